Source: an optimization exercise on an open RTL-to-GDS flow (aim: small area, a short achievable clock period and few clock cycles per item). Production flows keep margins and buffers that such runs may drop.
At most, simulation tests tie the RTL to the original design; equivalence was not proved.
Order is by start time. A run may have started before the one above it ended, and the first run may already hold edits.
Not every run is shown, and edits may drop behaviour that the tests do not exercise.
No functional check of the RTL was part of runs 2 and 3.
Power is estimated from default activity; no workload was simulated.

===== config.mk =====
export PLATFORM = sky130hd
export DESIGN_NAME = gpio_port_register_block
export DESIGN_NICKNAME = gpio_port_register_block
export VERILOG_FILES = /design/flow/design.v
export SDC_FILE = /design/flow/constraint.sdc
export NUM_CORES = 4
export LEC_CHECK = 0
export CAP_MARGIN = 20
export CORE_MARGIN = 2
export CORE_UTILIZATION = 40
export PLACE_DENSITY = 0.6
export SLEW_MARGIN = 20

===== constraint.sdc =====
create_clock -name core_clock -period 5.0 [get_ports {clk}]
set_input_delay 1.0000 -clock core_clock [delete_from_list [all_inputs] [get_ports {clk}]]
set_output_delay 1.0000 -clock core_clock [all_outputs]
set_load 0.01 [all_outputs]

===== design.v =====
package gpio_prb_pkg;
  localparam int PORT_COUNT_DEF = 5;
  localparam int PINS_PER_PORT_DEF = 16;
  localparam int PIN_W = 16;
  localparam int WORD_W = 32;
  localparam int PORT_SEL_W = 5;
  localparam int KEY_BIT = 16;
  localparam logic [3:0] AF_MASK = 4'hF;
  localparam logic [3:0] REG_MODE = 4'd0;
  localparam logic [3:0] REG_TYPE = 4'd1;
  localparam logic [3:0] REG_SPEED = 4'd2;
  localparam logic [3:0] REG_PULL = 4'd3;
  localparam logic [3:0] REG_INPUT = 4'd4;
  localparam logic [3:0] REG_OUTPUT = 4'd5;
  localparam logic [3:0] REG_SETRESET = 4'd6;
  localparam logic [3:0] REG_LOCK = 4'd7;
  localparam logic [3:0] REG_AFLOW = 4'd8;
  localparam logic [3:0] REG_AFHIGH = 4'd9;
  typedef struct packed {
    logic capture;
    logic execute;
  } prb_cmd_t;
  function automatic logic [WORD_W-1:0] spread2(input logic [PIN_W-1:0] bits);
    logic [WORD_W-1:0] r;
    r = '0;
    for (int p = 0; p < PIN_W; p++) begin
      r[2*p +: 2] = {2{bits[p]}};
    end
    spread2 = r;
  endfunction
  function automatic logic [WORD_W-1:0] spread4(input logic [7:0] bits);
    logic [WORD_W-1:0] r;
    r = '0;
    for (int p = 0; p < 8; p++) begin
      r[4*p +: 4] = bits[p] ? AF_MASK : 4'h0;
    end
    spread4 = r;
  endfunction
  function automatic logic [PIN_W-1:0] outputs_enabled(input logic [WORD_W-1:0] mw);
    logic [PIN_W-1:0] r;
    for (int p = 0; p < PIN_W; p++) begin
      r[p] = (mw[2*p +: 2] == 2'b01);
    end
    outputs_enabled = r;
  endfunction
endpackage
module gpio_prb_ctrl
(
  input  logic     clk,
  input  logic     rst,
  input  logic     s_tvalid,
  output logic     s_tready,
  output logic     m_tvalid,
  input  logic     m_tready,
  output gpio_prb_pkg::prb_cmd_t cmd
);
  localparam logic ST_IDLE = 1'b0;
  localparam logic ST_EXEC = 1'b1;
  logic state;
  logic state_next;
  logic out_valid;
  logic out_valid_next;
  logic accept;
  assign s_tready = (state == ST_IDLE) && (!out_valid || m_tready);
  assign accept = s_tvalid && s_tready;
  assign m_tvalid = out_valid;
  assign cmd.capture = accept;
  assign cmd.execute = (state == ST_EXEC);
  always_comb begin
    state_next = state;
    case (state)
      ST_IDLE: begin
        if (accept) state_next = ST_EXEC;
      end
      ST_EXEC: begin
        state_next = ST_IDLE;
      end
      default: state_next = ST_IDLE;
    endcase
  end
  always_comb begin
    out_valid_next = out_valid;
    if (out_valid && m_tready) out_valid_next = 1'b0;
    if (state == ST_EXEC) out_valid_next = 1'b1;
  end
  always_ff @(posedge clk) begin
    if (rst) begin
      state <= ST_IDLE;
      out_valid <= 1'b0;
    end else begin
      state <= state_next;
      out_valid <= out_valid_next;
    end
  end
endmodule
module gpio_prb_datapath
#(
  parameter int PORT_COUNT = gpio_prb_pkg::PORT_COUNT_DEF,
  parameter int PINS_PER_PORT = gpio_prb_pkg::PINS_PER_PORT_DEF
) (
  input  logic         clk,
  input  logic         rst,
  input  gpio_prb_pkg::prb_cmd_t     cmd,
  input  logic         in_mode,
  input  logic [2:0]   in_port_index,
  input  logic [3:0]   in_reg_select,
  input  logic [31:0]  in_write_data,
  input  logic [15:0]  in_pin_levels,
  output logic [31:0]  read_data,
  output logic [15:0]  pin_drive,
  output logic [15:0]  output_enable,
  output logic         port_locked
);
  localparam int PORT_W = (PORT_COUNT > 1) ? $clog2(PORT_COUNT) : 1;
  localparam logic [gpio_prb_pkg::PIN_W-1:0] PIN_MASK =
    gpio_prb_pkg::PIN_W'((17'd1 << PINS_PER_PORT) - 17'd1);
  localparam logic [1:0] PH_IDLE = 2'd0;
  localparam logic [1:0] PH_FIRST = 2'd1;
  localparam logic [1:0] PH_CLEAR = 2'd2;
  logic [gpio_prb_pkg::WORD_W-1:0] pin_mode_word [PORT_COUNT];
  logic [gpio_prb_pkg::PIN_W-1:0]  output_type_bits [PORT_COUNT];
  logic [gpio_prb_pkg::WORD_W-1:0] speed_word [PORT_COUNT];
  logic [gpio_prb_pkg::WORD_W-1:0] pull_word [PORT_COUNT];
  logic [gpio_prb_pkg::PIN_W-1:0]  output_latch [PORT_COUNT];
  logic [gpio_prb_pkg::WORD_W-1:0] altfunc_low_word [PORT_COUNT];
  logic [gpio_prb_pkg::WORD_W-1:0] altfunc_high_word [PORT_COUNT];
  logic [gpio_prb_pkg::PIN_W:0]    lock_word [PORT_COUNT];
  logic [1:0]        lock_phase [PORT_COUNT];
  logic              wr_q;
  logic [2:0]        port_q;
  logic [3:0]        sel_q;
  logic [31:0]       data_q;
  logic [15:0]       lev_q;
  logic [gpio_prb_pkg::PORT_SEL_W-1:0] port_ext;
  logic [PORT_W-1:0] idx;
  logic              port_ok;
  logic              do_write;
  logic [gpio_prb_pkg::WORD_W-1:0] cur_mode;
  logic [gpio_prb_pkg::PIN_W-1:0]  cur_type;
  logic [gpio_prb_pkg::WORD_W-1:0] cur_speed;
  logic [gpio_prb_pkg::WORD_W-1:0] cur_pull;
  logic [gpio_prb_pkg::PIN_W-1:0]  cur_latch;
  logic [gpio_prb_pkg::WORD_W-1:0] cur_aflow;
  logic [gpio_prb_pkg::WORD_W-1:0] cur_afhigh;
  logic [gpio_prb_pkg::PIN_W:0]    cur_lock;
  logic [1:0]        cur_phase;
  logic [gpio_prb_pkg::PIN_W-1:0]  locked;
  logic [gpio_prb_pkg::PIN_W-1:0]  free_pins;
  logic [gpio_prb_pkg::WORD_W-1:0] free2;
  logic [gpio_prb_pkg::PIN_W-1:0]  lk_pins;
  logic [gpio_prb_pkg::PIN_W-1:0]  lk_held;
  logic              lk_key;
  logic [gpio_prb_pkg::WORD_W-1:0] mode_next;
  logic [gpio_prb_pkg::PIN_W-1:0]  type_next;
  logic [gpio_prb_pkg::WORD_W-1:0] speed_next;
  logic [gpio_prb_pkg::WORD_W-1:0] pull_next;
  logic [gpio_prb_pkg::PIN_W-1:0]  latch_next;
  logic [gpio_prb_pkg::WORD_W-1:0] aflow_next;
  logic [gpio_prb_pkg::WORD_W-1:0] afhigh_next;
  logic [gpio_prb_pkg::PIN_W:0]    lock_next;
  logic [1:0]        phase_next;
  logic [gpio_prb_pkg::WORD_W-1:0] rd;
  assign port_ext = {2'b00, port_q};
  assign port_ok = (port_ext < gpio_prb_pkg::PORT_SEL_W'(PORT_COUNT));
  assign idx = port_ext[PORT_W-1:0];
  assign do_write = cmd.execute && port_ok && wr_q;
  always_comb begin
    cur_mode = '0;
    cur_type = '0;
    cur_speed = '0;
    cur_pull = '0;
    cur_latch = '0;
    cur_aflow = '0;
    cur_afhigh = '0;
    cur_lock = '0;
    cur_phase = '0;
    for (int i = 0; i < PORT_COUNT; i++) begin
      if (port_q == 3'(i)) begin
        cur_mode = pin_mode_word[i];
        cur_type = output_type_bits[i];
        cur_speed = speed_word[i];
        cur_pull = pull_word[i];
        cur_latch = output_latch[i];
        cur_aflow = altfunc_low_word[i];
        cur_afhigh = altfunc_high_word[i];
        cur_lock = lock_word[i];
        cur_phase = lock_phase[i];
      end
    end
  end
  assign locked = cur_lock[gpio_prb_pkg::KEY_BIT] ? (cur_lock[gpio_prb_pkg::PIN_W-1:0] & PIN_MASK) : '0;
  assign free_pins = PIN_MASK & ~locked;
  assign free2 = gpio_prb_pkg::spread2(free_pins);
  assign lk_pins = data_q[gpio_prb_pkg::PIN_W-1:0] & PIN_MASK;
  assign lk_held = cur_lock[gpio_prb_pkg::PIN_W-1:0] & PIN_MASK;
  assign lk_key = data_q[gpio_prb_pkg::KEY_BIT];
  always_comb begin
    mode_next = cur_mode;
    type_next = cur_type;
    speed_next = cur_speed;
    pull_next = cur_pull;
    latch_next = cur_latch;
    aflow_next = cur_aflow;
    afhigh_next = cur_afhigh;
    lock_next = cur_lock;
    phase_next = cur_phase;
    if (wr_q) begin
      case (sel_q)
        gpio_prb_pkg::REG_MODE: mode_next = (cur_mode & ~free2) | (data_q & free2);
        gpio_prb_pkg::REG_TYPE: type_next = (cur_type & ~free_pins) | (data_q[gpio_prb_pkg::PIN_W-1:0] & free_pins);
        gpio_prb_pkg::REG_SPEED: speed_next = (cur_speed & ~free2) | (data_q & free2);
        gpio_prb_pkg::REG_PULL: pull_next = (cur_pull & ~free2) | (data_q & free2);
        gpio_prb_pkg::REG_OUTPUT: latch_next = data_q[gpio_prb_pkg::PIN_W-1:0] & PIN_MASK;
        gpio_prb_pkg::REG_SETRESET: begin
          latch_next = ((cur_latch & ~data_q[31:16]) | data_q[15:0]) & PIN_MASK;
        end
        gpio_prb_pkg::REG_LOCK: begin
          if (!cur_lock[gpio_prb_pkg::KEY_BIT]) begin
            if (cur_phase == PH_FIRST && !lk_key && lk_pins == lk_held) begin
              phase_next = PH_CLEAR;
            end else if (cur_phase == PH_CLEAR && lk_key && lk_pins == lk_held) begin
              lock_next = {1'b1, lk_held};
              phase_next = PH_IDLE;
            end else begin
              lock_next = {1'b0, lk_pins};
              phase_next = lk_key ? PH_FIRST : PH_IDLE;
            end
          end
        end
        gpio_prb_pkg::REG_AFLOW: begin
          aflow_next = (cur_aflow & ~gpio_prb_pkg::spread4(free_pins[7:0]))
                     | (data_q & gpio_prb_pkg::spread4(free_pins[7:0]));
        end
        gpio_prb_pkg::REG_AFHIGH: begin
          afhigh_next = (cur_afhigh & ~gpio_prb_pkg::spread4(free_pins[15:8]))
                      | (data_q & gpio_prb_pkg::spread4(free_pins[15:8]));
        end
        default: ;
      endcase
    end
  end
  always_comb begin
    rd = '0;
    if (!wr_q) begin
      case (sel_q)
        gpio_prb_pkg::REG_MODE: rd = cur_mode;
        gpio_prb_pkg::REG_TYPE: rd = {16'h0, cur_type};
        gpio_prb_pkg::REG_SPEED: rd = cur_speed;
        gpio_prb_pkg::REG_PULL: rd = cur_pull;
        gpio_prb_pkg::REG_INPUT: rd = {16'h0, lev_q & PIN_MASK};
        gpio_prb_pkg::REG_OUTPUT: rd = {16'h0, cur_latch};
        gpio_prb_pkg::REG_LOCK: rd = {15'h0, cur_lock};
        gpio_prb_pkg::REG_AFLOW: rd = cur_aflow;
        gpio_prb_pkg::REG_AFHIGH: rd = cur_afhigh;
        default: rd = '0;
      endcase
    end
  end
  always_ff @(posedge clk) begin
    if (cmd.capture) begin
      wr_q <= in_mode;
      port_q <= in_port_index;
      sel_q <= in_reg_select;
      data_q <= in_write_data;
      lev_q <= in_pin_levels;
    end
  end
  always_ff @(posedge clk) begin
    if (rst) begin
      for (int i = 0; i < PORT_COUNT; i++) begin
        pin_mode_word[i] <= '0;
        output_type_bits[i] <= '0;
        speed_word[i] <= '0;
        pull_word[i] <= '0;
        output_latch[i] <= '0;
        altfunc_low_word[i] <= '0;
        altfunc_high_word[i] <= '0;
        lock_word[i] <= '0;
        lock_phase[i] <= PH_IDLE;
      end
    end else if (do_write) begin
      for (int i = 0; i < PORT_COUNT; i++) begin
        if (port_q == 3'(i)) begin
          pin_mode_word[i] <= mode_next;
          output_type_bits[i] <= type_next;
          speed_word[i] <= speed_next;
          pull_word[i] <= pull_next;
          output_latch[i] <= latch_next;
          altfunc_low_word[i] <= aflow_next;
          altfunc_high_word[i] <= afhigh_next;
          lock_word[i] <= lock_next;
          lock_phase[i] <= phase_next;
        end
      end
    end
  end
  always_ff @(posedge clk) begin
    if (cmd.execute) begin
      if (port_ok) begin
        read_data <= rd;
        pin_drive <= latch_next;
        output_enable <= gpio_prb_pkg::outputs_enabled(mode_next);
        port_locked <= lock_next[gpio_prb_pkg::KEY_BIT];
      end else begin
        read_data <= '0;
        pin_drive <= '0;
        output_enable <= '0;
        port_locked <= 1'b0;
      end
    end
  end
endmodule
module gpio_port_register_block
#(
  parameter int PORT_COUNT = gpio_prb_pkg::PORT_COUNT_DEF,
  parameter int PINS_PER_PORT = gpio_prb_pkg::PINS_PER_PORT_DEF
) (
  input  logic        clk,
  input  logic        rst,
  input  logic        s_tvalid,
  output logic        s_tready,
  input  logic [47:0] s_tdata,   
  input  logic [7:0]  s_tuser,   
  output logic        m_tvalid,
  input  logic        m_tready,
  output logic [71:0] m_tdata    
);
  gpio_prb_pkg::prb_cmd_t    cmd;
  logic [31:0] read_data;
  logic [15:0] pin_drive;
  logic [15:0] output_enable;
  logic        port_locked;
  gpio_prb_ctrl u_ctrl (
    .clk      (clk),
    .rst      (rst),
    .s_tvalid (s_tvalid),
    .s_tready (s_tready),
    .m_tvalid (m_tvalid),
    .m_tready (m_tready),
    .cmd      (cmd)
  );
  gpio_prb_datapath #(
    .PORT_COUNT    (PORT_COUNT),
    .PINS_PER_PORT (PINS_PER_PORT)
  ) u_datapath (
    .clk           (clk),
    .rst           (rst),
    .cmd           (cmd),
    .in_mode       (s_tuser[0]),
    .in_port_index (s_tuser[3:1]),
    .in_reg_select (s_tuser[7:4]),
    .in_write_data (s_tdata[31:0]),
    .in_pin_levels (s_tdata[47:32]),
    .read_data     (read_data),
    .pin_drive     (pin_drive),
    .output_enable (output_enable),
    .port_locked   (port_locked)
  );
  assign m_tdata = {7'h0, port_locked, output_enable, pin_drive, read_data};
endmodule

===== run.sh =====
#!/bin/bash
# synth_recipe.tcl (not shown) runs the flow's synth.tcl, then flattens the netlist and writes it again
# the make line also repeats each setting of config.mk as NAME=value (left out here)
make -C /OpenROAD-flow-scripts/flow DESIGN_CONFIG=/design/flow/config.mk WORK_HOME=/design/flow/orfs CLKGATE_MAP_FILE= SYNTH_SCRIPT=/design/flow/synth_recipe.tcl finish

==> summary.txt, run 1 <==
Pwr
  – PD cells: 339 nW/µm²
  – Worst IR drop on VDD: ~330 µV
  – Leakage: roughly 19 nW
  – Overall Power: 20.7 mW

Logic synthesis
  – Post-synth top flop: dfxtp_1
  – Synth warn: 11
  – Count leader, synth: nand2_1
  – Synth Register Bits: around 1200
  – Synth top area cells: dfxtp_1 (39%), nand2_1 (14%), a21oi_1 (11%), edfxtp_1 (6.8%), mux2i_1 (4.1%)
  – Post-synthesis cell area: 53800 µm²
  – Largest area contributor in the netlist: dfxtp_1
  – Post-Syn Instances: between 6000 and 7000
  – Post-Syn Area per Cell: 7.71 µm²
  – Distinct cells, synth: 61
  – Async set or reset register ratio after synthesis: 0
  – Top cells by count, synth: nand2_1 (2059), a21oi_1 (1211), dfxtp_1 (1057)
  – Number of flops mapped to enable cells by yosys: approximately 120
  – Synth top area share: 0.393
  – Seq/Total Area, Yosys: 0.461

Clocking
  – CTS root buffer: clkbuf_16
  – TritonCTS buffer count: 130
  – Clock tree sinks: approximately 1200
  – Post-CTS Hold Fix Bufs: 0
  – Post-cts resize count: 0
  – Post-CTS Setup Bufs: 0
  – Clk slew on worst S/H paths: 0.06 ns
  – H-tree depth: 4
  – Clk buf depth: 3
  – CTS tree: built
  – Clk latency of the worst-skew pair: 0.79 ns

Worst setup path
  – Critical path class: flop to flop
  – CP Launch Type: flop
  – Crit path required time: 5.71 ns
  – CP endpoint kind: flop
  – CP arrival: 4.88 ns
  – Crit-path max FO: slightly below 50

Die
  – Die height: between 300 and 400 µm
  – Initial core utilization: 0.403
  – Core ar.: approximately 130000 µm²
  – I/O pin count: 134
  – Die area: between 100000 and 150000 µm²
  – Chip Width: 371 µm
  – # rows: ~130

Flow run
  – Max-Cap Viols: 0

Global routing
  – Largest net degree at the start of global routing: 147
  – GRT Total Usage: 0.311
  – First-pass GRT wire length: 323000 µm
  – Total grt overflow: 0
  – Vias in the first global route: 48100
  – Initial antenna violation count: 18

Timing
  – Final setup viols: 0
  – Final worst-path cycle share: 0.833
  – RSZ-0062 raised after global routing: no
  – Count of final hold-check violations: 0
  – Minimum clock period after layout: 4.17 ns
  – Clk_skew: around 0.029 ns
  – Worst slew pin tran: 1.22 ns
  – Setup TNS: 0 ns
  – Fmax: 0.240 GHz
  – Max Slew Vio Count: 0
  – Worst slew margin: 0.178

Route
  – WL/cell: between 20 and 30 µm
  – Antenna viol nets, final: 0
  – Number of remaining DRC errors: 0
  – Vias per cell: 6.07
  – Via count: about 53000
  – Total wire length: approximately 220000 µm
  – DR pass1 iterations: 6
  – Initial DRC Count: 7008

Layout
  – Share of post-route cells with drive strength above 1: 0.0741
  – Area Overhead vs Synth: 13.4%
  – Final Net Count: between 6000 and 7000

Status
  – Status: finished clean

Placed design
  – Gp weighted congestion: 0.931
  – Dpl hpwl: around 130000 µm
  – PortBufs: 126

Hold path
  – Min-Delay Path Class: flop to flop
[layout make-up]
class	instances	area, µm²
Fill cell	13300	72500
Multi-Input combinational cell	5172	26600
Sequential cell	1178	24800
Clock buffer	185	3810
Timing Repair Buffer	295	3080
Tap cell	1768	2210
Clock inverter	51	430
Inverter	5	26.3
Antenna cell	6	15.0
[power breakdown]
part / switching [mW] / internal (mW)
Combinational: 0.943 / 0.286
Sequential: 0.152 / 9.62
Clock: 4.12 / 5.53
[state kept, by name (all words and copies together), names as in the netlist, 3 cells and up]
name	count
u_datapath.altfunc_high_word	160
u_datapath.altfunc_low_word	160
u_datapath.data_q	32
u_datapath.lev_q	16
u_datapath.lock_phase	10
u_datapath.lock_word	85
u_datapath.output_enable	16
u_datapath.output_latch	80
u_datapath.output_type_bits	80
u_datapath.pin_drive	16
u_datapath.pin_mode_word	160
u_datapath.port_q	3
u_datapath.pull_word	160
u_datapath.read_data	32
u_datapath.sel_q	4
u_datapath.speed_word	160
[cell families after synthesis]
kind of cell	synth area share
buffers and inverters	0.0482
and+or+nand+nor	0.203
AOI/OAI and AO/OA	0.233
muxes	0.0522
DFF	0.461
xor gates and xnor gates	0.00274
other	0.0000697
[final timing paths]
path	cells after the start	startpoint	to	slack (ns)
min	2	u_datapath.altfunc_low_word[4][10]$_SDFFE_PP0P_	u_datapath.altfunc_low_word[4][10]$_SDFFE_PP0P_	0.45
max reg2reg	9	u_datapath.port_q[2]$_DFFE_PP_	u_datapath.output_type_bits[0][9]$_SDFFE_PP0P_	0.83
max	9	u_datapath.port_q[2]$_DFFE_PP_	u_datapath.output_type_bits[0][9]$_SDFFE_PP0P_	0.83
min reg2reg	2	u_datapath.altfunc_low_word[4][10]$_SDFFE_PP0P_	u_datapath.altfunc_low_word[4][10]$_SDFFE_PP0P_	0.45
[worst max-delay path, stage by stage (launching register included)]
cell	delay, ns
edfxtp_1	0.48
buf_4	0.69
nor2b_4	0.36
a22oi_1	0.16
a2bb2o_1	0.72
and2_0	0.68
nor3_1	0.25
a21oi_1	0.52
nand2_1	0.10
a21oi_1	0.14
[cell usage in the layout, fill, tap and decap left out, types with 14 or more instances in the layout]
master	synthesis	routed
a211oi_1	180	180
a21oi_1	1211	1211
a22oi_1	247	247
buf_12	1	43
buf_4	11	125
clkbuf_1	491	28
clkbuf_16	0	137
clkbuf_8	0	20
clkdlybuf4s50_1	0	125
clkinv_1	0	14
clkinv_2	0	21
dfxtp_1	1057	1056
edfxtp_1	121	121
mux2_2	47	47
mux2i_1	221	221
nand2_1	2059	2055
nand4b_1	16	16
nor2_1	501	495
nor3_1	89	86
nor3b_1	16	16
o211ai_1	16	16
o21ai_0	226	226
o221a_1	31	31
o221a_2	49	49
o22ai_1	97	97
xnor2_1	15	15
[through the flow]
stage          instance area [µm²]  hold WS [ns]  std cells  worst slack [ns]   util
4_1_cts                      61000         0.454       8654             0.954  0.457
3_3_place_gp                 56700         0.440       8417              1.00  0.425
3_5_place_dp                 56700         0.446       8418             0.976  0.425
5_1_grt                      61000         0.464       8654             0.774  0.457
6_report                     61000         0.452       8660             0.835  0.457
2_1_floorplan                53800         0.436       6986              1.52      -
[routing by layer]
layer | track usage | vias up | share of wire
met2 | 0.461 | 3136 | 0.43
li1 | - | 23700 | -
met4 | 0.167 | 12 | 0.055
met1 | 0.415 | 25100 | 0.40
met3 | 0.0777 | 660 | 0.12
met5 | 0 | - | 0.00034
Testbench counts, summed over its fixed seeds: cycles 9,608, items 4,800.
==> run 2, diff against run 1 <==
==> design.v (replaced) <==
package gpio_prb_pkg;
  localparam int PORT_COUNT_DEF = 5;
  localparam int PINS_PER_PORT_DEF = 16;
  localparam int PIN_W = 16;
  localparam int WORD_W = 32;
  localparam int KEY_BIT = 16;
  localparam int REG_MODE = 0;
  localparam int REG_TYPE = 1;
  localparam int REG_SPEED = 2;
  localparam int REG_PULL = 3;
  localparam int REG_INPUT = 4;
  localparam int REG_OUTPUT = 5;
  localparam int REG_SETRESET = 6;
  localparam int REG_LOCK = 7;
  localparam int REG_AFLOW = 8;
  localparam int REG_AFHIGH = 9;
  localparam int NSEL = 10;
  localparam logic [1:0] PH_IDLE = 2'd0;
  localparam logic [1:0] PH_FIRST = 2'd1;
  localparam logic [1:0] PH_CLEAR = 2'd2;
endpackage
module gpio_prb_ctrl
(
  input  logic clk,
  input  logic rst,
  input  logic s_tvalid,
  output logic s_tready,
  output logic m_tvalid,
  input  logic m_tready,
  output logic a_valid,     
  output logic exec,        
  output logic r_load,      
  output logic r_from_s,    
  output logic s_load       
);
  logic a_v;
  logic r_v;
  logic s_v;
  logic rdy_q;
  logic a_v_next;
  logic s_v_next;
  assign s_tready = rdy_q;
  assign m_tvalid = r_v;
  assign a_valid = a_v;
  assign exec = a_v & ~s_v;
  assign r_load = ~r_v | m_tready;
  assign r_from_s = s_v;
  assign s_load = ~s_v;
  always_comb begin
    a_v_next = rdy_q ? s_tvalid : a_v;
    if (r_load) s_v_next = 1'b0;
    else s_v_next = s_v | exec;
  end
  always_ff @(posedge clk) begin
    if (rst) begin
      a_v <= 1'b0;
      r_v <= 1'b0;
      s_v <= 1'b0;
      rdy_q <= 1'b1;
    end else begin
      a_v <= a_v_next;
      if (r_load) r_v <= s_v | exec;
      s_v <= s_v_next;
      rdy_q <= ~(a_v_next & s_v_next);
    end
  end
endmodule
module gpio_prb_datapath
#(
  parameter int PORT_COUNT = gpio_prb_pkg::PORT_COUNT_DEF,
  parameter int PINS_PER_PORT = gpio_prb_pkg::PINS_PER_PORT_DEF
) (
  input  logic         clk,
  input  logic         rst,
  input  logic         capture,
  input  logic         exec,
  input  logic         r_load,
  input  logic         r_from_s,
  input  logic         s_load,
  input  logic         in_mode,
  input  logic [2:0]   in_port_index,
  input  logic [3:0]   in_reg_select,
  input  logic [31:0]  in_write_data,
  input  logic [15:0]  in_pin_levels,
  output logic [64:0]  reply
);
  localparam int NP = PORT_COUNT;
  localparam int NSEL = gpio_prb_pkg::NSEL;
  logic              a_wr;
  logic [NP-1:0]     a_port;    
  logic [NSEL-1:0]   a_sel;     
  logic [31:0]       a_data;
  logic [15:0]       a_lev;
  logic [NP-1:0]     in_port_oh;
  logic [NSEL-1:0]   in_sel_oh;
  always_comb begin
    for (int i = 0; i < NP; i++) in_port_oh[i] = (in_port_index == 3'(i));
    for (int j = 0; j < NSEL; j++) in_sel_oh[j] = (in_reg_select == 4'(j)) && (in_port_index < 3'(NP));
  end
  always_ff @(posedge clk) begin
    if (capture) begin
      a_wr <= in_mode;
      a_port <= in_port_oh;
      a_sel <= in_sel_oh;
      a_data <= in_write_data;
      a_lev <= in_pin_levels;
    end
  end
  logic [31:0] mode_q   [NP];
  logic [15:0] type_q   [NP];
  logic [31:0] speed_q  [NP];
  logic [31:0] pull_q   [NP];
  logic [15:0] latch_q  [NP];
  logic [31:0] aflow_q  [NP];
  logic [31:0] afhigh_q [NP];
  logic [15:0] lpins_q  [NP];
  logic        key_q    [NP];
  logic [1:0]  phase_q  [NP];
  logic [31:0] mode_d   [NP];
  logic [15:0] latch_d  [NP];
  logic        key_d    [NP];
  logic [31:0] dz;       
  logic [15:0] sr_hit;   
  logic [NSEL-1:0] wsel;
  assign dz = a_data & {32{~rst}};
  assign sr_hit = a_data[15:0] | a_data[31:16];
  assign wsel = a_sel & {NSEL{a_wr & exec}};
  for (genvar i = 0; i < NP; i++) begin : g_port
    logic        hit;
    logic [15:0] freep;
    logic [15:0] en_mode, en_type, en_speed, en_pull, en_latch, en_af;
    logic        lk_w, lk_match, go_clear, go_lock, lk_load;
    assign hit = a_port[i];
    assign freep = ~(lpins_q[i] & {16{key_q[i]}});
    for (genvar p = 0; p < 16; p++) begin : g_pin
      assign en_mode[p]  = rst | (hit & wsel[gpio_prb_pkg::REG_MODE]  & freep[p]);
      assign en_type[p]  = rst | (hit & wsel[gpio_prb_pkg::REG_TYPE]  & freep[p]);
      assign en_speed[p] = rst | (hit & wsel[gpio_prb_pkg::REG_SPEED] & freep[p]);
      assign en_pull[p]  = rst | (hit & wsel[gpio_prb_pkg::REG_PULL]  & freep[p]);
      assign en_af[p]    = rst | (hit & wsel[(p < 8) ? gpio_prb_pkg::REG_AFLOW : gpio_prb_pkg::REG_AFHIGH] & freep[p]);
      assign en_latch[p] = rst | (hit & wsel[gpio_prb_pkg::REG_OUTPUT])
                               | (hit & wsel[gpio_prb_pkg::REG_SETRESET] & sr_hit[p]);
      assign mode_d[i][2*p +: 2] = en_mode[p] ? dz[2*p +: 2] : mode_q[i][2*p +: 2];
      assign latch_d[i][p] = en_latch[p] ? dz[p] : latch_q[i][p];
      always_ff @(posedge clk) begin
        mode_q[i][2*p +: 2] <= mode_d[i][2*p +: 2];
        if (en_type[p]) type_q[i][p] <= dz[p];
        if (en_speed[p]) speed_q[i][2*p +: 2] <= dz[2*p +: 2];
        if (en_pull[p]) pull_q[i][2*p +: 2] <= dz[2*p +: 2];
        latch_q[i][p] <= latch_d[i][p];
      end
      if (p < 8) begin : g_afl
        always_ff @(posedge clk) if (en_af[p]) aflow_q[i][4*p +: 4] <= dz[4*p +: 4];
      end else begin : g_afh
        always_ff @(posedge clk) if (en_af[p]) afhigh_q[i][4*(p-8) +: 4] <= dz[4*(p-8) +: 4];
      end
    end
    assign lk_w = hit & wsel[gpio_prb_pkg::REG_LOCK] & ~key_q[i];
    assign lk_match = (a_data[15:0] == lpins_q[i]);
    assign go_clear = (phase_q[i] == gpio_prb_pkg::PH_FIRST) & ~a_data[16] & lk_match;
    assign go_lock = (phase_q[i] == gpio_prb_pkg::PH_CLEAR) & a_data[16] & lk_match;
    assign lk_load = rst | (lk_w & ~go_clear & ~go_lock);
    assign key_d[i] = ~rst & (key_q[i] | (lk_w & go_lock));
    always_ff @(posedge clk) begin
      if (lk_load) lpins_q[i] <= dz[15:0];
      key_q[i] <= key_d[i];
      if (rst) phase_q[i] <= gpio_prb_pkg::PH_IDLE;
      else if (lk_w) begin
        if (go_clear) phase_q[i] <= gpio_prb_pkg::PH_CLEAR;
        else if (go_lock) phase_q[i] <= gpio_prb_pkg::PH_IDLE;
        else phase_q[i] <= a_data[16] ? gpio_prb_pkg::PH_FIRST : gpio_prb_pkg::PH_IDLE;
      end
    end
  end
  logic [31:0] rd;
  logic [31:0] mode_a;
  logic [15:0] drive_a;
  logic [15:0] oe_a;
  logic        key_a;
  logic [NSEL-1:0] rsel;
  logic [64:0] new_reply;
  assign rsel = a_sel & {NSEL{~a_wr}};
  always_comb begin
    rd = '0;
    mode_a = '0;
    drive_a = '0;
    key_a = 1'b0;
    for (int i = 0; i < NP; i++) begin
      if (a_port[i]) begin
        rd = rd
           | (rsel[gpio_prb_pkg::REG_MODE]   ? mode_q[i]              : 32'h0)
           | (rsel[gpio_prb_pkg::REG_TYPE]   ? {16'h0, type_q[i]}     : 32'h0)
           | (rsel[gpio_prb_pkg::REG_SPEED]  ? speed_q[i]             : 32'h0)
           | (rsel[gpio_prb_pkg::REG_PULL]   ? pull_q[i]              : 32'h0)
           | (rsel[gpio_prb_pkg::REG_OUTPUT] ? {16'h0, latch_q[i]}    : 32'h0)
           | (rsel[gpio_prb_pkg::REG_LOCK]   ? {15'h0, key_q[i], lpins_q[i]} : 32'h0)
           | (rsel[gpio_prb_pkg::REG_AFLOW]  ? aflow_q[i]             : 32'h0)
           | (rsel[gpio_prb_pkg::REG_AFHIGH] ? afhigh_q[i]            : 32'h0);
        mode_a = mode_a | mode_d[i];
        drive_a = drive_a | latch_d[i];
        key_a = key_a | key_d[i];
      end
    end
    rd = rd | (rsel[gpio_prb_pkg::REG_INPUT] ? {16'h0, a_lev} : 32'h0);
    for (int p = 0; p < 16; p++) oe_a[p] = (mode_a[2*p +: 2] == 2'b01);
  end
  assign new_reply = {key_a, oe_a, drive_a, rd};
  logic [64:0] r_q;
  logic [64:0] s_q;
  always_ff @(posedge clk) begin
    if (s_load) s_q <= new_reply;
    if (r_load) r_q <= r_from_s ? s_q : new_reply;
  end
  assign reply = r_q;
endmodule
module gpio_port_register_block
#(
  parameter int PORT_COUNT = gpio_prb_pkg::PORT_COUNT_DEF,
  parameter int PINS_PER_PORT = gpio_prb_pkg::PINS_PER_PORT_DEF
) (
  input  logic        clk,
  input  logic        rst,
  input  logic        s_tvalid,
  output logic        s_tready,
  input  logic [47:0] s_tdata,   
  input  logic [7:0]  s_tuser,   
  output logic        m_tvalid,
  input  logic        m_tready,
  output logic [71:0] m_tdata    
);
  logic        a_valid;
  logic        exec;
  logic        r_load;
  logic        r_from_s;
  logic        s_load;
  logic [64:0] reply;
  gpio_prb_ctrl u_ctrl (
    .clk      (clk),
    .rst      (rst),
    .s_tvalid (s_tvalid),
    .s_tready (s_tready),
    .m_tvalid (m_tvalid),
    .m_tready (m_tready),
    .a_valid  (a_valid),
    .exec     (exec),
    .r_load   (r_load),
    .r_from_s (r_from_s),
    .s_load   (s_load)
  );
  gpio_prb_datapath #(
    .PORT_COUNT    (PORT_COUNT),
    .PINS_PER_PORT (PINS_PER_PORT)
  ) u_datapath (
    .clk           (clk),
    .rst           (rst),
    .capture       (s_tready),
    .exec          (exec),
    .r_load        (r_load),
    .r_from_s      (r_from_s),
    .s_load        (s_load),
    .in_mode       (s_tuser[0]),
    .in_port_index (s_tuser[3:1]),
    .in_reg_select (s_tuser[7:4]),
    .in_write_data (s_tdata[31:0]),
    .in_pin_levels (s_tdata[47:32]),
    .reply         (reply)
  );
  assign m_tdata = {7'h0, reply};
endmodule
==> run 2 against run 1 <==
Effect of this change: via count shrank 23%; critical path depth down 4; final cell count fell by 31%; register-to-register slack better by 0.40 ns; worst setup slack better by 0.40 ns; sequential share of layout area increased by 16 points; first-iteration DRC count is 11% higher; largest cell class is now flip-flops and latches.
==> summary.txt, run 2 <==
Die
  – Chip Width: 365 µm (-1.6%)
  – Die area: 133000 µm² (-3.2%)
  – I/O pin count: 134 (unchanged)
  – Initial core utilization: 0.403 (-0.000585)
  – Core ar.: 129000 µm² (-3.1%)
  – # rows: 132 (-1.5%)
  – Die height: 365 µm (-1.6%)

Route
  – WL/cell: 37.6 µm (+48%)
  – Initial DRC Count: 7754 (+11%)
  – Antenna viol nets, final: 0 (unchanged)
  – DR pass1 iterations: 6 (unchanged)
  – Number of remaining DRC errors: 0 (unchanged)
  – Total wire length: 226000 µm (+2.6%)
  – Via count: 40400 (-23%)
  – Vias per cell: 6.72 (+11%)

Flow run
  – Max-Cap Viols: 0 (unchanged)

Global routing
  – Initial antenna violation count: 19 (+1)
  – Vias in the first global route: 37700 (-22%)
  – Largest net degree at the start of global routing: 167 (+14%)
  – GRT Total Usage: 0.334 (+0.0233)
  – Total grt overflow: 0 (unchanged)
  – First-pass GRT wire length: 308000 µm (-4.7%)

Clocking
  – Clk latency of the worst-skew pair: 0.79 ns (about the same)
  – CTS root buffer: clkbuf_16
  – Clock tree sinks: 1253 (+6.4%)
  – Post-cts resize count: 0 (unchanged)
  – TritonCTS buffer count: 137 (+5.4%)
  – Clk slew on worst S/H paths: 0.06 ns (about the same)
  – H-tree depth: 4 (unchanged)
  – Post-CTS Hold Fix Bufs: 0 (unchanged)
  – Post-CTS Setup Bufs: 0 (unchanged)
  – CTS tree: built
  – Clk buf depth: 3 (unchanged)

Logic synthesis
  – Top cells by count, synth: edfxtp_1 (929), a22oi_1 (433), dfxtp_1 (324)
  – Synth top area share: 0.536 (+0.143)
  – Largest area contributor in the netlist: edfxtp_1
  – Async set or reset register ratio after synthesis: 0 (unchanged)
  – Post-synthesis cell area: 52100 µm² (-3.2%)
  – Number of flops mapped to enable cells by yosys: 929 (+670%)
  – Distinct cells, synth: 63 (+3.3%)
  – Synth Register Bits: 1253 (+6.4%)
  – Synth warn: 15 (+4)
  – Count leader, synth: edfxtp_1
  – Post-Syn Instances: 4077 (-42%)
  – Post-synth top flop: edfxtp_1
  – Post-Syn Area per Cell: 12.8 µm² (+66%)
  – Synth top area cells: edfxtp_1 (54%), dfxtp_1 (12%), a22oi_1 (6.2%), a21o_1 (3.6%), mux2i_1 (3.1%)
  – Seq/Total Area, Yosys: 0.660 (+0.200)

Worst setup path
  – Crit-path max cell delay: 1.17 ns (+0.45 ns)
  – CP Launch Type: flop
  – Slowest cell on crit path: edfxtp_1
  – Worst r2r path cells: 5 (-4)
  – Critical path cell sequence: xnor2_1 > nand4_1 > nor4_1 > o21ai_0 > a21o_1
  – CP arrival: 4.12 ns (-0.76 ns)
  – Crit-path max FO: 19 (-61%)
  – Crit path required time: 5.36 ns (-0.35 ns)
  – CP endpoint kind: flop
  – Critical path class: flop to flop

Timing
  – Final setup viols: 0 (unchanged)
  – Fmax: 0.266 GHz (+11%)
  – Final worst-path cycle share: 0.752 (-0.0809)
  – Worst slew pin tran: 1.24 ns (+0.0187 ns)
  – RSZ-0062 raised after global routing: no
  – Count of final hold-check violations: 0 (unchanged)
  – Worst slew margin: 0.171 (-0.00697)
  – Setup TNS: 0 ns (unchanged)
  – Minimum clock period after layout: 3.76 ns (-0.405 ns)
  – Clk_skew: 0.0281 ns (-0.000748 ns)
  – Max Slew Vio Count: 0 (unchanged)

Layout
  – Area Overhead vs Synth: 15.6%
  – Final Non-Filler Cells: 6015 (-31%)
  – Fill count: 11600 (-13%)
  – Final Net Count: 4218 (-38%)
  – Most common cell after layout, fill and taps aside: edfxtp_1
  – Register area: 34400 µm² (+39%)
  – Share of post-route cells with drive strength above 1: 0.123 (+0.0489)
  – Area used by multi-input combinational logic: 16200 µm² (-39%)
  – Most frequent cells in the layout: edfxtp_1 (929), a22oi_1 (433), dfxtp_1 (321)

Placed design
  – Placed insts: 5760 (-32%)
  – Gp weighted congestion: 1.05 (+13%)
  – Dpl hpwl: 151000 µm (+15%)
  – PortBufs: 126 (unchanged)

Hold path
  – WHS Path Cells: 2 (unchanged)
  – Min-Delay Path Class: flop to flop

Pwr
  – Leakage: 21.6 nW (+14%)
  – Worst IR drop on VDD: 280 µV (-15%)
  – PD cells: 389 nW/µm² (+15%)

Status
  – Status: finished clean
-- run 2: changes by cell type after synthesis, sizes merged, moves of 80 or more --
cell    before  now
nand3       11  101
clkbuf     492  284
a211oi     180   23
nor2       501  263
a21oi     1211  100
o221a       80    0
edfxtp     121  929
a21o         0  249
nand2     2059  249
a31o         0   80
a22oi      247  433
dfxtp     1057  324
-- run 2: per-layer routing --
metal  GRT usage  vias to the layer above  wire [µm]
met5           0                        -        166
met4       0.197                       12      15100
met3       0.102                      634      31500
met2       0.475                     3397      94600
met1       0.449                    20300      84800
li1            -                    16100          -
-- run 2: final cells by class --
type / instances / share of cell area
Inverter: 19 / 0.00121
Clock buffer: 195 / 0.0647
Sequential cell: 1253 / 0.571
Timing Repair Buffer: 317 / 0.0487
Tap cell: 1742 / 0.0362
Multi-Input combinational cell: 2430 / 0.269
Antenna cell: 2 / 0.0000831
Clock inverter: 57 / 0.00863
-- run 2: worst paths after layout --
| check | startpoint | endpoint | slack [ns] |
|---|---|---|---|
| worst min register to register | u_datapath.s_q[35]$_DFF_P_ | u_datapath.s_q[35]$_DFF_P_ | 0.45 |
| worst min-delay path | u_datapath.s_q[35]$_DFF_P_ | u_datapath.s_q[35]$_DFF_P_ | 0.45 |
| worst max register to register | u_datapath.a_data[3]$_DFFE_PP_ | u_datapath.lpins_q[1][3]$_DFFE_PP_ | 1.24 |
| worst max-delay path | u_datapath.a_data[3]$_DFFE_PP_ | u_datapath.lpins_q[1][3]$_DFFE_PP_ | 1.24 |
-- run 2: worst max-delay path, delay by kind of cell, from the launching register on --
kind	cells	cell delay, ns
flip-flops	1	1.17
AO/OA/AOI/OAI	2	0.90
AND/OR/NAND/NOR	2	1.03
XOR/XNOR	1	0.20
-- run 2: power breakdown --
part           internal [mW]  switching [mW]  leakage, nW
combinational          0.383           0.903         7.22
sequential              11.7           0.291         12.2
clock                   5.85            4.27         2.17
total                   17.9            5.46         21.6
-- run 2: logic make-up (layout without fill, tap and decap cells) --
group | count (synthesis) | count (layout) | share of synthesized area
buf+inv | 400 | 588 | 0.0314
other cells | 1 | 9 | 0.0000720
xor+xnor | 80 | 80 | 0.0135
compound gates | 1365 | 1365 | 0.191
simple gates | 806 | 806 | 0.0707
mux | 172 | 172 | 0.0333
flops | 1253 | 1253 | 0.660
-- run 2: through the flow --
stage	util	setup WS [ns]	power, mW	area [µm²]	hold WS [ns]
finish	0.466	1.24	23.4	60200	0.447
global route	0.465	1.29	23.9	60200	0.467
CTS	0.465	1.44	23.4	60200	0.443
detailed placement	0.431	1.34	13.4	55700	0.434
global placement	0.431	1.16	13.4	55700	0.425
floorplan	-	1.92	12.7	52100	0.417
==> run 3, diff against run 2 <==
--- a/config.mk
+++ b/config.mk
@@ -9,4 +9,5 @@
 export CORE_MARGIN = 2
 export CORE_UTILIZATION = 40
 export PLACE_DENSITY = 0.6
+export SETUP_SLACK_MARGIN = 2.0
 export SLEW_MARGIN = 20
==> run 3 against run 2 <==
Effect of this change: core utilization grew 0.38 points; power decreased by 0.61%; still clean on timing, DRC and antenna; critical path depth increased by 2; clock power about the same.
==> summary.txt, run 3 <==
Worst setup path
  – CP Launch Type: flop
  – Reg-to-Reg Start: u_datapath.a_data[8]$_DFFE_PP_
  – Worst setup startpoint: u_datapath.a_data[8]$_DFFE_PP_
  – Worst reg-to-reg setup slack: 1.90 ns (+0.67 ns)
  – Crit path required time: 5.45 ns (+0.09 ns)
  – CP endpoint kind: flop
  – Worst r2r path cells: 7 (+2)
  – Crit-path max FO: 16 (-3)
  – CP arrival: 3.54 ns (-0.58 ns)
  – Crit Reg-Reg Endpoint: u_datapath.lpins_q[1][10]$_DFFE_PP_
  – Critical path class: flop to flop

Global routing
  – Largest net degree at the start of global routing: 143 (-14%)
  – GRT Total Usage: 0.330 (-0.00430)
  – Total grt overflow: 0 (unchanged)
  – First-pass GRT wire length: 306000 µm (-0.65%)
  – Initial antenna violation count: 18 (-1)
  – Vias in the first global route: 37600 (-0.15%)

Timing
  – Final worst-path cycle share: 0.619 (-0.133)
  – Fmax: 0.323 GHz (+21%)
  – Minimum clock period after layout: 3.10 ns (-0.665 ns)
  – Max Slew Vio Count: 0 (unchanged)
  – Final WS setup: 1.90 ns (+0.665 ns)
  – Setup TNS: 0 ns (unchanged)
  – Final setup viols: 0 (unchanged)
  – Worst slew pin tran: 1.12 ns (-0.120 ns)
  – Clk_skew: 0.0332 ns (+0.00510 ns)
  – RSZ-0062 raised after global routing: yes
  – Count of final hold-check violations: 0 (unchanged)
  – Worst slew margin: 0.243 (+0.0720)

Route
  – Via count: 40500 (+0.26%)
  – WL/cell: 36.9 µm (-1.8%)
  – Vias per cell: 6.69 (-0.40%)
  – Number of remaining DRC errors: 0 (unchanged)
  – Initial DRC Count: 7931 (+2.3%)
  – Total wire length: 223000 µm (-1.2%)
  – Antenna viol nets, final: 0 (unchanged)
  – DR pass1 iterations: 9 (+3)

Status
  – Status: finished clean

Logic synthesis
  – Synth warn: 15 (unchanged)
  – Largest area contributor in the netlist: edfxtp_1
  – Synth Register Bits: 1253 (unchanged)
  – Synth top area share: 0.536 (unchanged)
  – Number of flops mapped to enable cells by yosys: 929 (unchanged)
  – Post-Syn Instances: 4077 (unchanged)
  – Post-synth top flop: edfxtp_1
  – Top cells by count, synth: edfxtp_1 (929), a22oi_1 (433), dfxtp_1 (324)
  – Seq/Total Area, Yosys: 0.660 (unchanged)
  – Synth top area cells: edfxtp_1 (54%), dfxtp_1 (12%), a22oi_1 (6.2%), a21o_1 (3.6%), mux2i_1 (3.1%)
  – Post-synthesis cell area: 52100 µm² (unchanged)
  – Post-Syn Area per Cell: 12.8 µm² (unchanged)
  – Async set or reset register ratio after synthesis: 0 (unchanged)
  – Distinct cells, synth: 63 (unchanged)
  – Count leader, synth: edfxtp_1

Clocking
  – CTS root buffer: clkbuf_16
  – Post-CTS Hold Fix Bufs: 0 (unchanged)
  – Clk slew on worst S/H paths: 0.06 ns (about the same)
  – H-tree depth: 4 (unchanged)
  – Clock tree sinks: 1253 (unchanged)
  – CTS tree: built
  – Clk latency of the worst-skew pair: 0.79 ns (about the same)
  – TritonCTS buffer count: 134 (-2.2%)
  – Clk buf depth: 3 (unchanged)

Pwr
  – Worst IR drop on VDD: 240 µV (-14%)
  – PD cells: 383 nW/µm² (-1.4%)
  – Overall Power: 23.3 mW (-0.61%)
  – Leakage: 21.9 nW (+1.3%)

Placed design
  – Area after DPL: 55800 µm² (about the same)
  – Post-place setup slack: 1.35 ns (+0.00967 ns)
  – Dpl hpwl: 151000 µm (+0.25%)
  – Gp weighted congestion: 1.05 (+0.37%)
  – PortBufs: 126 (unchanged)

Layout
  – Most common cell after layout, fill and taps aside: edfxtp_1
  – Area Overhead vs Synth: 16.6%
  – Share of post-route cells with drive strength above 1: 0.139 (+0.0164)
  – Fin area: 60700 µm² (+0.82%)
  – Layout Utilization: 0.469 (+0.00380)
  – Final Net Count: 4255 (+0.88%)
  – Most frequent cells in the layout: edfxtp_1 (929), a22oi_1 (432), dfxtp_1 (320)

Hold path
  – Hold worst-path end: u_datapath.s_q[49]$_DFF_P_
  – Min-Delay Path Class: flop to flop
  – WHS Path Cells: 2 (unchanged)
  – Min-delay src: u_datapath.s_q[49]$_DFF_P_

Die
  – Die area: 133000 µm² (unchanged)
  – Die height: 365 µm (unchanged)
  – Core ar.: 129000 µm² (unchanged)
  – Initial core utilization: 0.403 (unchanged)
  – I/O pin count: 134 (unchanged)
  – Chip Width: 365 µm (unchanged)
  – # rows: 132 (unchanged)

Flow run
  – Max-Cap Viols: 0 (unchanged)
[run 3: area by class of cell]
| type | count | area, µm² |
|---|---|---|
| Timing Repair Buffer | 357 | 3300 |
| Fill cell | 11500 | 68600 |
| Clock buffer | 194 | 3850 |
| Clock inverter | 55 | 495 |
| Sequential cell | 1253 | 34400 |
| Antenna cell | 5 | 12.5 |
| Multi-Input combinational cell | 2430 | 16400 |
| Inverter | 19 | 72.6 |
| Tap cell | 1742 | 2180 |
[run 3: logic make-up after synthesis]
group                  after synthesis  share of synthesized area
buffers and inverters              400                     0.0314
other                                1                  0.0000720
flip-flops                        1253                      0.660
AND/OR/NAND/NOR                    806                     0.0707
XOR/XNOR                            80                     0.0135
multiplexers                       172                     0.0333
AO/OA/AOI/OAI                     1365                      0.191
[run 3: how the worst max path moves through the flow]
stage | endpoint | slack [ns] | cells after the start
finish | u_datapath.lpins_q[1][10]$_DFFE_PP_ | 1.90 | 7
global route | u_datapath.r_q[38]$_DFFE_PP_ | 1.86 | 8
CTS | s_tready | 1.84 | 1
detailed placement | u_datapath.r_q[42]$_DFFE_PP_ | 1.35 | 6
global placement | u_datapath.r_q[37]$_DFFE_PP_ | 1.28 | 6
floorplan | u_datapath.afhigh_q[0][2]$_DFFE_PP_ | 2.02 | 6
[run 3: timing repair]
item                                    in CTS  in global routing
resized for setup                           33                 37
setup buffers                               25                  8
endpoints found under the setup margin     148                 78
pin swaps                                    2                  1
[run 3: worst max-delay path: stages, from the launching register on]
cell	delay (ns)
edfxtp_1	0.97
buf_4	0.35
xnor2_1	0.15
nand4_1	0.11
nor4_1	0.31
buf_4	0.25
o21ai_0	0.16
a21o_2	0.44
[run 3: power by group]
group | internal, mW | switching (mW)
registers | 11.7 | 0.310
clock network | 5.74 | 4.25
logic | 0.395 | 0.863
[run 3: metal layers]
layer,share of wire,global-route usage
met1,0.38,0.448
met4,0.062,0.182
met2,0.41,0.463
met3,0.15,0.109
met5,0.00070,0
[run 3: stage by stage]
step	hold WS [ns]	instances
6_report	0.448	6055
5_1_grt	0.468	6050
4_1_cts	0.448	6042
3_5_place_dp	0.437	5768
3_3_place_gp	0.429	5767
2_1_floorplan	0.417	4083
==> run 4, diff against run 3 <==
--- a/design.v
+++ b/design.v
@@ -27,42 +27,17 @@
   output logic s_tready,
   output logic m_tvalid,
   input  logic m_tready,
-  output logic a_valid,     
   output logic exec,        
-  output logic r_load,      
-  output logic r_from_s,    
-  output logic s_load       
+  output logic r_load       
 );
-  logic a_v;
   logic r_v;
-  logic s_v;
-  logic rdy_q;
-  logic a_v_next;
-  logic s_v_next;
-  assign s_tready = rdy_q;
   assign m_tvalid = r_v;
-  assign a_valid = a_v;
-  assign exec = a_v & ~s_v;
   assign r_load = ~r_v | m_tready;
-  assign r_from_s = s_v;
-  assign s_load = ~s_v;
-  always_comb begin
-    a_v_next = rdy_q ? s_tvalid : a_v;
-    if (r_load) s_v_next = 1'b0;
-    else s_v_next = s_v | exec;
-  end
+  assign s_tready = r_load;
+  assign exec = s_tvalid & r_load;    
   always_ff @(posedge clk) begin
-    if (rst) begin
-      a_v <= 1'b0;
-      r_v <= 1'b0;
-      s_v <= 1'b0;
-      rdy_q <= 1'b1;
-    end else begin
-      a_v <= a_v_next;
-      if (r_load) r_v <= s_v | exec;
-      s_v <= s_v_next;
-      rdy_q <= ~(a_v_next & s_v_next);
-    end
+    if (rst) r_v <= 1'b0;
+    else if (r_load) r_v <= s_tvalid;
   end
 endmodule
 module gpio_prb_datapath
@@ -72,11 +47,8 @@
 ) (
   input  logic         clk,
   input  logic         rst,
-  input  logic         capture,
   input  logic         exec,
   input  logic         r_load,
-  input  logic         r_from_s,
-  input  logic         s_load,
   input  logic         in_mode,
   input  logic [2:0]   in_port_index,
   input  logic [3:0]   in_reg_select,
@@ -91,21 +63,13 @@
   logic [NSEL-1:0]   a_sel;     
   logic [31:0]       a_data;
   logic [15:0]       a_lev;
-  logic [NP-1:0]     in_port_oh;
-  logic [NSEL-1:0]   in_sel_oh;
   always_comb begin
-    for (int i = 0; i < NP; i++) in_port_oh[i] = (in_port_index == 3'(i));
-    for (int j = 0; j < NSEL; j++) in_sel_oh[j] = (in_reg_select == 4'(j)) && (in_port_index < 3'(NP));
-  end
-  always_ff @(posedge clk) begin
-    if (capture) begin
-      a_wr <= in_mode;
-      a_port <= in_port_oh;
-      a_sel <= in_sel_oh;
-      a_data <= in_write_data;
-      a_lev <= in_pin_levels;
-    end
-  end
+    for (int i = 0; i < NP; i++) a_port[i] = (in_port_index == 3'(i));
+    for (int j = 0; j < NSEL; j++) a_sel[j] = (in_reg_select == 4'(j)) && (in_port_index < 3'(NP));
+  end
+  assign a_wr = in_mode;
+  assign a_data = in_write_data;
+  assign a_lev = in_pin_levels;
   logic [31:0] mode_q   [NP];
   logic [15:0] type_q   [NP];
   logic [31:0] speed_q  [NP];
@@ -159,7 +123,7 @@
     assign lk_match = (a_data[15:0] == lpins_q[i]);
     assign go_clear = (phase_q[i] == gpio_prb_pkg::PH_FIRST) & ~a_data[16] & lk_match;
     assign go_lock = (phase_q[i] == gpio_prb_pkg::PH_CLEAR) & a_data[16] & lk_match;
-    assign lk_load = rst | (lk_w & ~go_clear & ~go_lock);
+    assign lk_load = rst | lk_w;
     assign key_d[i] = ~rst & (key_q[i] | (lk_w & go_lock));
     always_ff @(posedge clk) begin
       if (lk_load) lpins_q[i] <= dz[15:0];
@@ -206,10 +170,8 @@
   end
   assign new_reply = {key_a, oe_a, drive_a, rd};
   logic [64:0] r_q;
-  logic [64:0] s_q;
   always_ff @(posedge clk) begin
-    if (s_load) s_q <= new_reply;
-    if (r_load) r_q <= r_from_s ? s_q : new_reply;
+    if (r_load) r_q <= new_reply;
   end
   assign reply = r_q;
 endmodule
@@ -228,11 +190,8 @@
   input  logic        m_tready,
   output logic [71:0] m_tdata    
 );
-  logic        a_valid;
   logic        exec;
   logic        r_load;
-  logic        r_from_s;
-  logic        s_load;
   logic [64:0] reply;
   gpio_prb_ctrl u_ctrl (
     .clk      (clk),
@@ -241,11 +200,8 @@
     .s_tready (s_tready),
     .m_tvalid (m_tvalid),
     .m_tready (m_tready),
-    .a_valid  (a_valid),
     .exec     (exec),
-    .r_load   (r_load),
-    .r_from_s (r_from_s),
-    .s_load   (s_load)
+    .r_load   (r_load)
   );
   gpio_prb_datapath #(
     .PORT_COUNT    (PORT_COUNT),
@@ -253,11 +209,8 @@
   ) u_datapath (
     .clk           (clk),
     .rst           (rst),
-    .capture       (s_tready),
     .exec          (exec),
     .r_load        (r_load),
-    .r_from_s      (r_from_s),
-    .s_load        (s_load),
     .in_mode       (s_tuser[0]),
     .in_port_index (s_tuser[3:1]),
     .in_reg_select (s_tuser[7:4]),
==> flow/run.sh (new file) <==
#!/bin/bash
# The standard layout (standard.sh: ORFS synthesis to finish, unchanged), except that the
# port buffers ORFS inserts on every input and output are buf_4 cells instead of its default
# pick (clkdlybuf4s50_1, a slow delay buffer). ORFS's own logs stay under orfs/logs/.
set -euo pipefail
export BUFFER_PORTS_ARGS="-buffer_cell sky130_fd_sc_hd__buf_4"
bash standard.sh finish > standard.log 2>&1
==> standard.sh (new file) <==
#!/bin/bash
# synth_recipe.tcl (not shown) runs the flow's synth.tcl, then flattens the netlist and writes it again
# the make line also repeats each setting of config.mk as NAME=value (left out here)
make -C /OpenROAD-flow-scripts/flow DESIGN_CONFIG=/design/flow/config.mk WORK_HOME=/design/flow/orfs CLKGATE_MAP_FILE= SYNTH_SCRIPT=/design/flow/synth_recipe.tcl "${@:-finish}"
--- a/config.mk
+++ b/config.mk
@@ -9,5 +9,5 @@
 export CORE_MARGIN = 2
 export CORE_UTILIZATION = 40
 export PLACE_DENSITY = 0.6
-export SETUP_SLACK_MARGIN = 2.0
+export SETUP_SLACK_MARGIN = 2.5
 export SLEW_MARGIN = 20
removed: run.sh
==> run 4 against run 3 <==
Effect of this change: still clean; clock skew is 0.012 ns lower; core utilization up 3.4 points; clock power fell by 7.6%; final cell count increased by 19%; die area rose by 2.9%; maximum frequency grew 7.7%; critical path type is now primary input to flop.
==> summary.txt, run 4 <==
Die
  – Chip Width: 370 µm (+1.5%)
  – # rows: 134 (+1.5%)
  – Core ar.: 133000 µm² (+3.1%)
  – Initial core utilization: 0.402 (-0.000448)
  – Die height: 370 µm (+1.5%)
  – Die area: 137000 µm² (+2.9%)
  – I/O pin count: 134 (unchanged)

Timing
  – Final setup viols: 0 (unchanged)
  – Max Slew Vio Count: 0 (unchanged)
  – Worst slew pin tran: 1.05 ns (-0.0770 ns)
  – Clk_skew: 0.0214 ns (-0.0118 ns)
  – Count of final hold-check violations: 0 (unchanged)
  – Setup TNS: 0 ns (unchanged)
  – Worst slew margin: 0.301 (+0.0578)
  – RSZ-0062 raised after global routing: yes
  – Final worst-path cycle share: 0.575 (-0.0442)
  – Hold_ws: 0.474 ns (+0.0260 ns)
  – Fmax: 0.348 GHz (+7.7%)
  – Minimum clock period after layout: 2.87 ns (-0.221 ns)

Route
  – Total wire length: 285000 µm (+27%)
  – DR pass1 iterations: 9 (unchanged)
  – Vias per cell: 6.76 (+0.96%)
  – Initial DRC Count: 9475 (+19%)
  – WL/cell: 39.5 µm (+7.1%)
  – Number of remaining DRC errors: 0 (unchanged)
  – Via count: 48700 (+20%)
  – Antenna viol nets, final: 0 (unchanged)

Layout
  – Final Net Count: 5373 (+26%)
  – Share of post-route cells with drive strength above 1: 0.239 (+0.0994)
  – Area Overhead vs Synth: 25.3%
  – Most common cell after layout, fill and taps aside: nand2_1
  – Most frequent cells in the layout: nand2_1 (902), edfxtp_1 (865), mux2i_1 (458)
  – Final Non-Filler Cells: 7204 (+19%)

Worst setup path
  – CP top delay family: simple AND/OR/NAND/NOR gates
  – Critical path class: primary input to flop
  – Reg-to-Reg Start: u_datapath.key_q[3]$_DFF_P_
  – Crit-path max cell delay: 0.59 ns (-0.38 ns)
  – Crit path required time: 5.49 ns (+0.04 ns)
  – Worst reg-to-reg setup slack: 2.20 ns (+0.30 ns)
  – CP arrival: 3.36 ns (-0.18 ns)
  – CP endpoint kind: flop
  – CP bufs+invs: 5 (+3)
  – Crit-path max FO: 13 (-3)
  – Critical path cell sequence: buf_12 > or4_4 > nor3_4 > buf_6 > buf_4 > buf_16 > buf_8 > a21oi_1 > a41oi_1 > and3_1 > a311oi_2
  – Worst setup startpoint: s_tuser[7]
  – CP Launch Type: primary input
  – Slowest cell on crit path: or4_4

Logic synthesis
  – Post-Syn Area per Cell: 10.7 µm² (-16%)
  – Count leader, synth: nand2_1
  – Post-Syn Instances: 4996 (+23%)
  – Synth Register Bits: 1121 (-11%)
  – Post-synth top flop: edfxtp_1
  – Synth top area share: 0.485 (-0.0512)
  – Async set or reset register ratio after synthesis: 0 (unchanged)
  – Largest area contributor in the netlist: edfxtp_1
  – Post-synthesis cell area: 53600 µm² (+3.0%)
  – Seq/Total Area, Yosys: 0.580 (-0.0802)
  – Synth top area cells: edfxtp_1 (48%), dfxtp_1 (9.6%), mux2i_1 (8.8%), nand2_1 (7.1%), a21oi_1 (3.1%)
  – Distinct cells, synth: 86 (+37%)
  – Number of flops mapped to enable cells by yosys: 865 (-6.9%)
  – Top cells by count, synth: nand2_1 (1018), edfxtp_1 (865), mux2i_1 (472)
  – Synth warn: 15 (unchanged)

Global routing
  – First-pass GRT wire length: 372000 µm (+22%)
  – GRT Total Usage: 0.398 (+0.0676)
  – Initial antenna violation count: 33 (+15)
  – Total grt overflow: 0 (unchanged)
  – Largest net degree at the start of global routing: 68 (-52%)
  – Vias in the first global route: 43500 (+16%)

Placed design
  – Gp weighted congestion: 1.07 (+1.1%)
  – Dpl hpwl: 187000 µm (+23%)
  – PortBufs: 126 (unchanged)
  – Placed insts: 6703 (+16%)

Flow run
  – Max-Cap Viols: 0 (unchanged)

Status
  – Status: finished clean

Pwr
  – Leakage: 24.3 nW (+11%)
  – PD cells: 331 nW/µm² (-14%)
  – Worst IR drop on VDD: 316 µV (+31%)

Clocking
  – Clk buf depth: 3 (unchanged)
  – H-tree depth: 3 (-1)
  – CTS tree: built
  – TritonCTS buffer count: 119 (-11%)
  – Clk latency of the worst-skew pair: 0.77 ns (-0.02 ns)
  – CTS root buffer: clkbuf_16
  – Clk slew on worst S/H paths: 0.06 ns (about the same)
  – Clock tree sinks: 1121 (-11%)

Hold path
  – Min-delay src: u_datapath.mode_q[4][31]$_DFF_P_
  – Min-Delay Path Class: flop to flop
run 4: cell count changes in the layout (fill, tap and decap cells not counted), sizes merged, moves of 236 or more:
cell / delta
nand2: +776
buf: +353
a22oi: -312
mux2i: +311
a21o: -248
a21oi: +236
run 4: cell families (layout without fill, tap and decap cells):
kind of cell | count (synthesis) | count (layout) | share of synthesized area
AOI/OAI and AO/OA | 1077 | 1077 | 0.130
xor gates and xnor gates | 81 | 81 | 0.0132
buffers and inverters | 446 | 859 | 0.0347
DFF | 1121 | 1121 | 0.580
muxes | 514 | 514 | 0.101
other | 1 | 25 | 0.0000700
and+or+nand+nor | 1756 | 1759 | 0.140
run 4: metal layers:
layer  track usage  routed length [µm]  vias to the layer above  part of all wire
met5             0                 344                        -            0.0012
met1         0.520              103000                    24000              0.36
li1              -                   -                    19200                 -
met4         0.267               23400                       22             0.082
met2         0.539              113000                     4433              0.40
met3         0.156               45500                     1032              0.16
run 4: report_power, final:
group	leakage, nW	internal (mW)	switching, mW	total [mW]
clock network	1.97	5.26	3.97	9.23
logic	11.4	0.651	1.58	2.23
registers	10.9	10.5	0.223	10.7
total	24.3	16.4	5.77	22.2
run 4: area by class of cell:
| type | instances | area (µm²) |
|---|---|---|
| antenna | 18 | 45.0 |
| clock buffer | 163 | 3410 |
| clock inverter | 63 | 573 |
| fill | 11800 | 66200 |
| inverter | 27 | 155 |
| multi-input combinational | 3438 | 23000 |
| sequential | 1121 | 31100 |
| tap | 1768 | 2210 |
| timing repair buffer | 606 | 6590 |
run 4: path summary, 6_finish.rpt:
check,end,depth (start not counted)
setup / recovery,u_datapath.r_q[62]$_DFFE_PN_,11
hold / removal,u_datapath.mode_q[4][31]$_DFF_P_,2
setup reg to reg,u_datapath.r_q[58]$_DFFE_PN_,7
hold reg to reg,u_datapath.mode_q[4][31]$_DFF_P_,2
run 4: timing repair:
action                                  in CTS  in global routing
gates resized for setup                    267                151
hold buffers                                 0                  0
endpoints found under the setup margin    1042                356
setup buffers                              151                 76
pin swaps                                   62                 52
cloned                                      20                 10
endpoints found under the hold margin        0                  0
run 4: through the flow:
| stage | util | setup WS (ns) | power, mW | cell area, µm² |
|---|---|---|---|---|
| finish | 0.504 | 2.13 | 22.2 | 67100 |
| global route | 0.504 | 2.14 | 22.6 | 67100 |
| CTS | 0.492 | 2.28 | 22.0 | 65500 |
| detailed placement | 0.438 | 0.666 | 12.8 | 58300 |
| global placement | 0.438 | 0.704 | 12.8 | 58300 |
| floorplan | - | 1.86 | 11.9 | 55800 |
run 4: worst reg2reg max path: stages (launching register included):
cell and delay [ns]:
dfxtp_2 0.73, buf_4 0.29, nand2_1 0.38, buf_4 0.34
and3_4 0.21, a21oi_1 0.22, nand4_1 0.17, a311oi_2 0.29
Testbench counts for the RTL of run 4, summed over its fixed seeds: cycles 4,808, items 4,800.
==> run 5, diff against run 4 <==
--- a/design.v
+++ b/design.v
@@ -65,7 +65,7 @@
   logic [15:0]       a_lev;
   always_comb begin
     for (int i = 0; i < NP; i++) a_port[i] = (in_port_index == 3'(i));
-    for (int j = 0; j < NSEL; j++) a_sel[j] = (in_reg_select == 4'(j)) && (in_port_index < 3'(NP));
+    for (int j = 0; j < NSEL; j++) a_sel[j] = (in_reg_select == 4'(j));
   end
   assign a_wr = in_mode;
   assign a_data = in_write_data;
@@ -80,38 +80,34 @@
   logic [15:0] lpins_q  [NP];
   logic        key_q    [NP];
   logic [1:0]  phase_q  [NP];
-  logic [31:0] mode_d   [NP];
-  logic [15:0] latch_d  [NP];
-  logic        key_d    [NP];
   logic [31:0] dz;       
   logic [15:0] sr_hit;   
   logic [NSEL-1:0] wsel;
+  logic [15:0] freep    [NP];
+  logic        go_lock  [NP];
   assign dz = a_data & {32{~rst}};
   assign sr_hit = a_data[15:0] | a_data[31:16];
   assign wsel = a_sel & {NSEL{a_wr & exec}};
   for (genvar i = 0; i < NP; i++) begin : g_port
     logic        hit;
-    logic [15:0] freep;
     logic [15:0] en_mode, en_type, en_speed, en_pull, en_latch, en_af;
-    logic        lk_w, lk_match, go_clear, go_lock, lk_load;
+    logic        lk_w, lk_match, go_clear;
     assign hit = a_port[i];
-    assign freep = ~(lpins_q[i] & {16{key_q[i]}});
+    assign freep[i] = ~(lpins_q[i] & {16{key_q[i]}});
     for (genvar p = 0; p < 16; p++) begin : g_pin
-      assign en_mode[p]  = rst | (hit & wsel[gpio_prb_pkg::REG_MODE]  & freep[p]);
-      assign en_type[p]  = rst | (hit & wsel[gpio_prb_pkg::REG_TYPE]  & freep[p]);
-      assign en_speed[p] = rst | (hit & wsel[gpio_prb_pkg::REG_SPEED] & freep[p]);
-      assign en_pull[p]  = rst | (hit & wsel[gpio_prb_pkg::REG_PULL]  & freep[p]);
-      assign en_af[p]    = rst | (hit & wsel[(p < 8) ? gpio_prb_pkg::REG_AFLOW : gpio_prb_pkg::REG_AFHIGH] & freep[p]);
+      assign en_mode[p]  = rst | (hit & wsel[gpio_prb_pkg::REG_MODE]  & freep[i][p]);
+      assign en_type[p]  = rst | (hit & wsel[gpio_prb_pkg::REG_TYPE]  & freep[i][p]);
+      assign en_speed[p] = rst | (hit & wsel[gpio_prb_pkg::REG_SPEED] & freep[i][p]);
+      assign en_pull[p]  = rst | (hit & wsel[gpio_prb_pkg::REG_PULL]  & freep[i][p]);
+      assign en_af[p]    = rst | (hit & wsel[(p < 8) ? gpio_prb_pkg::REG_AFLOW : gpio_prb_pkg::REG_AFHIGH] & freep[i][p]);
       assign en_latch[p] = rst | (hit & wsel[gpio_prb_pkg::REG_OUTPUT])
                                | (hit & wsel[gpio_prb_pkg::REG_SETRESET] & sr_hit[p]);
-      assign mode_d[i][2*p +: 2] = en_mode[p] ? dz[2*p +: 2] : mode_q[i][2*p +: 2];
-      assign latch_d[i][p] = en_latch[p] ? dz[p] : latch_q[i][p];
       always_ff @(posedge clk) begin
-        mode_q[i][2*p +: 2] <= mode_d[i][2*p +: 2];
+        if (en_mode[p]) mode_q[i][2*p +: 2] <= dz[2*p +: 2];
         if (en_type[p]) type_q[i][p] <= dz[p];
         if (en_speed[p]) speed_q[i][2*p +: 2] <= dz[2*p +: 2];
         if (en_pull[p]) pull_q[i][2*p +: 2] <= dz[2*p +: 2];
-        latch_q[i][p] <= latch_d[i][p];
+        if (en_latch[p]) latch_q[i][p] <= dz[p];
       end
       if (p < 8) begin : g_afl
         always_ff @(posedge clk) if (en_af[p]) aflow_q[i][4*p +: 4] <= dz[4*p +: 4];
@@ -122,51 +118,67 @@
     assign lk_w = hit & wsel[gpio_prb_pkg::REG_LOCK] & ~key_q[i];
     assign lk_match = (a_data[15:0] == lpins_q[i]);
     assign go_clear = (phase_q[i] == gpio_prb_pkg::PH_FIRST) & ~a_data[16] & lk_match;
-    assign go_lock = (phase_q[i] == gpio_prb_pkg::PH_CLEAR) & a_data[16] & lk_match;
-    assign lk_load = rst | lk_w;
-    assign key_d[i] = ~rst & (key_q[i] | (lk_w & go_lock));
+    assign go_lock[i] = (phase_q[i] == gpio_prb_pkg::PH_CLEAR) & a_data[16] & lk_match;
     always_ff @(posedge clk) begin
-      if (lk_load) lpins_q[i] <= dz[15:0];
-      key_q[i] <= key_d[i];
+      if (rst | lk_w) lpins_q[i] <= dz[15:0];
+      if (rst) key_q[i] <= 1'b0;
+      else if (lk_w & go_lock[i]) key_q[i] <= 1'b1;
       if (rst) phase_q[i] <= gpio_prb_pkg::PH_IDLE;
       else if (lk_w) begin
         if (go_clear) phase_q[i] <= gpio_prb_pkg::PH_CLEAR;
-        else if (go_lock) phase_q[i] <= gpio_prb_pkg::PH_IDLE;
+        else if (go_lock[i]) phase_q[i] <= gpio_prb_pkg::PH_IDLE;
         else phase_q[i] <= a_data[16] ? gpio_prb_pkg::PH_FIRST : gpio_prb_pkg::PH_IDLE;
       end
     end
   end
   logic [31:0] rd;
+  logic [31:0] mode_s;
+  logic [15:0] latch_s;
+  logic [15:0] free_s;
+  logic        key_s;
+  logic        lock_s;     
   logic [31:0] mode_a;
   logic [15:0] drive_a;
   logic [15:0] oe_a;
   logic        key_a;
   logic [NSEL-1:0] rsel;
+  logic [NSEL-1:0] wsel_r;
   logic [64:0] new_reply;
   assign rsel = a_sel & {NSEL{~a_wr}};
+  assign wsel_r = a_sel & {NSEL{a_wr && (in_port_index < 3'(NP))}};
   always_comb begin
     rd = '0;
-    mode_a = '0;
-    drive_a = '0;
-    key_a = 1'b0;
+    mode_s = '0;
+    latch_s = '0;
+    free_s = '0;
+    key_s = 1'b0;
+    lock_s = 1'b0;
     for (int i = 0; i < NP; i++) begin
-      if (a_port[i]) begin
-        rd = rd
-           | (rsel[gpio_prb_pkg::REG_MODE]   ? mode_q[i]              : 32'h0)
-           | (rsel[gpio_prb_pkg::REG_TYPE]   ? {16'h0, type_q[i]}     : 32'h0)
-           | (rsel[gpio_prb_pkg::REG_SPEED]  ? speed_q[i]             : 32'h0)
-           | (rsel[gpio_prb_pkg::REG_PULL]   ? pull_q[i]              : 32'h0)
-           | (rsel[gpio_prb_pkg::REG_OUTPUT] ? {16'h0, latch_q[i]}    : 32'h0)
-           | (rsel[gpio_prb_pkg::REG_LOCK]   ? {15'h0, key_q[i], lpins_q[i]} : 32'h0)
-           | (rsel[gpio_prb_pkg::REG_AFLOW]  ? aflow_q[i]             : 32'h0)
-           | (rsel[gpio_prb_pkg::REG_AFHIGH] ? afhigh_q[i]            : 32'h0);
-        mode_a = mode_a | mode_d[i];
-        drive_a = drive_a | latch_d[i];
-        key_a = key_a | key_d[i];
-      end
-    end
-    rd = rd | (rsel[gpio_prb_pkg::REG_INPUT] ? {16'h0, a_lev} : 32'h0);
-    for (int p = 0; p < 16; p++) oe_a[p] = (mode_a[2*p +: 2] == 2'b01);
+      rd = rd
+         | ({32{a_port[i] & rsel[gpio_prb_pkg::REG_TYPE]}}   & {16'h0, type_q[i]})
+         | ({32{a_port[i] & rsel[gpio_prb_pkg::REG_SPEED]}}  & speed_q[i])
+         | ({32{a_port[i] & rsel[gpio_prb_pkg::REG_PULL]}}   & pull_q[i])
+         | ({32{a_port[i] & rsel[gpio_prb_pkg::REG_LOCK]}}   & {15'h0, key_q[i], lpins_q[i]})
+         | ({32{a_port[i] & rsel[gpio_prb_pkg::REG_AFLOW]}}  & aflow_q[i])
+         | ({32{a_port[i] & rsel[gpio_prb_pkg::REG_AFHIGH]}} & afhigh_q[i]);
+      mode_s = mode_s | ({32{a_port[i]}} & mode_q[i]);
+      latch_s = latch_s | ({16{a_port[i]}} & latch_q[i]);
+      free_s = free_s | ({16{a_port[i]}} & freep[i]);
+      key_s = key_s | (a_port[i] & key_q[i]);
+      lock_s = lock_s | (a_port[i] & go_lock[i]);
+    end
+    rd = rd
+       | ({32{rsel[gpio_prb_pkg::REG_MODE]}} & mode_s)
+       | ({32{rsel[gpio_prb_pkg::REG_OUTPUT]}} & {16'h0, latch_s})
+       | ({32{rsel[gpio_prb_pkg::REG_INPUT] && (in_port_index < 3'(NP))}} & {16'h0, a_lev});
+    for (int p = 0; p < 16; p++) begin
+      mode_a[2*p +: 2] = (wsel_r[gpio_prb_pkg::REG_MODE] & free_s[p]) ? a_data[2*p +: 2] : mode_s[2*p +: 2];
+      oe_a[p] = (mode_a[2*p +: 2] == 2'b01);
+    end
+    drive_a = wsel_r[gpio_prb_pkg::REG_OUTPUT] ? a_data[15:0]
+            : wsel_r[gpio_prb_pkg::REG_SETRESET] ? ((latch_s & ~a_data[31:16]) | a_data[15:0])
+            : latch_s;
+    key_a = key_s | (wsel_r[gpio_prb_pkg::REG_LOCK] & lock_s);
   end
   assign new_reply = {key_a, oe_a, drive_a, rd};
   logic [64:0] r_q;
--- a/config.mk
+++ b/config.mk
@@ -8,6 +8,8 @@
 export CAP_MARGIN = 20
 export CORE_MARGIN = 2
 export CORE_UTILIZATION = 40
+export CTS_CLUSTER_DIAMETER = 60
+export CTS_CLUSTER_SIZE = 24
 export PLACE_DENSITY = 0.6
 export SETUP_SLACK_MARGIN = 2.5
 export SLEW_MARGIN = 20
==> run 5 against run 4 <==
Effect of this change: area after synthesis is 11% lower; clock power is 19% lower; final area is 12% lower; still clean on timing, DRC and antenna; clock-buffer cell count is 76 lower; global-route usage is 5.4 points lower.
==> summary.txt, run 5 <==
Status
  – Status: finished clean

Timing
  – Clk_skew: 0.0365 ns (+0.0151 ns)
  – Fmax: 0.358 GHz (+3.0%)
  – Max Slew Vio Count: 0 (unchanged)
  – Count of final hold-check violations: 0 (unchanged)
  – RSZ-0062 raised after global routing: yes
  – Setup TNS: 0 ns (unchanged)
  – Hold_ws: 0.548 ns (+0.0739 ns)
  – Final worst-path cycle share: 0.558 (-0.0169)
  – Minimum clock period after layout: 2.79 ns (-0.0844 ns)
  – Worst slew pin tran: 1.18 ns (+0.133 ns)
  – Worst slew margin: 0.208 (-0.0934)
  – Final setup viols: 0 (unchanged)

Logic synthesis
  – Distinct cells, synth: 77 (-10%)
  – Post-Syn Area per Cell: 14.8 µm² (+38%)
  – Post-Syn Instances: 3214 (-36%)
  – Synth Register Bits: 1121 (unchanged)
  – Largest area contributor in the netlist: edfxtp_1
  – Synth warn: 14 (-1)
  – Synth top area share: 0.697 (+0.212)
  – Post-synth top flop: edfxtp_1
  – Seq/Total Area, Yosys: 0.704 (+0.123)
  – Top cells by count, synth: edfxtp_1 (1105), a21o_1 (415), a22oi_1 (356)
  – Number of flops mapped to enable cells by yosys: 1105 (+28%)
  – Async set or reset register ratio after synthesis: 0 (unchanged)
  – Post-synthesis cell area: 47600 µm² (-11%)
  – Synth top area cells: edfxtp_1 (70%), a21o_1 (6.5%), a22oi_1 (5.6%), xor2_1 (1.5%), nand2_1 (1.4%)
  – Count leader, synth: edfxtp_1

Worst setup path
  – CP arrival: 3.22 ns (-0.14 ns)
  – Crit-path max FO: 12 (-1)
  – Crit path required time: 5.43 ns (-0.06 ns)
  – CP Launch Type: primary input
  – CP endpoint kind: flop
  – Critical path class: primary input to flop

Flow run
  – Max-Cap Viols: 0 (unchanged)

Route
  – Number of remaining DRC errors: 0 (unchanged)
  – Total wire length: 216000 µm (-24%)
  – Antenna viol nets, final: 0 (unchanged)
  – WL/cell: 41.4 µm (+4.6%)
  – Initial DRC Count: 7755 (-18%)
  – Via count: 36900 (-24%)
  – DR pass1 iterations: 7 (-2)
  – Vias per cell: 7.06 (+4.4%)

Clocking
  – H-tree depth: 3 (unchanged)
  – TritonCTS buffer count: 83 (-30%)
  – Clk latency of the worst-skew pair: 0.71 ns (-0.06 ns)
  – CTS tree: built
  – CTS root buffer: clkbuf_16
  – Clk buf depth: 3 (unchanged)
  – Clock tree sinks: 1121 (unchanged)
  – Clk slew on worst S/H paths: 0.09 ns (+0.03 ns)

Layout
  – Final Non-Filler Cells: 5234 (-27%)
  – Area Overhead vs Synth: 23.6%
  – Most frequent cells in the layout: edfxtp_1 (1105), a21o_1 (405), buf_4 (405)
  – Final Net Count: 3683 (-31%)
  – Fin area: 58900 µm² (-12%)
  – Share of post-route cells with drive strength above 1: 0.280 (+0.0413)
  – Most common cell after layout, fill and taps aside: edfxtp_1
  – Fill count: 9742 (-17%)

Die
  – Initial core utilization: 0.403 (+0.00114)
  – Core ar.: 118000 µm² (-11%)
  – Chip Width: 349 µm (-5.7%)
  – Die height: 349 µm (-5.7%)
  – Die area: 122000 µm² (-11%)
  – I/O pin count: 134 (unchanged)
  – # rows: 126 (-6.0%)

Placed design
  – PortBufs: 126 (unchanged)
  – Gp weighted congestion: 1.01 (-5.7%)
  – Area after DPL: 51500 µm² (-12%)
  – Placed insts: 4796 (-28%)
  – Dpl hpwl: 140000 µm (-25%)

Global routing
  – Largest net degree at the start of global routing: 109 (+60%)
  – Initial antenna violation count: 17 (-48%)
  – Total grt overflow: 0 (unchanged)
  – Vias in the first global route: 33900 (-22%)
  – First-pass GRT wire length: 286000 µm (-23%)
  – GRT Total Usage: 0.344 (-0.0540)

Pwr
  – PD cells: 346 nW/µm² (+4.6%)
  – Leakage: 22.5 nW (-7.2%)
  – Worst IR drop on VDD: 311 µV (-1.5%)

Hold path
  – Min-Delay Path Class: flop to flop
run 5: area by class of cell:
class	count	area, µm²	share of cell area
Sequential cell	1121	33500	0.569
Multi-Input combinational cell	1836	14400	0.245
Clock buffer	87	2110	0.0359
Timing Repair Buffer	564	5940	0.101
Antenna cell	5	12.5	0.000213
Inverter	17	63.8	0.00108
Tap cell	1536	1920	0.0326
Clock inverter	68	881	0.0150
run 5: critical path, cell delays in order:
cell,delay (ns)
buf_6,0.07
nand2b_4,0.20
buf_4,0.18
nand3_4,0.15
nor3_4,0.25
nand2_1,0.29
nor2_2,0.46
buf_4,0.40
a21o_1,0.19
run 5: kinds of logic (layout without fill, tap and decap cells):
kind of cell | count (synthesis) | in the layout | share of synthesized area
DFF | 1121 | 1121 | 0.704
xor gates and xnor gates | 80 | 80 | 0.0147
buffers and inverters | 266 | 736 | 0.0280
other | 1 | 12 | 0.0000788
muxes | 52 | 52 | 0.0153
and+or+nand+nor | 563 | 566 | 0.0610
AOI/OAI and AO/OA | 1131 | 1131 | 0.177
run 5: power by group:
group	switching [mW]	total (mW)	internal [mW]	leakage [nW]
registers	0.293	11.3	11.0	11.5
logic	1.07	1.64	0.567	9.62
clock network	3.84	7.47	3.63	1.43
total	5.21	20.4	15.2	22.5
run 5: what timing repair did:
action	4_1_cts	5_1_grt
setup endpoints to repair	1071	311
pin swaps	84	57
cloned	12	5
hold buffers	0	0
setup buffers	196	65
resized for setup	175	110
run 5: metrics by stage:
| stage | power [mW] | utilization | worst slack (ns) |
|---|---|---|---|
| after detailed placement | 12.8 | 0.436 | 0.726 |
| after floorplan | 12.1 | - | 1.98 |
| after global placement | 12.8 | 0.436 | 0.737 |
| after CTS | 20.2 | 0.488 | 2.27 |
| final | 20.4 | 0.498 | 2.21 |
| after global routing | 20.7 | 0.498 | 2.21 |
run 5: path summary, 6_finish.rpt:
| kind | startpoint | cells past startpoint | endpoint | slack [ns] |
|---|---|---|---|---|
| worst max-delay path | m_tready | 9 | u_datapath.type_q[2][6]$_DFFE_PP_ | 2.21 |
| worst min-delay path | u_datapath.phase_q[3][1]$_SDFFE_PP0P_ | 2 | u_datapath.phase_q[3][1]$_SDFFE_PP0P_ | 0.55 |
| worst max register to register | u_ctrl.r_v$_SDFFE_PP0N_ | 8 | u_datapath.type_q[2][6]$_DFFE_PP_ | 2.26 |
| worst min register to register | u_datapath.phase_q[3][1]$_SDFFE_PP0P_ | 2 | u_datapath.phase_q[3][1]$_SDFFE_PP0P_ | 0.55 |
run 5: metal layers:
layer,GRT usage,part of all wire,up-vias
met5,0.0132,0.0026,-
met4,0.201,0.077,30
met3,0.135,0.16,852
met2,0.481,0.41,3698
met1,0.449,0.35,18600
li1,-,-,13800
Testbench counts for the RTL of run 5, summed over its fixed seeds: cycles 4,808, items 4,800.
==> run 6, diff against run 5 <==
--- a/config.mk
+++ b/config.mk
@@ -11,5 +11,5 @@
 export CTS_CLUSTER_DIAMETER = 60
 export CTS_CLUSTER_SIZE = 24
 export PLACE_DENSITY = 0.6
-export SETUP_SLACK_MARGIN = 2.5
+export SETUP_SLACK_MARGIN = 2.0
 export SLEW_MARGIN = 20
==> run 6 against run 5 <==
Effect of this change: still clean on timing, DRC and antenna; worst setup slack lost 0.35 ns; maximum frequency down 11%; critical path depth is 4 lower; power shrank 2.6%; register-to-register slack got worse by 0.40 ns; combinational power is 12% lower; clock power fell by 4.1%; core utilization down 3.7 points; die area stayed put; worst hold slack lost 0.017 ns; final area fell by 7.5%.
==> summary.txt, run 6 <==
Pwr
  – Net Sw Frac: 0.257 (+0.000795)
  – Internal power: 14.8 mW (-2.7%)
  – Sequential power share: 0.566 (+0.013)
  – Worst IR drop on VDD: 270 µV (-13%)
  – Overall Power: 19.8 mW (-2.6%)
  – Switching pwr: 5.09 mW (-2.3%)
  – Leakage: 20.6 nW (-8.5%)
  – Logic pwr share: 0.073 (-0.007)
  – Clock power frac: 0.361 (-0.006)
  – PD cells: 364 nW/µm² (+5.3%)

Logic synthesis
  – Synth top area share: 0.697 (unchanged)
  – Number of flops mapped to enable cells by yosys: 1105 (unchanged)
  – Synth Register Bits: 1121 (unchanged)
  – Post-Syn Area per Cell: 14.8 µm² (unchanged)
  – Async set or reset register ratio after synthesis: 0 (unchanged)
  – Top cells by count, synth: edfxtp_1 (1105), a21o_1 (415), a22oi_1 (356)
  – Distinct cells, synth: 77 (unchanged)
  – Post-synthesis cell area: 47600 µm² (unchanged)
  – Largest area contributor in the netlist: edfxtp_1
  – Synth top area cells: edfxtp_1 (70%), a21o_1 (6.5%), a22oi_1 (5.6%), xor2_1 (1.5%), nand2_1 (1.4%)
  – Post-Syn Instances: 3214 (unchanged)
  – Seq/Total Area, Yosys: 0.704 (unchanged)
  – Count leader, synth: edfxtp_1
  – Synth warn: 14 (unchanged)
  – Post-synth top flop: edfxtp_1

Global routing
  – Total grt overflow: 0 (unchanged)
  – Largest net degree at the start of global routing: 103 (-5.5%)
  – GRT Total Usage: 0.321 (-0.0226)
  – First-pass GRT wire length: 270000 µm (-5.7%)
  – Vias in the first global route: 32500 (-4.0%)
  – Initial antenna violation count: 9 (-8)

Clocking
  – Clock tree sinks: 1121 (unchanged)
  – Clk slew on worst S/H paths: 0.09 ns (about the same)
  – CTS root buffer: clkbuf_16
  – Clk buf depth: 3 (unchanged)
  – H-tree depth: 3 (unchanged)
  – Clk latency of the worst-skew pair: 0.71 ns (about the same)
  – TritonCTS buffer count: 77 (-7.2%)
  – CTS tree: built

Timing
  – Count of final hold-check violations: 0 (unchanged)
  – Final setup viols: 0 (unchanged)
  – Hold_ws: 0.531 ns (-0.0168 ns)
  – Worst slew pin tran: 1.32 ns (+0.141 ns)
  – Clk_skew: 0.0317 ns (-0.00483 ns)
  – Final WS setup: 1.86 ns (-0.353 ns)
  – Fmax: 0.318 GHz (-11%)
  – RSZ-0062 raised after global routing: yes
  – Worst slew margin: 0.119 (-0.0888)
  – Minimum clock period after layout: 3.14 ns (+0.353 ns)
  – Final worst-path cycle share: 0.629 (+0.0706)
  – Max Slew Vio Count: 0 (unchanged)
  – Setup TNS: 0 ns (unchanged)

Worst setup path
  – Crit path required time: 5.57 ns (+0.14 ns)
  – Reg-to-Reg Start: u_datapath.key_q[4]$_SDFFE_PP0P_
  – Crit-path max FO: 20 (+8)
  – CP top delay family: flip-flops
  – Worst r2r path cells: 5 (-3)
  – Critical path cell sequence: nand2_1 > a22oi_1 > a21oi_1 > nor3b_1 > a31o_2
  – Slowest cell on crit path: dfxtp_1
  – CP Launch Type: flop
  – Worst setup startpoint: u_datapath.key_q[4]$_SDFFE_PP0P_
  – Worst reg-to-reg setup slack: 1.86 ns (-0.40 ns)
  – Crit Reg-Reg Endpoint: u_datapath.r_q[60]$_DFFE_PN_
  – Crit-path max cell delay: 1.13 ns (+0.67 ns)
  – CP bufs+invs: 0 (-3)
  – CP arrival: 3.71 ns (+0.49 ns)
  – Critical path class: flop to flop
  – CP endpoint kind: flop

Status
  – Status: finished clean

Layout
  – Area Overhead vs Synth: 14.4%
  – Area used by multi-input combinational logic: 13300 µm² (-7.7%)
  – Final Net Count: 3458 (-6.1%)
  – Final Non-Filler Cells: 4999 (-4.5%)
  – Register area: 33500 µm² (about the same)
  – Most common cell after layout, fill and taps aside: edfxtp_1
  – Share of post-route cells with drive strength above 1: 0.186 (-0.0938)
  – Fill count: 10300 (+6.1%)
  – Most frequent cells in the layout: edfxtp_1 (1105), a21o_1 (415), a22oi_1 (356)

Placed design
  – PortBufs: 126 (unchanged)
  – Placed insts: 4831 (+0.73%)
  – Post-place setup slack: 0.834 ns (+0.108 ns)
  – Dpl hpwl: 139000 µm (-0.87%)
  – Gp weighted congestion: 1.00 (-0.21%)

Die
  – I/O pin count: 134 (unchanged)
  – Chip Width: 349 µm (unchanged)
  – Die area: 122000 µm² (unchanged)
  – # rows: 126 (unchanged)
  – Initial core utilization: 0.403 (unchanged)
  – Core ar.: 118000 µm² (unchanged)
  – Die height: 349 µm (unchanged)

Route
  – Initial DRC Count: 7343 (-5.3%)
  – Antenna viol nets, final: 0 (unchanged)
  – Via count: 34800 (-5.9%)
  – Total wire length: 201000 µm (-7.0%)
  – WL/cell: 40.3 µm (-2.6%)
  – DR pass1 iterations: 9 (+2)
  – Number of remaining DRC errors: 0 (unchanged)
  – Vias per cell: 6.95 (-1.5%)

Hold path
  – Min-Delay Path Class: flop to flop
  – WHS Path Cells: 2 (unchanged)
  – Min-delay src: u_datapath.phase_q[1][1]$_SDFFE_PP0P_
  – Hold worst-path end: u_datapath.phase_q[1][1]$_SDFFE_PP0P_

Flow run
  – Max-Cap Viols: 0 (unchanged)
-- run 6: how the worst max path moves through the flow --
stage / end / slack (ns) / cells past startpoint
6_report: u_datapath.r_q[60]$_DFFE_PN_ / 1.86 / 5
5_1_grt: u_datapath.r_q[7]$_DFFE_PN_ / 1.93 / 9
4_1_cts: u_datapath.r_q[7]$_DFFE_PN_ / 1.89 / 9
3_5_place_dp: u_datapath.r_q[7]$_DFFE_PN_ / 0.83 / 9
3_3_place_gp: u_datapath.r_q[7]$_DFFE_PN_ / 0.80 / 9
2_1_floorplan: u_datapath.pull_q[1][0]$_DFFE_PP_ / 1.98 / 7
-- run 6: repair_timing --
item / 4_1_cts / 5_1_grt
gates cloned: 0 / 2
hold buffers: 0 / 0
gates resized for setup: 27 / 17
setup buffers: 13 / 9
setup endpoints to repair: 205 / 125
pin swaps: 6 / 7
hold endpoints to repair: 0 / 0
-- run 6: cell families (layout without fill, tap and decap cells) --
family	after synthesis	after routing	share of synthesized area
AO/OA/AOI/OAI	1131	1131	0.177
XOR/XNOR	80	80	0.0147
buffers and inverters	266	503	0.0280
flip-flops	1121	1121	0.704
multiplexers	52	52	0.0153
other	1	11	0.0000788
AND/OR/NAND/NOR	563	565	0.0610
-- run 6: metal layers --
| metal | vias to the layer above | track usage | part of all wire |
|---|---|---|---|
| met5 | - | 0 | 0.00048 |
| met4 | 12 | 0.182 | 0.069 |
| met3 | 636 | 0.0966 | 0.14 |
| met2 | 3302 | 0.469 | 0.43 |
| met1 | 17500 | 0.425 | 0.36 |
| li1 | 13300 | - | - |
-- run 6: layout make-up --
type                    count  share of cell area
clock buffers              79              0.0355
multi-input cells        1835               0.244
well taps                1536              0.0353
inverters                  17             0.00124
clock inverters            61              0.0157
repair buffers            346              0.0524
diodes                      4            0.000184
flip-flops and latches   1121               0.615
-- run 6: power groups by stage --
stage / Combinational, mW / Sequential [mW] / Clock [mW]
after global routing: 1.48 / 11.3 / 7.48
after CTS: 1.39 / 11.2 / 7.14
final: 1.44 / 11.2 / 7.16
after floorplan: 0.716 / 11.3 / 0
after global placement: 1.36 / 11.4 / 0
after detailed placement: 1.37 / 11.4 / 0
-- run 6: through the flow --
| step | instance area, µm² | util |
|---|---|---|
| after global placement | 51100 | 0.433 |
| after global routing | 54500 | 0.461 |
| after detailed placement | 51200 | 0.433 |
| final | 54500 | 0.461 |
| after CTS | 54200 | 0.459 |
| after floorplan | 47700 | - |
-- run 6: worst reg2reg max path, delay by kind of cell (launching register included) --
family             cells  cell delay (ns)
AOI/OAI and AO/OA      3             0.75
DFF                    1             1.13
and+or+nand+nor        2             1.14
==> run 7, diff against run 6 <==
--- a/design.v
+++ b/design.v
@@ -87,7 +87,7 @@
   logic        go_lock  [NP];
   assign dz = a_data & {32{~rst}};
   assign sr_hit = a_data[15:0] | a_data[31:16];
-  assign wsel = a_sel & {NSEL{a_wr & exec}};
+  assign wsel = a_sel & {NSEL{a_wr}};
   for (genvar i = 0; i < NP; i++) begin : g_port
     logic        hit;
     logic [15:0] en_mode, en_type, en_speed, en_pull, en_latch, en_af;
@@ -95,13 +95,13 @@
     assign hit = a_port[i];
     assign freep[i] = ~(lpins_q[i] & {16{key_q[i]}});
     for (genvar p = 0; p < 16; p++) begin : g_pin
-      assign en_mode[p]  = rst | (hit & wsel[gpio_prb_pkg::REG_MODE]  & freep[i][p]);
-      assign en_type[p]  = rst | (hit & wsel[gpio_prb_pkg::REG_TYPE]  & freep[i][p]);
-      assign en_speed[p] = rst | (hit & wsel[gpio_prb_pkg::REG_SPEED] & freep[i][p]);
-      assign en_pull[p]  = rst | (hit & wsel[gpio_prb_pkg::REG_PULL]  & freep[i][p]);
-      assign en_af[p]    = rst | (hit & wsel[(p < 8) ? gpio_prb_pkg::REG_AFLOW : gpio_prb_pkg::REG_AFHIGH] & freep[i][p]);
-      assign en_latch[p] = rst | (hit & wsel[gpio_prb_pkg::REG_OUTPUT])
-                               | (hit & wsel[gpio_prb_pkg::REG_SETRESET] & sr_hit[p]);
+      assign en_mode[p]  = rst | (exec & (hit & wsel[gpio_prb_pkg::REG_MODE]  & freep[i][p]));
+      assign en_type[p]  = rst | (exec & (hit & wsel[gpio_prb_pkg::REG_TYPE]  & freep[i][p]));
+      assign en_speed[p] = rst | (exec & (hit & wsel[gpio_prb_pkg::REG_SPEED] & freep[i][p]));
+      assign en_pull[p]  = rst | (exec & (hit & wsel[gpio_prb_pkg::REG_PULL]  & freep[i][p]));
+      assign en_af[p]    = rst | (exec & (hit & wsel[(p < 8) ? gpio_prb_pkg::REG_AFLOW : gpio_prb_pkg::REG_AFHIGH] & freep[i][p]));
+      assign en_latch[p] = rst | (exec & ((hit & wsel[gpio_prb_pkg::REG_OUTPUT])
+                                        | (hit & wsel[gpio_prb_pkg::REG_SETRESET] & sr_hit[p])));
       always_ff @(posedge clk) begin
         if (en_mode[p]) mode_q[i][2*p +: 2] <= dz[2*p +: 2];
         if (en_type[p]) type_q[i][p] <= dz[p];
@@ -115,7 +115,7 @@
         always_ff @(posedge clk) if (en_af[p]) afhigh_q[i][4*(p-8) +: 4] <= dz[4*(p-8) +: 4];
       end
     end
-    assign lk_w = hit & wsel[gpio_prb_pkg::REG_LOCK] & ~key_q[i];
+    assign lk_w = exec & (hit & wsel[gpio_prb_pkg::REG_LOCK] & ~key_q[i]);
     assign lk_match = (a_data[15:0] == lpins_q[i]);
     assign go_clear = (phase_q[i] == gpio_prb_pkg::PH_FIRST) & ~a_data[16] & lk_match;
     assign go_lock[i] = (phase_q[i] == gpio_prb_pkg::PH_CLEAR) & a_data[16] & lk_match;
@@ -145,7 +145,7 @@
   logic [NSEL-1:0] wsel_r;
   logic [64:0] new_reply;
   assign rsel = a_sel & {NSEL{~a_wr}};
-  assign wsel_r = a_sel & {NSEL{a_wr && (in_port_index < 3'(NP))}};
+  assign wsel_r = wsel & {NSEL{in_port_index < 3'(NP)}};
   always_comb begin
     rd = '0;
     mode_s = '0;
--- a/config.mk
+++ b/config.mk
@@ -11,5 +11,5 @@
 export CTS_CLUSTER_DIAMETER = 60
 export CTS_CLUSTER_SIZE = 24
 export PLACE_DENSITY = 0.6
-export SETUP_SLACK_MARGIN = 2.0
+export SETUP_SLACK_MARGIN = 2.5
 export SLEW_MARGIN = 20
==> run 7 against run 6 <==
Effect of this change: flip-flop and latch count stayed put; power is 6.9% higher; wire length is 11% higher; clock skew is 0.0097 ns higher; combinational power is 34% higher; clock-buffer cell count is 19 higher; sequential share of layout area is 4.4 points lower; highest routed layer unchanged; still clean; synthesized cell count is 7.3% higher.
==> summary.txt, run 7 <==
Timing
  – Final setup viols: 0 (unchanged)
  – Final WS setup: 2.28 ns (+0.423 ns)
  – Final worst-path cycle share: 0.544 (-0.0845)
  – Minimum clock period after layout: 2.72 ns (-0.423 ns)
  – Worst slew pin tran: 1.07 ns (-0.249 ns)
  – Clk_skew: 0.0414 ns (+0.00967 ns)
  – Worst slew margin: 0.283 (+0.164)
  – RSZ-0062 raised after global routing: yes
  – Fmax: 0.368 GHz (+16%)
  – Hold_ws: 0.466 ns (-0.0645 ns)
  – Setup TNS: 0 ns (unchanged)
  – Count of final hold-check violations: 0 (unchanged)
  – Max Slew Vio Count: 0 (unchanged)

Layout
  – Layout Utilization: 0.483 (+0.0222)
  – Register area: 33500 µm² (unchanged)
  – Final Non-Filler Cells: 5431 (+8.6%)
  – Fill count: 10600 (+2.4%)
  – Area used by multi-input combinational logic: 15700 µm² (+18%)
  – Final Net Count: 3780 (+9.3%)
  – Fin area: 58700 µm² (+7.8%)
  – Area Overhead vs Synth: 20.5%
  – Most frequent cells in the layout: edfxtp_1 (1105), o21bai_1 (400), buf_4 (368)
  – Most common cell after layout, fill and taps aside: edfxtp_1
  – Share of post-route cells with drive strength above 1: 0.262 (+0.0762)

Hold path
  – Min-Delay Path Class: flop to flop

Worst setup path
  – CP top delay family: simple AND/OR/NAND/NOR gates
  – Critical path class: primary input to flop
  – Critical path cell sequence: buf_12 > or3b_4 > buf_6 > nor3_4 > a22oi_1 > and4_1 > nand4_1 > or3_1
  – CP endpoint kind: flop
  – Crit-path max cell delay: 0.84 ns (-0.29 ns)
  – CP bufs+invs: 2 (+2)
  – Crit path required time: 5.62 ns (+0.05 ns)
  – CP arrival: 3.34 ns (-0.37 ns)
  – Crit-path max FO: 7 (-65%)
  – CP Launch Type: primary input
  – Slowest cell on crit path: nor3_4

Logic synthesis
  – Count leader, synth: edfxtp_1
  – Seq/Total Area, Yosys: 0.688 (-0.0159)
  – Post-synth top flop: edfxtp_1
  – Largest area contributor in the netlist: edfxtp_1
  – Async set or reset register ratio after synthesis: 0 (unchanged)
  – Post-synthesis cell area: 48700 µm² (+2.3%)
  – Top cells by count, synth: edfxtp_1 (1105), o21bai_1 (480), a22oi_1 (395)
  – Synth warn: 14 (unchanged)
  – Number of flops mapped to enable cells by yosys: 1105 (unchanged)
  – Post-Syn Area per Cell: 14.1 µm² (-4.7%)
  – Post-Syn Instances: 3449 (+7.3%)
  – Synth top area share: 0.681 (-0.0158)
  – Distinct cells, synth: 67 (-13%)
  – Synth top area cells: edfxtp_1 (68%), o21bai_1 (7.4%), a22oi_1 (6.1%), nand2_1 (2.2%), a21oi_1 (1.4%)
  – Synth Register Bits: 1121 (unchanged)

Die
  – Initial core utilization: 0.401 (-0.00193)
  – # rows: 128 (+1.6%)
  – I/O pin count: 134 (unchanged)
  – Die height: 353 µm (+1.1%)
  – Die area: 125000 µm² (+2.3%)
  – Chip Width: 353 µm (+1.1%)
  – Core ar.: 121000 µm² (+2.8%)

Route
  – Via count: 37300 (+7.2%)
  – Total wire length: 223000 µm (+11%)
  – Vias per cell: 6.86 (-1.3%)
  – Number of remaining DRC errors: 0 (unchanged)
  – Initial DRC Count: 7450 (+1.5%)
  – DR pass1 iterations: 8 (-1)
  – WL/cell: 41.1 µm (+2.0%)
  – Antenna viol nets, final: 0 (unchanged)

Pwr
  – Leakage: 20.5 nW (-0.85%)
  – Worst IR drop on VDD: 305 µV (+13%)
  – PD cells: 362 nW/µm² (-0.75%)
  – Overall Power: 21.2 mW (+6.9%)

Flow run
  – Max-Cap Viols: 0 (unchanged)

Clocking
  – Post-CTS Hold Fix Bufs: 0 (unchanged)
  – Clk latency of the worst-skew pair: 0.73 ns (+0.02 ns)
  – CTS root buffer: clkbuf_16
  – Clk slew on worst S/H paths: 0.09 ns (about the same)
  – Clk buf depth: 3 (unchanged)
  – Clock tree sinks: 1121 (unchanged)
  – CTS tree: built
  – TritonCTS buffer count: 94 (+22%)
  – H-tree depth: 3 (unchanged)

Placed design
  – Post-place setup slack: 0.863 ns (+0.0292 ns)
  – Gp weighted congestion: 1.05 (+4.5%)
  – PortBufs: 126 (unchanged)
  – Placed insts: 5111 (+5.8%)
  – Area after DPL: 53000 µm² (+3.5%)
  – Dpl hpwl: 146000 µm (+5.4%)

Status
  – Status: finished clean

Global routing
  – Total grt overflow: 0 (unchanged)
  – Largest net degree at the start of global routing: 157 (+52%)
  – Vias in the first global route: 34400 (+5.9%)
  – GRT Total Usage: 0.348 (+0.0270)
  – First-pass GRT wire length: 297000 µm (+10%)
  – Initial antenna violation count: 12 (+3)
run 7: repair_timing:
action,4_1_cts,5_1_grt
gates resized for setup,132,92
setup buffers,84,47
cloned,6,1
setup endpoints to repair,1063,361
pin swaps,25,38
run 7: area by class of cell:
type | instances | area share
Sequential cell | 1121 | 0.571
Multi-Input combinational cell | 2045 | 0.267
Timing Repair Buffer | 448 | 0.0701
Clock buffer | 98 | 0.0411
Tap cell | 1625 | 0.0346
Clock inverter | 78 | 0.0156
Inverter | 10 | 0.000640
Antenna cell | 6 | 0.000256
run 7: cell families (layout without fill, tap and decap cells):
group	Yosys count	count (layout)	synth area share
xor+xnor	80	80	0.0144
other cells	1	13	0.0000770
mux	71	71	0.0169
simple gates	654	656	0.0676
compound gates	1231	1231	0.185
flops	1121	1121	0.688
buf+inv	291	634	0.0287
run 7: per-layer routing:
layer  GRT usage  part of all wire  up-vias  wire, µm
li1            -                 -    14300         -
met1       0.449              0.36    18600     80200
met2       0.498              0.41     3483     92600
met3       0.120              0.14      858     31500
met4       0.228             0.084       12     18800
met5           0           0.00064        -       143
run 7: worst register-to-register path, stage by stage (launching register included):
cell and delay, ns:
dfxtp_1 0.34, nand2b_4 0.14, and2_4 0.44, buf_4 0.37, nand2_1 0.44, o21bai_2 0.51
run 7: final timing paths:
path                                                             from                               endpoint  slack, ns  depth (start not counted)
worst min-delay path            u_datapath.phase_q[3][0]$_SDFFE_PP0P_  u_datapath.phase_q[3][0]$_SDFFE_PP0P_       0.47                          2
worst max register to register                u_ctrl.r_v$_SDFFE_PP0N_    u_datapath.aflow_q[3][25]$_DFFE_PP_       2.43                          5
worst min register to register  u_datapath.phase_q[3][0]$_SDFFE_PP0P_  u_datapath.phase_q[3][0]$_SDFFE_PP0P_       0.47                          2
worst max-delay path                                       s_tuser[0]           u_datapath.r_q[12]$_DFFE_PN_       2.28                          8
run 7: report_power, final:
group          switching (mW)  internal (mW)
Sequential              0.329           11.0
Combinational            1.34          0.591
Clock                    4.15           3.85
Total                    5.82           15.4
Testbench counts for the RTL of run 7, summed over its fixed seeds: cycles 4,808, items 4,800.
==> run 8, diff against run 7 <==
==> design.v: back to that of run 5 <==
--- a/config.mk
+++ b/config.mk
@@ -11,5 +11,5 @@
 export CTS_CLUSTER_DIAMETER = 60
 export CTS_CLUSTER_SIZE = 24
 export PLACE_DENSITY = 0.6
-export SETUP_SLACK_MARGIN = 2.5
+export SETUP_SLACK_MARGIN = 2.8
 export SLEW_MARGIN = 20
==> run 8 against run 7 <==
Effect of this change: still clean; non-clock buffer count increased by 227; wire length grew 0.75%; core utilization grew 4.5 points; sequential power is essentially flat; via count grew 2.1%; register-to-register slack about the same; clock-buffer cell count is 15 lower; clock skew fell by 0.0057 ns; flip-flop and latch count unchanged; highest routed layer unchanged.
==> summary.txt, run 8 <==
Worst setup path
  – Reg-to-Reg Start: u_datapath.lpins_q[3][8]$_DFFE_PP_
  – CP arrival: 3.11 ns (-0.23 ns)
  – Crit-path max FO: 6 (-1)
  – CP endpoint kind: flop
  – Most frequent CP cell: buf_4
  – Worst r2r path cells: 7 (+2)
  – Worst setup startpoint: s_tuser[5]
  – CP Launch Type: primary input
  – Crit path required time: 5.46 ns (-0.16 ns)
  – Critical path class: primary input to flop
  – CP top delay family: simple AND/OR/NAND/NOR gates
  – Slowest cell on crit path: or3_4
  – Worst reg-to-reg setup slack: 2.44 ns (about the same)
  – Critical path cell sequence: buf_16 > buf_4 > nand2b_1 > nor2_2 > buf_4 > a32oi_1 > o211ai_1 > o21bai_1 > or3_4
  – Crit-path max cell delay: 0.42 ns (-0.42 ns)
  – Crit Reg-Reg Endpoint: u_datapath.r_q[64]$_DFFE_PN_
  – CP bufs+invs: 3 (+1)

Hold path
  – Min-delay src: u_datapath.phase_q[3][1]$_SDFFE_PP0P_
  – WHS Path Cells: 2 (unchanged)
  – Hold worst-path end: u_datapath.phase_q[3][1]$_SDFFE_PP0P_
  – Min-Delay Path Class: flop to flop

Timing
  – Minimum clock period after layout: 2.65 ns (-0.0726 ns)
  – Clk_skew: 0.0356 ns (-0.00574 ns)
  – Max Slew Vio Count: 0 (unchanged)
  – Final worst-path cycle share: 0.530 (-0.0145)
  – Final WS setup: 2.35 ns (+0.0726 ns)
  – Setup TNS: 0 ns (unchanged)
  – Worst slew pin tran: 1.22 ns (+0.146 ns)
  – Fmax: 0.378 GHz (+2.7%)
  – Worst slew margin: 0.188 (-0.0952)
  – Final setup viols: 0 (unchanged)
  – Count of final hold-check violations: 0 (unchanged)
  – RSZ-0062 raised after global routing: yes

Layout
  – Most common cell after layout, fill and taps aside: edfxtp_1
  – Final Net Count: 3810 (+0.79%)
  – Area Overhead vs Synth: 31.0%
  – Share of post-route cells with drive strength above 1: 0.353 (+0.0910)
  – Most frequent cells in the layout: edfxtp_1 (1105), a21o_1 (359), buf_4 (337)

Pwr
  – Net Sw Frac: 0.263 (-0.0108)
  – Switching pwr: 5.43 mW (-6.7%)
  – Internal power: 15.2 mW (-1.4%)
  – Clock power frac: 0.361 (-0.016)
  – Worst IR drop on VDD: 262 µV (-14%)
  – Sequential power share: 0.547 (+0.015)
  – PD cells: 330 nW/µm² (-8.6%)
  – Logic pwr share: 0.091 (about the same)
  – Leakage: 23.8 nW (+16%)

Logic synthesis
  – Post-synth top flop: edfxtp_1
  – Post-synthesis cell area: 47600 µm² (-2.3%)
  – Count leader, synth: edfxtp_1
  – Post-Syn Area per Cell: 14.8 µm² (+4.9%)
  – Largest area contributor in the netlist: edfxtp_1
  – Synth Register Bits: 1121 (unchanged)
  – Post-Syn Instances: 3214 (-6.8%)
  – Adder-cell share of the synthesized area: 0 (unchanged)
  – Largest family of logic cells by synthesized area: compound AO/OA/AOI/OAI gates
  – Async set or reset register ratio after synthesis: 0 (unchanged)
  – Synth top area cells: edfxtp_1 (70%), a21o_1 (6.5%), a22oi_1 (5.6%), xor2_1 (1.5%), nand2_1 (1.4%)
  – Post-synthesis simple-gate area fraction: 0.0610 (-0.00661)
  – Distinct cells, synth: 77 (+15%)
  – Synth warn: 14 (unchanged)
  – Compound-gate portion of the synthesized area: 0.177 (-0.00734)
  – Post-synthesis mux area share: 0.0153 (-0.00158)
  – Synth top area share: 0.697 (+0.0158)
  – Top cells by count, synth: edfxtp_1 (1105), a21o_1 (415), a22oi_1 (356)
  – Number of flops mapped to enable cells by yosys: 1105 (unchanged)
  – Seq/Total Area, Yosys: 0.704 (+0.0159)
  – XOR/XNOR share of the synthesized area: 0.0147 (+0.000333)

Die
  – Die area: 122000 µm² (-2.2%)
  – Die height: 349 µm (-1.1%)
  – Core ar.: 118000 µm² (-2.7%)
  – I/O pin count: 134 (unchanged)
  – # rows: 126 (-1.6%)
  – Chip Width: 349 µm (-1.1%)
  – Initial core utilization: 0.403 (+0.00193)

Global routing
  – Vias in the first global route: 35000 (+1.6%)
  – Initial antenna violation count: 17 (+5)
  – Total grt overflow: 0 (unchanged)
  – First-pass GRT wire length: 293000 µm (-1.6%)
  – GRT Total Usage: 0.351 (+0.00257)
  – Largest net degree at the start of global routing: 108 (-31%)

Route
  – Via count: 38100 (+2.1%)
  – WL/cell: 42.0 µm (+2.2%)
  – Antenna viol nets, final: 0 (unchanged)
  – Initial DRC Count: 8441 (+13%)
  – Vias per cell: 7.11 (+3.5%)
  – DR pass1 iterations: 10 (+2)
  – Number of remaining DRC errors: 0 (unchanged)
  – Total wire length: 225000 µm (+0.75%)

Clocking
  – TritonCTS buffer count: 80 (-15%)
  – CTS tree: built
  – Clock tree sinks: 1121 (unchanged)
  – Clk slew on worst S/H paths: 0.09 ns (about the same)
  – Clk buf depth: 3 (unchanged)
  – Post-CTS Hold Fix Bufs: 0 (unchanged)
  – CTS root buffer: clkbuf_16
  – H-tree depth: 3 (unchanged)
  – Clk latency of the worst-skew pair: 0.71 ns (-0.02 ns)

Flow run
  – Max-Cap Viols: 0 (unchanged)

Placed design
  – Post-place setup slack: 0.925 ns (+0.0618 ns)
  – Dpl hpwl: 138000 µm (-5.6%)
  – Gp weighted congestion: 0.993 (-5.3%)
  – PortBufs: 126 (unchanged)

Status
  – Status: finished clean
## run 8: cell types whose count changed in the layout (fill, tap and decap cells not counted), moves of 61 or more
| cell | delta |
|---|---|
| a21o_1 | +348 |
| a21oi_1 | -118 |
| buf_12 | +87 |
| buf_6 | +131 |
| nand2_1 | -102 |
| nor2_4 | +61 |
| o21bai_1 | -399 |
## run 8: metal layers
metal  vias up  part of all wire  track usage
li1      14100                 -            -
met1     18900              0.34        0.449
met2      4066              0.41        0.488
met3       979              0.17        0.150
met4        20             0.082        0.216
met5         -            0.0017            0
## run 8: how the worst max path moves through the flow
stage	cells after the start	end	slack (ns)
2_1_floorplan	7	u_datapath.pull_q[1][0]$_DFFE_PP_	1.98
3_3_place_gp	7	u_datapath.r_q[10]$_DFFE_PN_	0.86
3_5_place_dp	7	u_datapath.r_q[10]$_DFFE_PN_	0.93
4_1_cts	11	u_datapath.r_q[11]$_DFFE_PN_	2.46
5_1_grt	12	u_datapath.r_q[7]$_DFFE_PN_	2.38
6_report	9	u_datapath.r_q[11]$_DFFE_PN_	2.35
## run 8: logic make-up (layout without fill, tap and decap cells)
kind of cell,after synthesis,in the layout
AOI/OAI and AO/OA,1131,1131
xor gates and xnor gates,80,80
buffers and inverters,266,836
DFF,1121,1121
muxes,52,52
other,1,15
and+or+nand+nor,563,585
## run 8: power groups by stage
stage	clock network, mW	registers, mW	logic (mW)
after floorplan	0	11.3	0.798
after global placement	0	11.4	1.37
after detailed placement	0	11.4	1.38
after CTS	7.39	11.2	1.65
after global routing	7.74	11.3	1.90
final	7.45	11.3	1.88
## run 8: through the flow
step,total power [mW],cell area [µm²],util,hold slack [ns],std cells
6_report,20.6,62400,0.528,0.543,5356
5_1_grt,21.0,62400,0.528,0.565,5352
4_1_cts,20.3,60000,0.508,0.539,5229
3_5_place_dp,12.8,51700,0.438,0.521,4784
3_3_place_gp,12.8,51700,0.438,0.509,4784
2_1_floorplan,12.1,49300,-,0.494,3220
## run 8: cell type report
class	count	area, µm²
well taps	1536	1920
multi-input cells	1855	16000
diodes	8	20.0
inverters	17	67.6
clock buffers	83	2030
clock inverters	61	870
repair buffers	675	7910
flip-flops and latches	1121	33500
fillers	9453	55700
## run 8: tightest hold or removal path: cells and delay by family (launching register included)
family | cells | cell delay [ns]
AND/OR/NAND/NOR | 1 | 0.08
AO/OA/AOI/OAI | 1 | 0.07
flip-flops | 1 | 0.37
## run 8: repair_timing
action / CTS / global route
cloned: 31 / 16
resized for setup: 523 / 296
setup buffers: 270 / 103
endpoints found under the setup margin: 1660 / 1215
pin swaps: 167 / 156
Testbench counts for the RTL of run 8, summed over its fixed seeds: cycles 4,808, items 4,800.
==> run 9, diff against run 8 <==
==> design.v: back to that of run 7 <==
--- a/config.mk
+++ b/config.mk
@@ -10,6 +10,6 @@
 export CORE_UTILIZATION = 40
 export CTS_CLUSTER_DIAMETER = 60
 export CTS_CLUSTER_SIZE = 24
-export PLACE_DENSITY = 0.6
-export SETUP_SLACK_MARGIN = 2.8
+export PLACE_DENSITY = 0.7
+export SETUP_SLACK_MARGIN = 2.5
 export SLEW_MARGIN = 20
==> run 9 against run 8 <==
Effect of this change: wire length is 1.3% higher; synthesized cell count increased by 7.3%; clock power rose by 5.0%; worst setup slack lost 0.032 ns; combinational power up 5%; critical path type unchanged; largest cell class unchanged; highest routed layer unchanged.
==> summary.txt, run 9 <==
Layout
  – Most frequent cells in the layout: edfxtp_1 (1105), o21bai_1 (399), buf_4 (339)
  – Final Non-Filler Cells: 5407 (+0.95%)
  – Area Overhead vs Synth: 21.0%
  – Share of post-route cells with drive strength above 1: 0.264 (-0.0891)
  – Final Net Count: 3765 (-1.2%)
  – Fin area: 59000 µm² (-5.5%)
  – Layout Utilization: 0.486 (-0.0425)
  – Most common cell after layout, fill and taps aside: edfxtp_1
  – Fill count: 10400 (+10%)

Timing
  – Setup TNS: 0 ns (unchanged)
  – Max Slew Vio Count: 0 (unchanged)
  – Final setup viols: 0 (unchanged)
  – Final worst-path cycle share: 0.536 (+0.00635)
  – Final WS setup: 2.32 ns (-0.0318 ns)
  – Worst slew margin: 0.182 (-0.00622)
  – Worst slew pin tran: 1.22 ns (+0.00673 ns)
  – Fmax: 0.373 GHz (-1.2%)
  – RSZ-0062 raised after global routing: yes
  – Count of final hold-check violations: 0 (unchanged)
  – Clk_skew: 0.0419 ns (+0.00624 ns)
  – Hold_ws: 0.473 ns (-0.0704 ns)
  – Minimum clock period after layout: 2.68 ns (+0.0318 ns)

Worst setup path
  – Critical path class: primary input to flop
  – CP Launch Type: primary input
  – Crit-path max FO: 20 (+14)
  – Worst setup startpoint: s_tuser[1]
  – Worst r2r path cells: 6 (-1)
  – Crit Reg-Reg Endpoint: u_datapath.aflow_q[3][16]$_DFFE_PP_
  – Worst reg-to-reg setup slack: 2.46 ns (+0.02 ns)
  – Worst Setup EP: u_datapath.r_q[51]$_DFFE_PN_
  – CP endpoint kind: flop
  – Reg-to-Reg Start: u_ctrl.r_v$_SDFFE_PP0N_
  – Crit path required time: 5.40 ns (-0.06 ns)
  – CP arrival: 3.08 ns (-0.03 ns)

Die
  – I/O pin count: 134 (unchanged)
  – # rows: 128 (+1.6%)
  – Die height: 353 µm (+1.1%)
  – Die area: 125000 µm² (+2.3%)
  – Chip Width: 353 µm (+1.1%)
  – Core ar.: 121000 µm² (+2.8%)
  – Initial core utilization: 0.401 (-0.00193)

Logic synthesis
  – Synth top area cells: edfxtp_1 (68%), o21bai_1 (7.4%), a22oi_1 (6.1%), nand2_1 (2.2%), a21oi_1 (1.4%)
  – Post-Syn Instances: 3449 (+7.3%)
  – Distinct cells, synth: 67 (-13%)
  – Largest area contributor in the netlist: edfxtp_1
  – Synth Register Bits: 1121 (unchanged)
  – Top cells by count, synth: edfxtp_1 (1105), o21bai_1 (480), a22oi_1 (395)
  – Post-synthesis cell area: 48700 µm² (+2.3%)
  – Number of flops mapped to enable cells by yosys: 1105 (unchanged)
  – Seq/Total Area, Yosys: 0.688 (-0.0159)
  – Post-synth top flop: edfxtp_1
  – Async set or reset register ratio after synthesis: 0 (unchanged)
  – Count leader, synth: edfxtp_1
  – Post-Syn Area per Cell: 14.1 µm² (-4.7%)
  – Synth top area share: 0.681 (-0.0158)
  – Synth warn: 14 (unchanged)

Flow run
  – Max-Cap Viols: 0 (unchanged)

Route
  – Via count: 37400 (-1.7%)
  – DR pass1 iterations: 6 (-4)
  – Initial DRC Count: 7513 (-11%)
  – Vias per cell: 6.92 (-2.6%)
  – Total wire length: 228000 µm (+1.3%)
  – Number of remaining DRC errors: 0 (unchanged)
  – Antenna viol nets, final: 0 (unchanged)
  – WL/cell: 42.1 µm (+0.30%)

Pwr
  – PD cells: 358 nW/µm² (+8.2%)
  – Leakage: 20.4 nW (-14%)
  – Worst IR drop on VDD: 278 µV (+6.0%)
  – Overall Power: 21.1 mW (+2.3%)

Placed design
  – Post-place setup slack: 0.981 ns (+0.0562 ns)
  – Gp weighted congestion: 1.02 (+3.2%)
  – PortBufs: 126 (unchanged)
  – Placed insts: 5102 (+6.6%)
  – Area after DPL: 53000 µm² (+2.6%)
  – Dpl hpwl: 147000 µm (+6.9%)

Global routing
  – Total grt overflow: 0 (unchanged)
  – Largest net degree at the start of global routing: 147 (+36%)
  – Met1 usage: 0.452 (+0.00313)
  – First-pass GRT wire length: 300000 µm (+2.5%)
  – GRT busiest layer: met2
  – GRT Total Usage: 0.352 (+0.00185)
  – Initial antenna violation count: 16 (-1)
  – Vias in the first global route: 34700 (-0.76%)
  – Met3 Track Usage GR: 0.111 (-0.0391)
  – Global-route met2 utilization: 0.512 (+0.0237)

Clocking
  – Clk slew on worst S/H paths: 0.09 ns (about the same)
  – CTS tree: built
  – Clk buf depth: 3 (unchanged)
  – Clock tree sinks: 1121 (unchanged)
  – TritonCTS buffer count: 88 (+10%)
  – CTS root buffer: clkbuf_16
  – H-tree depth: 3 (unchanged)
  – Clk latency of the worst-skew pair: 0.74 ns (+0.03 ns)

Hold path
  – Min-Delay Path Class: flop to flop

Status
  – Status: finished clean
[run 9: cell types whose count changed after synthesis, moves of 32 or more]
cell      delta
o21bai_1   +479
nand2_1    +109
a21o_1     -404
clkbuf_1    +33
o21ai_0     -71
a22oi_1     +39
nor2_1      -36
xnor2_1     +32
xor2_1      -32
a21oi_1    +102
[run 9: power breakdown]
group / internal, mW / switching [mW] / leakage, nW
clock: 3.73 / 4.09 / 1.54
sequential: 11.0 / 0.323 / 11.5
combinational: 0.605 / 1.37 / 7.39
[run 9: kinds of logic (layout without fill, tap and decap cells)]
| logic type | count (synthesis) | count (layout) | share of synthesized area |
|---|---|---|---|
| AOI/OAI and AO/OA | 1231 | 1231 | 0.185 |
| DFF | 1121 | 1121 | 0.688 |
| and+or+nand+nor | 654 | 656 | 0.0676 |
| buffers and inverters | 291 | 611 | 0.0287 |
| xor gates and xnor gates | 80 | 80 | 0.0144 |
| muxes | 71 | 71 | 0.0169 |
| other | 1 | 12 | 0.0000770 |
[run 9: how the worst min path moves through the flow]
| stage | from | end | slack, ns | depth (start not counted) |
|---|---|---|---|---|
| 2_1_floorplan | u_datapath.phase_q[3][0]$_SDFFE_PP0P_ | u_datapath.phase_q[3][0]$_SDFFE_PP0P_ | 0.44 | 2 |
| 3_3_place_gp | u_datapath.phase_q[3][0]$_SDFFE_PP0P_ | u_datapath.phase_q[3][0]$_SDFFE_PP0P_ | 0.45 | 2 |
| 3_5_place_dp | u_datapath.phase_q[3][0]$_SDFFE_PP0P_ | u_datapath.phase_q[3][0]$_SDFFE_PP0P_ | 0.46 | 2 |
| 4_1_cts | u_datapath.phase_q[3][0]$_SDFFE_PP0P_ | u_datapath.phase_q[3][0]$_SDFFE_PP0P_ | 0.47 | 2 |
| 5_1_grt | u_datapath.phase_q[3][0]$_SDFFE_PP0P_ | u_datapath.phase_q[3][0]$_SDFFE_PP0P_ | 0.49 | 2 |
| 6_report | u_datapath.phase_q[3][0]$_SDFFE_PP0P_ | u_datapath.phase_q[3][0]$_SDFFE_PP0P_ | 0.47 | 2 |
[run 9: timing repair]
item	4_1_cts	5_1_grt
setup buffers	76	49
setup endpoints to repair	929	224
pin swaps	25	30
hold buffers	0	0
gates cloned	8	5
resized for setup	167	96
endpoints found under the hold margin	0	0
[run 9: layout make-up]
cell class | count | area (µm²) | share of cell area
Clock buffer | 92 | 2250 | 0.0381
Tap cell | 1625 | 2030 | 0.0345
Timing Repair Buffer | 439 | 4460 | 0.0756
Inverter | 10 | 37.5 | 0.000637
Multi-Input combinational cell | 2045 | 15700 | 0.266
Sequential cell | 1121 | 33500 | 0.568
Antenna cell | 5 | 12.5 | 0.000212
Clock inverter | 70 | 971 | 0.0165
[run 9: metal layers]
metal / vias to the layer above / share of wire
met2: 3646 / 0.42
met1: 18700 / 0.35
li1: 14200 / -
met3: 841 / 0.14
met5: - / 0.00043
met4: 10 / 0.090
[run 9: worst max-delay path: stages]
cell and delay [ns]:
buf_16 0.14, nor3_4 0.55, buf_6 0.37, a222oi_1 0.16, a21oi_1 0.47, o21ai_0 0.34
Testbench counts for the RTL of run 9, summed over its fixed seeds: cycles 4,808, items 4,800.
==> run 10, diff against run 9 <==
--- a/config.mk
+++ b/config.mk
@@ -7,9 +7,9 @@
 export LEC_CHECK = 0
 export CAP_MARGIN = 20
 export CORE_MARGIN = 2
-export CORE_UTILIZATION = 40
+export CORE_UTILIZATION = 50
 export CTS_CLUSTER_DIAMETER = 60
 export CTS_CLUSTER_SIZE = 24
-export PLACE_DENSITY = 0.7
+export PLACE_DENSITY = 0.6
 export SETUP_SLACK_MARGIN = 2.5
 export SLEW_MARGIN = 20
==> run 10 against run 9 <==
Effect of this change: still clean; clock-buffer cell count is 9 higher; worst hold slack improved by 0.0061 ns; global-route usage grew 11 points; non-clock buffer count increased by 26; synthesized cell count unchanged; final area decreased by 0.11%; area after synthesis unchanged; critical path type is now flop to flop; critical endpoint is now u_datapath.r_q[64]$_DFFE_PN_.
==> summary.txt, run 10 <==
Status
  – Status: finished clean

Worst setup path
  – CP top delay family: simple AND/OR/NAND/NOR gates
  – Crit path required time: 5.50 ns (+0.10 ns)
  – Critical path class: flop to flop
  – CP endpoint kind: flop
  – CP Launch Type: flop
  – CP bufs+invs: 0 (-2)
  – Crit-path max cell delay: 0.68 ns (+0.13 ns)
  – Critical path cell sequence: xnor2_1 > nand4_1 > nor4_4 > and4_1 > o21ai_0 > a22oi_1
  – Slowest cell on crit path: edfxtp_1
  – Crit-path max FO: 4 (-80%)
  – CP arrival: 3.17 ns (+0.09 ns)

Timing
  – Hold_ws: 0.479 ns (+0.00612 ns)
  – Clk_skew: 0.0434 ns (+0.00155 ns)
  – Fmax: 0.374 GHz (+0.16%)
  – RSZ-0062 raised after global routing: yes
  – Max Slew Vio Count: 0 (unchanged)
  – Worst slew margin: 0.172 (-0.0102)
  – Minimum clock period after layout: 2.68 ns (-0.00439 ns)
  – Final setup viols: 0 (unchanged)
  – Worst slew pin tran: 1.24 ns (+0.0152 ns)
  – Setup TNS: 0 ns (unchanged)
  – Final worst-path cycle share: 0.535 (-0.000878)
  – Count of final hold-check violations: 0 (unchanged)

Logic synthesis
  – Number of flops mapped to enable cells by yosys: 1105 (unchanged)
  – Post-Syn Area per Cell: 14.1 µm² (unchanged)
  – Seq/Total Area, Yosys: 0.688 (unchanged)
  – Synth top area cells: edfxtp_1 (68%), o21bai_1 (7.4%), a22oi_1 (6.1%), nand2_1 (2.2%), a21oi_1 (1.4%)
  – Post-synth top flop: edfxtp_1
  – Synth warn: 14 (unchanged)
  – Synth Register Bits: 1121 (unchanged)
  – Count leader, synth: edfxtp_1
  – Post-Syn Instances: 3449 (unchanged)
  – Async set or reset register ratio after synthesis: 0 (unchanged)
  – Largest area contributor in the netlist: edfxtp_1
  – Synth top area share: 0.681 (unchanged)
  – Top cells by count, synth: edfxtp_1 (1105), o21bai_1 (480), a22oi_1 (395)
  – Post-synthesis cell area: 48700 µm² (unchanged)
  – Distinct cells, synth: 67 (unchanged)

Clocking
  – Clk latency of the worst-skew pair: 0.73 ns (about the same)
  – Post-CTS Hold Fix Bufs: 0 (unchanged)
  – CTS root buffer: clkbuf_16
  – TritonCTS buffer count: 93 (+5.7%)
  – Clock tree sinks: 1121 (unchanged)
  – H-tree depth: 3 (unchanged)
  – CTS tree: built
  – Clk slew on worst S/H paths: 0.07 ns (-0.02 ns)
  – Clk buf depth: 3 (unchanged)

Layout
  – Layout Utilization: 0.610 (+0.124)
  – Final Non-Filler Cells: 5110 (-5.5%)
  – Final Net Count: 3795 (+0.80%)
  – Most common cell after layout, fill and taps aside: edfxtp_1
  – Area Overhead vs Synth: 20.9%
  – Fill count: 7383 (-29%)
  – Most frequent cells in the layout: edfxtp_1 (1105), o21bai_1 (397), buf_4 (369)
  – Share of post-route cells with drive strength above 1: 0.265 (+0.000776)

Global routing
  – GRT busiest layer: met2
  – GRT Total Usage: 0.462 (+0.109)
  – Largest net degree at the start of global routing: 124 (-16%)
  – Total grt overflow: 0 (unchanged)
  – First-pass GRT wire length: 308000 µm (+2.8%)
  – Global-route met2 utilization: 0.646 (+0.134)
  – Vias in the first global route: 35600 (+2.5%)
  – Initial antenna violation count: 19 (+3)
  – Met3 Track Usage GR: 0.170 (+0.0592)
  – Met1 usage: 0.609 (+0.157)

Pwr
  – Worst IR drop on VDD: 288 µV (+3.7%)
  – Leakage: 20.7 nW (+1.3%)
  – PD cells: 364 nW/µm² (+1.8%)

Placed design
  – PortBufs: 126 (unchanged)
  – Gp weighted congestion: 1.06 (+3.3%)
  – Placed insts: 4758 (-6.7%)
  – Dpl hpwl: 153000 µm (+3.7%)

Die
  – Die area: 99900 µm² (-20%)
  – Die height: 316 µm (-10%)
  – Core ar.: 96600 µm² (-20%)
  – Initial core utilization: 0.505 (+0.103)
  – I/O pin count: 134 (unchanged)
  – # rows: 114 (-11%)
  – Chip Width: 316 µm (-10%)

Route
  – Initial DRC Count: 8548 (+14%)
  – Number of remaining DRC errors: 0 (unchanged)
  – Vias per cell: 7.55 (+9.1%)
  – DR pass1 iterations: 10 (+4)
  – Via count: 38600 (+3.1%)
  – Antenna viol nets, final: 0 (unchanged)
  – WL/cell: 46.1 µm (+9.4%)
  – Total wire length: 235000 µm (+3.4%)

Flow run
  – Max-Cap Viols: 0 (unchanged)

Hold path
  – Min-Delay Path Class: flop to flop
run 10: power breakdown:
group	switching, mW	total, mW	internal [mW]
registers	0.353	11.3	11.0
clock network	4.19	8.15	3.96
logic	1.36	1.98	0.615
run 10: cells by family (layout without fill, tap and decap cells):
logic type / Yosys count / after routing / share of synthesized area
DFF: 1121 / 1121 / 0.688
and+or+nand+nor: 654 / 655 / 0.0676
buffers and inverters: 291 / 650 / 0.0287
xor gates and xnor gates: 80 / 80 / 0.0144
AOI/OAI and AO/OA: 1231 / 1231 / 0.185
other: 1 / 26 / 0.0000770
muxes: 71 / 71 / 0.0169
run 10: worst paths after layout:
path	start	end	slack (ns)	depth (start not counted)
hold / removal	u_datapath.phase_q[0][1]$_SDFFE_PP0P_	u_datapath.phase_q[0][1]$_SDFFE_PP0P_	0.48	2
setup / recovery	u_datapath.lpins_q[0][10]$_DFFE_PP_	u_datapath.r_q[64]$_DFFE_PN_	2.32	6
hold reg to reg	u_datapath.phase_q[0][1]$_SDFFE_PP0P_	u_datapath.phase_q[0][1]$_SDFFE_PP0P_	0.48	2
setup reg to reg	u_datapath.lpins_q[0][10]$_DFFE_PP_	u_datapath.r_q[64]$_DFFE_PN_	2.32	6
run 10: through the flow:
stage,cell area (µm²),setup WS [ns],power [mW]
3_3_place_gp,52500,0.892,13.2
2_1_floorplan,50500,2.08,12.2
4_1_cts,57600,2.37,21.2
6_report,58900,2.32,21.5
5_1_grt,58900,2.39,21.8
3_5_place_dp,52600,0.870,13.2
run 10: what timing repair did:
action | CTS | global route
pin swaps | 26 | 31
setup endpoints to repair | 916 | 240
gates resized for setup | 143 | 123
gates cloned | 6 | 5
setup buffers | 89 | 56
run 10: worst register-to-register path, delay by kind of cell (launching register included):
kind            cells  cell delay (ns)
xor+xnor            1             0.54
compound gates      2             0.33
flops               1             0.68
simple gates        3             0.94
run 10: metal layers:
metal,vias up,share of wire
met2,3967,0.41
met1,19400,0.35
li1,14300,-
met3,936,0.16
met4,12,0.079
met5,-,0.00052
run 10: cell type report:
cell class	instances	area [µm²]	area share
diodes	19	47.5	0.000807
clock buffers	101	2400	0.0407
clock inverters	74	976	0.0166
inverters	10	37.5	0.000637
multi-input cells	2044	15800	0.268
flip-flops and latches	1121	33500	0.569
well taps	1276	1600	0.0271
repair buffers	465	4530	0.0769
==> run 11, diff against run 10 <==
--- a/config.mk
+++ b/config.mk
@@ -7,9 +7,9 @@
 export LEC_CHECK = 0
 export CAP_MARGIN = 20
 export CORE_MARGIN = 2
-export CORE_UTILIZATION = 50
+export CORE_UTILIZATION = 60
 export CTS_CLUSTER_DIAMETER = 60
 export CTS_CLUSTER_SIZE = 24
-export PLACE_DENSITY = 0.6
+export PLACE_DENSITY = 0.7
 export SETUP_SLACK_MARGIN = 2.5
 export SLEW_MARGIN = 20
==> run 11 against run 10 <==
Effect of this change: global-route usage grew 8.9 points; area after synthesis is the same; final area shrank 0.24%; sequential share of layout area grew 0.13 points; via count grew 5.5%; core utilization grew 12 points; sequential power is essentially flat; die area shrank 16%; combinational power grew 4%; worst setup slack lost 0.054 ns; clock-buffer cell count shrank 19; flip-flop and latch count is the same; largest cell class unchanged.
==> summary.txt, run 11 <==
Placed design
  – Gp weighted congestion: 1.08 (+2.4%)
  – PortBufs: 126 (unchanged)
  – Dpl hpwl: 148000 µm (-3.0%)
  – Area after DPL: 52200 µm² (-0.68%)

Layout
  – Fill count: 5013 (-32%)
  – Area Overhead vs Synth: 20.6%
  – Share of post-route cells with drive strength above 1: 0.276 (+0.0105)
  – Final Net Count: 3801 (+0.16%)
  – Fin area: 58800 µm² (-0.24%)
  – Area used by multi-input combinational logic: 16100 µm² (+1.8%)
  – Register area: 33500 µm² (about the same)
  – Most frequent cells in the layout: edfxtp_1 (1105), o21bai_1 (385), buf_4 (358)
  – Most common cell after layout, fill and taps aside: edfxtp_1
  – Layout Utilization: 0.731 (+0.121)

Die
  – Core ar.: 80400 µm² (-17%)
  – Die height: 289 µm (-8.6%)
  – I/O pin count: 134 (unchanged)
  – Initial core utilization: 0.606 (+0.101)
  – Die area: 83500 µm² (-16%)
  – Chip Width: 289 µm (-8.6%)
  – # rows: 104 (-8.8%)

Timing
  – Clk_skew: 0.0278 ns (-0.0156 ns)
  – RSZ-0062 raised after global routing: yes
  – Minimum clock period after layout: 2.73 ns (+0.0537 ns)
  – Final worst-path cycle share: 0.546 (+0.0107)
  – Max Slew Vio Count: 0 (unchanged)
  – Fmax: 0.366 GHz (-2.0%)
  – Final setup viols: 0 (unchanged)
  – Worst slew pin tran: 1.24 ns (+0.000310 ns)
  – Count of final hold-check violations: 0 (unchanged)
  – Setup TNS: 0 ns (unchanged)
  – Worst slew margin: 0.171 (-0.000416)

Route
  – DR pass1 iterations: 15 (+5)
  – M1 wire length: 72300 µm (-13%)
  – Via count: 40700 (+5.5%)
  – DR top layer: met5
  – Antenna viol nets, final: 0 (unchanged)
  – Initial DRC Count: 9951 (+16%)
  – Total wire length: 236000 µm (+0.29%)
  – WL/cell: 48.4 µm (+5.0%)
  – Vias per cell: 8.34 (+10%)
  – Number of remaining DRC errors: 0 (unchanged)
  – Met3 wire length: 47500 µm (+27%)
  – Met2 WL post-DR: 90900 µm (-5.7%)

Worst setup path
  – CP endpoint kind: flop
  – Critical path class: primary input to flop
  – Crit-path max FO: 16 (+12)
  – Crit path required time: 5.44 ns (-0.06 ns)
  – CP arrival: 3.17 ns (about the same)
  – CP Launch Type: primary input

Logic synthesis
  – Seq/Total Area, Yosys: 0.688 (unchanged)
  – Post-Syn Area per Cell: 14.1 µm² (unchanged)
  – Post-synthesis cell area: 48700 µm² (unchanged)
  – Distinct cells, synth: 67 (unchanged)
  – Synth top area cells: edfxtp_1 (68%), o21bai_1 (7.4%), a22oi_1 (6.1%), nand2_1 (2.2%), a21oi_1 (1.4%)
  – Number of flops mapped to enable cells by yosys: 1105 (unchanged)
  – Post-synthesis mux area share: 0.0169 (unchanged)
  – Post-Syn Instances: 3449 (unchanged)
  – Adder-cell share of the synthesized area: 0 (unchanged)
  – Largest area contributor in the netlist: edfxtp_1
  – Synth Register Bits: 1121 (unchanged)
  – Synth top area share: 0.681 (unchanged)
  – Compound-gate portion of the synthesized area: 0.185 (unchanged)
  – Synth warn: 14 (unchanged)
  – Post-synth top flop: edfxtp_1
  – XOR/XNOR share of the synthesized area: 0.0144 (unchanged)
  – Top cells by count, synth: edfxtp_1 (1105), o21bai_1 (480), a22oi_1 (395)
  – Async set or reset register ratio after synthesis: 0 (unchanged)
  – Largest family of logic cells by synthesized area: compound AO/OA/AOI/OAI gates
  – Post-synthesis simple-gate area fraction: 0.0676 (unchanged)
  – Count leader, synth: edfxtp_1

Hold path
  – Min-Delay Path Class: flop to flop

Pwr
  – Leakage: 20.7 nW (+0.24%)
  – Worst IR drop on VDD: 368 µV (+28%)
  – PD cells: 348 nW/µm² (-4.5%)
  – Overall Power: 20.4 mW (-4.7%)

Clocking
  – CTS tree: built
  – H-tree depth: 3 (unchanged)
  – Clock tree sinks: 1121 (unchanged)
  – Clk slew on worst S/H paths: 0.10 ns (+0.03 ns)
  – Clk latency of the worst-skew pair: 0.69 ns (-0.04 ns)
  – Clk buf depth: 3 (unchanged)
  – CTS root buffer: clkbuf_16
  – Post-CTS Hold Fix Bufs: 0 (unchanged)
  – TritonCTS buffer count: 78 (-16%)

Global routing
  – Initial antenna violation count: 16 (-3)
  – Largest net degree at the start of global routing: 169 (+36%)
  – First-pass GRT wire length: 307000 µm (-0.32%)
  – GRT Total Usage: 0.551 (+0.0894)
  – Total grt overflow: 0 (unchanged)
  – Vias in the first global route: 36900 (+3.9%)

Flow run
  – Max-Cap Viols: 0 (unchanged)

Status
  – Status: finished clean
[run 11: critical path, stage by stage]
cell,delay [ns]
buf_16,0.15
buf_12,0.21
nor2b_2,0.18
buf_6,0.17
a22oi_2,0.14
o22a_2,0.31
o21ai_2,0.12
or3_1,0.33
or4_1,0.47
[run 11: metal layers]
layer | track usage | up-vias
met5 | 0.0426 | -
met4 | 0.392 | 16
met3 | 0.311 | 1504
met2 | 0.726 | 5238
met1 | 0.675 | 19600
li1 | - | 14300
[run 11: worst paths after layout]
path	start	endpoint	slack, ns	depth (start not counted)
min reg2reg	u_datapath.phase_q[1][0]$_SDFFE_PP0P_	u_datapath.phase_q[1][0]$_SDFFE_PP0P_	0.48	2
max reg2reg	u_datapath.key_q[4]$_SDFFE_PP0P_	u_datapath.r_q[16]$_DFFE_PN_	2.29	4
min	u_datapath.phase_q[1][0]$_SDFFE_PP0P_	u_datapath.phase_q[1][0]$_SDFFE_PP0P_	0.48	2
max	s_tuser[3]	u_datapath.r_q[9]$_DFFE_PN_	2.27	9
[run 11: final cells by class]
type	count	area share
Antenna cell	25	0.00106
Inverter	10	0.000639
Multi-Input combinational cell	2048	0.274
Tap cell	1060	0.0226
Sequential cell	1121	0.570
Timing Repair Buffer	482	0.0858
Clock buffer	82	0.0338
Clock inverter	53	0.0120
[run 11: logic make-up (layout without fill, tap and decap cells)]
kind of cell | after synthesis | after routing
flops | 1121 | 1121
simple gates | 654 | 659
mux | 71 | 71
xor+xnor | 80 | 80
compound gates | 1231 | 1231
buf+inv | 291 | 627
other cells | 1 | 32
[run 11: repair_timing]
action	4_1_cts	5_1_grt
gates resized for setup	192	156
pin swaps	43	64
setup buffers	120	49
setup endpoints to repair	1041	446
cloned	12	9
[run 11: power breakdown]
group          internal, mW  total, mW  switching (mW)  leakage, nW
clock network          3.31       7.05            3.74         1.30
logic                 0.632       2.05            1.41         7.94
registers              11.0       11.3           0.371         11.5
total                  14.9       20.4            5.52         20.7
[run 11: metrics by stage]
stage	setup slack (ns)	cells	hold slack, ns
floorplan	2.08	3455	0.440
global placement	0.813	4529	0.446
detailed placement	0.819	4530	0.465
CTS	2.35	4797	0.476
global route	2.23	4858	0.504
finish	2.27	4881	0.479
==> run 12, diff against run 11 <==
--- a/config.mk
+++ b/config.mk
@@ -7,9 +7,9 @@
 export LEC_CHECK = 0
 export CAP_MARGIN = 20
 export CORE_MARGIN = 2
-export CORE_UTILIZATION = 60
+export CORE_UTILIZATION = 55
 export CTS_CLUSTER_DIAMETER = 60
 export CTS_CLUSTER_SIZE = 24
-export PLACE_DENSITY = 0.7
+export PLACE_DENSITY = 0.65
 export SETUP_SLACK_MARGIN = 2.5
 export SLEW_MARGIN = 20
==> run 12 against run 11 <==
Effect of this change: still clean on timing, DRC and antenna; maximum frequency fell by 0.18%; flip-flop and latch count stayed put; sequential power is essentially flat; combinational power decreased by 2%; power is 3.7% higher; critical path type unchanged; highest routed layer unchanged.
==> summary.txt, run 12 <==
Status
  – Status: finished clean

Logic synthesis
  – Post-synthesis cell area: 48700 µm² (unchanged)
  – Synth Register Bits: 1121 (unchanged)
  – Distinct cells, synth: 67 (unchanged)
  – Post-Syn Area per Cell: 14.1 µm² (unchanged)
  – Synth warn: 14 (unchanged)
  – Post-Syn Instances: 3449 (unchanged)
  – Synth top area cells: edfxtp_1 (68%), o21bai_1 (7.4%), a22oi_1 (6.1%), nand2_1 (2.2%), a21oi_1 (1.4%)
  – Number of flops mapped to enable cells by yosys: 1105 (unchanged)
  – Post-synth top flop: edfxtp_1
  – Synth top area share: 0.681 (unchanged)
  – Top cells by count, synth: edfxtp_1 (1105), o21bai_1 (480), a22oi_1 (395)
  – Async set or reset register ratio after synthesis: 0 (unchanged)
  – Count leader, synth: edfxtp_1
  – Seq/Total Area, Yosys: 0.688 (unchanged)
  – Largest area contributor in the netlist: edfxtp_1

Timing
  – Count of final hold-check violations: 0 (unchanged)
  – Final worst-path cycle share: 0.547 (+0.000982)
  – Final setup viols: 0 (unchanged)
  – Final WS setup: 2.27 ns (-0.00491 ns)
  – Setup TNS: 0 ns (unchanged)
  – Worst slew pin tran: 1.05 ns (-0.189 ns)
  – RSZ-0062 raised after global routing: yes
  – Hold_ws: 0.471 ns (-0.00861 ns)
  – Worst slew margin: 0.298 (+0.126)
  – Max Slew Vio Count: 0 (unchanged)
  – Minimum clock period after layout: 2.73 ns (+0.00491 ns)
  – Clk_skew: 0.0452 ns (+0.0174 ns)
  – Fmax: 0.366 GHz (-0.18%)

Worst setup path
  – CP Launch Type: primary input
  – Reg-to-Reg Start: u_datapath.lpins_q[3][14]$_DFFE_PP_
  – Critical path cell sequence: buf_16 > buf_16 > buf_4 > buf_6 > nor3_4 > buf_4 > nand2_1 > buf_4 > o21bai_2
  – Most frequent CP cell: buf_4
  – Critical path class: primary input to flop
  – CP arrival: 3.04 ns (-0.13 ns)
  – Crit-path max FO: 8 (-8)
  – Crit path required time: 5.30 ns (-0.14 ns)
  – Crit-path max cell delay: 0.63 ns (+0.16 ns)
  – Worst r2r path cells: 6 (+2)
  – CP endpoint kind: flop
  – Slowest cell on crit path: o21bai_2
  – Worst setup startpoint: s_tuser[3]
  – Worst Setup EP: u_datapath.aflow_q[0][4]$_DFFE_PP_
  – Worst reg-to-reg setup slack: 2.47 ns (+0.18 ns)
  – Crit Reg-Reg Endpoint: u_datapath.r_q[64]$_DFFE_PN_

Layout
  – Most common cell after layout, fill and taps aside: edfxtp_1
  – Layout Utilization: 0.670 (-0.0610)
  – Final Net Count: 3817 (+0.42%)
  – Share of post-route cells with drive strength above 1: 0.268 (-0.00708)
  – Area Overhead vs Synth: 21.1%
  – Most frequent cells in the layout: edfxtp_1 (1105), o21bai_1 (396), buf_4 (366)

Global routing
  – Largest net degree at the start of global routing: 142 (-16%)
  – First-pass GRT wire length: 307000 µm (-0.11%)
  – Vias in the first global route: 35700 (-3.3%)
  – Initial antenna violation count: 23 (+7)
  – Total grt overflow: 0 (unchanged)
  – GRT Total Usage: 0.505 (-0.0459)

Die
  – Die height: 302 µm (+4.4%)
  – # rows: 109 (+4.8%)
  – Core ar.: 88100 µm² (+9.6%)
  – I/O pin count: 134 (unchanged)
  – Chip Width: 302 µm (+4.4%)
  – Die area: 91000 µm² (+9.0%)
  – Initial core utilization: 0.553 (-0.0528)

Clocking
  – CTS root buffer: clkbuf_16
  – Post-CTS Hold Fix Bufs: 0 (unchanged)
  – TritonCTS buffer count: 88 (+13%)
  – Clk buf depth: 3 (unchanged)
  – H-tree depth: 3 (unchanged)
  – Clock tree sinks: 1121 (unchanged)
  – Clk latency of the worst-skew pair: 0.70 ns (about the same)
  – CTS tree: built
  – Clk slew on worst S/H paths: 0.08 ns (-0.02 ns)

Route
  – Antenna viol nets, final: 0 (unchanged)
  – Vias per cell: 7.82 (-6.2%)
  – WL/cell: 46.9 µm (-3.1%)
  – Initial DRC Count: 8352 (-16%)
  – Via count: 39200 (-3.8%)
  – Total wire length: 235000 µm (-0.56%)
  – Number of remaining DRC errors: 0 (unchanged)
  – DR pass1 iterations: 12 (-3)

Hold path
  – Min-Delay Path Class: flop to flop

Pwr
  – Overall Power: 21.2 mW (+3.7%)
  – Worst IR drop on VDD: 315 µV (-14%)
  – PD cells: 359 nW/µm² (+3.3%)
  – Leakage: 20.8 nW (+0.49%)

Placed design
  – PortBufs: 126 (unchanged)
  – Dpl hpwl: 152000 µm (+2.6%)
  – Gp weighted congestion: 1.10 (+1.7%)
  – Post-place setup slack: 0.931 ns (+0.112 ns)

Flow run
  – Max-Cap Viols: 0 (unchanged)
==> run 12: metrics by stage <==
stage | std cells | area, µm²
finish | 5008 | 59000
global route | 4997 | 59000
CTS | 4936 | 57800
detailed placement | 4658 | 52600
global placement | 4658 | 52600
floorplan | 3455 | 50500
==> run 12: repair_timing <==
item	CTS	global route
endpoints found under the setup margin	1026	389
resized for setup	137	119
setup buffers	108	53
endpoints found under the hold margin	0	0
pin swaps	38	42
cloned	8	5
==> run 12: final cells by class <==
class                           instances  area (µm²)
Tap cell                             1165        1460
Clock inverter                         71         980
Multi-Input combinational cell       2046       15700
Inverter                               10        37.5
Clock buffer                           91        2260
Sequential cell                      1121       33500
Antenna cell                           14        35.0
Timing Repair Buffer                  490        5030
Fill cell                            6387       29100
==> run 12: report_power, final <==
| part | internal, mW | switching, mW |
|---|---|---|
| sequential | 11.0 | 0.365 |
| clock | 3.81 | 4.05 |
| combinational | 0.612 | 1.39 |
| total | 15.4 | 5.81 |
==> run 12: critical path: cells and delay by family <==
| family | cells | cell delay, ns |
|---|---|---|
| AOI/OAI and AO/OA | 1 | 0.63 |
| and+or+nand+nor | 2 | 0.34 |
| buffers and inverters | 6 | 1.03 |
==> run 12: worst min path at each step <==
stage / startpoint / to / slack (ns) / cells past startpoint
after floorplan: u_datapath.phase_q[3][0]$_SDFFE_PP0P_ / u_datapath.phase_q[3][0]$_SDFFE_PP0P_ / 0.44 / 2
after global placement: u_datapath.phase_q[0][1]$_SDFFE_PP0P_ / u_datapath.phase_q[0][1]$_SDFFE_PP0P_ / 0.45 / 2
after detailed placement: u_datapath.phase_q[0][1]$_SDFFE_PP0P_ / u_datapath.phase_q[0][1]$_SDFFE_PP0P_ / 0.46 / 2
after CTS: u_datapath.phase_q[0][1]$_SDFFE_PP0P_ / u_datapath.phase_q[0][1]$_SDFFE_PP0P_ / 0.47 / 2
after global routing: u_datapath.phase_q[2][0]$_SDFFE_PP0P_ / u_datapath.phase_q[2][0]$_SDFFE_PP0P_ / 0.51 / 2
final: u_datapath.phase_q[0][1]$_SDFFE_PP0P_ / u_datapath.phase_q[0][1]$_SDFFE_PP0P_ / 0.47 / 2
==> run 12: cells by family after synthesis <==
family | count (synthesis) | share of synthesized area
compound gates | 1231 | 0.185
flops | 1121 | 0.688
simple gates | 654 | 0.0676
buf+inv | 291 | 0.0287
xor+xnor | 80 | 0.0144
mux | 71 | 0.0169
other cells | 1 | 0.0000770
==> run 12: per-layer routing <==
metal	track usage	share of wire	vias to the layer above
met5	0.00370	0.00055	-
met4	0.331	0.089	20
met3	0.220	0.17	1097
met2	0.700	0.41	4249
met1	0.645	0.33	19500
li1	-	-	14300

==> what the ideal ports hide <==
How much do the figures lean on ideal ports? The routed layouts below were timed once more, with nothing changed but the port constraints.
Step 1: set_driving_cell puts a clkbuf_16 on clk and a buf_2 on each other input, an assumption about the parent block.
Step 2 adds t to the input delays and takes it off the output delays; t is the mean of the earliest and latest rising clock arrival at the registers after step 1. Input paths then give back, and output paths get back, about the clock's delay inside the block.
Three values: ideal, step 1, step 2; two values: the first two.
| run | t, ns | slack for setup (ns) | hold WS [ns] | latest minus earliest clock arrival (ns) |
|---|---|---|---|---|
| run 1 | 0.853 | 0.835 / 0.835 / 0.835 | 0.452 / 0.452 / 0.452 | 0.033 / 0.032 |
| run 2 | 0.853 | 1.239 / 1.239 / 1.140 | 0.447 / 0.447 / 0.447 | 0.035 / 0.034 |
| run 3 | 0.847 | 1.904 / 1.904 / 1.216 | 0.448 / 0.448 / 0.448 | 0.034 / 0.035 |
| run 4 | 0.837 | 2.125 / 1.978 / 1.142 | 0.474 / 0.474 / 0.474 | 0.026 / 0.025 |
| run 5 | 0.764 | 2.210 / 2.054 / 1.290 | 0.548 / 0.548 / 0.548 | 0.039 / 0.039 |
| run 6 | 0.772 | 1.857 / 1.857 / 1.110 | 0.531 / 0.531 / 0.531 | 0.042 / 0.042 |
| run 7 | 0.790 | 2.279 / 2.205 / 1.414 | 0.466 / 0.466 / 0.466 | 0.051 / 0.051 |
| run 8 | 0.781 | 2.352 / 2.187 / 1.406 | 0.543 / 0.543 / 0.543 | 0.042 / 0.042 |
| run 9 | 0.792 | 2.320 / 2.267 / 1.474 | 0.473 / 0.473 / 0.473 | 0.043 / 0.043 |
| run 10 | 0.778 | 2.325 / 2.174 / 1.397 | 0.479 / 0.479 / 0.479 | 0.045 / 0.045 |
| run 11 | 0.748 | 2.271 / 2.007 / 1.260 | 0.479 / 0.479 / 0.479 | 0.032 / 0.031 |
| run 12 | 0.744 | 2.266 / 2.226 / 1.481 | 0.471 / 0.471 / 0.471 | 0.047 / 0.047 |
After both steps setup and hold are still met in every run listed. The setup slack of run 11, which loses most, moves by -0.264 ns with the drivers and by -1.011 ns with both steps.
